From an optimization exercise on the open Yosys and OpenROAD flow, aimed at small area, a short achievable clock period and few clock cycles per item; shortcuts taken in it are not production practice. Where RTL was checked, it was by simulation tests only, not by an equivalence proof against the original. Runs are listed by start time; runs that overlapped did not see each other's results, and the first one shown may already differ from the original design. Some runs may be left out. An edit can pass the tests and still lose a function that they never use. No functional check of the RTL was part of runs 6, 10 and 12. Power figures rest on the tool's default switching activity, not on a simulated workload.

==> design/flow/design.v <==
`timescale 1ns / 1ps
`default_nettype none
package ckcs_pkg;
	localparam int unsigned LUMA_W    = 8;
	localparam int unsigned CHROMA_W  = 8;
	localparam int unsigned ROW_W     = 9;
	localparam int unsigned COL_W     = 10;
	localparam int unsigned THR_W     = 10;
	localparam int unsigned KEY_W     = 24;
	localparam int unsigned CFG_IDX_W = 3;
	localparam int unsigned CFG_DAT_W = 24;
	localparam int unsigned IN_BITS    = 4 * LUMA_W + ROW_W + COL_W;
	localparam int unsigned IN_TDATA_W = ((IN_BITS + 7) / 8) * 8;
	localparam int unsigned OUT_BITS    = 2 * (ROW_W + COL_W);
	localparam int unsigned OUT_TDATA_W = ((OUT_BITS + 7) / 8) * 8;
	typedef enum logic [CFG_IDX_W-1:0] {
		CFG_LEFT_X      = 3'd0,
		CFG_LEFT_Y      = 3'd1,
		CFG_RIGHT_X     = 3'd2,
		CFG_RIGHT_Y     = 3'd3,
		CFG_LEFT_KEY    = 3'd4,
		CFG_RIGHT_KEY   = 3'd5,
		CFG_THRESHOLD   = 3'd6
	} cfg_index_t;
	localparam logic [KEY_W-1:0] KEY_RESET = 24'hFF8080;
	localparam logic [THR_W-1:0] THR_RESET = 10'd15;
	typedef struct packed {
		logic             frame_end;
		logic [COL_W-1:0] pair_column;
		logic [ROW_W-1:0] pixel_row;
		logic [7:0]       chroma_red;
		logic [7:0]       luma_second;
		logic [7:0]       chroma_blue;
		logic [7:0]       luma_first;
	} pixel_pair_t;
	typedef struct packed {
		logic [ROW_W-1:0] row;
		logic [COL_W-1:0] col;
	} corner_t;
	function automatic logic [7:0] abs_diff(input logic [7:0] a, input logic [7:0] b);
		abs_diff = (a > b) ? (a - b) : (b - a);
	endfunction
	function automatic logic [THR_W-1:0] color_dist(input logic [7:0] y, input logic [7:0] u,
			input logic [7:0] v, input logic [KEY_W-1:0] key);
		color_dist = THR_W'(abs_diff(key[23:16], y)) + THR_W'(abs_diff(key[15:8], u))
			+ THR_W'(abs_diff(key[7:0], v));
	endfunction
endpackage
`default_nettype wire
`timescale 1ns / 1ps
`default_nettype none
module color_key_corner_search #(
	parameter int unsigned FRAME_WIDTH  = 640,
	parameter int unsigned FRAME_HEIGHT = 480,
	parameter int unsigned RADIUS       = 25
) (
	input  wire logic                                clk,
	input  wire logic                                arst_n,
	input  wire logic                                s_axis_tvalid,
	output logic                                     s_axis_tready,
	input  wire logic [ckcs_pkg::IN_TDATA_W-1:0]     s_axis_tdata,
	input  wire logic                                s_axis_tlast,
	output logic                                     m_axis_tvalid,
	input  wire logic                                m_axis_tready,
	output logic [ckcs_pkg::OUT_TDATA_W-1:0]         m_axis_tdata,
	input  wire logic                                cfg_wen,
	input  wire logic [ckcs_pkg::CFG_IDX_W-1:0]      cfg_addr,
	input  wire logic [ckcs_pkg::CFG_DAT_W-1:0]      cfg_wdata
);
	localparam logic [10:0] RAD    = 11'(RADIUS);
	localparam logic [10:0] FW_LIM = 11'(FRAME_WIDTH);
	localparam logic [10:0] FH_LIM = 11'(FRAME_HEIGHT);
	logic [ckcs_pkg::COL_W-1:0] left_x_q, right_x_q;
	logic [ckcs_pkg::ROW_W-1:0] left_y_q, right_y_q;
	logic [ckcs_pkg::KEY_W-1:0] left_key_q, right_key_q;
	logic [ckcs_pkg::THR_W-1:0] thr_q;
	logic             valid_s1;
	ckcs_pkg::pixel_pair_t      item_s1;
	logic             left_fresh_q, right_fresh_q;
	ckcs_pkg::corner_t          left_best_q, right_best_q;
	logic             out_valid_q;
	ckcs_pkg::corner_t          out_left_q, out_right_q;
	logic [10:0] l_sx, l_ex, l_sy, l_ey, r_sx, r_ex, r_sy, r_ey;
	logic [10:0] l_cx, l_cy, r_cx, r_cy;
	ckcs_pkg::corner_t     left_init, right_init, left_cur, right_cur, left_next, right_next;
	logic [ckcs_pkg::COL_W-1:0] col0, col1;
	logic [10:0]      row_w, col0_w, col1_w;
	logic             l_in, r_in;
	logic [ckcs_pkg::THR_W-1:0] l_d0, l_d1, r_d0, r_d1;
	logic             l_m0, l_m1, r_m0, r_m1;
	logic             l_upd, r_upd;
	logic             go_s1, cfg_hit;
	always_comb begin
		l_cx = 11'(left_x_q);
		l_cy = 11'(left_y_q);
		r_cx = 11'(right_x_q);
		r_cy = 11'(right_y_q);
		l_sx = (l_cx > RAD) ? ((l_cx - RAD) & ~11'd1) : 11'd0;
		l_sy = (l_cy > RAD) ? ((l_cy - RAD) & ~11'd1) : 11'd0;
		r_sx = (r_cx > RAD) ? ((r_cx - RAD) & ~11'd1) : 11'd0;
		r_sy = (r_cy > RAD) ? ((r_cy - RAD) & ~11'd1) : 11'd0;
		l_ex = (l_cx + RAD <= FW_LIM) ? (l_cx + RAD) : FW_LIM;
		l_ey = (l_cy + RAD <= FH_LIM) ? (l_cy + RAD) : FH_LIM;
		r_ex = (r_cx + RAD <= FW_LIM) ? (r_cx + RAD) : FW_LIM;
		r_ey = (r_cy + RAD <= FH_LIM) ? (r_cy + RAD) : FH_LIM;
		left_init.col  = ckcs_pkg::COL_W'(l_ex - 11'd1);
		left_init.row  = ckcs_pkg::ROW_W'(l_sy);
		right_init.col = ckcs_pkg::COL_W'(r_sx);
		right_init.row = ckcs_pkg::ROW_W'(r_sy);
		left_cur  = left_fresh_q  ? left_init  : left_best_q;
		right_cur = right_fresh_q ? right_init : right_best_q;
	end
	always_comb begin
		col0   = {item_s1.pair_column[ckcs_pkg::COL_W-1:1], 1'b0};
		col1   = {item_s1.pair_column[ckcs_pkg::COL_W-1:1], 1'b1};
		row_w  = 11'(item_s1.pixel_row);
		col0_w = 11'(col0);
		col1_w = 11'(col1);
		l_in = (row_w >= l_sy) && (row_w < l_ey) && (col0_w >= l_sx) && (col0_w < l_ex);
		r_in = (row_w >= r_sy) && (row_w < r_ey) && (col0_w >= r_sx) && (col0_w < r_ex);
		l_d0 = ckcs_pkg::color_dist(item_s1.luma_first,  item_s1.chroma_blue, item_s1.chroma_red, left_key_q);
		l_d1 = ckcs_pkg::color_dist(item_s1.luma_second, item_s1.chroma_blue, item_s1.chroma_red, left_key_q);
		r_d0 = ckcs_pkg::color_dist(item_s1.luma_first,  item_s1.chroma_blue, item_s1.chroma_red, right_key_q);
		r_d1 = ckcs_pkg::color_dist(item_s1.luma_second, item_s1.chroma_blue, item_s1.chroma_red, right_key_q);
		l_m0 = l_d0 < thr_q;
		l_m1 = l_d1 < thr_q;
		r_m0 = r_d0 < thr_q;
		r_m1 = r_d1 < thr_q;
		left_next = left_cur;
		l_upd     = 1'b0;
		if (l_in && l_m0) begin
			if (row_w + 11'(left_cur.col) > 11'(left_cur.row) + col0_w) begin
				l_upd         = 1'b1;
				left_next.col = col0;
				left_next.row = item_s1.pixel_row;
			end
		end else if (l_in && l_m1) begin
			if (row_w + 11'(left_cur.col) > 11'(left_cur.row) + col1_w) begin
				l_upd         = 1'b1;
				left_next.col = col1;
				left_next.row = item_s1.pixel_row;
			end
		end
		right_next = right_cur;
		r_upd      = 1'b0;
		if (r_in && r_m1) begin
			if (row_w + col1_w > 11'(right_cur.row) + 11'(right_cur.col)) begin
				r_upd          = 1'b1;
				right_next.col = col1;
				right_next.row = item_s1.pixel_row;
			end
		end else if (r_in && r_m0) begin
			if (row_w + col0_w > 11'(right_cur.row) + 11'(right_cur.col)) begin
				r_upd          = 1'b1;
				right_next.col = col0;
				right_next.row = item_s1.pixel_row;
			end
		end
	end
	assign go_s1         = valid_s1 && (!item_s1.frame_end || !out_valid_q || m_axis_tready);
	assign s_axis_tready = !valid_s1 || go_s1;
	assign cfg_hit       = cfg_wen && (cfg_addr <= ckcs_pkg::CFG_THRESHOLD);
	always_ff @(posedge clk or negedge arst_n) begin
		if (!arst_n) begin
			left_x_q    <= '0;
			left_y_q    <= '0;
			right_x_q   <= '0;
			right_y_q   <= '0;
			left_key_q  <= ckcs_pkg::KEY_RESET;
			right_key_q <= ckcs_pkg::KEY_RESET;
			thr_q       <= ckcs_pkg::THR_RESET;
		end else if (cfg_wen) begin
			case (cfg_addr)
				ckcs_pkg::CFG_LEFT_X:    left_x_q    <= cfg_wdata[ckcs_pkg::COL_W-1:0];
				ckcs_pkg::CFG_LEFT_Y:    left_y_q    <= cfg_wdata[ckcs_pkg::ROW_W-1:0];
				ckcs_pkg::CFG_RIGHT_X:   right_x_q   <= cfg_wdata[ckcs_pkg::COL_W-1:0];
				ckcs_pkg::CFG_RIGHT_Y:   right_y_q   <= cfg_wdata[ckcs_pkg::ROW_W-1:0];
				ckcs_pkg::CFG_LEFT_KEY:  left_key_q  <= cfg_wdata[ckcs_pkg::KEY_W-1:0];
				ckcs_pkg::CFG_RIGHT_KEY: right_key_q <= cfg_wdata[ckcs_pkg::KEY_W-1:0];
				ckcs_pkg::CFG_THRESHOLD: thr_q       <= cfg_wdata[ckcs_pkg::THR_W-1:0];
				default: ;
			endcase
		end
	end
	always_ff @(posedge clk or negedge arst_n) begin
		if (!arst_n) begin
			valid_s1      <= 1'b0;
			left_fresh_q  <= 1'b1;
			right_fresh_q <= 1'b1;
			out_valid_q   <= 1'b0;
		end else begin
			if (s_axis_tready) begin
				valid_s1 <= s_axis_tvalid;
			end
			if (cfg_hit || (go_s1 && item_s1.frame_end)) begin
				left_fresh_q  <= 1'b1;
				right_fresh_q <= 1'b1;
			end else if (go_s1) begin
				if (l_upd) begin
					left_fresh_q <= 1'b0;
				end
				if (r_upd) begin
					right_fresh_q <= 1'b0;
				end
			end
			if (go_s1 && item_s1.frame_end) begin
				out_valid_q <= 1'b1;
			end else if (m_axis_tready) begin
				out_valid_q <= 1'b0;
			end
		end
	end
	always_ff @(posedge clk) begin
		if (s_axis_tready && s_axis_tvalid) begin
			item_s1.luma_first  <= s_axis_tdata[7:0];
			item_s1.chroma_blue <= s_axis_tdata[15:8];
			item_s1.luma_second <= s_axis_tdata[23:16];
			item_s1.chroma_red  <= s_axis_tdata[31:24];
			item_s1.pixel_row   <= s_axis_tdata[32 +: ckcs_pkg::ROW_W];
			item_s1.pair_column <= s_axis_tdata[32 + ckcs_pkg::ROW_W +: ckcs_pkg::COL_W];
			item_s1.frame_end   <= s_axis_tlast;
		end
		if (go_s1 && l_upd) begin
			left_best_q <= left_next;
		end
		if (go_s1 && r_upd) begin
			right_best_q <= right_next;
		end
		if (go_s1 && item_s1.frame_end) begin
			out_left_q  <= left_next;
			out_right_q <= right_next;
		end
	end
	assign m_axis_tvalid = out_valid_q;
	assign m_axis_tdata  = ckcs_pkg::OUT_TDATA_W'({out_right_q.row, out_right_q.col,
		out_left_q.row, out_left_q.col});
endmodule
`default_nettype wire
==> design/flow/run.sh <==
#!/bin/bash
# synth_recipe.tcl (not shown) runs the flow's synth.tcl, then flattens the netlist and writes it again
# the make line also repeats each setting of config.mk as NAME=value (left out here)
make -C /OpenROAD-flow-scripts/flow DESIGN_CONFIG=/design/flow/config.mk WORK_HOME=/design/flow/orfs CLKGATE_MAP_FILE= SYNTH_SCRIPT=/design/flow/synth_recipe.tcl finish
==> design/flow/config.mk <==
export PLATFORM = sky130hd
export DESIGN_NAME = color_key_corner_search
export DESIGN_NICKNAME = color_key_corner_search
export VERILOG_FILES = /design/flow/design.v
export SDC_FILE = /design/flow/constraint.sdc
export NUM_CORES = 4
export LEC_CHECK = 0
export CAP_MARGIN = 20
export CORE_MARGIN = 2
export CORE_UTILIZATION = 40
export SLEW_MARGIN = 20
==> design/flow/constraint.sdc <==
create_clock -name core_clock -period 7.5 [get_ports {clk}]
set_input_delay 1.5000 -clock core_clock [delete_from_list [all_inputs] [get_ports {clk}]]
set_output_delay 1.5000 -clock core_clock [all_outputs]
set_load 0.01 [all_outputs]
==> metrics.yaml, run 1 <==
run_status:
  outcome: "complete, no violations"
yosys:
  netlist_instances: 2302
  synth_top_area_frac: 0.190
  synth_area_leaders: "ha_1, edfxtp_1, dfrtp_1"
  synth_edf_count: 127
  synth_common_cells: "ha_1, inv_1, a21oi_1"
  syn-cell-area_um2: 22400
  synth_flop_cell: "edfxtp_1"
  ys_seq_area_frac: 0.284
  synth_cell_types: 84
  ys_ff_latch: 227
  yosysWarningCount: 1
  avgSynthCellArea_um2: 9.72
  synth_area_leader_cell: "ha_1"
  async_flop_share: 0.441
  yosysMostFrequentCell: "ha_1"
finish:
  final_util: 0.463
  area_growth_pct: 14.1
  drive_gt1_frac: 0.112
  fin_nets: 2902
  multi_input_area_um2: 14900
  fill_cells: 5144
  seq_area_um2: 6350
  diodes: 0
detailed_routing:
  vias: 17500
  avgViaCountPerCell: 5.49
  avgRoutedWirePerCell_um: 19.2
  routed_wirelength_mm: 61.3
  wl_met1_mm: 27.9
  wl_met2_mm: 29.2
  top_layer: "met5"
  drc: 0
  ant_nets: 0
  wl_met3_mm: 2.53
  drtIter0Drc: 1130
  firstDrtPassIters: 6
sta:
  maxClockFrequency_ghz: 0.140
  setup_viol_count_final: 0
  rsz0062_at_grt: "false"
  slew_headroom: 0.442
  tns_ns: 0
  timing.final.crit_period_ns: 7.14
  fin_skew_ns: 0.0173
  slew_viol_final: 0
  hold_violations: 0
  worst_slew_pin_slew_ns: 0.826
  period_share: 0.953
worst_setup_path:
  critPathTopFamily: "compound AO/OA/AOI/OAI gates"
  path_class: "reg -> reg"
  critPathMaxFanout: 11
  cp-end-kind: "register"
  cpPeakStageDelay_ns: 0.74
  crit_arrival_ns: 7.48
  path_buf_inv: 3
  crit_required_ns: 7.83
  setup.worst_path.start_class: "register"
  cp_slowest_cell: "or4bb_2"
pwr:
  ir_drop_mv: 0.472
  p_leak_nw: 11.3
  power_density_nw_per_um2: 493
die:
  fp-row-count: 86
  initial_core_util: 0.406
  die_h_um: 241
  dieArea_um2: 57900
  pin_count: 131
  chipWidth_um: 241
  core_um2: 55200
placement:
  dpl.hpwl_mm: 47.8
  gp_congestion: 0.898
  io_buffer_count: 122
clocking:
  clkTransAtPathRegs_ns: 0.06
  clkLatencyLatePin_ns: 0.59
  cts_buffers: 29
  htree_num_levels: 1
  root_buffer: "clkbuf_16"
  clock_path_buffers: 3
  holdBufCountCts: 0
  tritoncts: "done"
  clock-sinks: 227
grt:
  grt_first_pass_wirelength_mm: 95.9
  globalRoute.totalOverflow: 0
  grt_max_degree: 63
  grt_pass1_vias: 17500
  antenna_found_initial: 1
  track_usage: 0.212
job:
  cap_viol_max_count: 0
hold_path:
  hold_path_class: "reg -> reg"
==> what timing repair did <==
action,CTS,global route
endpoints found under the setup margin,0,110
gates resized for setup,0,12
endpoints found under the hold margin,0,0
setup buffers,0,2
==> layout make-up <==
type,count,share of cell area
multi-input cells,1792,0.585
flip-flops and latches,227,0.249
repair buffers,161,0.0611
well taps,748,0.0366
clock buffers,35,0.0305
inverters,204,0.0300
clock inverters,19,0.00857
==> worst register-to-register path, delay by kind of cell, from the launching register on <==
| kind | cells | cell delay [ns] |
|---|---|---|
| AOI/OAI and AO/OA | 12 | 2.53 |
| xor gates and xnor gates | 2 | 0.46 |
| adders and majority gates | 5 | 1.68 |
| buffers and inverters | 3 | 0.33 |
| DFF | 1 | 0.39 |
| muxes | 2 | 0.47 |
| and+or+nand+nor | 4 | 1.02 |
==> power by group <==
group | total, mW | internal (mW) | switching [mW] | leakage (nW)
clock network | 1.47 | 0.881 | 0.588 | 0.493
registers | 1.87 | 1.62 | 0.250 | 2.37
logic | 9.26 | 4.28 | 4.98 | 8.44
total | 12.6 | 6.79 | 5.81 | 11.3
==> per-stage QoR <==
| stage | total power [mW] | setup slack [ns] | area, um^2 | instances | hold slack [ns] |
|---|---|---|---|---|---|
| 2_1_floorplan | 8.84 | 0.514 | 22400 | 2303 | 0.479 |
| 3_3_place_gp | 10.8 | 0.282 | 24500 | 3130 | 0.490 |
| 3_5_place_dp | 11.1 | 0.221 | 24500 | 3130 | 0.495 |
| 4_1_cts | 12.6 | 0.177 | 25500 | 3184 | 0.508 |
| 5_1_grt | 14.0 | 0.0162 | 25500 | 3186 | 0.528 |
| 6_report | 12.6 | 0.356 | 25500 | 3186 | 0.505 |
==> layer usage <==
layer	track usage	vias to the layer above
met5	0	-
met4	0.0550	2
met3	0.0231	84
met2	0.370	394
met1	0.279	8522
li1	-	8477
==> state kept, by name, indices dropped and copies added, names as in the netlist <==
name / flops
left_y_q: 9
right_fresh_q: 1
out_left_q: 19
left_fresh_q: 1
out_right_q: 19
out_valid_q: 1
left_key_q: 24
item_s1: 51
right_x_q: 10
right_y_q: 9
thr_q: 10
left_x_q: 10
right_key_q: 24
valid_s1: 1
left_best_q: 19
right_best_q: 19
==> logic make-up (layout without fill, tap and decap cells) <==
| family | after synthesis | in the layout | synth area share |
|---|---|---|---|
| buf+inv | 284 | 419 | 0.0520 |
| simple gates | 477 | 477 | 0.106 |
| mux | 176 | 176 | 0.0882 |
| other cells | 1 | 2 | 0.000168 |
| flops | 227 | 227 | 0.284 |
| fa+ha+maj | 401 | 401 | 0.243 |
| compound gates | 576 | 576 | 0.164 |
| xor+xnor | 160 | 160 | 0.0626 |
==> placed cells by master, fill, tap and decap left out, drive strengths merged, types with 9 or more instances in the layout <==
| cell | n |
|---|---|
| nor3b | 10 |
| clkdlybuf4s50 | 121 |
| clkbuf | 35 |
| and3 | 10 |
| buf | 40 |
| nor2 | 80 |
| nand2 | 153 |
| dfstp | 26 |
| a211oi | 20 |
| xor2 | 63 |
| xnor2 | 97 |
| nor2b | 38 |
| o21bai | 35 |
| mux2i | 60 |
| nand3 | 44 |
| o211ai | 10 |
| fa | 58 |
| a21oi | 164 |
| nand2b | 31 |
| nor3 | 33 |
| nand4 | 26 |
| o21ai | 128 |
| o21a | 32 |
| edfxtp | 127 |
| clkinv | 11 |
| or2 | 10 |
| a31oi | 20 |
| inv | 207 |
| ha | 340 |
| o31ai | 11 |
| and2 | 9 |
| a221oi | 9 |
| dfrtp | 74 |
| a21o | 78 |
| mux2 | 116 |
==> path summary, 6_finish.rpt <==
path	end	slack [ns]	startpoint	cells past startpoint
worst max register to register	out_right_q[9]	0.36	right_key_q[8]	28
worst min-delay path	thr_q[7]	0.50	thr_q[7]	1
max in group asynchronous	thr_q[9]	5.34	arst_n	2
worst min register to register	thr_q[7]	0.50	thr_q[7]	1
min in group asynchronous	left_key_q[14]	0.93	arst_n	1
worst max-delay path	out_right_q[9]	0.36	right_key_q[8]	28
Testbench counts, summed over its fixed seeds: cycles 2,457,616, items 2,457,600.
==> run 2: changes to the inputs <==
==> design/flow/design.v (replaced) <==
`timescale 1ns / 1ps
`default_nettype none
package ckcs_pkg;
	localparam int unsigned LUMA_W    = 8;
	localparam int unsigned CHROMA_W  = 8;
	localparam int unsigned ROW_W     = 9;
	localparam int unsigned COL_W     = 10;
	localparam int unsigned THR_W     = 10;
	localparam int unsigned KEY_W     = 24;
	localparam int unsigned CFG_IDX_W = 3;
	localparam int unsigned CFG_DAT_W = 24;
	localparam int unsigned IN_BITS    = 4 * LUMA_W + ROW_W + COL_W;
	localparam int unsigned IN_TDATA_W = ((IN_BITS + 7) / 8) * 8;
	localparam int unsigned OUT_BITS    = 2 * (ROW_W + COL_W);
	localparam int unsigned OUT_TDATA_W = ((OUT_BITS + 7) / 8) * 8;
	typedef enum logic [CFG_IDX_W-1:0] {
		CFG_LEFT_X      = 3'd0,
		CFG_LEFT_Y      = 3'd1,
		CFG_RIGHT_X     = 3'd2,
		CFG_RIGHT_Y     = 3'd3,
		CFG_LEFT_KEY    = 3'd4,
		CFG_RIGHT_KEY   = 3'd5,
		CFG_THRESHOLD   = 3'd6
	} cfg_index_t;
	localparam logic [KEY_W-1:0] KEY_RESET = 24'hFF8080;
	localparam logic [THR_W-1:0] THR_RESET = 10'd15;
	typedef struct packed {
		logic             frame_end;
		logic [COL_W-1:0] pair_column;
		logic [ROW_W-1:0] pixel_row;
		logic [7:0]       chroma_red;
		logic [7:0]       luma_second;
		logic [7:0]       chroma_blue;
		logic [7:0]       luma_first;
	} pixel_pair_t;
	typedef struct packed {
		logic [ROW_W-1:0] row;
		logic [COL_W-1:0] col;
	} corner_t;
	function automatic logic [7:0] abs_diff(input logic [7:0] a, input logic [7:0] b);
		abs_diff = (a > b) ? (a - b) : (b - a);
	endfunction
	function automatic logic [THR_W-1:0] color_dist(input logic [7:0] y, input logic [7:0] u,
			input logic [7:0] v, input logic [KEY_W-1:0] key);
		color_dist = THR_W'(abs_diff(key[23:16], y)) + THR_W'(abs_diff(key[15:8], u))
			+ THR_W'(abs_diff(key[7:0], v));
	endfunction
endpackage
`default_nettype wire
`timescale 1ns / 1ps
`default_nettype none
module color_key_corner_search #(
	parameter int unsigned FRAME_WIDTH  = 640,
	parameter int unsigned FRAME_HEIGHT = 480,
	parameter int unsigned RADIUS       = 25
) (
	input  wire logic                                clk,
	input  wire logic                                arst_n,
	input  wire logic                                s_axis_tvalid,
	output logic                                     s_axis_tready,
	input  wire logic [ckcs_pkg::IN_TDATA_W-1:0]     s_axis_tdata,
	input  wire logic                                s_axis_tlast,
	output logic                                     m_axis_tvalid,
	input  wire logic                                m_axis_tready,
	output logic [ckcs_pkg::OUT_TDATA_W-1:0]         m_axis_tdata,
	input  wire logic                                cfg_wen,
	input  wire logic [ckcs_pkg::CFG_IDX_W-1:0]      cfg_addr,
	input  wire logic [ckcs_pkg::CFG_DAT_W-1:0]      cfg_wdata
);
	localparam logic [10:0] RAD    = 11'(RADIUS);
	localparam logic [10:0] FW_LIM = 11'(FRAME_WIDTH);
	localparam logic [10:0] FH_LIM = 11'(FRAME_HEIGHT);
	function automatic logic [7:0] absd(input logic [7:0] a, input logic [7:0] b);
		absd = (a > b) ? (a - b) : (b - a);
	endfunction
	logic [9:0]  lcx_q, rcx_q;
	logic [8:0]  lcy_q, rcy_q;
	logic [23:0] lkey_q, rkey_q;
	logic [9:0]  thr_q;
	always_ff @(posedge clk or negedge arst_n) begin
		if (!arst_n) begin
			lcx_q  <= '0;
			lcy_q  <= '0;
			rcx_q  <= '0;
			rcy_q  <= '0;
			lkey_q <= ckcs_pkg::KEY_RESET;
			rkey_q <= ckcs_pkg::KEY_RESET;
			thr_q  <= ckcs_pkg::THR_RESET;
		end else if (cfg_wen) begin
			case (cfg_addr)
				3'd0: lcx_q  <= cfg_wdata[9:0];
				3'd1: lcy_q  <= cfg_wdata[8:0];
				3'd2: rcx_q  <= cfg_wdata[9:0];
				3'd3: rcy_q  <= cfg_wdata[8:0];
				3'd4: lkey_q <= cfg_wdata[23:0];
				3'd5: rkey_q <= cfg_wdata[23:0];
				3'd6: thr_q  <= cfg_wdata[9:0];
				default: ;
			endcase
		end
	end
	logic [10:0] l_cx, l_cy, r_cx, r_cy;
	logic [9:0]  l_sx, l_exm1, r_sx, r_exm1;
	logic [8:0]  l_sy, l_eym1, r_sy, r_eym1;
	always_comb begin
		l_cx = 11'(lcx_q);
		l_cy = 11'(lcy_q);
		r_cx = 11'(rcx_q);
		r_cy = 11'(rcy_q);
		l_sx   = 10'((l_cx > RAD) ? ((l_cx - RAD) & ~11'd1) : 11'd0);
		r_sx   = 10'((r_cx > RAD) ? ((r_cx - RAD) & ~11'd1) : 11'd0);
		l_sy   = 9'((l_cy > RAD) ? ((l_cy - RAD) & ~11'd1) : 11'd0);
		r_sy   = 9'((r_cy > RAD) ? ((r_cy - RAD) & ~11'd1) : 11'd0);
		l_exm1 = 10'((l_cx + RAD <= FW_LIM) ? (l_cx + RAD - 11'd1) : (FW_LIM - 11'd1));
		r_exm1 = 10'((r_cx + RAD <= FW_LIM) ? (r_cx + RAD - 11'd1) : (FW_LIM - 11'd1));
		l_eym1 = 9'((l_cy + RAD <= FH_LIM) ? (l_cy + RAD - 11'd1) : (FH_LIM - 11'd1));
		r_eym1 = 9'((r_cy + RAD <= FH_LIM) ? (r_cy + RAD - 11'd1) : (FH_LIM - 11'd1));
	end
	logic [7:0] i_y0, i_u, i_y1, i_v;
	logic [8:0] i_row, i_ch;
	assign i_y0  = s_axis_tdata[7:0];
	assign i_u   = s_axis_tdata[15:8];
	assign i_y1  = s_axis_tdata[23:16];
	assign i_v   = s_axis_tdata[31:24];
	assign i_row = s_axis_tdata[40:32];
	assign i_ch  = s_axis_tdata[50:42];
	logic        tready_q, v1_q, in_frame_q, res_valid_q;
	logic        last1_q, lin1_q, rin1_q;
	logic [8:0]  row1_q, ch1_q;
	logic [7:0]  ly0_q, ly1_q, lu_q, lv_q, ry0_q, ry1_q, ru_q, rv_q;
	always_ff @(posedge clk) begin
		last1_q <= s_axis_tlast;
		row1_q  <= i_row;
		ch1_q   <= i_ch;
		lin1_q  <= (i_row >= l_sy) && (i_row <= l_eym1) && (i_ch >= l_sx[9:1]) && (i_ch <= l_exm1[9:1]);
		rin1_q  <= (i_row >= r_sy) && (i_row <= r_eym1) && (i_ch >= r_sx[9:1]) && (i_ch <= r_exm1[9:1]);
		ly0_q   <= absd(lkey_q[23:16], i_y0);
		ly1_q   <= absd(lkey_q[23:16], i_y1);
		lu_q    <= absd(lkey_q[15:8], i_u);
		lv_q    <= absd(lkey_q[7:0], i_v);
		ry0_q   <= absd(rkey_q[23:16], i_y0);
		ry1_q   <= absd(rkey_q[23:16], i_y1);
		ru_q    <= absd(rkey_q[15:8], i_u);
		rv_q    <= absd(rkey_q[7:0], i_v);
	end
	logic [9:0]  l_uv, r_uv;
	logic        lm0, lm1, rm0, rm1;
	logic [8:0]  lb_row, rb_row;
	logic [9:0]  lb_col, rb_col;
	logic [9:0]  c0;
	logic signed [12:0] lx, rx;
	logic        l_upd, r_upd, load;
	always_comb begin
		l_uv = 10'(lu_q) + 10'(lv_q);
		r_uv = 10'(ru_q) + 10'(rv_q);
		lm0  = (10'(ly0_q) + l_uv) < thr_q;
		lm1  = (10'(ly1_q) + l_uv) < thr_q;
		rm0  = (10'(ry0_q) + r_uv) < thr_q;
		rm1  = (10'(ry1_q) + r_uv) < thr_q;
		c0   = {ch1_q, 1'b0};
		lx = 13'(row1_q) + 13'(lb_col) - 13'(lb_row) - 13'(c0);
		rx = 13'(row1_q) + 13'(c0) - 13'(rb_row) - 13'(rb_col);
		l_upd = v1_q && lin1_q && (lm0 ? (lx > 13'sd0) : (lm1 && (lx > 13'sd1)));
		r_upd = v1_q && rin1_q && (rm1 ? (rx >= 13'sd0) : (rm0 && (rx > 13'sd0)));
		load  = !v1_q && !in_frame_q && !res_valid_q;
	end
	always_ff @(posedge clk) begin
		if (load) begin
			lb_row <= l_sy;
			lb_col <= l_exm1;
			rb_row <= r_sy;
			rb_col <= r_sx;
		end else begin
			if (l_upd) begin
				lb_row <= row1_q;
				lb_col <= {ch1_q, !lm0};
			end
			if (r_upd) begin
				rb_row <= row1_q;
				rb_col <= {ch1_q, rm1};
			end
		end
	end
	always_ff @(posedge clk or negedge arst_n) begin
		if (!arst_n) begin
			tready_q    <= 1'b1;
			v1_q        <= 1'b0;
			in_frame_q  <= 1'b0;
			res_valid_q <= 1'b0;
		end else begin
			v1_q <= s_axis_tvalid && tready_q;
			if (s_axis_tvalid && tready_q && s_axis_tlast) begin
				tready_q <= 1'b0;
			end else if (res_valid_q && m_axis_tready) begin
				tready_q <= 1'b1;
			end
			if (v1_q) begin
				in_frame_q <= !last1_q;
			end
			if (v1_q && last1_q) begin
				res_valid_q <= 1'b1;
			end else if (m_axis_tready) begin
				res_valid_q <= 1'b0;
			end
		end
	end
	assign s_axis_tready = tready_q;
	assign m_axis_tvalid = res_valid_q;
	assign m_axis_tdata  = {2'b00, rb_row, rb_col, lb_row, lb_col};
endmodule
`default_nettype wire
==> run 2 against run 1 <==
Still clean on timing, DRC and antenna. Via count down 5.0%. Worst hold slack worse by 0.031 ns. Maximum frequency up 33%. Non-clock buffer count down 32. Flip-flop and latch count down 4. Final area down 7.2%. Global-route usage down 1.0 points. Critical endpoint is now lb_row[2].
==> metrics.yaml, run 2 <==
placement:
  dpl_worst_slack_ns: 2.16
  io_buffer_count: 122
  gp_congestion: 0.901
  dpl.cell_count: 3059
  dpl.hpwl_mm: 44.4
  dpl_cell_area_um2: 22700
yosys:
  synth_flop_cell: "dfxtp_1"
  synth_common_cells: "ha_1, inv_1, a21oi_1"
  synth_cell_types: 80
  synth_comb_area_leader: "adder cells"
  synth_xor_area_frac: 0.0666
  netlist_instances: 2322
  synth_area_leaders: "ha_1, dfrtp_1, dfxtp_1"
  ys_seq_area_frac: 0.257
  yosys.area_share.simple: 0.122
  yosysMostFrequentCell: "ha_1"
  avgSynthCellArea_um2: 9.01
  synth_area_leader_cell: "ha_1"
  ys_ff_latch: 223
  synth_top_area_frac: 0.201
  synthMuxAreaShare: 0.0668
  synth_compound_area_frac: 0.182
  async_flop_share: 0.448
  synth_edf_count: 38
  synth-adder-area-share: 0.241
  yosysWarningCount: 1
  syn-cell-area_um2: 20900
finish:
  diodes: 0
  area_growth_pct: 13.4
  final_common_cell: "ha_1"
  fill_cells: 5013
  final_cell_area_um2: 23700
  drive_gt1_frac: 0.0851
  final_cells: 3112
  final_util: 0.460
  fin_nets: 2876
  layout_common_cells: "ha_1, inv_1, a21oi_1, nand2_1, o21ai_0"
  top_regs: "lkey_q (24), rkey_q (24)"
detailed_routing:
  firstDrtPassIters: 6
  drc: 0
  ant_nets: 0
  routed_wirelength_mm: 54.5
  vias: 16600
  avgRoutedWirePerCell_um: 17.5
  drtIter0Drc: 788
  avgViaCountPerCell: 5.33
worst_setup_path:
  cp-end-kind: "register"
  cp_slowest_cell: "a31o_1"
  path_class: "reg -> reg"
  crit_arrival_ns: 5.58
  setup.worst_path.start_class: "register"
  path_cells: "inv_1 > fa_1 > inv_1 > ha_1 > a211oi_1 > o21bai_1 > a21oi_1 > nor2b_1 > o21ai_0 > nand2b_1 > xor2_1 > ha_1 > or4_1 > o21ai_0 > a211oi_1 > o22a_2 > mux2i_1 > nor4_1 > o22ai_1 > a31o_1"
  critPathMaxFanout: 19
  crit_required_ns: 7.69
  cpPeakStageDelay_ns: 0.78
die:
  pin_count: 131
  die_h_um: 233
  chipWidth_um: 233
  dieArea_um2: 54200
  initial_core_util: 0.406
  core_um2: 51500
  fp-row-count: 83
run_status:
  outcome: "complete, no violations"
job:
  cap_viol_max_count: 0
sta:
  timing.final.crit_period_ns: 5.39
  tns_ns: 0
  period_share: 0.718
  rsz0062_at_grt: "false"
  slew_viol_final: 0
  hold_violations: 0
  worst_slew_pin_slew_ns: 0.935
  slew_headroom: 0.374
  fin_ws_ns: 2.11
  fin_skew_ns: 0.0129
  holdWs_ns: 0.473
  setup_viol_count_final: 0
  maxClockFrequency_ghz: 0.186
clocking:
  cts_buffers: 29
  root_buffer: "clkbuf_16"
  cts_resized: 0
  clkLatencyLatePin_ns: 0.58
  htree_num_levels: 1
  tritoncts: "done"
  post_cts_buffers: 0
  clock-sinks: 223
  clkTransAtPathRegs_ns: 0.06
  holdBufCountCts: 0
  clock_path_buffers: 3
pwr:
  fin_total_pwr_mw: 12.4
  ir_drop_mv: 0.382
  p_leak_nw: 11.0
  power_density_nw_per_um2: 525
grt:
  grt_max_degree: 65
  grt_pass1_vias: 16600
  antenna_found_initial: 1
  globalRoute.totalOverflow: 0
  track_usage: 0.202
  grt_first_pass_wirelength_mm: 86.9
hold_path:
  hold_path_class: "reg -> reg"
[run 2: worst max-delay path: cells and delay by family (launching register included)]
family | cells | cell delay, ns
simple gates | 4 | 0.76
compound gates | 9 | 2.29
mux | 1 | 0.17
fa+ha+maj | 3 | 1.12
buf+inv | 2 | 0.13
xor+xnor | 1 | 0.16
flops | 1 | 0.36
[run 2: logic make-up after synthesis]
| group | count (synthesis) |
|---|---|
| and+or+nand+nor | 514 |
| DFF | 223 |
| muxes | 130 |
| AOI/OAI and AO/OA | 575 |
| adders and majority gates | 379 |
| xor gates and xnor gates | 159 |
| buffers and inverters | 341 |
| other | 1 |
[run 2: final cells by class]
cell class | instances | area (um^2) | area share
clock buffer | 37 | 817 | 0.0344
clock inverter | 16 | 190 | 0.00802
inverter | 268 | 1010 | 0.0424
multi-input combinational | 1759 | 14200 | 0.599
sequential | 223 | 5380 | 0.227
tap | 680 | 851 | 0.0359
timing repair buffer | 129 | 1270 | 0.0536
[run 2: metal layers]
layer	routed length [um]	global-route usage	vias to the layer above
li1	-	-	8299
met1	24200	0.253	7827
met2	26200	0.355	356
met3	2120	0.0265	116
met4	1990	0.0683	2
met5	14	0	-
[run 2: worst paths after layout]
kind | startpoint | to | slack [ns] | cells after the start
max in group asynchronous | arst_n | lcy_q[3] | 5.32 | 2
min in group asynchronous | arst_n | lkey_q[14] | 0.92 | 1
hold reg to reg | last1_q | res_valid_q | 0.47 | 2
hold / removal | last1_q | res_valid_q | 0.47 | 2
setup reg to reg | lb_col[1] | lb_row[2] | 2.11 | 20
setup / recovery | lb_col[1] | lb_row[2] | 2.11 | 20
[run 2: report_power, final]
group	switching, mW	total, mW	internal [mW]
clock	0.581	1.46	0.879
sequential	0.372	2.07	1.70
combinational	4.87	8.91	4.04
Testbench counts for the RTL of run 2, summed over its fixed seeds: cycles 2,457,632, items 2,457,600.
==> run 3: changes to the inputs <==
==> design/flow/design.v (replaced) <==
`timescale 1ns / 1ps
`default_nettype none
package ckcs_pkg;
	localparam int unsigned LUMA_W    = 8;
	localparam int unsigned CHROMA_W  = 8;
	localparam int unsigned ROW_W     = 9;
	localparam int unsigned COL_W     = 10;
	localparam int unsigned THR_W     = 10;
	localparam int unsigned KEY_W     = 24;
	localparam int unsigned CFG_IDX_W = 3;
	localparam int unsigned CFG_DAT_W = 24;
	localparam int unsigned IN_BITS    = 4 * LUMA_W + ROW_W + COL_W;
	localparam int unsigned IN_TDATA_W = ((IN_BITS + 7) / 8) * 8;
	localparam int unsigned OUT_BITS    = 2 * (ROW_W + COL_W);
	localparam int unsigned OUT_TDATA_W = ((OUT_BITS + 7) / 8) * 8;
	typedef enum logic [CFG_IDX_W-1:0] {
		CFG_LEFT_X      = 3'd0,
		CFG_LEFT_Y      = 3'd1,
		CFG_RIGHT_X     = 3'd2,
		CFG_RIGHT_Y     = 3'd3,
		CFG_LEFT_KEY    = 3'd4,
		CFG_RIGHT_KEY   = 3'd5,
		CFG_THRESHOLD   = 3'd6
	} cfg_index_t;
	localparam logic [KEY_W-1:0] KEY_RESET = 24'hFF8080;
	localparam logic [THR_W-1:0] THR_RESET = 10'd15;
	typedef struct packed {
		logic             frame_end;
		logic [COL_W-1:0] pair_column;
		logic [ROW_W-1:0] pixel_row;
		logic [7:0]       chroma_red;
		logic [7:0]       luma_second;
		logic [7:0]       chroma_blue;
		logic [7:0]       luma_first;
	} pixel_pair_t;
	typedef struct packed {
		logic [ROW_W-1:0] row;
		logic [COL_W-1:0] col;
	} corner_t;
	function automatic logic [7:0] abs_diff(input logic [7:0] a, input logic [7:0] b);
		abs_diff = (a > b) ? (a - b) : (b - a);
	endfunction
	function automatic logic [THR_W-1:0] color_dist(input logic [7:0] y, input logic [7:0] u,
			input logic [7:0] v, input logic [KEY_W-1:0] key);
		color_dist = THR_W'(abs_diff(key[23:16], y)) + THR_W'(abs_diff(key[15:8], u))
			+ THR_W'(abs_diff(key[7:0], v));
	endfunction
endpackage
`default_nettype wire
`timescale 1ns / 1ps
`default_nettype none
module color_key_corner_search #(
	parameter int unsigned FRAME_WIDTH  = 640,
	parameter int unsigned FRAME_HEIGHT = 480,
	parameter int unsigned RADIUS       = 25
) (
	input  wire logic                                clk,
	input  wire logic                                arst_n,
	input  wire logic                                s_axis_tvalid,
	output logic                                     s_axis_tready,
	input  wire logic [ckcs_pkg::IN_TDATA_W-1:0]     s_axis_tdata,
	input  wire logic                                s_axis_tlast,
	output logic                                     m_axis_tvalid,
	input  wire logic                                m_axis_tready,
	output logic [ckcs_pkg::OUT_TDATA_W-1:0]         m_axis_tdata,
	input  wire logic                                cfg_wen,
	input  wire logic [ckcs_pkg::CFG_IDX_W-1:0]      cfg_addr,
	input  wire logic [ckcs_pkg::CFG_DAT_W-1:0]      cfg_wdata
);
	localparam logic [10:0] RAD = 11'(RADIUS);
	logic [10:0] w_c, w_hi;
	logic [9:0]  w_lo;
	always_comb begin
		w_c  = cfg_addr[0] ? 11'(cfg_wdata[8:0]) : 11'(cfg_wdata[9:0]);
		w_lo = 10'((w_c > RAD) ? ((w_c - RAD) >> 1) : 11'd0);
		if (cfg_addr[0]) begin
			w_hi = (w_c + RAD <= 11'(FRAME_HEIGHT)) ? (w_c + RAD - 11'd1) : 11'(FRAME_HEIGHT - 1);
		end else begin
			w_hi = (w_c + RAD <= 11'(FRAME_WIDTH)) ? (w_c + RAD - 11'd1) : 11'(FRAME_WIDTH - 1);
		end
	end
	logic [8:0]  l_sxh, r_sxh;      
	logic [9:0]  l_exm1, r_exm1;    
	logic [7:0]  l_syh, r_syh;      
	logic [8:0]  l_eym1, r_eym1;    
	logic [23:0] l_nkey, r_nkey;    
	logic [10:0] nthr;              
	always_ff @(posedge clk or negedge arst_n) begin
		if (!arst_n) begin
			l_sxh  <= '0;
			l_exm1 <= 10'(RADIUS - 1);
			l_syh  <= '0;
			l_eym1 <= 9'(RADIUS - 1);
			r_sxh  <= '0;
			r_exm1 <= 10'(RADIUS - 1);
			r_syh  <= '0;
			r_eym1 <= 9'(RADIUS - 1);
			l_nkey <= ~ckcs_pkg::KEY_RESET;
			r_nkey <= ~ckcs_pkg::KEY_RESET;
			nthr   <= 11'd1024 - 11'(ckcs_pkg::THR_RESET);
		end else if (cfg_wen) begin
			case (cfg_addr)
				3'd0: begin l_sxh <= w_lo[8:0]; l_exm1 <= w_hi[9:0]; end
				3'd1: begin l_syh <= w_lo[7:0]; l_eym1 <= w_hi[8:0]; end
				3'd2: begin r_sxh <= w_lo[8:0]; r_exm1 <= w_hi[9:0]; end
				3'd3: begin r_syh <= w_lo[7:0]; r_eym1 <= w_hi[8:0]; end
				3'd4: l_nkey <= ~cfg_wdata[23:0];
				3'd5: r_nkey <= ~cfg_wdata[23:0];
				3'd6: nthr   <= 11'd1024 - 11'(cfg_wdata[9:0]);
				default: ;
			endcase
		end
	end
	logic [8:0] i_row, i_ch;
	assign i_row = s_axis_tdata[40:32];
	assign i_ch  = s_axis_tdata[50:42];
	function automatic logic [8:0] kdiff(input logic [7:0] x, input logic [7:0] nk);
		logic [8:0] t;
		t     = 9'(x) + 9'(nk);
		kdiff = {t[8], t[7:0] ^ {8{~t[8]}}};
	endfunction
	logic        tready_q, v1_q, v2_q, in_frame_q, res_valid_q;
	logic        last1_q, lin1_q, rin1_q;
	logic [8:0]  row1_q, ch1_q;
	logic [8:0]  ly0_q, ly1_q, lu_q, lv_q, ry0_q, ry1_q, ru_q, rv_q;
	always_ff @(posedge clk) begin
		ly0_q   <= kdiff(s_axis_tdata[7:0],   l_nkey[23:16]);
		ly1_q   <= kdiff(s_axis_tdata[23:16], l_nkey[23:16]);
		lu_q    <= kdiff(s_axis_tdata[15:8],  l_nkey[15:8]);
		lv_q    <= kdiff(s_axis_tdata[31:24], l_nkey[7:0]);
		ry0_q   <= kdiff(s_axis_tdata[7:0],   r_nkey[23:16]);
		ry1_q   <= kdiff(s_axis_tdata[23:16], r_nkey[23:16]);
		ru_q    <= kdiff(s_axis_tdata[15:8],  r_nkey[15:8]);
		rv_q    <= kdiff(s_axis_tdata[31:24], r_nkey[7:0]);
		row1_q  <= i_row;
		ch1_q   <= i_ch;
		last1_q <= s_axis_tlast;
		lin1_q  <= (i_row[8:1] >= l_syh) && (i_row <= l_eym1) && (i_ch >= l_sxh) && (i_ch <= l_exm1[9:1]);
		rin1_q  <= (i_row[8:1] >= r_syh) && (i_row <= r_eym1) && (i_ch >= r_sxh) && (i_ch <= r_exm1[9:1]);
	end
	function automatic logic kmatch(input logic [8:0] dy, input logic [9:0] s1,
			input logic [9:0] k1, input logic dv_c, input logic nt_hi);
		logic [9:0]  y, s2;
		logic [10:0] k2;
		logic        co;
		y  = {2'b00, dy[7:0]};
		s2 = s1 ^ k1 ^ y;
		k2 = {(s1 & k1) | (s1 & y) | (k1 & y), dv_c};
		co = {s2, dy[8]} > {~k2[9:0], 1'b0};
		kmatch = ~(k2[10] ^ nt_hi ^ co);
	endfunction
	logic [9:0] l_a, l_b, l_s1, l_k1, r_a, r_b, r_s1, r_k1;
	logic [1:0] lm, rm;
	logic       last2_q, lhit2_q, lb2_q, rhit2_q, rb2_q;
	logic [8:0] row2_q, ch2_q;
	always_comb begin
		l_a  = {2'b00, lu_q[7:0]};
		l_b  = {2'b00, lv_q[7:0]};
		l_s1 = l_a ^ l_b ^ nthr[9:0];
		l_k1 = {(l_a & l_b) | (l_a & nthr[9:0]) | (l_b & nthr[9:0]), lu_q[8]};
		r_a  = {2'b00, ru_q[7:0]};
		r_b  = {2'b00, rv_q[7:0]};
		r_s1 = r_a ^ r_b ^ nthr[9:0];
		r_k1 = {(r_a & r_b) | (r_a & nthr[9:0]) | (r_b & nthr[9:0]), ru_q[8]};
		lm[0] = kmatch(ly0_q, l_s1, l_k1[9:0], lv_q[8], nthr[10]);
		lm[1] = kmatch(ly1_q, l_s1, l_k1[9:0], lv_q[8], nthr[10]);
		rm[0] = kmatch(ry0_q, r_s1, r_k1[9:0], rv_q[8], nthr[10]);
		rm[1] = kmatch(ry1_q, r_s1, r_k1[9:0], rv_q[8], nthr[10]);
	end
	always_ff @(posedge clk) begin
		row2_q  <= row1_q;
		ch2_q   <= ch1_q;
		last2_q <= last1_q;
		lhit2_q <= lin1_q && (lm[0] || lm[1]);
		lb2_q   <= !lm[0];
		rhit2_q <= rin1_q && (rm[0] || rm[1]);
		rb2_q   <= rm[1];
	end
	logic [8:0]  lb_row, rb_row;
	logic [9:0]  lb_col, rb_col;
	logic        l_upd, r_upd, load;
	function automatic logic nonneg4(input logic [12:0] a, input logic [12:0] b,
			input logic [12:0] c, input logic [12:0] d, input logic e0, input logic e1);
		logic [12:0] s1, k1, s2, k2;
		logic        co;
		s1 = a ^ b ^ c;
		k1 = {((a & b) | (a & c) | (b & c)), e0};
		s2 = s1 ^ k1 ^ d;
		k2 = {((s1[11:0] & k1[11:0]) | (s1[11:0] & d[11:0]) | (k1[11:0] & d[11:0])), e1};
		co = {s2[11:0], 1'b0} > {~k2[11:0], 1'b0};
		nonneg4 = ~(s2[12] ^ k2[12] ^ co);
	endfunction
	always_comb begin
		l_upd = v2_q && lhit2_q && nonneg4({4'd0, row2_q}, {3'd0, lb_col}, ~{4'd0, lb_row},
			~{3'd0, ch2_q, 1'b0}, !lb2_q, 1'b0);
		r_upd = v2_q && rhit2_q && nonneg4({4'd0, row2_q}, {3'd0, ch2_q, 1'b0}, ~{4'd0, rb_row},
			~{3'd0, rb_col}, rb2_q, 1'b1);
		load  = !v2_q && !in_frame_q && !res_valid_q;
	end
	always_ff @(posedge clk) begin
		if (load) begin
			lb_row <= {l_syh, 1'b0};
			lb_col <= l_exm1;
			rb_row <= {r_syh, 1'b0};
			rb_col <= {r_sxh, 1'b0};
		end else begin
			if (l_upd) begin
				lb_row <= row2_q;
				lb_col <= {ch2_q, lb2_q};
			end
			if (r_upd) begin
				rb_row <= row2_q;
				rb_col <= {ch2_q, rb2_q};
			end
		end
	end
	always_ff @(posedge clk or negedge arst_n) begin
		if (!arst_n) begin
			tready_q    <= 1'b1;
			v1_q        <= 1'b0;
			v2_q        <= 1'b0;
			in_frame_q  <= 1'b0;
			res_valid_q <= 1'b0;
		end else begin
			v1_q <= s_axis_tvalid && tready_q;
			v2_q <= v1_q;
			if (s_axis_tvalid && tready_q && s_axis_tlast) begin
				tready_q <= 1'b0;
			end else if (res_valid_q && m_axis_tready) begin
				tready_q <= 1'b1;
			end
			if (v2_q) begin
				in_frame_q <= !last2_q;
			end
			if (v2_q && last2_q) begin
				res_valid_q <= 1'b1;
			end else if (m_axis_tready) begin
				res_valid_q <= 1'b0;
			end
		end
	end
	assign s_axis_tready = tready_q;
	assign m_axis_tvalid = res_valid_q;
	assign m_axis_tdata  = {2'b00, rb_row, rb_col, lb_row, lb_col};
endmodule
`default_nettype wire
==> run 3 against run 2 <==
Clock-buffer cell count rose by 14. Critical path depth down 11. Sequential share of layout area increased by 10 points. Core utilization is 1.2 points higher. First-iteration DRC count decreased by 12%. Via count down 23%. Maximum frequency is 26% higher. Register-to-register slack improved by 1.2 ns. Synthesized cell count shrank 23%. Clock power rose by 14%. Total power decreased by 34%. Worst hold slack got worse by 0.15 ns. Critical path type is now in -> reg. Critical endpoint is now l_eym1[0].
==> metrics.yaml, run 3 <==
run_status:
  outcome: "complete, no violations"
yosys:
  yosysWarningCount: 1
  yosysMostFrequentCell: "inv_1"
  synth_common_cells: "inv_1, ha_1, nand2_1"
  synth_area_leader_cell: "ha_1"
  synth_top_area_frac: 0.141
  synth_edf_count: 35
  ys_seq_area_frac: 0.383
  netlist_instances: 1782
  async_flop_share: 0.467
  avgSynthCellArea_um2: 10.1
  synth_area_leaders: "ha_1, dfxtp_1, dfrtp_1"
  synth_flop_cell: "dfxtp_1"
  syn-cell-area_um2: 17900
  synth_cell_types: 70
  ys_ff_latch: 289
finish:
  top_regs: "l_nkey (24), r_nkey (24), nthr (11)"
  final_common_cell: "inv_1"
  area_growth_pct: 16.7
  drive_gt1_frac: 0.0706
  fin_nets: 2284
  layout_common_cells: "inv_1, ha_1, nand2_1, o21ai_0, clkdlybuf4s50_1"
  final_cell_area_um2: 20900
  diodes: 0
  fill_cells: 4146
clocking:
  cts_buffers: 34
  post_cts_buffers: 0
  tritoncts: "done"
  cts_resized: 0
  root_buffer: "clkbuf_16"
  clkTransAtPathRegs_ns: 0.06
  clock-sinks: 289
  clkLatencyLatePin_ns: 0.53
  htree_num_levels: 2
  holdBufCountCts: 0
  clock_path_buffers: 3
worst_setup_path:
  r2r_setup_slack_ns: 3.33
  reg2reg_from: "rb_row[3]"
  crit_required_ns: 7.93
  timing.rr.end: "rb_row[5]"
  path_class: "in -> reg"
  cp-end-kind: "register"
  r2r_cells: 9
  crit_arrival_ns: 4.71
  critPathMaxFanout: 17
  setup.worst_path.start_class: "primary input"
sta:
  slew_headroom: 0.237
  hold_violations: 0
  setup_viol_count_final: 0
  period_share: 0.571
  rsz0062_at_grt: "false"
  timing.final.crit_period_ns: 4.28
  slew_viol_final: 0
  holdWs_ns: 0.322
  worst_slew_pin_slew_ns: 1.13
  tns_ns: 0
  fin_skew_ns: 0.0149
  maxClockFrequency_ghz: 0.234
pwr:
  p_leak_nw: 9.30
  power_density_nw_per_um2: 390
  ir_drop_mv: 0.214
  pwr-share-comb: 0.503
  intPower_mw: 4.97
  p_sw_frac: 0.391
  switching_power_mw: 3.19
  clock_power_share: 0.204
  power_frac_seq: 0.293
die:
  core_um2: 44200
  initial_core_util: 0.405
  chipWidth_um: 216
  pin_count: 131
  die_h_um: 216
  fp-row-count: 77
  dieArea_um2: 46500
hold_path:
  hold_path_class: "reg -> reg"
  hold_depth: 0
  hold_end: "ch2_q[6]"
  min-delay-start: "ch1_q[6]"
placement:
  io_buffer_count: 122
  dpl.hpwl_mm: 35.4
  dpl_cell_area_um2: 19700
  gp_congestion: 0.901
detailed_routing:
  ant_nets: 0
  routed_wirelength_mm: 44.4
  drtIter0Drc: 692
  firstDrtPassIters: 6
  avgViaCountPerCell: 5.07
  drc: 0
  vias: 12800
  avgRoutedWirePerCell_um: 17.6
grt:
  grt_first_pass_wirelength_mm: 71.4
  globalRoute.totalOverflow: 0
  antenna_found_initial: 1
  track_usage: 0.196
  grt_pass1_vias: 13000
  grt_max_degree: 82
job:
  cap_viol_max_count: 0
-- run 3: critical path: stages --
cell and delay (ns):
clkdlybuf4s50_1 0.88, inv_1 0.16, ha_1 0.36, nor2b_1 0.18
a211oi_1 0.50, a31oi_1 0.18, nor2_1 0.60, nor2_1 0.14
o21ai_0 0.20
-- run 3: cell families (layout without fill, tap and decap cells) --
| logic type | Yosys count | after routing | share of synthesized area |
|---|---|---|---|
| other | 1 | 2 | 0.000209 |
| AOI/OAI and AO/OA | 390 | 390 | 0.137 |
| xor gates and xnor gates | 133 | 133 | 0.0650 |
| and+or+nand+nor | 399 | 399 | 0.106 |
| muxes | 14 | 14 | 0.00803 |
| buffers and inverters | 262 | 405 | 0.0557 |
| DFF | 289 | 289 | 0.383 |
| adders and majority gates | 294 | 294 | 0.244 |
-- run 3: cell type report --
cell class,count,area [um^2],area share
clock buffers,51,1050,0.0502
clock inverters,10,91.3,0.00437
inverters,214,803,0.0384
multi-input cells,1232,10100,0.481
flip-flops and latches,289,6870,0.329
well taps,592,741,0.0354
repair buffers,130,1290,0.0616
-- run 3: stage by stage --
stage	util	worst slack, ns	total power, mW	instances
floorplan	-	3.91	5.26	1783
global placement	0.447	2.77	6.38	2457
detailed placement	0.447	2.71	6.51	2457
CTS	0.472	3.28	8.23	2518
global route	0.473	2.93	8.95	2518
finish	0.473	3.22	8.16	2518
-- run 3: how the worst max path moves through the flow --
stage / from / endpoint / slack [ns] / depth (start not counted)
5_1_grt: cfg_wdata[3] / l_eym1[2] / 2.93 / 9
2_1_floorplan: cfg_wdata[4] / l_eym1[8] / 3.91 / 10
3_5_place_dp: cfg_wdata[3] / l_eym1[1] / 2.71 / 9
3_3_place_gp: cfg_wdata[3] / l_eym1[1] / 2.77 / 9
6_report: cfg_wdata[3] / l_eym1[0] / 3.22 / 9
4_1_cts: cfg_wdata[3] / l_eym1[0] / 3.28 / 9
-- run 3: power by group through the flow --
stage | clock, mW | combinational (mW) | sequential, mW
2_1_floorplan | 0 | 2.92 | 2.34
3_3_place_gp | 0 | 3.96 | 2.42
3_5_place_dp | 0 | 4.08 | 2.43
4_1_cts | 1.71 | 4.12 | 2.40
5_1_grt | 1.78 | 4.72 | 2.45
6_report | 1.66 | 4.10 | 2.39
-- run 3: routing by layer --
metal	GRT usage	part of all wire	vias up	routed length, um
li1	-	-	6296	-
met1	0.278	0.49	6142	21700
met2	0.309	0.44	260	19700
met3	0.0299	0.041	62	1810
met4	0.0586	0.026	0	1180
met5	0	0	-	0
Testbench counts for the RTL of run 3, summed over its fixed seeds: cycles 2,457,648, items 2,457,600.
==> run 4: changes to the inputs <==
--- a/design/flow/config.mk
+++ b/design/flow/config.mk
@@ -8,4 +8,5 @@
 export CAP_MARGIN = 20
 export CORE_MARGIN = 2
 export CORE_UTILIZATION = 40
+export SETUP_SLACK_MARGIN = 4.5
 export SLEW_MARGIN = 20
==> run 4 against run 3 <==
Final cell count rose by 1.9%. Non-clock buffer count up 42. Area after synthesis unchanged. Via count grew 1.6%. Worst setup slack gained 0.99 ns. Maximum frequency increased by 30%. Flip-flop and latch count stayed put. Clock-buffer cell count down 1. Largest cell class unchanged.
==> metrics.yaml, run 4 <==
run_status:
  outcome: "complete, no violations"
worst_setup_path:
  crit_arrival_ns: 3.58
  setup.worst_path.start_class: "register"
  crit_required_ns: 7.79
  cp-end-kind: "register"
  critPathMaxFanout: 6
  path_class: "reg -> reg"
sta:
  setup_viol_count_final: 0
  fin_skew_ns: 0.0123
  rsz0062_at_grt: "true"
  fin_ws_ns: 4.21
  period_share: 0.438
  worst_slew_pin_slew_ns: 0.797
  timing.final.crit_period_ns: 3.29
  slew_headroom: 0.469
  hold_violations: 0
  maxClockFrequency_ghz: 0.304
  slew_viol_final: 0
  tns_ns: 0
finish:
  fin_nets: 2330
  multi_input_area_um2: 11400
  drive_gt1_frac: 0.195
  top_regs: "l_nkey (24), r_nkey (24), nthr (11)"
  final_cell_area_um2: 22500
  final_common_cell: "inv_1"
  fill_cells: 3954
  seq_area_um2: 6880
  diodes: 0
  area_growth_pct: 25.8
  layout_common_cells: "inv_1, nand2_1, ha_1, o21ai_0, xnor2_1"
placement:
  io_buffer_count: 122
  dpl_worst_slack_ns: 2.86
  dpl_cell_area_um2: 20300
  gp_congestion: 0.899
  dpl.hpwl_mm: 35.3
detailed_routing:
  avgRoutedWirePerCell_um: 18.0
  drc: 0
  routed_wirelength_mm: 46.2
  vias: 13000
  ant_nets: 0
  avgViaCountPerCell: 5.05
  firstDrtPassIters: 5
  drtIter0Drc: 804
clocking:
  tritoncts: "done"
  htree_num_levels: 2
  clock-sinks: 289
  clkLatencyLatePin_ns: 0.53
  clkTransAtPathRegs_ns: 0.06
  root_buffer: "clkbuf_16"
  cts_buffers: 35
  clock_path_buffers: 3
  holdBufCountCts: 0
yosys:
  synth_flop_cell: "dfxtp_1"
  synth_common_cells: "inv_1, ha_1, nand2_1"
  synth_area_leaders: "ha_1, dfxtp_1, dfrtp_1"
  netlist_instances: 1782
  synth_top_area_frac: 0.141
  synth_edf_count: 35
  avgSynthCellArea_um2: 10.1
  ys_ff_latch: 289
  synth_cell_types: 70
  syn-cell-area_um2: 17900
  ys_seq_area_frac: 0.383
  synth_area_leader_cell: "ha_1"
  async_flop_share: 0.467
  yosysWarningCount: 1
  yosysMostFrequentCell: "inv_1"
die:
  core_um2: 44200
  chipWidth_um: 216
  fp-row-count: 77
  pin_count: 131
  die_h_um: 216
  dieArea_um2: 46500
  initial_core_util: 0.405
pwr:
  intPower_mw: 5.41
  p_sw_frac: 0.398
  p_leak_nw: 9.86
  pwr-share-comb: 0.554
  clock_power_share: 0.177
  power_frac_seq: 0.269
  switching_power_mw: 3.57
  ir_drop_mv: 0.259
  power_density_nw_per_um2: 398
grt:
  track_usage: 0.201
  grt_max_degree: 82
  globalRoute.totalOverflow: 0
  grt_pass1_vias: 13400
  antenna_found_initial: 0
  grt_first_pass_wirelength_mm: 73.3
job:
  cap_viol_max_count: 0
hold_path:
  hold_path_class: "reg -> reg"
run 4: path summary, 6_finish.rpt:
kind	startpoint	to	slack (ns)	depth (start not counted)
hold reg to reg	ch1_q[2]	ch2_q[2]	0.32	0
min in group asynchronous	arst_n	r_nkey[15]	1.02	1
setup / recovery	row2_q[5]	rb_col[5]	4.21	12
setup reg to reg	row2_q[5]	rb_col[5]	4.21	12
max in group asynchronous	arst_n	r_sxh[6]	5.23	2
hold / removal	ch1_q[2]	ch2_q[2]	0.32	0
run 4: critical path, cell delays in order (launching register included):
cell and delay, ns:
dfxtp_2 0.33, inv_2 0.05, fa_1 0.56, inv_2 0.05, fa_1 0.54, ha_4 0.21
a21o_1 0.16, a21o_1 0.20, a21oi_4 0.19, a21oi_4 0.10, o31a_4 0.32, buf_12 0.15
a22o_1 0.19
run 4: final cells by class:
| type | count | area share |
|---|---|---|
| tap | 592 | 0.0329 |
| timing repair buffer | 172 | 0.0733 |
| clock buffer | 50 | 0.0441 |
| multi-input combinational | 1235 | 0.504 |
| inverter | 214 | 0.0360 |
| clock inverter | 14 | 0.00405 |
| sequential | 289 | 0.305 |
run 4: repair_timing:
item / CTS / global route
pin swaps: 54 / 50
gates cloned: 3 / 1
setup buffers: 25 / 17
resized for setup: 206 / 104
endpoints found under the setup margin: 240 / 153
run 4: cell families after synthesis:
kind of cell,Yosys count,share of synthesized area
AND/OR/NAND/NOR,399,0.106
adder cells (fa/ha/maj),294,0.244
AO/OA/AOI/OAI,390,0.137
other,1,0.000209
multiplexers,14,0.00803
XOR/XNOR,133,0.0650
flip-flops,289,0.383
buffers and inverters,262,0.0557
run 4: through the flow:
stage | hold slack (ns) | cells | utilization | power, mW
after floorplan | 0.310 | 1783 | - | 5.37
after global placement | 0.310 | 2456 | 0.459 | 6.52
after detailed placement | 0.312 | 2456 | 0.459 | 6.63
after CTS | 0.319 | 2548 | 0.497 | 8.72
after global routing | 0.322 | 2566 | 0.510 | 9.79
final | 0.320 | 2566 | 0.510 | 8.98
run 4: per-layer routing:
metal	wire, um	GRT usage
met5	0	0
met4	900	0.0536
met3	1820	0.0328
met2	21400	0.326
met1	22100	0.279
run 4: power by group through the flow:
stage          registers (mW)  clock network (mW)  logic [mW]
2_1_floorplan            2.34                   0        3.02
3_3_place_gp             2.44                   0        4.08
3_5_place_dp             2.44                   0        4.19
4_1_cts                  2.42                1.63        4.67
5_1_grt                  2.47                1.70        5.62
6_report                 2.42                1.59        4.98
==> run 5: changes to the inputs <==
--- a/design/flow/config.mk
+++ b/design/flow/config.mk
@@ -8,5 +8,5 @@
 export CAP_MARGIN = 20
 export CORE_MARGIN = 2
 export CORE_UTILIZATION = 40
-export SETUP_SLACK_MARGIN = 4.5
+export SETUP_SLACK_MARGIN = 4.0
 export SLEW_MARGIN = 20
==> run 5 against run 4 <==
Maximum frequency fell by 4.4%. Combinational power fell by 14%. Global-route usage fell by 0.43 points. Critical path depth fell by 2. Sequential power barely moved. Core utilization fell by 3.0 points. Worst hold slack improved by 0.0039 ns. Critical endpoint is now ry0_q[6].
==> metrics.yaml, run 5 <==
hold_path:
  hold_depth: 0
  min-delay-start: "row1_q[2]"
  hold_path_class: "reg -> reg"
  hold_end: "row2_q[2]"
clocking:
  holdBufCountCts: 0
  root_buffer: "clkbuf_16"
  clkTransAtPathRegs_ns: 0.06
  tritoncts: "done"
  htree_num_levels: 2
  clock-sinks: 289
  cts_buffers: 34
  clock_path_buffers: 3
  clkLatencyLatePin_ns: 0.53
grt:
  gr-max-usage-layer: "met2"
  grt_first_pass_wirelength_mm: 71.5
  met1_usage: 0.273
  met3_usage: 0.0304
  globalRoute.totalOverflow: 0
  grt_max_degree: 73
  grt_pass1_vias: 13200
  track_usage: 0.197
  met2_usage: 0.316
  antenna_found_initial: 3
sta:
  slew_headroom: 0.447
  timing.final.crit_period_ns: 3.44
  slew_viol_final: 0
  worst_slew_pin_slew_ns: 0.829
  rsz0062_at_grt: "true"
  period_share: 0.458
  maxClockFrequency_ghz: 0.291
  fin_skew_ns: 0.0216
  hold_violations: 0
  tns_ns: 0
  setup_viol_count_final: 0
pwr:
  power_density_nw_per_um2: 389
  p_leak_nw: 9.43
  ir_drop_mv: 0.234
detailed_routing:
  vias: 12800
  drtIter0Drc: 666
  ant_nets: 0
  avgRoutedWirePerCell_um: 17.8
  drc: 0
  avgViaCountPerCell: 5.08
  routed_wirelength_mm: 45.1
  firstDrtPassIters: 6
yosys:
  syn-cell-area_um2: 17900
  synth_top_area_frac: 0.141
  async_flop_share: 0.467
  synth_area_leader_cell: "ha_1"
  synth_flop_cell: "dfxtp_1"
  netlist_instances: 1782
  yosysWarningCount: 1
  synth_cell_types: 70
  synth_edf_count: 35
  ys_seq_area_frac: 0.383
  synth_common_cells: "inv_1, ha_1, nand2_1"
  avgSynthCellArea_um2: 10.1
  ys_ff_latch: 289
  synth_area_leaders: "ha_1, dfxtp_1, dfrtp_1"
  yosysMostFrequentCell: "inv_1"
finish:
  diodes: 0
  final_cell_area_um2: 21200
  layout_common_cells: "inv_1, ha_1, nand2_1, o21ai_0, dfxtp_1"
  fin_nets: 2294
  area_growth_pct: 18.3
  top_regs: "l_nkey (24), r_nkey (24), nthr (11)"
  final_common_cell: "inv_1"
  fill_cells: 4118
  drive_gt1_frac: 0.0971
job:
  cap_viol_max_count: 0
die:
  chipWidth_um: 216
  die_h_um: 216
  initial_core_util: 0.405
  core_um2: 44200
  pin_count: 131
  dieArea_um2: 46500
  fp-row-count: 77
worst_setup_path:
  timing.rr.end: "rb_col[9]"
  critPathMaxFanout: 8
  cp-end-kind: "register"
  crit_required_ns: 7.91
  crit_arrival_ns: 3.85
  reg2reg_from: "rb_row[5]"
  path_class: "in -> reg"
  cpPeakStageDelay_ns: 0.50
  path_cells: "clkdlybuf4s50_1 > ha_1 > fa_1 > a21o_1 > a21oi_2 > nor2b_1 > o21a_1 > nor2_2 > o21ai_4 > xnor2_1"
  cp_slowest_cell: "clkdlybuf4s50_1"
  setup.worst_path.start_class: "primary input"
  r2r_cells: 10
  r2r_setup_slack_ns: 4.09
placement:
  gp_congestion: 0.911
  io_buffer_count: 122
  dpl_cell_area_um2: 19800
  dpl.hpwl_mm: 35.3
run_status:
  outcome: "complete, no violations"
-- run 5: cell types whose count changed in the layout (fill, tap and decap cells not counted), sizes merged, moves of 8 or more --
cell           before  now
clkdlybuf4s50      47  109
buf                61   20
dlygate4sd2        35    4
clkbuf             58   47
dlymetal6s2s       12    2
clkdlybuf4s15       9    1
-- run 5: through the flow --
stage / setup WS (ns) / hold slack (ns) / std cells / total power [mW] / utilization
finish: 4.06 / 0.324 / 2528 / 8.25 / 0.479
global route: 3.94 / 0.324 / 2528 / 9.02 / 0.479
CTS: 3.99 / 0.313 / 2526 / 8.23 / 0.475
detailed placement: 2.75 / 0.312 / 2458 / 6.52 / 0.447
global placement: 2.83 / 0.310 / 2458 / 6.39 / 0.447
floorplan: 4.06 / 0.310 / 1783 / 5.26 / -
-- run 5: cell type report --
class	instances	area, um^2	area share
Multi-Input combinational cell	1234	10400	0.490
Sequential cell	289	6870	0.324
Timing Repair Buffer	138	1340	0.0630
Clock buffer	45	953	0.0450
Inverter	214	803	0.0379
Tap cell	592	741	0.0350
Clock inverter	16	114	0.00537
-- run 5: critical path: cells and delay by family --
family,cells,cell delay (ns)
buf+inv,1,0.50
xor+xnor,1,0.16
compound gates,4,0.72
simple gates,2,0.28
fa+ha+maj,2,0.69
-- run 5: power by group --
| part | internal [mW] | switching [mW] | leakage (nW) |
|---|---|---|---|
| clock | 0.932 | 0.654 | 0.533 |
| sequential | 2.08 | 0.313 | 2.94 |
| combinational | 1.96 | 2.30 | 5.96 |
-- run 5: worst max path at each step --
stage / from / cells past startpoint / endpoint / slack, ns
2_1_floorplan: s_axis_tdata[24] / 9 / rv_q[7] / 4.06
3_3_place_gp: cfg_wdata[0] / 9 / l_eym1[1] / 2.83
3_5_place_dp: cfg_wdata[0] / 9 / l_eym1[3] / 2.75
4_1_cts: s_axis_tdata[8] / 10 / lu_q[2] / 3.99
5_1_grt: s_axis_tdata[17] / 9 / ly1_q[7] / 3.94
6_report: s_axis_tdata[0] / 10 / ry0_q[6] / 4.06
-- run 5: cell families (layout without fill, tap and decap cells) --
group           count (synthesis)  after routing  synth area share
mux                            14             14           0.00803
fa+ha+maj                     294            294             0.244
buf+inv                       262            413            0.0557
xor+xnor                      133            133            0.0650
compound gates                390            391             0.137
other cells                     1              2          0.000209
flops                         289            289             0.383
simple gates                  399            400             0.106
-- run 5: layer usage --
metal	routed length, um	part of all wire	vias up
met5	11	0.00024	-
met4	1220	0.027	2
met3	2110	0.047	67
met2	20300	0.45	290
met1	21400	0.48	6170
li1	-	-	6313
-- run 5: timing repair --
item,CTS,global route
gates cloned,2,0
pin swaps,5,6
setup endpoints to repair,133,131
setup buffers,5,2
gates resized for setup,42,44
hold endpoints to repair,0,0
==> run 6: changes to the inputs <==
--- a/design/flow/design.v
+++ b/design/flow/design.v
@@ -68,16 +68,23 @@
 	input  wire logic [ckcs_pkg::CFG_DAT_W-1:0]      cfg_wdata
 );
 	localparam logic [10:0] RAD = 11'(RADIUS);
+	logic        cw_q;          
+	logic [2:0]  cw_addr_q;
+	logic [9:0]  cw_data_q;
 	logic [10:0] w_c, w_hi;
 	logic [9:0]  w_lo;
 	always_comb begin
-		w_c  = cfg_addr[0] ? 11'(cfg_wdata[8:0]) : 11'(cfg_wdata[9:0]);
+		w_c  = cw_addr_q[0] ? 11'(cw_data_q[8:0]) : 11'(cw_data_q);
 		w_lo = 10'((w_c > RAD) ? ((w_c - RAD) >> 1) : 11'd0);
-		if (cfg_addr[0]) begin
+		if (cw_addr_q[0]) begin
 			w_hi = (w_c + RAD <= 11'(FRAME_HEIGHT)) ? (w_c + RAD - 11'd1) : 11'(FRAME_HEIGHT - 1);
 		end else begin
 			w_hi = (w_c + RAD <= 11'(FRAME_WIDTH)) ? (w_c + RAD - 11'd1) : 11'(FRAME_WIDTH - 1);
 		end
+	end
+	always_ff @(posedge clk) begin
+		cw_addr_q <= cfg_addr;
+		cw_data_q <= cfg_wdata[9:0];
 	end
 	logic [8:0]  l_sxh, r_sxh;      
 	logic [9:0]  l_exm1, r_exm1;    
@@ -98,17 +105,23 @@
 			l_nkey <= ~ckcs_pkg::KEY_RESET;
 			r_nkey <= ~ckcs_pkg::KEY_RESET;
 			nthr   <= 11'd1024 - 11'(ckcs_pkg::THR_RESET);
-		end else if (cfg_wen) begin
-			case (cfg_addr)
-				3'd0: begin l_sxh <= w_lo[8:0]; l_exm1 <= w_hi[9:0]; end
-				3'd1: begin l_syh <= w_lo[7:0]; l_eym1 <= w_hi[8:0]; end
-				3'd2: begin r_sxh <= w_lo[8:0]; r_exm1 <= w_hi[9:0]; end
-				3'd3: begin r_syh <= w_lo[7:0]; r_eym1 <= w_hi[8:0]; end
-				3'd4: l_nkey <= ~cfg_wdata[23:0];
-				3'd5: r_nkey <= ~cfg_wdata[23:0];
-				3'd6: nthr   <= 11'd1024 - 11'(cfg_wdata[9:0]);
-				default: ;
-			endcase
+		end else begin
+			if (cw_q && !cw_addr_q[2]) begin
+				case (cw_addr_q[1:0])
+					2'd0: begin l_sxh <= w_lo[8:0]; l_exm1 <= w_hi[9:0]; end
+					2'd1: begin l_syh <= w_lo[7:0]; l_eym1 <= w_hi[8:0]; end
+					2'd2: begin r_sxh <= w_lo[8:0]; r_exm1 <= w_hi[9:0]; end
+					default: begin r_syh <= w_lo[7:0]; r_eym1 <= w_hi[8:0]; end
+				endcase
+			end
+			if (cfg_wen) begin
+				case (cfg_addr)
+					3'd4: l_nkey <= ~cfg_wdata[23:0];
+					3'd5: r_nkey <= ~cfg_wdata[23:0];
+					3'd6: nthr   <= 11'd1024 - 11'(cfg_wdata[9:0]);
+					default: ;
+				endcase
+			end
 		end
 	end
 	logic [8:0] i_row, i_ch;
@@ -151,8 +164,10 @@
 	endfunction
 	logic [9:0] l_a, l_b, l_s1, l_k1, r_a, r_b, r_s1, r_k1;
 	logic [1:0] lm, rm;
-	logic       last2_q, lhit2_q, lb2_q, rhit2_q, rb2_q;
+	logic       last2_q, lhit2_q, lb2_q, rhit2_q, rb2_q, lblk2_q;
 	logic [8:0] row2_q, ch2_q;
+	logic signed [10:0] cs2l_q;
+	logic [10:0] cs2r_q;
 	always_comb begin
 		l_a  = {2'b00, lu_q[7:0]};
 		l_b  = {2'b00, lv_q[7:0]};
@@ -175,27 +190,36 @@
 		lb2_q   <= !lm[0];
 		rhit2_q <= rin1_q && (rm[0] || rm[1]);
 		rb2_q   <= rm[1];
+		lblk2_q <= !lm[0] && !l_exm1[0] && (ch1_q == l_exm1[9:1]) && (row1_q[8:1] == l_syh);
+		cs2l_q  <= 11'(row1_q) - 11'({ch1_q, 1'b0}) - 11'd1;
+		cs2r_q  <= 11'(row1_q) + 11'({ch1_q, 1'b0});
 	end
 	logic [8:0]  lb_row, rb_row;
 	logic [9:0]  lb_col, rb_col;
 	logic        l_upd, r_upd, load;
-	function automatic logic nonneg4(input logic [12:0] a, input logic [12:0] b,
-			input logic [12:0] c, input logic [12:0] d, input logic e0, input logic e1);
-		logic [12:0] s1, k1, s2, k2;
-		logic        co;
-		s1 = a ^ b ^ c;
-		k1 = {((a & b) | (a & c) | (b & c)), e0};
-		s2 = s1 ^ k1 ^ d;
-		k2 = {((s1[11:0] & k1[11:0]) | (s1[11:0] & d[11:0]) | (k1[11:0] & d[11:0])), e1};
-		co = {s2[11:0], 1'b0} > {~k2[11:0], 1'b0};
-		nonneg4 = ~(s2[12] ^ k2[12] ^ co);
-	endfunction
+	logic        l_fresh, r_fresh;      
+	logic signed [10:0] l_score;        
+	logic [10:0] r_score;               
 	always_comb begin
-		l_upd = v2_q && lhit2_q && nonneg4({4'd0, row2_q}, {3'd0, lb_col}, ~{4'd0, lb_row},
-			~{3'd0, ch2_q, 1'b0}, !lb2_q, 1'b0);
-		r_upd = v2_q && rhit2_q && nonneg4({4'd0, row2_q}, {3'd0, ch2_q, 1'b0}, ~{4'd0, rb_row},
-			~{3'd0, rb_col}, rb2_q, 1'b1);
+		l_upd = v2_q && lhit2_q && (l_fresh ? !lblk2_q
+			: ($signed({cs2l_q, !lb2_q}) > $signed({l_score, 1'b0})));
+		r_upd = v2_q && rhit2_q && (r_fresh || ({cs2r_q, rb2_q} > {r_score, 1'b0}));
 		load  = !v2_q && !in_frame_q && !res_valid_q;
+	end
+	always_ff @(posedge clk) begin
+		if (load) begin
+			l_fresh <= 1'b1;
+			r_fresh <= 1'b1;
+		end else begin
+			if (l_upd) begin
+				l_fresh <= 1'b0;
+				l_score <= cs2l_q + 11'(!lb2_q);
+			end
+			if (r_upd) begin
+				r_fresh <= 1'b0;
+				r_score <= cs2r_q + 11'(rb2_q);
+			end
+		end
 	end
 	always_ff @(posedge clk) begin
 		if (load) begin
@@ -217,16 +241,18 @@
 	always_ff @(posedge clk or negedge arst_n) begin
 		if (!arst_n) begin
 			tready_q    <= 1'b1;
+			cw_q        <= 1'b0;
 			v1_q        <= 1'b0;
 			v2_q        <= 1'b0;
 			in_frame_q  <= 1'b0;
 			res_valid_q <= 1'b0;
 		end else begin
+			cw_q <= cfg_wen;
 			v1_q <= s_axis_tvalid && tready_q;
 			v2_q <= v1_q;
-			if (s_axis_tvalid && tready_q && s_axis_tlast) begin
+			if (cfg_wen || (s_axis_tvalid && tready_q && s_axis_tlast)) begin
 				tready_q <= 1'b0;
-			end else if (res_valid_q && m_axis_tready) begin
+			end else if ((res_valid_q && m_axis_tready) || cw_q) begin
 				tready_q <= 1'b1;
 			end
 			if (v2_q) begin
--- a/design/flow/config.mk
+++ b/design/flow/config.mk
@@ -8,5 +8,5 @@
 export CAP_MARGIN = 20
 export CORE_MARGIN = 2
 export CORE_UTILIZATION = 40
-export SETUP_SLACK_MARGIN = 4.0
+export SETUP_SLACK_MARGIN = 4.5
 export SLEW_MARGIN = 20
==> run 6 against run 5 <==
Still clean. First-iteration DRC count is 23% higher. Final area is 14% higher. Register-to-register slack better by 0.23 ns. Core utilization is 0.68 points higher. Synthesized cell count is 10% higher. Clock-buffer cell count is 8 higher. Maximum frequency is 8.1% higher. Critical endpoint is now lhit2_q. Largest cell class unchanged.
==> metrics.yaml, run 6 <==
grt:
  antenna_found_initial: 2
  grt_max_degree: 72
  grt_first_pass_wirelength_mm: 79.1
  globalRoute.totalOverflow: 0
  track_usage: 0.192
  grt_pass1_vias: 14600
yosys:
  synth_edf_count: 57
  synth_area_leader_cell: "dfxtp_1"
  synth_flop_cell: "dfxtp_1"
  synth_cell_types: 85
  synth_area_leaders: "dfxtp_1, ha_1, dfrtp_1"
  synth-adder-area-share: 0.195
  synth_top_area_frac: 0.155
  netlist_instances: 1968
  synth_xor_area_frac: 0.0807
  async_flop_share: 0.390
  syn-cell-area_um2: 20100
  synthMuxAreaShare: 0.0110
  yosysWarningCount: 1
  yosysMostFrequentCell: "ha_1"
  avgSynthCellArea_um2: 10.2
  yosys.area_share.simple: 0.100
  ys_ff_latch: 349
  synth_common_cells: "ha_1, inv_1, nand2_1"
  ys_seq_area_frac: 0.413
  synth_comb_area_leader: "adder cells"
  synth_compound_area_frac: 0.150
finish:
  layout_common_cells: "ha_1, inv_1, nand2_1, dfxtp_1, o21ai_0"
  fin_nets: 2478
  drive_gt1_frac: 0.127
  area_growth_pct: 20.6
  final_cells: 2816
  top_regs: "l_nkey (24), r_nkey (24)"
  final_common_cell: "ha_1"
  final_cell_area_um2: 24200
  diodes: 0
placement:
  dpl_cell_area_um2: 22100
  dpl.hpwl_mm: 38.7
  dpl.cell_count: 2714
  gp_congestion: 0.866
  dpl_worst_slack_ns: 3.13
  io_buffer_count: 122
die:
  fp-row-count: 82
  dieArea_um2: 52100
  die_h_um: 228
  chipWidth_um: 228
  core_um2: 49900
  initial_core_util: 0.403
  pin_count: 131
detailed_routing:
  firstDrtPassIters: 7
  routed_wirelength_mm: 51.1
  avgViaCountPerCell: 5.14
  ant_nets: 0
  drtIter0Drc: 818
  vias: 14500
  avgRoutedWirePerCell_um: 18.1
  drc: 0
clocking:
  root_buffer: "clkbuf_16"
  cts_buffers: 42
  holdBufCountCts: 0
  tritoncts: "done"
  clock-sinks: 349
  htree_num_levels: 2
  clkTransAtPathRegs_ns: 0.06
  clkLatencyLatePin_ns: 0.60
  clock_path_buffers: 3
sta:
  rsz0062_at_grt: "true"
  period_share: 0.424
  timing.final.crit_period_ns: 3.18
  setup_viol_count_final: 0
  fin_ws_ns: 4.32
  maxClockFrequency_ghz: 0.315
  tns_ns: 0
  hold_violations: 0
  slew_headroom: 0.357
  fin_skew_ns: 0.0607
  worst_slew_pin_slew_ns: 0.962
  slew_viol_final: 0
worst_setup_path:
  path_class: "reg -> reg"
  setup.worst_path.start_class: "register"
  crit_arrival_ns: 3.61
  r2r_setup_slack_ns: 4.32
  reg2reg_from: "nthr[5]"
  crit_required_ns: 7.93
  timing.rr.end: "lhit2_q"
  cp-end-kind: "register"
  critPathMaxFanout: 2
  r2r_cells: 11
run_status:
  outcome: "complete, no violations"
hold_path:
  hold_path_class: "reg -> reg"
  hold_end: "last2_q"
  hold_depth: 0
  min-delay-start: "last1_q"
pwr:
  ir_drop_mv: 0.236
  p_leak_nw: 10.8
  power_frac_seq: 0.306
  clock_power_share: 0.240
  switching_power_mw: 3.36
  power_density_nw_per_um2: 368
  p_sw_frac: 0.376
  pwr-share-comb: 0.455
  intPower_mw: 5.56
job:
  cap_viol_max_count: 0
-- run 6: cell count changes after synthesis, sizes merged, moves of 19 or more --
| cell | previous run | this run |
|---|---|---|
| a31oi | 5 | 27 |
| dfxtp | 119 | 156 |
| edfxtp | 35 | 57 |
| fa | 92 | 58 |
| ha | 202 | 221 |
| nor2 | 63 | 91 |
| nor2b | 34 | 11 |
| o21a | 38 | 8 |
| o21bai | 1 | 27 |
| xor2 | 15 | 54 |
-- run 6: what timing repair did --
action / CTS / global route
gates cloned: 0 / 2
gates resized for setup: 49 / 65
pin swaps: 23 / 37
setup endpoints to repair: 83 / 83
setup buffers: 12 / 10
-- run 6: cell families (layout without fill, tap and decap cells) --
| family | after synthesis | after routing |
|---|---|---|
| AOI/OAI and AO/OA | 455 | 456 |
| xor gates and xnor gates | 183 | 183 |
| adders and majority gates | 279 | 279 |
| buffers and inverters | 258 | 431 |
| DFF | 349 | 349 |
| muxes | 21 | 21 |
| other | 1 | 2 |
| and+or+nand+nor | 422 | 423 |
-- run 6: metal layers --
layer  share of wire  up-vias  track usage
met3           0.039       74       0.0291
met4           0.026        4       0.0613
met1            0.47     6961        0.255
met5         0.00045        -            0
li1                -     7138            -
met2            0.47      294        0.323
-- run 6: layout make-up --
cell class / count / area, um^2
Sequential cell: 349 / 8300
Multi-Input combinational cell: 1364 / 11300
Clock buffer: 53 / 1170
Clock inverter: 25 / 305
Fill cell: 4612 / 25600
Inverter: 203 / 762
Timing Repair Buffer: 150 / 1560
Tap cell: 672 / 841
-- run 6: how the worst max path moves through the flow --
stage | start | end
detailed placement | s_axis_tdata[34] | rin1_q
global route | nthr[2] | lhit2_q
finish | nthr[5] | lhit2_q
CTS | s_axis_tdata[32] | rin1_q
floorplan | s_axis_tdata[8] | lu_q[2]
global placement | s_axis_tdata[34] | rin1_q
-- run 6: critical path, cell delays in order (launching register included) --
cell and delay (ns):
dfstp_2 0.56, buf_12 0.11, fa_2 0.45, fa_1 0.48, ha_1 0.32, o21ai_0 0.08
a21oi_1 0.21, o41ai_2 0.12, a221oi_2 0.27, buf_4 0.18, nand3b_1 0.07, and3b_1 0.16
-- run 6: power groups by stage --
stage          clock network, mW  registers [mW]  logic (mW)
6_report                    2.14            2.73        4.05
5_1_grt                     2.26            2.78        4.62
3_5_place_dp                   0            2.77        3.57
4_1_cts                     2.18            2.73        3.79
3_3_place_gp                   0            2.76        3.46
2_1_floorplan                  0            2.65        2.64
-- run 6: stage by stage --
stage | utilization | hold WS (ns) | power (mW)
after global placement | 0.444 | 0.318 | 6.21
after CTS | 0.478 | 0.329 | 8.71
after global routing | 0.486 | 0.337 | 9.66
final | 0.486 | 0.328 | 8.92
after floorplan | - | 0.310 | 5.29
after detailed placement | 0.444 | 0.315 | 6.34
==> run 7: changes to the inputs <==
==> design/flow/design.v: back to that of run 3 <==
--- a/design/flow/config.mk
+++ b/design/flow/config.mk
@@ -7,6 +7,6 @@
 export LEC_CHECK = 0
 export CAP_MARGIN = 20
 export CORE_MARGIN = 2
-export CORE_UTILIZATION = 40
-export SETUP_SLACK_MARGIN = 4.5
+export CORE_UTILIZATION = 60
+export SETUP_SLACK_MARGIN = 4.0
 export SLEW_MARGIN = 20
==> run 7 against run 6 <==
Sequential share of layout area decreased by 1.7 points. Register-to-register slack got worse by 0.27 ns. Final cell count decreased by 17%. Largest cell class unchanged. Critical path type unchanged. First-iteration DRC count increased by 4.8%. Flip-flop and latch count decreased by 60.
==> metrics.yaml, run 7 <==
finish:
  final_common_cell: "inv_1"
  layout_common_cells: "inv_1, ha_1, nand2_1, o21ai_0, dfxtp_1"
  drive_gt1_frac: 0.100
  fin_nets: 2293
  area_growth_pct: 17.9
  top_regs: "l_nkey (24), r_nkey (24), nthr (11)"
worst_setup_path:
  cp-end-kind: "register"
  crit_arrival_ns: 3.71
  path_class: "reg -> reg"
  path_cells: "fa_1 > inv_1 > fa_1 > ha_1 > a21o_1 > a21o_1 > a211oi_2 > o21a_1 > nor3_4 > buf_4 > a22o_1"
  cp_slowest_cell: "fa_1"
  cpPeakStageDelay_ns: 0.53
  setup.worst_path.start_class: "register"
  crit_required_ns: 7.76
  critPathMaxFanout: 9
yosys:
  netlist_instances: 1782
  yosysMostFrequentCell: "inv_1"
  yosysWarningCount: 1
  synth_common_cells: "inv_1, ha_1, nand2_1"
  synth_cell_types: 70
  synth_edf_count: 35
  synth_top_area_frac: 0.141
  synth_area_leader_cell: "ha_1"
  syn-cell-area_um2: 17900
  async_flop_share: 0.467
  ys_seq_area_frac: 0.383
  synth_area_leaders: "ha_1, dfxtp_1, dfrtp_1"
  avgSynthCellArea_um2: 10.1
  ys_ff_latch: 289
  synth_flop_cell: "dfxtp_1"
sta:
  maxClockFrequency_ghz: 0.290
  fin_skew_ns: 0.0200
  setup_viol_count_final: 0
  slew_viol_final: 0
  slew_headroom: 0.441
  rsz0062_at_grt: "true"
  period_share: 0.460
  timing.final.crit_period_ns: 3.45
  tns_ns: 0
  worst_slew_pin_slew_ns: 0.830
  hold_violations: 0
pwr:
  fin_total_pwr_mw: 8.42
  p_leak_nw: 9.51
  power_density_nw_per_um2: 399
  ir_drop_mv: 0.226
clocking:
  htree_num_levels: 2
  clock_path_buffers: 3
  cts_buffers: 34
  clkLatencyLatePin_ns: 0.52
  holdBufCountCts: 0
  root_buffer: "clkbuf_16"
  tritoncts: "done"
  clkTransAtPathRegs_ns: 0.06
  clock-sinks: 289
die:
  dieArea_um2: 31200
  die_h_um: 177
  pin_count: 131
  core_um2: 29500
  initial_core_util: 0.608
  chipWidth_um: 177
  fp-row-count: 63
grt:
  track_usage: 0.290
  antenna_found_initial: 1
  grt_max_degree: 79
  grt_first_pass_wirelength_mm: 69.7
  globalRoute.totalOverflow: 0
  grt_pass1_vias: 13000
placement:
  io_buffer_count: 122
  dpl.hpwl_mm: 33.4
  gp_congestion: 0.915
detailed_routing:
  avgRoutedWirePerCell_um: 19.1
  avgViaCountPerCell: 5.56
  firstDrtPassIters: 8
  drtIter0Drc: 857
  routed_wirelength_mm: 44.4
  ant_nets: 0
  drc: 0
  vias: 12900
hold_path:
  hold_path_class: "reg -> reg"
run_status:
  outcome: "complete, no violations"
job:
  cap_viol_max_count: 0
==> run 7: repair_timing <==
item	CTS	global route
gates cloned	2	0
gates resized for setup	44	45
hold endpoints to repair	0	0
setup buffers	5	4
setup endpoints to repair	143	170
pin swaps	2	6
==> run 7: kinds of logic after synthesis <==
kind of cell	after synthesis	share of synthesized area
AOI/OAI and AO/OA	390	0.137
xor gates and xnor gates	133	0.0650
adders and majority gates	294	0.244
buffers and inverters	262	0.0557
DFF	289	0.383
muxes	14	0.00803
other	1	0.000209
and+or+nand+nor	399	0.106
==> run 7: path summary, 6_finish.rpt <==
path	from	to	slack (ns)	depth (start not counted)
max in group asynchronous	arst_n	l_eym1[3]	5.38	3
worst max register to register	lb_row[2]	lb_row[2]	4.05	11
min in group asynchronous	arst_n	r_nkey[20]	0.95	1
worst max-delay path	lb_row[2]	lb_row[2]	4.05	11
worst min register to register	ch1_q[7]	ch2_q[7]	0.32	0
worst min-delay path	ch1_q[7]	ch2_q[7]	0.32	0
==> run 7: power by group <==
group	switching (mW)	internal, mW
Clock	0.671	1.05
Combinational	2.33	1.95
Sequential	0.339	2.08
==> run 7: per-layer routing <==
layer / global-route usage / vias up / wire length (um)
met5: 0 / - / 0
met2: 0.451 / 320 / 19900
met1: 0.429 / 6245 / 21200
li1: - / 6307 / -
met3: 0.0393 / 75 / 2150
met4: 0.0709 / 0 / 1020
==> run 7: metrics by stage <==
step	utilization	hold WS [ns]	instance area, um^2	std cells	setup WS, ns
finish	0.716	0.324	21100	2327	4.05
global route	0.716	0.329	21100	2326	3.94
CTS	0.708	0.325	20900	2321	4.01
detailed placement	0.661	0.312	19500	2252	2.77
global placement	0.661	0.311	19500	2252	2.82
floorplan	-	0.310	17900	1783	4.06
==> run 7: layout make-up <==
cell class | instances | area (um^2)
Multi-Input combinational cell | 1234 | 10400
Fill cell | 2255 | 8360
Sequential cell | 289 | 6870
Timing Repair Buffer | 137 | 1370
Clock buffer | 48 | 1050
Inverter | 214 | 803
Tap cell | 390 | 488
Clock inverter | 14 | 139
Antenna cell | 1 | 2.50
==> run 7: worst max-delay path, delay by kind of cell (launching register included) <==
kind                     cells  cell delay [ns]
flip-flops                   1             0.44
AO/OA/AOI/OAI                5             1.10
AND/OR/NAND/NOR              1             0.06
adder cells (fa/ha/maj)      3             1.32
buffers and inverters        2             0.27
Testbench counts for the RTL of run 7, summed over its fixed seeds: cycles 2,457,648, items 2,457,600.
==> run 8: changes to the inputs <==
==> design/flow/flow/run.sh (new file) <==
#!/bin/bash
# Standard layout, with the port buffers made from buf_1 cells.
cp standard.sh standard_sh.txt
export BUFFER_PORTS_ARGS="-buffer_cell sky130_fd_sc_hd__buf_1"
bash standard.sh > standard.log 2>&1
==> design/flow/standard.sh (new file) <==
#!/bin/bash
# synth_recipe.tcl (not shown) runs the flow's synth.tcl, then flattens the netlist and writes it again
# the make line also repeats each setting of config.mk as NAME=value (left out here)
make -C /OpenROAD-flow-scripts/flow DESIGN_CONFIG=/design/flow/config.mk WORK_HOME=/design/flow/orfs CLKGATE_MAP_FILE= SYNTH_SCRIPT=/design/flow/synth_recipe.tcl "${@:-finish}"
--- a/design/flow/config.mk
+++ b/design/flow/config.mk
@@ -7,6 +7,6 @@
 export LEC_CHECK = 0
 export CAP_MARGIN = 20
 export CORE_MARGIN = 2
-export CORE_UTILIZATION = 60
+export CORE_UTILIZATION = 40
 export SETUP_SLACK_MARGIN = 4.0
 export SLEW_MARGIN = 20
removed: design/flow/run.sh
==> run 8 against run 7 <==
Worst setup slack better by 0.024 ns. Still clean. Core utilization is 26 points lower. Worst hold slack worse by 0.0083 ns. Final area is 3.9% lower. Final cell count is 8.8% higher. Flip-flop and latch count stayed put. Via count is 1.2% lower. Synthesized cell count stayed put.
==> metrics.yaml, run 8 <==
sta:
  fin_skew_ns: 0.0129
  slew_viol_final: 0
  period_share: 0.457
  hold_violations: 0
  timing.final.crit_period_ns: 3.43
  setup_viol_count_final: 0
  fin_ws_ns: 4.07
  rsz0062_at_grt: "false"
  slew_headroom: 0.256
  maxClockFrequency_ghz: 0.292
  tns_ns: 0
  worst_slew_pin_slew_ns: 1.10
finish:
  top_regs: "l_nkey (24), r_nkey (24), nthr (11)"
  seq_area_um2: 6870
  multi_input_area_um2: 10200
  fill_cells: 4237
  final_common_cell: "inv_1"
  layout_common_cells: "inv_1, ha_1, nand2_1, o21ai_0, xnor2_1"
  area_growth_pct: 13.3
  drive_gt1_frac: 0.0820
  fin_nets: 2295
clocking:
  holdBufCountCts: 0
  root_buffer: "clkbuf_16"
  cts_buffers: 35
  clock_path_buffers: 3
  clock-sinks: 289
  clkTransAtPathRegs_ns: 0.06
  tritoncts: "done"
  htree_num_levels: 2
  clkLatencyLatePin_ns: 0.54
placement:
  dpl.hpwl_mm: 35.0
  io_buffer_count: 122
  dpl_worst_slack_ns: 3.10
  gp_congestion: 0.879
worst_setup_path:
  cp-end-kind: "register"
  critPathMaxFanout: 13
  setup.worst_path.start_class: "primary input"
  timing.rr.end: "rb_col[9]"
  crit_arrival_ns: 3.79
  reg2reg_from: "rb_row[3]"
  crit_required_ns: 7.86
  r2r_cells: 11
  path_class: "in -> reg"
  r2r_setup_slack_ns: 4.12
detailed_routing:
  avgViaCountPerCell: 5.05
  ant_nets: 0
  firstDrtPassIters: 4
  avgRoutedWirePerCell_um: 17.7
  drc: 0
  routed_wirelength_mm: 44.9
  drtIter0Drc: 658
  vias: 12800
yosys:
  yosysWarningCount: 1
  synth_flop_cell: "dfxtp_1"
  synth_top_area_frac: 0.141
  synth_common_cells: "inv_1, ha_1, nand2_1"
  ys_ff_latch: 289
  avgSynthCellArea_um2: 10.1
  synth_area_leader_cell: "ha_1"
  async_flop_share: 0.467
  ys_seq_area_frac: 0.383
  syn-cell-area_um2: 17900
  netlist_instances: 1782
  synth_area_leaders: "ha_1, dfxtp_1, dfrtp_1"
  synth_edf_count: 35
  yosysMostFrequentCell: "inv_1"
  synth_cell_types: 70
hold_path:
  hold_end: "ch2_q[6]"
  hold_path_class: "reg -> reg"
  hold_depth: 0
  min-delay-start: "ch1_q[6]"
job:
  cap_viol_max_count: 0
grt:
  track_usage: 0.198
  grt_pass1_vias: 13200
  grt_max_degree: 76
  antenna_found_initial: 5
  grt_first_pass_wirelength_mm: 72.0
  globalRoute.totalOverflow: 0
die:
  initial_core_util: 0.405
  pin_count: 131
  chipWidth_um: 216
  core_um2: 44200
  fp-row-count: 77
  die_h_um: 216
  dieArea_um2: 46500
pwr:
  p_sw_frac: 0.396
  pwr-share-comb: 0.499
  power_frac_seq: 0.296
  clock_power_share: 0.205
  switching_power_mw: 3.20
  p_leak_nw: 9.04
  ir_drop_mv: 0.207
  intPower_mw: 4.88
  power_density_nw_per_um2: 398
run_status:
  outcome: "complete, no violations"
[run 8: cell count changes in the layout (fill, tap and decap cells not counted), moves of 7 or more]
| cell | previous run | this run |
|---|---|---|
| a21oi_1 | 48 | 55 |
| a21oi_2 | 10 | 2 |
| buf_1 | 0 | 116 |
| clkbuf_1 | 5 | 13 |
| clkdlybuf4s50_1 | 107 | 0 |
| nor2_1 | 55 | 62 |
| o21ai_2 | 1 | 8 |
| o21ai_4 | 7 | 0 |
[run 8: power groups by stage]
| stage | clock (mW) | combinational [mW] | sequential, mW |
|---|---|---|---|
| floorplan | 0 | 2.92 | 2.34 |
| finish | 1.66 | 4.03 | 2.39 |
| CTS | 1.70 | 4.03 | 2.40 |
| global placement | 0 | 3.82 | 2.42 |
| detailed placement | 0 | 3.94 | 2.43 |
| global route | 1.77 | 4.68 | 2.45 |
[run 8: worst max path at each step]
stage	to	slack, ns	startpoint
finish	l_syh[3]	4.07	cfg_wdata[7]
global route	rb_col[9]	4.00	rb_row[2]
CTS	rb_row[8]	4.01	rb_row[5]
detailed placement	r_eym1[3]	3.10	cfg_wdata[0]
global placement	l_exm1[7]	3.12	cfg_wdata[3]
floorplan	rv_q[7]	4.06	s_axis_tdata[24]
[run 8: area by class of cell]
cell class                      count  share of cell area
Multi-Input combinational cell   1235               0.501
Sequential cell                   289               0.338
Clock buffer                       52              0.0488
Inverter                          214              0.0396
Tap cell                          592              0.0365
Timing Repair Buffer              137              0.0295
Clock inverter                     12             0.00629
Antenna cell                        1            0.000123
[run 8: logic make-up after synthesis]
family	synth area share
flops	0.383
simple gates	0.106
compound gates	0.137
fa+ha+maj	0.244
mux	0.00803
xor+xnor	0.0650
other cells	0.000209
buf+inv	0.0557
[run 8: layer usage]
layer / wire length (um) / part of all wire / GRT usage / vias up
li1: - / - / - / 6317
met1: 21000 / 0.47 / 0.273 / 6104
met2: 20400 / 0.45 / 0.317 / 289
met3: 2140 / 0.048 / 0.0352 / 80
met4: 1260 / 0.028 / 0.0616 / 8
met5: 46 / 0.0010 / 0 / -
[run 8: metrics by stage]
step | area [um^2] | total power, mW | util | hold slack (ns) | instances
finish | 20300 | 8.08 | 0.459 | 0.316 | 2532
global route | 20300 | 8.89 | 0.459 | 0.330 | 2532
CTS | 20200 | 8.13 | 0.457 | 0.312 | 2529
detailed placement | 19000 | 6.37 | 0.430 | 0.312 | 2460
global placement | 19000 | 6.25 | 0.430 | 0.310 | 2460
floorplan | 17900 | 5.26 | - | 0.310 | 1783
[run 8: timing repair]
action / CTS / global route
setup buffers: 2 / 2
gates resized for setup: 14 / 12
hold endpoints to repair: 0 / 0
cloned: 3 / 0
pin swaps: 3 / 2
endpoints found under the setup margin: 75 / 76
[run 8: critical path, stage by stage]
cell     delay, ns
buf_1         0.34
nor4_1        0.73
inv_1         0.08
o21ai_0       0.87
o21ai_0       0.25
==> run 9: changes to the inputs <==
--- a/design/flow/config.mk
+++ b/design/flow/config.mk
@@ -8,5 +8,7 @@
 export CAP_MARGIN = 20
 export CORE_MARGIN = 2
 export CORE_UTILIZATION = 40
+export CTS_BUF_LIST = sky130_fd_sc_hd__clkbuf_4 sky130_fd_sc_hd__clkbuf_8
+export CTS_CLUSTER_SIZE = 20
 export SETUP_SLACK_MARGIN = 4.0
 export SLEW_MARGIN = 20
==> run 9 against run 8 <==
Synthesized cell count did not move. Register-to-register slack about the same. Clock-buffer cell count increased by 25. Combinational power hardly changed. Critical path depth did not move. Sequential share of layout area about the same. Clock skew rose by 0.011 ns. Sequential power barely moved. Area after synthesis stayed put. Non-clock buffer count is 1 lower. Final area barely moved. Critical path type unchanged. Critical endpoint unchanged. Largest power group unchanged.
==> metrics.yaml, run 9 <==
run_status:
  outcome: "complete, no violations"
worst_setup_path:
  crit_arrival_ns: 3.85
  path_buf_inv: 2
  crit_required_ns: 7.96
  setup.worst_path.start_class: "primary input"
  cp-end-kind: "register"
  cp_slowest_cell: "o21ai_0"
  critPathTopFamily: "compound AO/OA/AOI/OAI gates"
  path_cells: "buf_1 > nor4_1 > inv_1 > o21ai_0 > o21ai_0"
  cp_common_cell: "o21ai_0"
  critPathMaxFanout: 14
  cpPeakStageDelay_ns: 0.88
  path_class: "in -> reg"
clocking:
  clock-sinks: 289
  root_buffer: "clkbuf_8"
  tritoncts: "done"
  clkLatencyLatePin_ns: 0.63
  holdBufCountCts: 0
  cts_buffers: 51
  clock_path_buffers: 3
  htree_num_levels: 2
  clkTransAtPathRegs_ns: 0.06
detailed_routing:
  vias: 12900
  routed_wirelength_mm: 44.4
  avgViaCountPerCell: 5.02
  drtIter0Drc: 674
  ant_nets: 0
  firstDrtPassIters: 5
  drc: 0
  avgRoutedWirePerCell_um: 17.3
finish:
  top_regs: "l_nkey (24), r_nkey (24), nthr (11)"
  drive_gt1_frac: 0.103
  fin_nets: 2309
  fill_cells: 4280
  final_cell_area_um2: 20300
  area_growth_pct: 13.4
  layout_common_cells: "inv_1, ha_1, nand2_1, o21ai_0"
  final_cells: 2562
  final_common_cell: "inv_1"
  multi_input_area_um2: 10100
  seq_area_um2: 6870
die:
  chipWidth_um: 216
  fp-row-count: 77
  dieArea_um2: 46500
  die_h_um: 216
  pin_count: 131
  initial_core_util: 0.405
  core_um2: 44200
sta:
  slew_headroom: 0.247
  rsz0062_at_grt: "false"
  slew_viol_final: 0
  maxClockFrequency_ghz: 0.295
  worst_slew_pin_slew_ns: 1.12
  period_share: 0.452
  fin_skew_ns: 0.0237
  setup_viol_count_final: 0
  fin_ws_ns: 4.11
  timing.final.crit_period_ns: 3.39
  hold_violations: 0
  tns_ns: 0
yosys:
  avgSynthCellArea_um2: 10.1
  syn-cell-area_um2: 17900
  synth_area_leaders: "ha_1, dfxtp_1, dfrtp_1"
  yosysWarningCount: 1
  netlist_instances: 1782
  yosysMostFrequentCell: "inv_1"
  async_flop_share: 0.467
  ys_seq_area_frac: 0.383
  synth_edf_count: 35
  synth_cell_types: 70
  synth_area_leader_cell: "ha_1"
  synth_flop_cell: "dfxtp_1"
  ys_ff_latch: 289
  synth_top_area_frac: 0.141
  synth_common_cells: "inv_1, ha_1, nand2_1"
grt:
  grt_max_degree: 76
  globalRoute.totalOverflow: 0
  grt_first_pass_wirelength_mm: 71.9
  track_usage: 0.197
  antenna_found_initial: 4
  grt_pass1_vias: 13300
job:
  cap_viol_max_count: 0
placement:
  dpl.hpwl_mm: 35.0
  gp_congestion: 0.879
  dpl_worst_slack_ns: 3.10
  io_buffer_count: 122
  dpl.cell_count: 2460
  dpl_cell_area_um2: 19000
hold_path:
  hold_path_class: "reg -> reg"
pwr:
  power_density_nw_per_um2: 395
  p_leak_nw: 9.10
  ir_drop_mv: 0.184
run 9: path summary, 6_finish.rpt:
kind	cells after the start	end	slack (ns)	from
max in group asynchronous	2	r_syh[6]	5.09	arst_n
setup / recovery	5	l_syh[3]	4.11	cfg_wdata[6]
hold / removal	0	ch2_q[6]	0.32	ch1_q[6]
hold reg to reg	0	ch2_q[6]	0.32	ch1_q[6]
setup reg to reg	11	rb_col[8]	4.12	rb_row[3]
min in group asynchronous	1	l_nkey[18]	0.95	arst_n
run 9: logic make-up after synthesis:
kind of cell    after synthesis  share of synthesized area
fa+ha+maj                   294                      0.244
simple gates                399                      0.106
xor+xnor                    133                     0.0650
buf+inv                     262                     0.0557
flops                       289                      0.383
other cells                   1                   0.000209
compound gates              390                      0.137
mux                          14                    0.00803
run 9: timing repair:
item / in CTS / in global routing
endpoints found under the setup margin: 73 / 89
resized for setup: 10 / 10
pin swaps: 2 / 2
cloned: 2 / 0
setup buffers: 2 / 1
run 9: cell type report:
| class | instances | area share |
|---|---|---|
| Antenna cell | 1 | 0.000123 |
| Clock buffer | 77 | 0.0479 |
| Clock inverter | 19 | 0.00930 |
| Inverter | 214 | 0.0396 |
| Multi-Input combinational cell | 1234 | 0.500 |
| Sequential cell | 289 | 0.338 |
| Tap cell | 592 | 0.0365 |
| Timing Repair Buffer | 136 | 0.0288 |
run 9: metal layers:
| metal | vias up | track usage | wire [um] |
|---|---|---|---|
| met5 | - | 0 | 36 |
| met1 | 6145 | 0.273 | 21000 |
| met2 | 286 | 0.311 | 19900 |
| met3 | 78 | 0.0341 | 2190 |
| li1 | 6358 | - | - |
| met4 | 6 | 0.0703 | 1310 |
run 9: stage by stage:
| step | total power, mW | hold slack, ns | util |
|---|---|---|---|
| 5_1_grt | 8.85 | 0.330 | 0.459 |
| 6_report | 8.03 | 0.322 | 0.459 |
| 2_1_floorplan | 5.26 | 0.310 | - |
| 4_1_cts | 8.09 | 0.321 | 0.458 |
| 3_3_place_gp | 6.25 | 0.310 | 0.430 |
| 3_5_place_dp | 6.37 | 0.312 | 0.430 |
run 9: power breakdown:
| part | switching (mW) | leakage (nW) | internal (mW) |
|---|---|---|---|
| Clock | 0.682 | 0.627 | 0.941 |
| Combinational | 2.22 | 5.53 | 1.80 |
| Sequential | 0.306 | 2.94 | 2.08 |
| Total | 3.21 | 9.10 | 4.82 |
==> run 10: changes to the inputs <==
--- a/design/flow/design.v
+++ b/design/flow/design.v
@@ -68,16 +68,23 @@
 	input  wire logic [ckcs_pkg::CFG_DAT_W-1:0]      cfg_wdata
 );
 	localparam logic [10:0] RAD = 11'(RADIUS);
+	logic        cw_q;          
+	logic [2:0]  cw_addr_q;
+	logic [9:0]  cw_data_q;
 	logic [10:0] w_c, w_hi;
 	logic [9:0]  w_lo;
 	always_comb begin
-		w_c  = cfg_addr[0] ? 11'(cfg_wdata[8:0]) : 11'(cfg_wdata[9:0]);
+		w_c  = cw_addr_q[0] ? 11'(cw_data_q[8:0]) : 11'(cw_data_q);
 		w_lo = 10'((w_c > RAD) ? ((w_c - RAD) >> 1) : 11'd0);
-		if (cfg_addr[0]) begin
+		if (cw_addr_q[0]) begin
 			w_hi = (w_c + RAD <= 11'(FRAME_HEIGHT)) ? (w_c + RAD - 11'd1) : 11'(FRAME_HEIGHT - 1);
 		end else begin
 			w_hi = (w_c + RAD <= 11'(FRAME_WIDTH)) ? (w_c + RAD - 11'd1) : 11'(FRAME_WIDTH - 1);
 		end
+	end
+	always_ff @(posedge clk) begin
+		cw_addr_q <= cfg_addr;
+		cw_data_q <= cfg_wdata[9:0];
 	end
 	logic [8:0]  l_sxh, r_sxh;      
 	logic [9:0]  l_exm1, r_exm1;    
@@ -98,17 +105,23 @@
 			l_nkey <= ~ckcs_pkg::KEY_RESET;
 			r_nkey <= ~ckcs_pkg::KEY_RESET;
 			nthr   <= 11'd1024 - 11'(ckcs_pkg::THR_RESET);
-		end else if (cfg_wen) begin
-			case (cfg_addr)
-				3'd0: begin l_sxh <= w_lo[8:0]; l_exm1 <= w_hi[9:0]; end
-				3'd1: begin l_syh <= w_lo[7:0]; l_eym1 <= w_hi[8:0]; end
-				3'd2: begin r_sxh <= w_lo[8:0]; r_exm1 <= w_hi[9:0]; end
-				3'd3: begin r_syh <= w_lo[7:0]; r_eym1 <= w_hi[8:0]; end
-				3'd4: l_nkey <= ~cfg_wdata[23:0];
-				3'd5: r_nkey <= ~cfg_wdata[23:0];
-				3'd6: nthr   <= 11'd1024 - 11'(cfg_wdata[9:0]);
-				default: ;
-			endcase
+		end else begin
+			if (cw_q && !cw_addr_q[2]) begin
+				case (cw_addr_q[1:0])
+					2'd0: begin l_sxh <= w_lo[8:0]; l_exm1 <= w_hi[9:0]; end
+					2'd1: begin l_syh <= w_lo[7:0]; l_eym1 <= w_hi[8:0]; end
+					2'd2: begin r_sxh <= w_lo[8:0]; r_exm1 <= w_hi[9:0]; end
+					default: begin r_syh <= w_lo[7:0]; r_eym1 <= w_hi[8:0]; end
+				endcase
+			end
+			if (cfg_wen) begin
+				case (cfg_addr)
+					3'd4: l_nkey <= ~cfg_wdata[23:0];
+					3'd5: r_nkey <= ~cfg_wdata[23:0];
+					3'd6: nthr   <= 11'd1024 - 11'(cfg_wdata[9:0]);
+					default: ;
+				endcase
+			end
 		end
 	end
 	logic [8:0] i_row, i_ch;
@@ -217,16 +230,18 @@
 	always_ff @(posedge clk or negedge arst_n) begin
 		if (!arst_n) begin
 			tready_q    <= 1'b1;
+			cw_q        <= 1'b0;
 			v1_q        <= 1'b0;
 			v2_q        <= 1'b0;
 			in_frame_q  <= 1'b0;
 			res_valid_q <= 1'b0;
 		end else begin
+			cw_q <= cfg_wen;
 			v1_q <= s_axis_tvalid && tready_q;
 			v2_q <= v1_q;
-			if (s_axis_tvalid && tready_q && s_axis_tlast) begin
+			if (cfg_wen || (s_axis_tvalid && tready_q && s_axis_tlast)) begin
 				tready_q <= 1'b0;
-			end else if (res_valid_q && m_axis_tready) begin
+			end else if ((res_valid_q && m_axis_tready) || cw_q) begin
 				tready_q <= 1'b1;
 			end
 			if (v2_q) begin
--- a/design/flow/config.mk
+++ b/design/flow/config.mk
@@ -8,7 +8,5 @@
 export CAP_MARGIN = 20
 export CORE_MARGIN = 2
 export CORE_UTILIZATION = 40
-export CTS_BUF_LIST = sky130_fd_sc_hd__clkbuf_4 sky130_fd_sc_hd__clkbuf_8
-export CTS_CLUSTER_SIZE = 20
 export SETUP_SLACK_MARGIN = 4.0
 export SLEW_MARGIN = 20
==> run 10 against run 9 <==
Sequential power about the same. Sequential share of layout area grew 0.74 points. Register-to-register slack lost 0.06 ns. Die area grew 2.5%. Still clean on timing, DRC and antenna. Largest cell class unchanged. Final cell count is 1.2% lower. Largest power group unchanged. Via count is 0.40% lower. Non-clock buffer count fell by 6. Area after synthesis is 2.5% higher. Wire length rose by 0.12%.
==> metrics.yaml, run 10 <==
pwr:
  power_density_nw_per_um2: 382
  clock_power_share: 0.225
  switching_power_mw: 3.05
  pwr-share-comb: 0.472
  power_frac_seq: 0.303
  p_sw_frac: 0.386
  intPower_mw: 4.85
  ir_drop_mv: 0.285
  p_leak_nw: 9.28
detailed_routing:
  drc: 0
  drtIter0Drc: 701
  vias: 12800
  ant_nets: 0
  avgRoutedWirePerCell_um: 17.6
  routed_wirelength_mm: 44.5
  firstDrtPassIters: 5
  avgViaCountPerCell: 5.07
finish:
  final_cell_area_um2: 20700
  layout_common_cells: "inv_1, ha_1, nand2_1, dfxtp_1, o21ai_0"
  area_growth_pct: 12.7
  diodes: 0
  fin_nets: 2287
  top_regs: "l_nkey (24), r_nkey (24), nthr (11)"
  fill_cells: 4340
  final_common_cell: "inv_1"
  drive_gt1_frac: 0.0839
  final_cells: 2530
clocking:
  clkTransAtPathRegs_ns: 0.06
  htree_num_levels: 2
  holdBufCountCts: 0
  root_buffer: "clkbuf_16"
  clkLatencyLatePin_ns: 0.55
  clock-sinks: 303
  cts_buffers: 36
  tritoncts: "done"
  clock_path_buffers: 3
sta:
  rsz0062_at_grt: "true"
  hold_violations: 0
  period_share: 0.458
  maxClockFrequency_ghz: 0.291
  slew_viol_final: 0
  worst_slew_pin_slew_ns: 1.01
  slew_headroom: 0.328
  fin_skew_ns: 0.0193
  setup_viol_count_final: 0
  timing.final.crit_period_ns: 3.44
  tns_ns: 0
worst_setup_path:
  setup.worst_path.start_class: "register"
  critPathMaxFanout: 22
  path_class: "reg -> reg"
  crit_arrival_ns: 3.74
  cp-end-kind: "register"
  crit_required_ns: 7.80
  r2r_cells: 11
die:
  chipWidth_um: 218
  initial_core_util: 0.405
  pin_count: 131
  fp-row-count: 78
  die_h_um: 218
  core_um2: 45400
  dieArea_um2: 47600
job:
  cap_viol_max_count: 0
yosys:
  synth_cell_types: 82
  synth_common_cells: "inv_1, ha_1, nand2_1"
  yosysMostFrequentCell: "inv_1"
  async_flop_share: 0.449
  synth_edf_count: 35
  ys_seq_area_frac: 0.389
  netlist_instances: 1775
  synth_area_leader_cell: "dfxtp_1"
  synth_top_area_frac: 0.144
  ys_ff_latch: 303
  avgSynthCellArea_um2: 10.3
  synth_flop_cell: "dfxtp_1"
  synth_area_leaders: "dfxtp_1, ha_1, dfrtp_1"
  yosysWarningCount: 1
  syn-cell-area_um2: 18400
placement:
  io_buffer_count: 122
  dpl.cell_count: 2460
  dpl_cell_area_um2: 19400
  dpl.hpwl_mm: 35.4
  gp_congestion: 0.890
grt:
  grt_pass1_vias: 13200
  track_usage: 0.191
  antenna_found_initial: 3
  grt_max_degree: 78
  globalRoute.totalOverflow: 0
  grt_first_pass_wirelength_mm: 70.8
run_status:
  outcome: "complete, no violations"
hold_path:
  hold_path_class: "reg -> reg"
  hold_depth: 0
==> run 10: cell count changes after synthesis, moves of 9 or more <==
cell | previous run | this run
nand3_1 | 28 | 18
dfxtp_1 | 119 | 132
nand2_1 | 178 | 157
o21ai_0 | 151 | 129
clkbuf_1 | 39 | 30
a22oi_1 | 0 | 10
==> run 10: metrics by stage <==
| stage | setup WS, ns | power (mW) | hold slack [ns] | utilization |
|---|---|---|---|---|
| floorplan | 4.11 | 5.07 | 0.310 | - |
| global placement | 3.51 | 5.97 | 0.310 | 0.427 |
| detailed placement | 3.51 | 6.10 | 0.312 | 0.427 |
| CTS | 4.00 | 7.95 | 0.318 | 0.455 |
| global route | 3.95 | 8.64 | 0.332 | 0.456 |
| finish | 4.06 | 7.90 | 0.311 | 0.456 |
==> run 10: layer usage <==
layer  part of all wire  track usage  wire length, um
met4              0.024       0.0522             1070
met1               0.47        0.255            20700
met3              0.051       0.0404             2250
met2               0.46        0.314            20400
met5            0.00074            0               33
==> run 10: cell families (layout without fill, tap and decap cells) <==
family,after synthesis,after routing,synth area share
xor gates and xnor gates,132,132,0.0634
AOI/OAI and AO/OA,380,380,0.134
buffers and inverters,259,411,0.0570
muxes,17,17,0.00995
other,1,2,0.000204
adders and majority gates,296,296,0.239
DFF,303,303,0.389
and+or+nand+nor,387,389,0.107
==> run 10: worst paths after layout <==
kind                           start         end  slack [ns]
max                        rb_row[2]   rb_row[5]        4.06
min                         ch1_q[8]    ch2_q[8]        0.31
max reg2reg                rb_row[2]   rb_row[5]        4.06
min reg2reg                 ch1_q[8]    ch2_q[8]        0.31
max in group asynchronous     arst_n   l_eym1[5]        4.88
min in group asynchronous     arst_n  l_nkey[23]        1.08
==> run 10: power by group through the flow <==
stage	Clock [mW]	Combinational, mW	Sequential (mW)
after global placement	0	3.55	2.42
after CTS	1.83	3.73	2.40
after detailed placement	0	3.67	2.43
final	1.78	3.73	2.39
after global routing	1.89	4.30	2.44
after floorplan	0	2.75	2.32
==> run 10: timing repair <==
| action | 4_1_cts | 5_1_grt |
|---|---|---|
| resized for setup | 3 | 9 |
| endpoints found under the setup margin | 18 | 40 |
| pin swaps | 0 | 3 |
| cloned | 1 | 1 |
| setup buffers | 0 | 1 |
==> run 10: critical path: stages, from the launching register on <==
cell      delay (ns)
edfxtp_1        0.42
fa_1            0.55
inv_1           0.06
fa_1            0.46
ha_1            0.32
nor2b_1         0.13
o21a_1          0.17
o21bai_2        0.20
a21oi_1         0.10
o31a_1          0.28
buf_12          0.17
or2_4           0.30
==> run 10: final cells by class <==
class                      count  area, um^2  share of cell area
timing repair buffer         130         542              0.0262
clock inverter                22         240              0.0116
sequential                   303        7150               0.346
tap                          600         751              0.0363
clock buffer                  44         982              0.0475
multi-input combinational   1216       10200               0.494
inverter                     215         807              0.0390
==> run 11: changes to the inputs <==
==> design/flow/design.v: back to that of run 3 <==
--- a/design/flow/config.mk
+++ b/design/flow/config.mk
@@ -8,5 +8,5 @@
 export CAP_MARGIN = 20
 export CORE_MARGIN = 2
 export CORE_UTILIZATION = 40
-export SETUP_SLACK_MARGIN = 4.0
+export SETUP_SLACK_MARGIN = 4.3
 export SLEW_MARGIN = 20
==> run 11 against run 10 <==
Global-route usage increased by 0.86 points. Non-clock buffer count increased by 26. Register-to-register slack improved by 0.14 ns. Total power increased by 10%. Worst setup slack improved by 0.14 ns. Clock power decreased by 4%. Clock-buffer cell count increased by 4. Flip-flop and latch count decreased by 14.
==> metrics.yaml, run 11 <==
yosys:
  synth_area_leaders: "ha_1, dfxtp_1, dfrtp_1"
  ys_seq_area_frac: 0.383
  ys_ff_latch: 289
  synth_flop_cell: "dfxtp_1"
  yosysWarningCount: 1
  synth_top_area_frac: 0.141
  synth_common_cells: "inv_1, ha_1, nand2_1"
  avgSynthCellArea_um2: 10.1
  netlist_instances: 1782
  yosysMostFrequentCell: "inv_1"
  synth_edf_count: 35
  async_flop_share: 0.467
  synth_cell_types: 70
  synth_area_leader_cell: "ha_1"
  syn-cell-area_um2: 17900
sta:
  timing.final.crit_period_ns: 3.30
  period_share: 0.440
  holdWs_ns: 0.326
  fin_skew_ns: 0.0188
  tns_ns: 0
  setup_viol_count_final: 0
  hold_violations: 0
  maxClockFrequency_ghz: 0.303
  slew_headroom: 0.431
  rsz0062_at_grt: "true"
  slew_viol_final: 0
  worst_slew_pin_slew_ns: 0.852
  fin_ws_ns: 4.20
clocking:
  clkTransAtPathRegs_ns: 0.06
  root_buffer: "clkbuf_16"
  clock-sinks: 289
  tritoncts: "done"
  htree_num_levels: 2
  clkLatencyLatePin_ns: 0.55
  holdBufCountCts: 0
  cts_buffers: 35
  clock_path_buffers: 3
die:
  pin_count: 131
  initial_core_util: 0.405
  die_h_um: 216
  chipWidth_um: 216
  dieArea_um2: 46500
  fp-row-count: 77
  core_um2: 44200
finish:
  multi_input_area_um2: 10700
  final_cells: 2554
  layout_common_cells: "inv_1, ha_1, nand2_1, o21ai_0, xnor2_1"
  fill_cells: 4110
  seq_area_um2: 6880
  final_util: 0.477
  final_cell_area_um2: 21100
  drive_gt1_frac: 0.139
  final_common_cell: "inv_1"
  area_growth_pct: 17.7
  top_regs: "l_nkey (24), r_nkey (24), nthr (11)"
  fin_nets: 2316
worst_setup_path:
  cp-end-kind: "register"
  path_class: "reg -> reg"
  critPathMaxFanout: 7
  crit_arrival_ns: 3.62
  crit_required_ns: 7.81
  setup.worst_path.start_class: "register"
hold_path:
  hold_path_class: "reg -> reg"
placement:
  dpl.hpwl_mm: 35.0
  dpl_cell_area_um2: 19200
  io_buffer_count: 122
  dpl_worst_slack_ns: 3.14
  dpl.cell_count: 2460
  gp_congestion: 0.875
detailed_routing:
  drtIter0Drc: 647
  vias: 13000
  avgViaCountPerCell: 5.10
  drc: 0
  routed_wirelength_mm: 45.5
  avgRoutedWirePerCell_um: 17.8
  firstDrtPassIters: 4
  ant_nets: 0
run_status:
  outcome: "complete, no violations"
grt:
  antenna_found_initial: 3
  globalRoute.totalOverflow: 0
  grt_pass1_vias: 13500
  grt_max_degree: 56
  grt_first_pass_wirelength_mm: 72.9
  track_usage: 0.200
job:
  cap_viol_max_count: 0
pwr:
  fin_total_pwr_mw: 8.70
  power_density_nw_per_um2: 413
  p_leak_nw: 9.27
  ir_drop_mv: 0.203
run 11: path summary, 6_finish.rpt:
kind / slack [ns] / endpoint / cells past startpoint / from
hold / removal: 0.33 / ch2_q[8] / 0 / ch1_q[8]
hold reg to reg: 0.33 / ch2_q[8] / 0 / ch1_q[8]
min in group asynchronous: 1.07 / r_nkey[23] / 1 / arst_n
max in group asynchronous: 5.33 / l_eym1[3] / 2 / arst_n
setup reg to reg: 4.20 / lb_col[5] / 10 / lb_row[7]
setup / recovery: 4.20 / lb_col[5] / 10 / lb_row[7]
run 11: critical path, stage by stage, from the launching register on:
cell	delay [ns]
edfxtp_1	0.43
fa_1	0.54
inv_2	0.04
fa_1	0.54
ha_4	0.22
a211o_1	0.34
a211oi_2	0.20
o21a_1	0.20
nor3_4	0.08
or2_4	0.31
clkbuf_16	0.18
run 11: cell families (layout without fill, tap and decap cells):
logic type | Yosys count | count (layout) | synth area share
AO/OA/AOI/OAI | 390 | 393 | 0.137
XOR/XNOR | 133 | 133 | 0.0650
adder cells (fa/ha/maj) | 294 | 294 | 0.244
buffers and inverters | 262 | 434 | 0.0557
flip-flops | 289 | 289 | 0.383
multiplexers | 14 | 14 | 0.00803
other | 1 | 4 | 0.000209
AND/OR/NAND/NOR | 399 | 401 | 0.106
run 11: repair_timing:
action,4_1_cts,5_1_grt
resized for setup,42,61
pin swaps,21,37
setup buffers,12,9
cloned,6,1
endpoints found under the setup margin,105,114
run 11: report_power, final:
part,internal [mW],leakage [nW],switching [mW]
clock network,1.02,0.580,0.691
logic,2.12,5.75,2.48
registers,2.08,2.94,0.310
run 11: final cells by class:
type,count,area share
multi-input combinational,1237,0.507
clock inverter,16,0.00849
inverter,214,0.0381
clock buffer,48,0.0477
sequential,289,0.326
tap,592,0.0351
antenna,2,0.000237
timing repair buffer,156,0.0376
run 11: metal layers:
layer  GRT usage  share of wire
met1       0.273           0.47
met2       0.323           0.46
met3      0.0319          0.045
met4      0.0664          0.026
met5           0        0.00044
Testbench counts for the RTL of run 11, summed over its fixed seeds: cycles 2,457,648, items 2,457,600.
==> run 12: changes to the inputs <==
==> design/flow/design.v: back to that of run 10 <==
--- a/design/flow/config.mk
+++ b/design/flow/config.mk
@@ -8,5 +8,5 @@
 export CAP_MARGIN = 20
 export CORE_MARGIN = 2
 export CORE_UTILIZATION = 40
-export SETUP_SLACK_MARGIN = 4.3
+export SETUP_SLACK_MARGIN = 4.4
 export SLEW_MARGIN = 20
==> run 12 against run 11 <==
Final cell count up 0.20%. Flip-flop and latch count grew 14. Via count rose by 0.95%. Worst hold slack got worse by 0.0021 ns. Clock skew rose by 0.0016 ns.
==> metrics.yaml, run 12 <==
grt:
  grt_max_degree: 137
  track_usage: 0.199
  grt_pass1_vias: 13500
  globalRoute.totalOverflow: 0
  grt_first_pass_wirelength_mm: 73.5
  antenna_found_initial: 3
worst_setup_path:
  cp_slowest_cell: "fa_1"
  critPathMaxFanout: 6
  path_cells: "fa_1 > inv_1 > fa_1 > ha_4 > a211o_1 > a211oi_1 > o21ai_1 > nor3b_4 > buf_4 > buf_6 > a22o_1"
  r2r_setup_slack_ns: 4.12
  path_class: "reg -> reg"
  setup.worst_path.start_class: "register"
  cp-startpoint: "lb_row[8]"
  cpPeakStageDelay_ns: 0.57
  crit_required_ns: 7.80
  crit_arrival_ns: 3.68
  path_buf_inv: 3
  cp-end-kind: "register"
  critPathTopFamily: "adder cells"
  reg2reg_from: "lb_row[8]"
  cp_common_cell: "fa_1"
finish:
  final_common_cell: "inv_1"
  drive_gt1_frac: 0.147
  layout_common_cells: "inv_1, ha_1, nand2_1, dfxtp_1, o21ai_0"
  final_util: 0.475
  top_regs: "l_nkey (24), r_nkey (24), nthr (11)"
  area_growth_pct: 17.3
  fill_cells: 4250
  fin_nets: 2315
yosys:
  async_flop_share: 0.449
  synth_top_area_frac: 0.144
  yosysMostFrequentCell: "inv_1"
  ys_ff_latch: 303
  yosysWarningCount: 1
  avgSynthCellArea_um2: 10.3
  synth_area_leader_cell: "dfxtp_1"
  synth_flop_cell: "dfxtp_1"
  ys_seq_area_frac: 0.389
  synth_cell_types: 82
  netlist_instances: 1775
  synth_common_cells: "inv_1, ha_1, nand2_1"
  syn-cell-area_um2: 18400
  synth_area_leaders: "dfxtp_1, ha_1, dfrtp_1"
  synth_edf_count: 35
clocking:
  clkLatencyLatePin_ns: 0.56
  clock-sinks: 303
  holdBufCountCts: 0
  cts_buffers: 36
  clock_path_buffers: 3
  root_buffer: "clkbuf_16"
  htree_num_levels: 2
  clkTransAtPathRegs_ns: 0.06
  tritoncts: "done"
die:
  pin_count: 131
  die_h_um: 218
  initial_core_util: 0.405
  core_um2: 45400
  fp-row-count: 78
  chipWidth_um: 218
  dieArea_um2: 47600
sta:
  period_share: 0.451
  hold_violations: 0
  holdWs_ns: 0.324
  fin_ws_ns: 4.12
  setup_viol_count_final: 0
  slew_viol_final: 0
  slew_headroom: 0.310
  fin_skew_ns: 0.0204
  timing.final.crit_period_ns: 3.38
  tns_ns: 0
  worst_slew_pin_slew_ns: 1.04
  maxClockFrequency_ghz: 0.296
  rsz0062_at_grt: "true"
pwr:
  p_leak_nw: 9.55
  fin_total_pwr_mw: 8.45
  power_density_nw_per_um2: 392
  ir_drop_mv: 0.212
detailed_routing:
  avgViaCountPerCell: 5.14
  wl_met3_mm: 2.30
  firstDrtPassIters: 5
  wl_met2_mm: 21.5
  avgRoutedWirePerCell_um: 18.1
  top_layer: "met5"
  routed_wirelength_mm: 46.2
  drc: 0
  wl_met1_mm: 21.2
  ant_nets: 0
  drtIter0Drc: 778
  vias: 13200
hold_path:
  hold_path_class: "reg -> reg"
  min-delay-start: "ch1_q[1]"
placement:
  dpl_worst_slack_ns: 3.84
  io_buffer_count: 122
  dpl.hpwl_mm: 35.7
  gp_congestion: 0.900
job:
  cap_viol_max_count: 0
run_status:
  outcome: "complete, no violations"
-- run 12: layer usage --
| layer | vias up | global-route usage |
|---|---|---|
| met3 | 72 | 0.0365 |
| met2 | 310 | 0.326 |
| li1 | 6376 | - |
| met1 | 6394 | 0.265 |
| met4 | 4 | 0.0658 |
| met5 | - | 0 |
-- run 12: metrics by stage --
step	cell area, um^2	instances
after floorplan	18700	1776
after detailed placement	19700	2459
after global placement	19700	2459
after CTS	21200	2539
after global routing	21500	2558
final	21500	2559
-- run 12: layout make-up --
| class | instances | area (um^2) | area share |
|---|---|---|---|
| clock buffers | 46 | 1030 | 0.0479 |
| flip-flops and latches | 303 | 7160 | 0.332 |
| repair buffers | 155 | 786 | 0.0365 |
| diodes | 1 | 2.50 | 0.000116 |
| clock inverters | 20 | 256 | 0.0119 |
| well taps | 600 | 751 | 0.0348 |
| inverters | 215 | 807 | 0.0375 |
| multi-input cells | 1219 | 10800 | 0.499 |
-- run 12: cell families after synthesis --
group | after synthesis | share of synthesized area
and+or+nand+nor | 387 | 0.107
buffers and inverters | 259 | 0.0570
adders and majority gates | 296 | 0.239
AOI/OAI and AO/OA | 380 | 0.134
xor gates and xnor gates | 132 | 0.0634
DFF | 303 | 0.389
muxes | 17 | 0.00995
other | 1 | 0.000204
-- run 12: what timing repair did --
item,in CTS,in global routing
endpoints found under the setup margin,66,71
resized for setup,33,50
pin swaps,7,41
setup buffers,10,15
gates cloned,4,4
-- run 12: power by group --
group	total, mW	switching, mW	internal (mW)
registers	2.40	0.292	2.10
clock network	1.89	0.729	1.16
logic	4.17	2.24	1.93
total	8.45	3.26	5.19
-- run 12: worst paths after layout --
check                              to  depth (start not counted)
hold / removal               ch2_q[1]                          0
setup / recovery            lb_row[1]                         11
hold reg to reg              ch2_q[1]                          0
max in group asynchronous    l_syh[6]                          2
min in group asynchronous  r_nkey[16]                          2
setup reg to reg            lb_row[1]                         11
==> run 13: changes to the inputs <==
--- a/design/flow/design.v
+++ b/design/flow/design.v
@@ -166,6 +166,7 @@
 	logic [1:0] lm, rm;
 	logic       last2_q, lhit2_q, lb2_q, rhit2_q, rb2_q;
 	logic [8:0] row2_q, ch2_q;
+	logic [10:0] ql2_q, qr2_q;    
 	always_comb begin
 		l_a  = {2'b00, lu_q[7:0]};
 		l_b  = {2'b00, lv_q[7:0]};
@@ -183,6 +184,8 @@
 	always_ff @(posedge clk) begin
 		row2_q  <= row1_q;
 		ch2_q   <= ch1_q;
+		ql2_q   <= 11'(row1_q) - 11'({ch1_q, 1'b0}) - 11'd1;
+		qr2_q   <= 11'(row1_q) + 11'({ch1_q, 1'b0});
 		last2_q <= last1_q;
 		lhit2_q <= lin1_q && (lm[0] || lm[1]);
 		lb2_q   <= !lm[0];
@@ -192,22 +195,20 @@
 	logic [8:0]  lb_row, rb_row;
 	logic [9:0]  lb_col, rb_col;
 	logic        l_upd, r_upd, load;
-	function automatic logic nonneg4(input logic [12:0] a, input logic [12:0] b,
-			input logic [12:0] c, input logic [12:0] d, input logic e0, input logic e1);
-		logic [12:0] s1, k1, s2, k2;
+	function automatic logic nonneg3(input logic [12:0] a, input logic [12:0] b,
+			input logic [12:0] c, input logic e0, input logic e1);
+		logic [12:0] s1, k1;
 		logic        co;
 		s1 = a ^ b ^ c;
-		k1 = {((a & b) | (a & c) | (b & c)), e0};
-		s2 = s1 ^ k1 ^ d;
-		k2 = {((s1[11:0] & k1[11:0]) | (s1[11:0] & d[11:0]) | (k1[11:0] & d[11:0])), e1};
-		co = {s2[11:0], 1'b0} > {~k2[11:0], 1'b0};
-		nonneg4 = ~(s2[12] ^ k2[12] ^ co);
+		k1 = {((a[11:0] & b[11:0]) | (a[11:0] & c[11:0]) | (b[11:0] & c[11:0])), e0};
+		co = {s1[11:0], e1} > {~k1[11:0], 1'b0};
+		nonneg3 = ~(s1[12] ^ k1[12] ^ co);
 	endfunction
 	always_comb begin
-		l_upd = v2_q && lhit2_q && nonneg4({4'd0, row2_q}, {3'd0, lb_col}, ~{4'd0, lb_row},
-			~{3'd0, ch2_q, 1'b0}, !lb2_q, 1'b0);
-		r_upd = v2_q && rhit2_q && nonneg4({4'd0, row2_q}, {3'd0, ch2_q, 1'b0}, ~{4'd0, rb_row},
-			~{3'd0, rb_col}, rb2_q, 1'b1);
+		l_upd = v2_q && lhit2_q && nonneg3({{2{ql2_q[10]}}, ql2_q}, {3'd0, lb_col}, ~{4'd0, lb_row},
+			!lb2_q, 1'b0);
+		r_upd = v2_q && rhit2_q && nonneg3({2'd0, qr2_q}, ~{3'd0, rb_col}, ~{4'd0, rb_row},
+			rb2_q, 1'b1);
 		load  = !v2_q && !in_frame_q && !res_valid_q;
 	end
 	always_ff @(posedge clk) begin
--- a/design/flow/config.mk
+++ b/design/flow/config.mk
@@ -8,5 +8,5 @@
 export CAP_MARGIN = 20
 export CORE_MARGIN = 2
 export CORE_UTILIZATION = 40
-export SETUP_SLACK_MARGIN = 4.4
+export SETUP_SLACK_MARGIN = 4.3
 export SLEW_MARGIN = 20
==> run 13 against run 12 <==
Register-to-register slack better by 0.19 ns. Via count grew 3.5%. Flip-flop and latch count up 21. Largest cell class unchanged. Area after synthesis rose by 3.7%. Largest power group unchanged. Critical path type unchanged. Final area up 0.31%. Clock-buffer cell count up 5.
==> metrics.yaml, run 13 <==
sta:
  setup_viol_count_final: 0
  timing.final.crit_period_ns: 3.20
  hold_violations: 0
  worst_slew_pin_slew_ns: 0.970
  tns_ns: 0
  slew_viol_final: 0
  slew_headroom: 0.353
  fin_ws_ns: 4.30
  fin_skew_ns: 0.0247
  rsz0062_at_grt: "true"
  period_share: 0.426
  maxClockFrequency_ghz: 0.313
finish:
  final_common_cell: "inv_1"
  area_growth_pct: 13.5
  fin_nets: 2402
  final_cell_area_um2: 21600
  top_regs: "l_nkey (24), r_nkey (24)"
  fill_cells: 4430
  drive_gt1_frac: 0.0991
  layout_common_cells: "inv_1, ha_1, nand2_1, dfxtp_1, o21ai_0"
  final_util: 0.462
worst_setup_path:
  cp-end-kind: "register"
  path_cells: "fa_2 > fa_1 > ha_1 > nand4_1 > o21ai_1 > o2111ai_2 > a21oi_2 > mux2i_2 > and2_4"
  cp_slowest_cell: "dfstp_2"
  path_buf_inv: 0
  path_class: "reg -> reg"
  critPathMaxFanout: 3
  setup.worst_path.start_class: "register"
  critPathTopFamily: "adder cells"
  cpPeakStageDelay_ns: 0.60
  crit_arrival_ns: 3.70
  crit_required_ns: 8.01
die:
  chipWidth_um: 222
  core_um2: 46800
  fp-row-count: 79
  pin_count: 131
  dieArea_um2: 49400
  die_h_um: 222
  initial_core_util: 0.407
pwr:
  fin_total_pwr_mw: 8.17
  ir_drop_mv: 0.204
  p_leak_nw: 9.72
  clock_power_share: 0.221
  intPower_mw: 4.98
  power_density_nw_per_um2: 378
  p_sw_frac: 0.390
  power_frac_seq: 0.310
  switching_power_mw: 3.19
  pwr-share-comb: 0.469
detailed_routing:
  routed_wirelength_mm: 46.2
  vias: 13600
  ant_nets: 0
  avgViaCountPerCell: 5.12
  avgRoutedWirePerCell_um: 17.4
  drc: 0
  drtIter0Drc: 725
  firstDrtPassIters: 5
clocking:
  clkLatencyLatePin_ns: 0.56
  tritoncts: "done"
  cts_buffers: 38
  clkTransAtPathRegs_ns: 0.06
  htree_num_levels: 2
  clock-sinks: 324
  clock_path_buffers: 3
  root_buffer: "clkbuf_16"
  holdBufCountCts: 0
grt:
  antenna_found_initial: 5
  grt_first_pass_wirelength_mm: 73.7
  grt_max_degree: 79
  track_usage: 0.191
  globalRoute.totalOverflow: 0
  grt_pass1_vias: 13700
placement:
  gp_congestion: 0.885
  io_buffer_count: 122
  dpl.hpwl_mm: 36.8
  dpl_worst_slack_ns: 3.59
  dpl_cell_area_um2: 20300
yosys:
  synth_cell_types: 74
  netlist_instances: 1894
  yosysMostFrequentCell: "inv_1"
  synth_flop_cell: "dfxtp_1"
  yosysWarningCount: 1
  ys_ff_latch: 324
  ys_seq_area_frac: 0.398
  syn-cell-area_um2: 19000
  async_flop_share: 0.420
  synth_edf_count: 35
  synth_area_leaders: "dfxtp_1, ha_1, dfrtp_1"
  synth_common_cells: "inv_1, ha_1, nand2_1"
  avgSynthCellArea_um2: 10.1
  synth_top_area_frac: 0.161
  synth_area_leader_cell: "dfxtp_1"
hold_path:
  hold_path_class: "reg -> reg"
job:
  cap_viol_max_count: 0
run_status:
  outcome: "complete, no violations"
==> run 13: per-stage QoR <==
stage / std cells / hold WS [ns]
3_3_place_gp: 2585 / 0.312
6_report: 2660 / 0.333
4_1_cts: 2655 / 0.336
2_1_floorplan: 1895 / 0.310
5_1_grt: 2659 / 0.341
3_5_place_dp: 2585 / 0.324
==> run 13: area by class of cell <==
| class | instances | area [um^2] | area share |
|---|---|---|---|
| repair buffers | 129 | 522 | 0.0241 |
| inverters | 239 | 897 | 0.0415 |
| well taps | 607 | 759 | 0.0351 |
| clock inverters | 19 | 176 | 0.00816 |
| multi-input cells | 1287 | 10600 | 0.492 |
| clock buffers | 51 | 1040 | 0.0482 |
| diodes | 4 | 10.0 | 0.000463 |
| flip-flops and latches | 324 | 7570 | 0.350 |
==> run 13: per-layer routing <==
layer  part of all wire  global-route usage  wire length [um]  vias to the layer above
met5                  0                   0                 0                        -
met4              0.033              0.0732              1520                        0
met3              0.046              0.0295              2130                       79
met2               0.45               0.304             20600                      287
met1               0.47               0.263             21900                     6528
li1                   -                   -                 -                     6720
==> run 13: kinds of logic (layout without fill, tap and decap cells) <==
group	count (synthesis)	after routing	synth area share
and+or+nand+nor	418	418	0.105
AOI/OAI and AO/OA	410	410	0.139
DFF	324	324	0.398
adders and majority gates	294	294	0.223
buffers and inverters	284	438	0.0582
xor gates and xnor gates	147	147	0.0676
muxes	16	16	0.00913
other	1	6	0.000197
==> run 13: power by group through the flow <==
stage,clock (mW),sequential (mW),combinational [mW]
after global routing,1.93,2.59,4.43
after detailed placement,0,2.57,3.70
after global placement,0,2.56,3.60
after floorplan,0,2.46,2.77
after CTS,1.86,2.54,3.77
final,1.80,2.53,3.83
==> run 13: timing repair <==
action	4_1_cts	5_1_grt
endpoints found under the setup margin	42	41
setup buffers	0	1
gates resized for setup	16	20
pin swaps	1	10
==> run 13: worst paths after layout <==
path | startpoint | slack [ns] | cells after the start | to
setup / recovery | nthr[5] | 4.30 | 9 | rhit2_q
hold / removal | last1_q | 0.33 | 0 | last2_q
setup reg to reg | nthr[5] | 4.30 | 9 | rhit2_q
hold reg to reg | last1_q | 0.33 | 0 | last2_q
max in group asynchronous | arst_n | 5.16 | 2 | r_eym1[7]
min in group asynchronous | arst_n | 1.08 | 1 | l_nkey[7]
Testbench counts for the RTL of run 13, summed over its fixed seeds: cycles 2,457,656, items 2,457,600.
==> run 14: changes to the inputs <==
--- a/design/flow/config.mk
+++ b/design/flow/config.mk
@@ -8,5 +8,5 @@
 export CAP_MARGIN = 20
 export CORE_MARGIN = 2
 export CORE_UTILIZATION = 40
-export SETUP_SLACK_MARGIN = 4.3
+export SETUP_SLACK_MARGIN = 4.6
 export SLEW_MARGIN = 20
==> run 14 against run 13 <==
Core utilization is 1.2 points higher. Maximum frequency is 4.5% higher. Non-clock buffer count is 23 higher. First-iteration DRC count is 13% lower. Synthesized cell count stayed put. Clock skew is 0.0065 ns lower. Clock power hardly changed. Sequential power hardly changed. Still clean on timing, DRC and antenna. Via count is 0.12% higher. Global-route usage is 0.29 points higher.
==> metrics.yaml, run 14 <==
run_status:
  outcome: "complete, no violations"
sta:
  timing.final.crit_period_ns: 3.06
  rsz0062_at_grt: "true"
  tns_ns: 0
  slew_viol_final: 0
  fin_skew_ns: 0.0182
  slew_headroom: 0.366
  hold_violations: 0
  holdWs_ns: 0.324
  period_share: 0.408
  maxClockFrequency_ghz: 0.327
  setup_viol_count_final: 0
  fin_ws_ns: 4.44
  worst_slew_pin_slew_ns: 0.951
yosys:
  synth_area_leaders: "dfxtp_1, ha_1, dfrtp_1"
  yosysMostFrequentCell: "inv_1"
  synth_xor_area_frac: 0.0676
  syn-cell-area_um2: 19000
  ys_ff_latch: 324
  synthMuxAreaShare: 0.00913
  synth_area_leader_cell: "dfxtp_1"
  synth_comb_area_leader: "adder cells"
  synth_flop_cell: "dfxtp_1"
  netlist_instances: 1894
  synth_top_area_frac: 0.161
  ys_seq_area_frac: 0.398
  async_flop_share: 0.420
  yosysWarningCount: 1
  synth_edf_count: 35
  synth_compound_area_frac: 0.139
  synth-adder-area-share: 0.223
  synth_common_cells: "inv_1, ha_1, nand2_1"
  avgSynthCellArea_um2: 10.1
  synth_cell_types: 74
  yosys.area_share.simple: 0.105
detailed_routing:
  drc: 0
  avgRoutedWirePerCell_um: 17.7
  avgViaCountPerCell: 5.08
  vias: 13600
  ant_nets: 0
  firstDrtPassIters: 5
  routed_wirelength_mm: 47.5
  drtIter0Drc: 633
grt:
  grt_pass1_vias: 13900
  gr-max-usage-layer: "met2"
  antenna_found_initial: 3
  grt_first_pass_wirelength_mm: 74.6
  met1_usage: 0.257
  met3_usage: 0.0391
  track_usage: 0.194
  met2_usage: 0.314
  globalRoute.totalOverflow: 0
  grt_max_degree: 59
finish:
  final_cell_area_um2: 22200
  layout_common_cells: "inv_1, ha_1, nand2_1, dfxtp_1, o21ai_0"
  area_growth_pct: 16.5
  fin_nets: 2429
  fill_cells: 4367
  drive_gt1_frac: 0.141
  final_common_cell: "inv_1"
  top_regs: "l_nkey (24), r_nkey (24)"
clocking:
  htree_num_levels: 2
  clock-sinks: 324
  clock_path_buffers: 3
  clkLatencyLatePin_ns: 0.55
  cts_buffers: 38
  tritoncts: "done"
  root_buffer: "clkbuf_16"
  clkTransAtPathRegs_ns: 0.06
worst_setup_path:
  cp_slowest_cell: "dfstp_2"
  setup.worst_path.start_class: "register"
  crit_arrival_ns: 3.56
  critPathMaxFanout: 3
  cpPeakStageDelay_ns: 0.57
  path_class: "reg -> reg"
  r2r_cells: 10
  crit_required_ns: 8.00
  cp-end-kind: "register"
  path_cells: "fa_2 > fa_1 > ha_4 > o21a_1 > o21bai_1 > a21oi_1 > o21ai_2 > and2_4 > mux2i_2 > and2_4"
  cp_common_cell: "and2_4"
pwr:
  ir_drop_mv: 0.203
  p_leak_nw: 9.97
  power_density_nw_per_um2: 377
  fin_total_pwr_mw: 8.36
die:
  die_h_um: 222
  chipWidth_um: 222
  pin_count: 131
  fp-row-count: 79
  dieArea_um2: 49400
  initial_core_util: 0.407
  core_um2: 46800
placement:
  io_buffer_count: 122
  dpl_worst_slack_ns: 3.60
  gp_congestion: 0.906
  dpl.hpwl_mm: 37.2
  dpl_cell_area_um2: 20400
hold_path:
  hold_depth: 0
  hold_path_class: "reg -> reg"
job:
  cap_viol_max_count: 0
run 14: changes by cell type in the layout (fill, tap and decap cells not counted), sizes merged:
cell,delta
o31a,+1
or2,+3
buf,+23
clkbuf,+3
clkinv,-3
clkinvlp,+1
diode,-2
bufinv,-2
run 14: timing repair:
action | in CTS | in global routing
gates cloned | 3 | 1
hold buffers | 0 | 0
pin swaps | 22 | 63
setup buffers | 7 | 16
resized for setup | 43 | 52
setup endpoints to repair | 108 | 121
run 14: cells by family after synthesis:
group,count (synthesis)
and+or+nand+nor,418
AOI/OAI and AO/OA,410
DFF,324
adders and majority gates,294
buffers and inverters,284
xor gates and xnor gates,147
muxes,16
other,1
run 14: final cells by class:
| class | count | area [um^2] | share of cell area |
|---|---|---|---|
| inverters | 239 | 897 | 0.0404 |
| multi-input cells | 1291 | 11000 | 0.496 |
| repair buffers | 152 | 732 | 0.0330 |
| well taps | 607 | 759 | 0.0342 |
| clock inverters | 15 | 95.1 | 0.00429 |
| clock buffers | 54 | 1110 | 0.0501 |
| diodes | 2 | 5.00 | 0.000226 |
| flip-flops and latches | 324 | 7580 | 0.342 |
run 14: report_power, final:
group	switching, mW	internal, mW	leakage (nW)
Clock	0.745	1.04	0.600
Combinational	2.21	1.82	6.14
Sequential	0.315	2.23	3.24
run 14: final timing paths:
path / start / endpoint / slack (ns)
worst max-delay path: nthr[7] / rhit2_q / 4.44
worst min-delay path: last1_q / last2_q / 0.32
worst max register to register: nthr[7] / rhit2_q / 4.44
worst min register to register: last1_q / last2_q / 0.32
max in group asynchronous: arst_n / l_eym1[0] / 5.24
min in group asynchronous: arst_n / r_nkey[16] / 1.08
run 14: layer usage:
metal  vias to the layer above  part of all wire
li1                       6778                 -
met5                         -           0.00027
met3                        80             0.049
met2                       270              0.45
met4                         2             0.030
met1                      6501              0.47
run 14: worst max-delay path, delay by kind of cell, from the launching register on:
kind	cells	cell delay [ns]
adder cells (fa/ha/maj)	3	1.33
flip-flops	1	0.57
AO/OA/AOI/OAI	4	0.49
AND/OR/NAND/NOR	2	0.38
multiplexers	1	0.23
run 14: metrics by stage:
stage	cells	util
after global placement	2586	0.437
after detailed placement	2586	0.437
final	2684	0.474
after floorplan	1895	-
after CTS	2665	0.467
after global routing	2684	0.474
==> run 15: changes to the inputs <==
--- a/design/flow/config.mk
+++ b/design/flow/config.mk
@@ -8,5 +8,5 @@
 export CAP_MARGIN = 20
 export CORE_MARGIN = 2
 export CORE_UTILIZATION = 40
-export SETUP_SLACK_MARGIN = 4.6
+export SETUP_SLACK_MARGIN = 4.8
 export SLEW_MARGIN = 20
==> run 15 against run 14 <==
Clock power increased by 9%. Synthesized cell count did not move. Combinational power increased by 15%. Critical path depth is 1 lower. Via count increased by 2.9%. Still clean on timing, DRC and antenna. Total power up 9.1%. Final cell count up 1.7%. Clock-buffer cell count is 5 higher. Register-to-register slack better by 0.02 ns. Clock skew grew 0.020 ns.
==> metrics.yaml, run 15 <==
run_status:
  outcome: "complete, no violations"
detailed_routing:
  firstDrtPassIters: 5
  avgRoutedWirePerCell_um: 18.4
  vias: 14000
  avgViaCountPerCell: 5.14
  ant_nets: 0
  drtIter0Drc: 695
  routed_wirelength_mm: 50.2
  drc: 0
die:
  core_um2: 46800
  pin_count: 131
  die_h_um: 222
  fp-row-count: 79
  dieArea_um2: 49400
  chipWidth_um: 222
  initial_core_util: 0.407
worst_setup_path:
  r2r_cells: 9
  cp-end-kind: "register"
  r2r_setup_slack_ns: 4.46
  reg2reg_from: "nthr[5]"
  crit_arrival_ns: 3.56
  setup.worst_path.start_class: "register"
  crit_required_ns: 8.02
  timing.rr.end: "rhit2_q"
  path_class: "reg -> reg"
  critPathMaxFanout: 3
sta:
  period_share: 0.405
  worst_slew_pin_slew_ns: 0.942
  hold_violations: 0
  setup_viol_count_final: 0
  timing.final.crit_period_ns: 3.04
  maxClockFrequency_ghz: 0.329
  slew_viol_final: 0
  fin_skew_ns: 0.0384
  slew_headroom: 0.372
  rsz0062_at_grt: "true"
  tns_ns: 0
yosys:
  ys_ff_latch: 324
  synth_common_cells: "inv_1, ha_1, nand2_1"
  ys_seq_area_frac: 0.398
  avgSynthCellArea_um2: 10.1
  synth_area_leader_cell: "dfxtp_1"
  synth_top_area_frac: 0.161
  async_flop_share: 0.420
  syn-cell-area_um2: 19000
  synth_edf_count: 35
  yosysWarningCount: 1
  synth_flop_cell: "dfxtp_1"
  synth_cell_types: 74
  synth_area_leaders: "dfxtp_1, ha_1, dfrtp_1"
  netlist_instances: 1894
  yosysMostFrequentCell: "inv_1"
finish:
  final_common_cell: "inv_1"
  fill_cells: 4229
  layout_common_cells: "inv_1, ha_1, nand2_1, dfxtp_1, o21ai_0"
  top_regs: "l_nkey (24), r_nkey (24)"
  multi_input_area_um2: 11700
  seq_area_um2: 7580
  area_growth_pct: 23.7
  fin_nets: 2474
  drive_gt1_frac: 0.208
  final_util: 0.504
grt:
  grt_first_pass_wirelength_mm: 78.1
  track_usage: 0.203
  antenna_found_initial: 2
  grt_max_degree: 78
  grt_pass1_vias: 14700
  globalRoute.totalOverflow: 0
hold_path:
  hold_path_class: "reg -> reg"
  hold_depth: 0
  min-delay-start: "last1_q"
  hold_end: "last2_q"
job:
  cap_viol_max_count: 0
clocking:
  clock-sinks: 324
  root_buffer: "clkbuf_16"
  clkTransAtPathRegs_ns: 0.06
  tritoncts: "done"
  htree_num_levels: 2
  cts_buffers: 38
  clock_path_buffers: 3
  clkLatencyLatePin_ns: 0.59
  holdBufCountCts: 0
pwr:
  pwr-share-comb: 0.506
  p_leak_nw: 10.4
  ir_drop_mv: 0.210
  power_density_nw_per_um2: 387
  fin_total_pwr_mw: 9.12
  clock_power_share: 0.213
  switching_power_mw: 3.56
  power_frac_seq: 0.281
  p_sw_frac: 0.390
  intPower_mw: 5.56
placement:
  dpl.hpwl_mm: 37.7
  io_buffer_count: 122
  gp_congestion: 0.915
run 15: cell counts after synthesis:
Identical to the previous run, type by type.
run 15: routing by layer:
metal / GRT usage / vias to the layer above / share of wire
met2: 0.329 / 300 / 0.46
met1: 0.268 / 6764 / 0.46
met3: 0.0365 / 92 / 0.043
li1: - / 6866 / -
met4: 0.0824 / 0 / 0.034
met5: 0 / - / 0
run 15: logic make-up (layout without fill, tap and decap cells):
logic type,Yosys count,count (layout),synth area share
and+or+nand+nor,418,423,0.105
AOI/OAI and AO/OA,410,410,0.139
DFF,324,324,0.398
adders and majority gates,294,294,0.223
buffers and inverters,284,505,0.0582
xor gates and xnor gates,147,147,0.0676
muxes,16,16,0.00913
other,1,4,0.000197
run 15: final cells by class:
class / instances / share of cell area
Inverter: 239 / 0.0386
Sequential cell: 324 / 0.322
Clock buffer: 59 / 0.0475
Timing Repair Buffer: 196 / 0.0536
Multi-Input combinational cell: 1292 / 0.497
Clock inverter: 11 / 0.00860
Tap cell: 607 / 0.0322
Antenna cell: 2 / 0.000212
run 15: how the worst max path moves through the flow:
| stage | start | endpoint | depth (start not counted) | slack (ns) |
|---|---|---|---|---|
| after detailed placement | s_axis_tdata[33] | lin1_q | 9 | 3.64 |
| after floorplan | s_axis_tdata[0] | ly0_q[0] | 9 | 4.34 |
| final | nthr[5] | rhit2_q | 9 | 4.46 |
| after global routing | nthr[6] | lhit2_q | 10 | 4.34 |
| after CTS | nthr[5] | lhit2_q | 9 | 4.44 |
| after global placement | s_axis_tdata[33] | lin1_q | 9 | 3.69 |
run 15: worst max-delay path, cell delays in order (launching register included):
cell       delay [ns]
dfstp_2          0.58
fa_2             0.47
fa_1             0.51
ha_4             0.29
nand4_1          0.13
o21ai_2          0.17
o2111ai_2        0.12
a21oi_2          0.19
mux2i_2          0.32
and2_4           0.21
run 15: timing repair:
item                                    CTS  global route
resized for setup                       111           147
endpoints found under the setup margin  187           147
setup buffers                            42            24
pin swaps                               114           106
gates cloned                              6             1
run 15: through the flow:
step	hold slack, ns	area [um^2]	cells	worst slack [ns]
floorplan	0.310	19500	1895	4.34
global placement	0.313	20500	2585	3.69
detailed placement	0.321	20500	2585	3.64
CTS	0.328	22600	2703	4.44
global route	0.348	23600	2730	4.34
finish	0.325	23600	2730	4.46
run 15: power by group through the flow:
stage	Clock, mW	Combinational [mW]	Sequential [mW]
finish	1.94	4.62	2.56
global route	2.05	5.26	2.61
CTS	1.99	4.14	2.56
detailed placement	0	3.82	2.58
global placement	0	3.68	2.57
floorplan	0	2.84	2.46
==> run 16: changes to the inputs <==
--- a/design/flow/design.v
+++ b/design/flow/design.v
@@ -164,7 +164,9 @@
 	endfunction
 	logic [9:0] l_a, l_b, l_s1, l_k1, r_a, r_b, r_s1, r_k1;
 	logic [1:0] lm, rm;
-	logic       last2_q, lhit2_q, lb2_q, rhit2_q, rb2_q;
+	logic       last2_q, lin2_q, rin2_q;
+	logic [1:0] lm2_q, rm2_q;
+	logic       lhit2, lb2, rhit2, rb2;
 	logic [8:0] row2_q, ch2_q;
 	logic [10:0] ql2_q, qr2_q;    
 	always_comb begin
@@ -187,10 +189,10 @@
 		ql2_q   <= 11'(row1_q) - 11'({ch1_q, 1'b0}) - 11'd1;
 		qr2_q   <= 11'(row1_q) + 11'({ch1_q, 1'b0});
 		last2_q <= last1_q;
-		lhit2_q <= lin1_q && (lm[0] || lm[1]);
-		lb2_q   <= !lm[0];
-		rhit2_q <= rin1_q && (rm[0] || rm[1]);
-		rb2_q   <= rm[1];
+		lin2_q  <= lin1_q;
+		rin2_q  <= rin1_q;
+		lm2_q   <= lm;
+		rm2_q   <= rm;
 	end
 	logic [8:0]  lb_row, rb_row;
 	logic [9:0]  lb_col, rb_col;
@@ -205,10 +207,14 @@
 		nonneg3 = ~(s1[12] ^ k1[12] ^ co);
 	endfunction
 	always_comb begin
-		l_upd = v2_q && lhit2_q && nonneg3({{2{ql2_q[10]}}, ql2_q}, {3'd0, lb_col}, ~{4'd0, lb_row},
-			!lb2_q, 1'b0);
-		r_upd = v2_q && rhit2_q && nonneg3({2'd0, qr2_q}, ~{3'd0, rb_col}, ~{4'd0, rb_row},
-			rb2_q, 1'b1);
+		lhit2 = lin2_q && (lm2_q[0] || lm2_q[1]);
+		lb2 = !lm2_q[0];
+		rhit2 = rin2_q && (rm2_q[0] || rm2_q[1]);
+		rb2 = rm2_q[1];
+		l_upd = v2_q && lhit2 && nonneg3({{2{ql2_q[10]}}, ql2_q}, {3'd0, lb_col}, ~{4'd0, lb_row},
+			!lb2, 1'b0);
+		r_upd = v2_q && rhit2 && nonneg3({2'd0, qr2_q}, ~{3'd0, rb_col}, ~{4'd0, rb_row},
+			rb2, 1'b1);
 		load  = !v2_q && !in_frame_q && !res_valid_q;
 	end
 	always_ff @(posedge clk) begin
@@ -220,11 +226,11 @@
 		end else begin
 			if (l_upd) begin
 				lb_row <= row2_q;
-				lb_col <= {ch2_q, lb2_q};
+				lb_col <= {ch2_q, lb2};
 			end
 			if (r_upd) begin
 				rb_row <= row2_q;
-				rb_col <= {ch2_q, rb2_q};
+				rb_col <= {ch2_q, rb2};
 			end
 		end
 	end
==> run 16 against run 15 <==
Non-clock buffer count shrank 7. Register-to-register slack gained 0.13 ns. Area after synthesis grew 0.17%. Wire length shrank 1.9%. Critical path depth grew 1. Final cell count shrank 0.40%. Total power shrank 3.7%. Clock skew shrank 0.014 ns. Clock power shrank 6%. Sequential share of layout area grew 1.1 points.
==> metrics.yaml, run 16 <==
yosys:
  synth_common_cells: "inv_1, ha_1, nand2_1"
  syn-cell-area_um2: 19100
  synth_edf_count: 35
  synth_top_area_frac: 0.163
  ys_seq_area_frac: 0.399
  synth_area_leader_cell: "dfxtp_1"
  synth_area_leaders: "dfxtp_1, ha_1, dfrtp_1"
  ys_ff_latch: 326
  yosysMostFrequentCell: "inv_1"
  async_flop_share: 0.417
  yosysWarningCount: 1
  avgSynthCellArea_um2: 10.1
  synth_cell_types: 71
  netlist_instances: 1881
  synth_flop_cell: "dfxtp_1"
grt:
  globalRoute.totalOverflow: 0
  track_usage: 0.200
  grt_pass1_vias: 14200
  grt_first_pass_wirelength_mm: 77.3
  grt_max_degree: 137
  antenna_found_initial: 4
die:
  initial_core_util: 0.402
  fp-row-count: 80
  core_um2: 47400
  dieArea_um2: 49500
  pin_count: 131
  chipWidth_um: 222
  die_h_um: 222
worst_setup_path:
  setup.worst_path.end: "lm2_q[0]"
  critPathMaxFanout: 3
  path_class: "reg -> reg"
  cp-startpoint: "nthr[1]"
  cp-end-kind: "register"
  setup.worst_path.start_class: "register"
  reg2reg_from: "nthr[1]"
  crit_arrival_ns: 3.34
  crit_required_ns: 7.93
  r2r_setup_slack_ns: 4.59
  r2r_cells: 10
  timing.rr.end: "lm2_q[0]"
finish:
  area_growth_pct: 20.0
  multi_input_area_um2: 11300
  seq_area_um2: 7620
  fin_nets: 2455
  drive_gt1_frac: 0.175
  layout_common_cells: "inv_1, ha_1, nand2_1, dfxtp_1, o21ai_0"
  top_regs: "l_nkey (24), r_nkey (24)"
  final_common_cell: "inv_1"
  fill_cells: 4380
  final_util: 0.482
sta:
  rsz0062_at_grt: "true"
  slew_headroom: 0.413
  tns_ns: 0
  hold_violations: 0
  worst_slew_pin_slew_ns: 0.881
  maxClockFrequency_ghz: 0.344
  fin_skew_ns: 0.0247
  period_share: 0.388
  setup_viol_count_final: 0
  timing.final.crit_period_ns: 2.91
  slew_viol_final: 0
clocking:
  clkLatencyLatePin_ns: 0.56
  holdBufCountCts: 0
  tritoncts: "done"
  clkTransAtPathRegs_ns: 0.06
  cts_buffers: 38
  htree_num_levels: 2
  clock-sinks: 326
  root_buffer: "clkbuf_16"
  clock_path_buffers: 3
detailed_routing:
  avgRoutedWirePerCell_um: 18.1
  ant_nets: 0
  routed_wirelength_mm: 49.2
  drc: 0
  firstDrtPassIters: 7
  drtIter0Drc: 742
  vias: 13900
  avgViaCountPerCell: 5.10
placement:
  dpl.hpwl_mm: 37.0
  io_buffer_count: 122
  gp_congestion: 0.868
pwr:
  ir_drop_mv: 0.228
  p_leak_nw: 10.2
  power_density_nw_per_um2: 384
job:
  cap_viol_max_count: 0
run_status:
  outcome: "complete, no violations"
hold_path:
  hold_path_class: "reg -> reg"
-- run 16: repair_timing --
action	CTS	global route
pin swaps	72	58
cloned	6	3
setup buffers	42	19
resized for setup	79	69
setup endpoints to repair	158	147
-- run 16: power by group --
part | switching [mW] | internal (mW) | total [mW]
Clock | 0.763 | 1.06 | 1.82
Sequential | 0.303 | 2.25 | 2.55
Combinational | 2.34 | 2.07 | 4.41
-- run 16: logic make-up (layout without fill, tap and decap cells) --
kind of cell,Yosys count,count (layout),share of synthesized area
buffers and inverters,272,482,0.0554
AND/OR/NAND/NOR,395,404,0.0983
multiplexers,20,20,0.0112
adder cells (fa/ha/maj),294,294,0.223
AO/OA/AOI/OAI,424,424,0.145
flip-flops,326,326,0.399
other,1,5,0.000197
XOR/XNOR,149,149,0.0684
-- run 16: per-layer routing --
layer  part of all wire  up-vias  GRT usage
met1               0.45     6720      0.264
met5            0.00026        -          0
li1                   -     6801          -
met3              0.040       80     0.0287
met4              0.028        2     0.0621
met2               0.48      277      0.340
-- run 16: worst min-delay path by stage --
stage	from	cells past startpoint	end	slack, ns
floorplan	last1_q	0	last2_q	0.31
global placement	last1_q	0	last2_q	0.31
detailed placement	v1_q	0	v2_q	0.34
CTS	last1_q	0	last2_q	0.33
global route	last1_q	0	last2_q	0.34
finish	last1_q	0	last2_q	0.33
-- run 16: final cells by class --
cell class	count	area share
tap	615	0.0336
clock inverter	13	0.00388
sequential	326	0.333
timing repair buffer	189	0.0503
multi-input combinational	1293	0.492
antenna	3	0.000328
inverter	224	0.0373
clock buffer	56	0.0499
-- run 16: through the flow --
stage | worst slack, ns | total power [mW] | area, um^2 | instances | hold WS (ns)
finish | 4.59 | 8.79 | 22900 | 2719 | 0.328
global route | 4.52 | 9.51 | 22900 | 2718 | 0.336
CTS | 4.59 | 8.52 | 22400 | 2693 | 0.328
detailed placement | 3.80 | 6.46 | 20500 | 2576 | 0.336
global placement | 3.78 | 6.31 | 20500 | 2576 | 0.313
floorplan | 4.40 | 5.38 | 19400 | 1882 | 0.310
-- run 16: critical path, cell delays in order (launching register included) --
cell	delay, ns
dfrtp_2	0.45
fa_2	0.64
fa_1	0.47
ha_4	0.23
nor2b_1	0.13
o21a_1	0.16
o21a_1	0.16
o21a_1	0.17
o21ai_2	0.12
a21oi_2	0.11
xnor2_1	0.15
Testbench counts for the RTL of run 16, summed over its fixed seeds: cycles 2,457,656, items 2,457,600.
==> run 17: changes to the inputs <==
--- a/design/flow/config.mk
+++ b/design/flow/config.mk
@@ -5,8 +5,8 @@
 export SDC_FILE = /design/flow/constraint.sdc
 export NUM_CORES = 4
 export LEC_CHECK = 0
-export CAP_MARGIN = 20
+export CAP_MARGIN = 5
 export CORE_MARGIN = 2
 export CORE_UTILIZATION = 40
 export SETUP_SLACK_MARGIN = 4.8
-export SLEW_MARGIN = 20
+export SLEW_MARGIN = 5
==> run 17 against run 16 <==
Still clean on timing, DRC and antenna. Clock power barely moved. Maximum frequency about the same. Core utilization about the same. First-iteration DRC count is 1.1% lower. Wire length is essentially flat. Sequential share of layout area barely moved. Critical path depth stayed put. Worst hold slack about the same. Total power about the same. Critical path type unchanged. Critical endpoint unchanged.
==> metrics.yaml, run 17 <==
detailed_routing:
  drtIter0Drc: 734
  avgRoutedWirePerCell_um: 18.1
  firstDrtPassIters: 5
  ant_nets: 0
  routed_wirelength_mm: 49.3
  vias: 13800
  avgViaCountPerCell: 5.09
  drc: 0
grt:
  antenna_found_initial: 4
  track_usage: 0.200
  grt_max_degree: 137
  grt_first_pass_wirelength_mm: 77.3
  grt_pass1_vias: 14200
  globalRoute.totalOverflow: 0
yosys:
  async_flop_share: 0.417
  synth-adder-area-share: 0.223
  synth_area_leader_cell: "dfxtp_1"
  synth_edf_count: 35
  synth_compound_area_frac: 0.145
  netlist_instances: 1881
  synth_top_area_frac: 0.163
  synth_common_cells: "inv_1, ha_1, nand2_1"
  synthMuxAreaShare: 0.0112
  ys_seq_area_frac: 0.399
  synth_cell_types: 71
  yosys.area_share.simple: 0.0983
  synth_comb_area_leader: "adder cells"
  avgSynthCellArea_um2: 10.1
  synth_flop_cell: "dfxtp_1"
  synth_xor_area_frac: 0.0684
  syn-cell-area_um2: 19100
  yosysWarningCount: 1
  ys_ff_latch: 326
  yosysMostFrequentCell: "inv_1"
  synth_area_leaders: "dfxtp_1, ha_1, dfrtp_1"
finish:
  final_util: 0.482
  fin_nets: 2454
  drive_gt1_frac: 0.174
  layout_common_cells: "inv_1, ha_1, nand2_1, dfxtp_1, o21ai_0"
  area_growth_pct: 19.9
  final_common_cell: "inv_1"
  top_regs: "l_nkey (24), r_nkey (24)"
worst_setup_path:
  crit_arrival_ns: 3.34
  r2r_cells: 10
  cpPeakStageDelay_ns: 0.64
  critPathMaxFanout: 3
  crit_required_ns: 7.93
  path_cells: "fa_2 > fa_1 > ha_4 > nor2b_1 > o21a_1 > o21a_1 > o21a_1 > o21ai_2 > a21oi_2 > xnor2_1"
  cp-end-kind: "register"
  cp_common_cell: "o21a_1"
  setup.worst_path.start_class: "register"
  cp_slowest_cell: "fa_2"
  path_class: "reg -> reg"
  r2r_setup_slack_ns: 4.59
hold_path:
  hold_depth: 0
  hold_path_class: "reg -> reg"
placement:
  dpl.hpwl_mm: 37.0
  io_buffer_count: 122
  gp_congestion: 0.868
sta:
  maxClockFrequency_ghz: 0.344
  timing.final.crit_period_ns: 2.91
  tns_ns: 0
  rsz0062_at_grt: "true"
  slew_headroom: 0.238
  hold_violations: 0
  worst_slew_pin_slew_ns: 1.14
  slew_viol_final: 0
  fin_skew_ns: 0.0247
  period_share: 0.388
  setup_viol_count_final: 0
clocking:
  clock_path_buffers: 3
  clock-sinks: 326
  clkTransAtPathRegs_ns: 0.06
  clkLatencyLatePin_ns: 0.57
  root_buffer: "clkbuf_16"
  tritoncts: "done"
  cts_buffers: 38
  htree_num_levels: 2
die:
  pin_count: 131
  chipWidth_um: 222
  dieArea_um2: 49500
  initial_core_util: 0.402
  fp-row-count: 80
  core_um2: 47400
  die_h_um: 222
run_status:
  outcome: "complete, no violations"
pwr:
  fin_total_pwr_mw: 8.79
  p_leak_nw: 10.2
  power_density_nw_per_um2: 384
  ir_drop_mv: 0.228
job:
  cap_viol_max_count: 0
==> run 17: cell counts after synthesis <==
Identical to the previous run, type by type.
==> run 17: cells by family (layout without fill, tap and decap cells) <==
family	count (synthesis)	count (layout)
buffers and inverters	272	481
AOI/OAI and AO/OA	424	424
DFF	326	326
adders and majority gates	294	294
other	1	4
xor gates and xnor gates	149	149
muxes	20	20
and+or+nand+nor	395	404
==> run 17: layout make-up <==
cell class,count,area (um^2)
inverter,224,853
tap,615,769
clock buffer,56,1140
antenna,2,5.00
sequential,326,7620
multi-input combinational,1293,11300
fill,4382,24600
clock inverter,13,88.8
timing repair buffer,188,1140
==> run 17: what timing repair did <==
item	4_1_cts	5_1_grt
pin swaps	72	58
cloned	6	3
setup buffers	42	19
endpoints found under the setup margin	158	147
hold buffers	0	0
gates resized for setup	79	69
==> run 17: final timing paths <==
kind	from	endpoint
worst max register to register	nthr[1]	lm2_q[0]
worst min register to register	last1_q	last2_q
min in group asynchronous	arst_n	l_nkey[18]
worst min-delay path	last1_q	last2_q
max in group asynchronous	arst_n	nthr[2]
worst max-delay path	nthr[1]	lm2_q[0]
==> run 17: power by group <==
group / leakage, nW / switching (mW) / total (mW) / internal [mW]
Combinational: 6.36 / 2.34 / 4.41 / 2.07
Sequential: 3.25 / 0.304 / 2.55 / 2.25
Clock: 0.610 / 0.762 / 1.82 / 1.06
==> run 17: stage by stage <==
step,hold slack (ns),instance area (um^2),instances,worst slack (ns)
floorplan,0.310,19400,1882,4.40
global placement,0.313,20500,2576,3.78
detailed placement,0.336,20500,2576,3.80
CTS,0.328,22400,2693,4.59
global route,0.336,22900,2717,4.52
finish,0.328,22900,2717,4.59
==> run 17: critical path: cells and delay by family (launching register included) <==
kind | cells | cell delay, ns
compound gates | 5 | 0.72
xor+xnor | 1 | 0.15
fa+ha+maj | 3 | 1.34
flops | 1 | 0.45
simple gates | 1 | 0.13
==> run 17: metal layers <==
| metal | share of wire | up-vias | GRT usage |
|---|---|---|---|
| li1 | - | 6801 | - |
| met4 | 0.029 | 2 | 0.0621 |
| met5 | 0.00026 | - | 0 |
| met2 | 0.48 | 287 | 0.340 |
| met1 | 0.45 | 6655 | 0.264 |
| met3 | 0.040 | 87 | 0.0287 |
==> run 18: changes to the inputs <==
--- a/design/flow/config.mk
+++ b/design/flow/config.mk
@@ -5,8 +5,8 @@
 export SDC_FILE = /design/flow/constraint.sdc
 export NUM_CORES = 4
 export LEC_CHECK = 0
-export CAP_MARGIN = 5
+export CAP_MARGIN = 20
 export CORE_MARGIN = 2
 export CORE_UTILIZATION = 40
-export SETUP_SLACK_MARGIN = 4.8
-export SLEW_MARGIN = 5
+export SETUP_SLACK_MARGIN = 4.4
+export SLEW_MARGIN = 20
==> run 18 against run 17 <==
Still clean on timing, DRC and antenna. Total power decreased by 5.6%. Register-to-register slack lost 0.14 ns. Non-clock buffer count down 57. Worst hold slack gained 0.0028 ns. Final cell count decreased by 2.3%. Area after synthesis did not move. Sequential share of layout area is 1.8 points higher. Synthesized cell count stayed put. Combinational power shrank 12%. Clock skew down 0.0014 ns. Maximum frequency is 4.6% lower. First-iteration DRC count decreased by 7.4%.
==> metrics.yaml, run 18 <==
pwr:
  p_leak_nw: 9.72
  pwr-share-comb: 0.467
  switching_power_mw: 3.15
  clock_power_share: 0.228
  ir_drop_mv: 0.224
  power_density_nw_per_um2: 383
  p_sw_frac: 0.380
  intPower_mw: 5.15
  power_frac_seq: 0.305
clocking:
  tritoncts: "done"
  htree_num_levels: 2
  clock-sinks: 326
  clock_path_buffers: 3
  holdBufCountCts: 0
  clkTransAtPathRegs_ns: 0.06
  clkLatencyLatePin_ns: 0.56
  cts_buffers: 38
  root_buffer: "clkbuf_16"
yosys:
  syn-cell-area_um2: 19100
  synth_edf_count: 35
  yosysWarningCount: 1
  netlist_instances: 1881
  synth_flop_cell: "dfxtp_1"
  synth_cell_types: 71
  yosysMostFrequentCell: "inv_1"
  synth_area_leaders: "dfxtp_1, ha_1, dfrtp_1"
  avgSynthCellArea_um2: 10.1
  synth_top_area_frac: 0.163
  synth_common_cells: "inv_1, ha_1, nand2_1"
  ys_ff_latch: 326
  async_flop_share: 0.417
  ys_seq_area_frac: 0.399
  synth_area_leader_cell: "dfxtp_1"
finish:
  final_cell_area_um2: 21700
  area_growth_pct: 13.7
  multi_input_area_um2: 10600
  seq_area_um2: 7610
  layout_common_cells: "inv_1, ha_1, nand2_1, dfxtp_1"
  fin_nets: 2392
  fill_cells: 4500
  final_common_cell: "inv_1"
  diodes: 0
  final_cells: 2654
  top_regs: "l_nkey (24), r_nkey (24)"
  drive_gt1_frac: 0.105
sta:
  tns_ns: 0
  hold_violations: 0
  maxClockFrequency_ghz: 0.328
  timing.final.crit_period_ns: 3.05
  fin_skew_ns: 0.0233
  rsz0062_at_grt: "false"
  slew_headroom: 0.484
  period_share: 0.406
  fin_ws_ns: 4.45
  setup_viol_count_final: 0
  worst_slew_pin_slew_ns: 0.771
  slew_viol_final: 0
worst_setup_path:
  crit_required_ns: 7.94
  path_class: "reg -> reg"
  timing.rr.end: "lm2_q[0]"
  crit_arrival_ns: 3.49
  cp-end-kind: "register"
  cp-startpoint: "nthr[1]"
  r2r_setup_slack_ns: 4.45
  r2r_cells: 10
  critPathMaxFanout: 3
  setup.worst_path.start_class: "register"
  reg2reg_from: "nthr[1]"
run_status:
  outcome: "complete, no violations"
detailed_routing:
  routed_wirelength_mm: 46.4
  drtIter0Drc: 680
  avgRoutedWirePerCell_um: 17.5
  firstDrtPassIters: 5
  ant_nets: 0
  avgViaCountPerCell: 5.04
  vias: 13400
  drc: 0
hold_path:
  min-delay-start: "last1_q"
  hold_path_class: "reg -> reg"
  hold_end: "last2_q"
  hold_depth: 0
grt:
  track_usage: 0.190
  antenna_found_initial: 2
  globalRoute.totalOverflow: 0
  grt_max_degree: 76
  grt_pass1_vias: 13600
  grt_first_pass_wirelength_mm: 73.5
die:
  chipWidth_um: 222
  pin_count: 131
  initial_core_util: 0.402
  core_um2: 47400
  fp-row-count: 80
  dieArea_um2: 49500
  die_h_um: 222
placement:
  io_buffer_count: 122
  dpl_worst_slack_ns: 3.71
  dpl_cell_area_um2: 20300
  dpl.cell_count: 2578
  dpl.hpwl_mm: 36.9
  gp_congestion: 0.888
job:
  cap_viol_max_count: 0
run 18: cell counts after synthesis:
Identical to the previous run, type by type.
run 18: worst max-delay path: stages, from the launching register on:
cell	delay (ns)
dfrtp_2	0.44
fa_2	0.62
fa_1	0.43
ha_1	0.33
nor2b_1	0.15
o21a_1	0.16
o21a_1	0.16
o21a_1	0.16
o21ai_0	0.20
a21oi_2	0.14
xnor2_1	0.14
run 18: logic make-up (layout without fill, tap and decap cells):
family / after synthesis / after routing / share of synthesized area
buf+inv: 272 / 425 / 0.0554
xor+xnor: 149 / 149 / 0.0684
flops: 326 / 326 / 0.399
other cells: 1 / 2 / 0.000197
simple gates: 395 / 399 / 0.0983
fa+ha+maj: 294 / 294 / 0.223
compound gates: 424 / 424 / 0.145
mux: 20 / 20 / 0.0112
run 18: power by group through the flow:
| stage | clock [mW] | combinational, mW | sequential (mW) |
|---|---|---|---|
| after floorplan | 0 | 2.85 | 2.47 |
| after global placement | 0 | 3.70 | 2.56 |
| after detailed placement | 0 | 3.81 | 2.58 |
| after CTS | 1.94 | 3.85 | 2.54 |
| after global routing | 2.00 | 4.50 | 2.59 |
| final | 1.89 | 3.87 | 2.54 |
run 18: what timing repair did:
action / 4_1_cts / 5_1_grt
setup buffers: 0 / 1
pin swaps: 2 / 2
cloned: 2 / 2
endpoints found under the setup margin: 53 / 42
resized for setup: 9 / 15
run 18: worst max-delay path by stage:
stage	end	depth (start not counted)
global route	lm2_q[0]	10
finish	lm2_q[0]	10
CTS	lb_row[5]	12
global placement	lin1_q	10
detailed placement	lin1_q	10
floorplan	ru_q[7]	9
run 18: per-layer routing:
metal,global-route usage,routed length (um),part of all wire
met5,0,26,0.00056
met4,0.0556,1070,0.023
met3,0.0255,1840,0.040
met2,0.315,21200,0.46
met1,0.261,22200,0.48
run 18: layout make-up:
type | instances | area share
Inverter | 224 | 0.0388
Tap cell | 615 | 0.0355
Clock inverter | 17 | 0.00865
Clock buffer | 53 | 0.0507
Timing Repair Buffer | 131 | 0.0256
Sequential cell | 326 | 0.351
Multi-Input combinational cell | 1288 | 0.490
run 18: through the flow:
stage          total power, mW  hold slack, ns   util
2_1_floorplan             5.32           0.310      -
3_3_place_gp              6.26           0.313  0.427
3_5_place_dp              6.39           0.324  0.427
4_1_cts                   8.34           0.337  0.455
5_1_grt                   9.09           0.353  0.457
6_report                  8.30           0.331  0.457
==> run 19: changes to the inputs <==
--- a/design/flow/config.mk
+++ b/design/flow/config.mk
@@ -8,5 +8,5 @@
 export CAP_MARGIN = 20
 export CORE_MARGIN = 2
 export CORE_UTILIZATION = 40
-export SETUP_SLACK_MARGIN = 4.4
+export SETUP_SLACK_MARGIN = 4.5
 export SLEW_MARGIN = 20
==> run 19 against run 18 <==
Clock skew rose by 0.020 ns. Clock power increased by 4%. Final cell count up 0.64%. Maximum frequency up 3.4%. Wire length increased by 1.2%. Critical path type unchanged.
==> metrics.yaml, run 19 <==
run_status:
  outcome: "complete, no violations"
clocking:
  root_buffer: "clkbuf_16"
  htree_num_levels: 2
  holdBufCountCts: 0
  clkTransAtPathRegs_ns: 0.06
  cts_buffers: 40
  clock_path_buffers: 3
  clkLatencyLatePin_ns: 0.59
  tritoncts: "done"
  clock-sinks: 326
grt:
  grt_max_degree: 137
  antenna_found_initial: 4
  grt_pass1_vias: 13800
  track_usage: 0.195
  globalRoute.totalOverflow: 0
  grt_first_pass_wirelength_mm: 75.3
yosys:
  synth_top_area_frac: 0.163
  ys_ff_latch: 326
  async_flop_share: 0.417
  synth_area_leaders: "dfxtp_1, ha_1, dfrtp_1"
  yosysWarningCount: 1
  synth_area_leader_cell: "dfxtp_1"
  synth_common_cells: "inv_1, ha_1, nand2_1"
  synth_cell_types: 71
  synth_edf_count: 35
  netlist_instances: 1881
  avgSynthCellArea_um2: 10.1
  syn-cell-area_um2: 19100
  yosysMostFrequentCell: "inv_1"
  ys_seq_area_frac: 0.399
  synth_flop_cell: "dfxtp_1"
finish:
  final_common_cell: "inv_1"
  drive_gt1_frac: 0.123
  final_util: 0.465
  fin_nets: 2404
  top_regs: "l_nkey (24), r_nkey (24)"
  fill_cells: 4500
  layout_common_cells: "inv_1, ha_1, nand2_1, dfxtp_1, o21ai_0"
  area_growth_pct: 15.7
die:
  fp-row-count: 80
  chipWidth_um: 222
  core_um2: 47400
  initial_core_util: 0.402
  die_h_um: 222
  pin_count: 131
  dieArea_um2: 49500
placement:
  gp_congestion: 0.849
  dpl_worst_slack_ns: 3.76
  dpl.hpwl_mm: 36.6
  io_buffer_count: 122
sta:
  setup_viol_count_final: 0
  slew_viol_final: 0
  worst_slew_pin_slew_ns: 0.925
  hold_violations: 0
  rsz0062_at_grt: "true"
  fin_skew_ns: 0.0435
  timing.final.crit_period_ns: 2.95
  fin_ws_ns: 4.55
  maxClockFrequency_ghz: 0.340
  slew_headroom: 0.383
  tns_ns: 0
  period_share: 0.393
worst_setup_path:
  setup.worst_path.start_class: "register"
  cp-end-kind: "register"
  setup.worst_path.end: "rb_col[7]"
  critPathMaxFanout: 10
  reg2reg_from: "rb_row[1]"
  timing.rr.end: "rb_col[7]"
  cp-startpoint: "rb_row[1]"
  crit_arrival_ns: 3.28
  r2r_setup_slack_ns: 4.55
  r2r_cells: 11
  path_class: "reg -> reg"
  crit_required_ns: 7.84
detailed_routing:
  vias: 13500
  drc: 0
  routed_wirelength_mm: 46.9
  firstDrtPassIters: 7
  avgRoutedWirePerCell_um: 17.6
  avgViaCountPerCell: 5.07
  ant_nets: 0
  drtIter0Drc: 640
hold_path:
  hold_path_class: "reg -> reg"
job:
  cap_viol_max_count: 0
pwr:
  power_density_nw_per_um2: 385
  ir_drop_mv: 0.193
  p_leak_nw: 9.83
==> run 19: cell counts after synthesis <==
No cell type changed its count.
==> run 19: power by group <==
| part | leakage (nW) | internal (mW) | switching, mW |
|---|---|---|---|
| Clock | 0.666 | 1.15 | 0.805 |
| Combinational | 5.92 | 1.85 | 2.16 |
| Sequential | 3.25 | 2.25 | 0.297 |
| Total | 9.83 | 5.25 | 3.26 |
==> run 19: area by class of cell <==
class | instances | area, um^2 | share of cell area
Timing Repair Buffer | 139 | 609 | 0.0276
Inverter | 224 | 841 | 0.0381
Antenna cell | 3 | 7.51 | 0.000340
Clock buffer | 55 | 1180 | 0.0535
Tap cell | 615 | 769 | 0.0349
Clock inverter | 19 | 184 | 0.00833
Multi-Input combinational cell | 1290 | 10900 | 0.492
Sequential cell | 326 | 7620 | 0.345
==> run 19: metrics by stage <==
| step | std cells | power, mW | hold slack [ns] | instance area [um^2] |
|---|---|---|---|---|
| 2_1_floorplan | 1882 | 5.34 | 0.310 | 19300 |
| 3_3_place_gp | 2577 | 6.29 | 0.315 | 20400 |
| 3_5_place_dp | 2577 | 6.41 | 0.321 | 20400 |
| 4_1_cts | 2658 | 8.49 | 0.329 | 21900 |
| 5_1_grt | 2670 | 9.29 | 0.349 | 22100 |
| 6_report | 2671 | 8.50 | 0.325 | 22100 |
==> run 19: metal layers <==
metal	part of all wire	vias to the layer above	global-route usage	routed length, um
li1	-	6696	-	-
met1	0.47	6491	0.271	22200
met2	0.45	278	0.307	21000
met3	0.049	70	0.0331	2310
met4	0.029	4	0.0695	1380
met5	0.00060	-	0	28
==> run 19: kinds of logic (layout without fill, tap and decap cells) <==
family / Yosys count / count (layout) / share of synthesized area
xor gates and xnor gates: 149 / 149 / 0.0684
adders and majority gates: 294 / 294 / 0.223
and+or+nand+nor: 395 / 401 / 0.0983
AOI/OAI and AO/OA: 424 / 424 / 0.145
other: 1 / 5 / 0.000197
DFF: 326 / 326 / 0.399
muxes: 20 / 20 / 0.0112
buffers and inverters: 272 / 437 / 0.0554
==> run 19: worst min-delay path by stage <==
| stage | start | end | slack [ns] | cells after the start |
|---|---|---|---|---|
| 2_1_floorplan | last1_q | last2_q | 0.31 | 0 |
| 4_1_cts | last1_q | last2_q | 0.33 | 0 |
| 3_3_place_gp | last1_q | last2_q | 0.31 | 0 |
| 6_report | last1_q | last2_q | 0.32 | 0 |
| 5_1_grt | v1_q | v2_q | 0.35 | 0 |
| 3_5_place_dp | last1_q | last2_q | 0.32 | 0 |
==> run 19: worst max-delay path: stages (launching register included) <==
cell	delay, ns
edfxtp_1	0.41
inv_1	0.10
fa_1	0.44
ha_1	0.30
o21a_1	0.10
o21ai_0	0.14
nand2_1	0.13
a221oi_4	0.36
o21ai_4	0.14
and2_4	0.22
buf_4	0.16
a22o_1	0.19
==> run 19: repair_timing <==
item,4_1_cts,5_1_grt
gates resized for setup,25,25
pin swaps,6,23
setup buffers,2,8
setup endpoints to repair,61,66
cloned,5,2
==> run 20: changes to the inputs <==
--- a/design/flow/config.mk
+++ b/design/flow/config.mk
@@ -8,5 +8,5 @@
 export CAP_MARGIN = 20
 export CORE_MARGIN = 2
 export CORE_UTILIZATION = 40
-export SETUP_SLACK_MARGIN = 4.5
+export SETUP_SLACK_MARGIN = 4.6
 export SLEW_MARGIN = 20
==> run 20 against run 19 <==
Still clean on timing, DRC and antenna. Final cell count grew 0.41%. Sequential power is essentially flat. First-iteration DRC count shrank 5.6%. Synthesized cell count is the same. Worst setup slack gained 0.035 ns. Critical path type unchanged. Largest cell class unchanged.
==> metrics.yaml, run 20 <==
clocking:
  tritoncts: "done"
  clock_path_buffers: 3
  clkLatencyLatePin_ns: 0.55
  holdBufCountCts: 0
  root_buffer: "clkbuf_16"
  cts_buffers: 38
  clock-sinks: 326
  clkTransAtPathRegs_ns: 0.05
  htree_num_levels: 2
finish:
  multi_input_area_um2: 11000
  final_common_cell: "inv_1"
  fill_cells: 4422
  top_regs: "l_nkey (24), r_nkey (24)"
  layout_common_cells: "inv_1, ha_1, nand2_1, dfxtp_1, o21ai_0"
  seq_area_um2: 7620
  final_util: 0.468
  area_growth_pct: 16.4
  fin_nets: 2420
  drive_gt1_frac: 0.140
  final_cells: 2682
die:
  pin_count: 131
  chipWidth_um: 222
  die_h_um: 222
  core_um2: 47400
  initial_core_util: 0.402
  fp-row-count: 80
  dieArea_um2: 49500
worst_setup_path:
  cp-end-kind: "register"
  r2r_cells: 10
  reg2reg_from: "lb_col[0]"
  crit_required_ns: 7.79
  r2r_setup_slack_ns: 4.59
  crit_arrival_ns: 3.21
  setup.worst_path.start_class: "register"
  timing.rr.end: "lb_row[8]"
  critPathMaxFanout: 7
  path_class: "reg -> reg"
hold_path:
  hold_path_class: "reg -> reg"
  min-delay-start: "last1_q"
  hold_end: "last2_q"
  hold_depth: 0
detailed_routing:
  avgRoutedWirePerCell_um: 17.7
  routed_wirelength_mm: 47.6
  vias: 13600
  ant_nets: 0
  drtIter0Drc: 604
  avgViaCountPerCell: 5.07
  firstDrtPassIters: 5
  drc: 0
sta:
  hold_violations: 0
  worst_slew_pin_slew_ns: 0.868
  slew_viol_final: 0
  slew_headroom: 0.422
  maxClockFrequency_ghz: 0.344
  fin_skew_ns: 0.0226
  tns_ns: 0
  period_share: 0.388
  fin_ws_ns: 4.59
  rsz0062_at_grt: "true"
  timing.final.crit_period_ns: 2.91
  setup_viol_count_final: 0
yosys:
  yosysWarningCount: 1
  synth_common_cells: "inv_1, ha_1, nand2_1"
  syn-cell-area_um2: 19100
  synth_top_area_frac: 0.163
  synth_flop_cell: "dfxtp_1"
  ys_ff_latch: 326
  yosysMostFrequentCell: "inv_1"
  avgSynthCellArea_um2: 10.1
  async_flop_share: 0.417
  synth_area_leader_cell: "dfxtp_1"
  netlist_instances: 1881
  synth_cell_types: 71
  synth_area_leaders: "dfxtp_1, ha_1, dfrtp_1"
  synth_edf_count: 35
  ys_seq_area_frac: 0.399
grt:
  globalRoute.totalOverflow: 0
  grt_max_degree: 62
  track_usage: 0.195
  antenna_found_initial: 3
  grt_pass1_vias: 14000
  grt_first_pass_wirelength_mm: 75.1
placement:
  dpl_worst_slack_ns: 3.59
  io_buffer_count: 122
  dpl.cell_count: 2578
  dpl.hpwl_mm: 36.9
  gp_congestion: 0.861
job:
  cap_viol_max_count: 0
pwr:
  fin_total_pwr_mw: 8.55
  p_leak_nw: 9.87
  ir_drop_mv: 0.228
  power_density_nw_per_um2: 385
run_status:
  outcome: "complete, no violations"
run 20: cell counts after synthesis:
No cell type changed its count.
run 20: cell type report:
class	count	area share
repair buffers	156	0.0341
diodes	1	0.000113
flip-flops and latches	326	0.343
clock inverters	15	0.00626
multi-input cells	1291	0.497
inverters	224	0.0380
well taps	615	0.0347
clock buffers	54	0.0470
run 20: worst max-delay path by stage:
stage,startpoint,endpoint,slack [ns]
global placement,s_axis_tdata[33],lin1_q,3.57
floorplan,s_axis_tdata[24],lv_q[7],4.40
CTS,lb_col[1],lb_row[8],4.50
finish,lb_col[0],lb_row[8],4.59
detailed placement,s_axis_tdata[33],lin1_q,3.59
global route,lb_col[1],lb_col[3],4.49
run 20: layer usage:
layer  GRT usage  share of wire
met4      0.0686          0.030
met2       0.317           0.46
met5           0        0.00046
met1       0.267           0.48
met3      0.0280          0.037
run 20: metrics by stage:
stage	hold slack, ns	area (um^2)
floorplan	0.310	19300
global placement	0.314	20400
detailed placement	0.316	20400
CTS	0.335	21900
global route	0.341	22200
finish	0.330	22200
run 20: critical path, cell delays in order, from the launching register on:
cell	delay, ns
edfxtp_1	0.43
fa_1	0.50
ha_4	0.27
nor2b_4	0.11
o21a_1	0.17
o21ai_1	0.13
nand2b_1	0.14
a221oi_2	0.33
nor3_2	0.10
buf_6	0.18
or2_4	0.28
run 20: kinds of logic (layout without fill, tap and decap cells):
kind of cell,after synthesis,after routing,share of synthesized area
mux,20,20,0.0112
flops,326,326,0.399
buf+inv,272,449,0.0554
fa+ha+maj,294,294,0.223
other cells,1,3,0.000197
simple gates,395,402,0.0983
compound gates,424,424,0.145
xor+xnor,149,149,0.0684
run 20: what timing repair did:
action	4_1_cts	5_1_grt
pin swaps	40	41
setup buffers	13	13
endpoints found under the setup margin	84	145
gates cloned	7	1
gates resized for setup	43	54
run 20: report_power, final:
part	internal (mW)	total, mW	switching [mW]
Clock	1.04	1.77	0.731
Sequential	2.25	2.55	0.301
Combinational	1.96	4.23	2.26
Total	5.25	8.55	3.30
==> run 21: changes to the inputs <==
--- a/design/flow/config.mk
+++ b/design/flow/config.mk
@@ -8,5 +8,5 @@
 export CAP_MARGIN = 20
 export CORE_MARGIN = 2
 export CORE_UTILIZATION = 40
-export SETUP_SLACK_MARGIN = 4.6
+export SETUP_SLACK_MARGIN = 4.7
 export SLEW_MARGIN = 20
==> run 21 against run 20 <==
Wire length increased by 1.3%. Non-clock buffer count increased by 14. Sequential share of layout area decreased by 0.69 points. Synthesized cell count unchanged. Sequential power about the same. Area after synthesis unchanged. Final cell count increased by 0.71%. Final area increased by 2.1%. Die area unchanged. Worst setup slack got worse by 0.010 ns. Core utilization increased by 0.97 points. First-iteration DRC count increased by 6.8%. Highest routed layer is now met4.
==> metrics.yaml, run 21 <==
detailed_routing:
  drtIter0Drc: 645
  avgRoutedWirePerCell_um: 17.8
  drc: 0
  vias: 13700
  firstDrtPassIters: 4
  routed_wirelength_mm: 48.2
  ant_nets: 0
  avgViaCountPerCell: 5.08
worst_setup_path:
  r2r_cells: 10
  cp_common_cell: "o21a_1"
  path_cells: "fa_2 > fa_1 > ha_1 > nor2b_1 > o21a_1 > o21a_1 > o21a_1 > o21ai_2 > a31oi_2 > xnor2_1"
  reg2reg_from: "nthr[1]"
  setup.worst_path.start_class: "register"
  cp_slowest_cell: "fa_2"
  crit_required_ns: 7.94
  critPathMaxFanout: 3
  path_class: "reg -> reg"
  cpPeakStageDelay_ns: 0.61
  r2r_setup_slack_ns: 4.58
  cp-end-kind: "register"
  timing.rr.end: "rm2_q[1]"
  crit_arrival_ns: 3.36
hold_path:
  hold_path_class: "reg -> reg"
  hold_depth: 0
  hold_end: "last2_q"
  min-delay-start: "last1_q"
finish:
  area_growth_pct: 18.8
  top_regs: "l_nkey (24), r_nkey (24)"
  final_common_cell: "inv_1"
  final_cells: 2701
  layout_common_cells: "inv_1, ha_1, nand2_1, dfxtp_1, o21ai_0"
  drive_gt1_frac: 0.160
  fin_nets: 2436
  fill_cells: 4424
yosys:
  synth_area_leader_cell: "dfxtp_1"
  avgSynthCellArea_um2: 10.1
  ys_ff_latch: 326
  ys_seq_area_frac: 0.399
  synth_edf_count: 35
  synth_cell_types: 71
  synth_area_leaders: "dfxtp_1, ha_1, dfrtp_1"
  yosysMostFrequentCell: "inv_1"
  synth_common_cells: "inv_1, ha_1, nand2_1"
  yosysWarningCount: 1
  synth_top_area_frac: 0.163
  netlist_instances: 1881
  async_flop_share: 0.417
  syn-cell-area_um2: 19100
  synth_flop_cell: "dfxtp_1"
sta:
  maxClockFrequency_ghz: 0.342
  period_share: 0.389
  timing.final.crit_period_ns: 2.92
  worst_slew_pin_slew_ns: 0.733
  slew_viol_final: 0
  tns_ns: 0
  hold_violations: 0
  rsz0062_at_grt: "true"
  setup_viol_count_final: 0
  fin_skew_ns: 0.0196
  slew_headroom: 0.509
grt:
  met1_usage: 0.262
  grt_pass1_vias: 14100
  met3_usage: 0.0305
  globalRoute.totalOverflow: 0
  met2_usage: 0.334
  grt_max_degree: 77
  grt_first_pass_wirelength_mm: 76.2
  track_usage: 0.198
  antenna_found_initial: 2
  gr-max-usage-layer: "met2"
die:
  core_um2: 47400
  initial_core_util: 0.402
  fp-row-count: 80
  chipWidth_um: 222
  dieArea_um2: 49500
  die_h_um: 222
  pin_count: 131
pwr:
  ir_drop_mv: 0.237
  p_leak_nw: 10.1
  power_density_nw_per_um2: 396
clocking:
  cts_buffers: 40
  clock-sinks: 326
  holdBufCountCts: 0
  clkTransAtPathRegs_ns: 0.06
  tritoncts: "done"
  htree_num_levels: 2
  root_buffer: "clkbuf_16"
  clkLatencyLatePin_ns: 0.58
  clock_path_buffers: 3
job:
  cap_viol_max_count: 0
placement:
  gp_congestion: 0.843
  dpl.hpwl_mm: 37.2
  io_buffer_count: 122
  dpl.cell_count: 2577
run_status:
  outcome: "complete, no violations"
[run 21: kinds of logic after synthesis]
family / synth area share
adder cells (fa/ha/maj): 0.223
AND/OR/NAND/NOR: 0.0983
flip-flops: 0.399
buffers and inverters: 0.0554
XOR/XNOR: 0.0684
other: 0.000197
multiplexers: 0.0112
AO/OA/AOI/OAI: 0.145
[run 21: cell type report]
cell class,count,area (um^2),share of cell area
clock inverters,18,209,0.00922
repair buffers,170,898,0.0396
multi-input cells,1291,11100,0.489
well taps,615,769,0.0340
clock buffers,56,1220,0.0537
inverters,224,853,0.0377
diodes,1,2.50,0.000110
flip-flops and latches,326,7620,0.336
[run 21: worst max-delay path: cells and delay by family (launching register included)]
| kind | cells | cell delay (ns) |
|---|---|---|
| adder cells (fa/ha/maj) | 3 | 1.31 |
| AO/OA/AOI/OAI | 5 | 0.76 |
| AND/OR/NAND/NOR | 1 | 0.13 |
| XOR/XNOR | 1 | 0.15 |
| flip-flops | 1 | 0.44 |
[run 21: stage by stage]
stage	area (um^2)	total power, mW	utilization	setup WS (ns)	hold WS [ns]
final	22700	8.98	0.478	4.58	0.333
after global routing	22700	9.73	0.478	4.49	0.345
after CTS	22300	8.76	0.469	4.59	0.336
after detailed placement	20400	6.42	0.431	3.84	0.327
after global placement	20400	6.29	0.431	3.88	0.314
after floorplan	19400	5.36	-	4.40	0.310
[run 21: how the worst max path moves through the flow]
| stage | from | end | slack [ns] | cells after the start |
|---|---|---|---|---|
| floorplan | s_axis_tdata[24] | lv_q[7] | 4.40 | 9 |
| global placement | s_axis_tdata[33] | lin1_q | 3.88 | 9 |
| detailed placement | s_axis_tdata[33] | rin1_q | 3.84 | 9 |
| CTS | nthr[1] | rm2_q[1] | 4.59 | 10 |
| global route | nthr[7] | rm2_q[1] | 4.49 | 9 |
| finish | nthr[1] | rm2_q[1] | 4.58 | 10 |
[run 21: where the power goes]
group,internal (mW),switching (mW),total [mW]
sequential,2.25,0.301,2.55
combinational,2.08,2.33,4.41
clock,1.22,0.800,2.02
total,5.54,3.43,8.98
[run 21: per-layer routing]
layer	vias to the layer above	share of wire
li1	6748	-
met1	6607	0.46
met2	287	0.47
met3	76	0.043
met4	0	0.028
met5	-	0
[run 21: what timing repair did]
item,4_1_cts,5_1_grt
endpoints found under the setup margin,130,129
cloned,6,1
pin swaps,52,61
setup buffers,26,15
endpoints found under the hold margin,0,0
resized for setup,58,57
==> run 22: changes to the inputs <==
--- a/design/flow/design.v
+++ b/design/flow/design.v
@@ -124,6 +124,14 @@
 			end
 		end
 	end
+	function automatic logic gtc(input logic [12:0] a, input logic [12:0] b, input logic ci);
+		logic g;
+		g = ci;
+		for (int i = 0; i < 13; i++) begin
+			g = (a[i] != b[i]) ? a[i] : g;
+		end
+		gtc = g;
+	endfunction
 	logic [8:0] i_row, i_ch;
 	assign i_row = s_axis_tdata[40:32];
 	assign i_ch  = s_axis_tdata[50:42];
@@ -148,18 +156,22 @@
 		row1_q  <= i_row;
 		ch1_q   <= i_ch;
 		last1_q <= s_axis_tlast;
-		lin1_q  <= (i_row[8:1] >= l_syh) && (i_row <= l_eym1) && (i_ch >= l_sxh) && (i_ch <= l_exm1[9:1]);
-		rin1_q  <= (i_row[8:1] >= r_syh) && (i_row <= r_eym1) && (i_ch >= r_sxh) && (i_ch <= r_exm1[9:1]);
+		lin1_q  <= !gtc(13'(l_syh), 13'(i_row[8:1]), 1'b0) && !gtc(13'(i_row), 13'(l_eym1), 1'b0)
+			&& !gtc(13'(l_sxh), 13'(i_ch), 1'b0) && !gtc(13'(i_ch), 13'(l_exm1[9:1]), 1'b0);
+		rin1_q  <= !gtc(13'(r_syh), 13'(i_row[8:1]), 1'b0) && !gtc(13'(i_row), 13'(r_eym1), 1'b0)
+			&& !gtc(13'(r_sxh), 13'(i_ch), 1'b0) && !gtc(13'(i_ch), 13'(r_exm1[9:1]), 1'b0);
 	end
 	function automatic logic kmatch(input logic [8:0] dy, input logic [9:0] s1,
 			input logic [9:0] k1, input logic dv_c, input logic nt_hi);
 		logic [9:0]  y, s2;
 		logic [10:0] k2;
+		logic [9:0]  nk2;
 		logic        co;
 		y  = {2'b00, dy[7:0]};
 		s2 = s1 ^ k1 ^ y;
 		k2 = {(s1 & k1) | (s1 & y) | (k1 & y), dv_c};
-		co = {s2, dy[8]} > {~k2[9:0], 1'b0};
+		nk2 = ~k2[9:0];
+		co = gtc(13'(s2), 13'(nk2), dy[8]);
 		kmatch = ~(k2[10] ^ nt_hi ^ co);
 	endfunction
 	logic [9:0] l_a, l_b, l_s1, l_k1, r_a, r_b, r_s1, r_k1;
@@ -200,10 +212,12 @@
 	function automatic logic nonneg3(input logic [12:0] a, input logic [12:0] b,
 			input logic [12:0] c, input logic e0, input logic e1);
 		logic [12:0] s1, k1;
+		logic [11:0] nk1;
 		logic        co;
 		s1 = a ^ b ^ c;
 		k1 = {((a[11:0] & b[11:0]) | (a[11:0] & c[11:0]) | (b[11:0] & c[11:0])), e0};
-		co = {s1[11:0], e1} > {~k1[11:0], 1'b0};
+		nk1 = ~k1[11:0];
+		co = gtc(13'(s1[11:0]), 13'(nk1), e1);
 		nonneg3 = ~(s1[12] ^ k1[12] ^ co);
 	endfunction
 	always_comb begin
--- a/design/flow/config.mk
+++ b/design/flow/config.mk
@@ -8,5 +8,5 @@
 export CAP_MARGIN = 20
 export CORE_MARGIN = 2
 export CORE_UTILIZATION = 40
-export SETUP_SLACK_MARGIN = 4.7
+export SETUP_SLACK_MARGIN = 4.6
 export SLEW_MARGIN = 20
==> run 22 against run 21 <==
Die area down 7.3%. Register-to-register slack lost 0.16 ns. Worst setup slack got worse by 0.16 ns. Sequential share of layout area up 2.9 points. Flip-flop and latch count unchanged. Via count decreased by 6.6%. Non-clock buffer count decreased by 17. Clock-buffer cell count increased by 3. Final cell count is 7.7% lower. Wire length shrank 11%. Synthesized cell count down 8.0%.
==> metrics.yaml, run 22 <==
run_status:
  outcome: "complete, no violations"
placement:
  dpl.hpwl_mm: 33.2
  dpl_worst_slack_ns: 3.70
  gp_congestion: 0.849
  io_buffer_count: 122
pwr:
  pwr-share-comb: 0.435
  switching_power_mw: 2.98
  intPower_mw: 5.10
  ir_drop_mv: 0.224
  power_frac_seq: 0.319
  fin_total_pwr_mw: 8.08
  p_leak_nw: 8.78
  p_sw_frac: 0.368
  clock_power_share: 0.246
  power_density_nw_per_um2: 388
yosys:
  ys_seq_area_frac: 0.431
  yosysWarningCount: 1
  synth_common_cells: "nand2_1, dfxtp_1, inv_1"
  synth_area_leader_cell: "dfxtp_1"
  yosysMostFrequentCell: "nand2_1"
  synth_top_area_frac: 0.176
  synth_flop_cell: "dfxtp_1"
  synth_cell_types: 83
  synth_edf_count: 35
  netlist_instances: 1730
  syn-cell-area_um2: 17700
  ys_ff_latch: 326
  avgSynthCellArea_um2: 10.2
  synth_area_leaders: "dfxtp_1, dfrtp_1, fa_1"
  async_flop_share: 0.417
detailed_routing:
  avgViaCountPerCell: 5.14
  avgRoutedWirePerCell_um: 17.2
  vias: 12800
  routed_wirelength_mm: 42.9
  ant_nets: 0
  firstDrtPassIters: 7
  drc: 0
  drtIter0Drc: 646
worst_setup_path:
  crit_required_ns: 7.93
  cp-startpoint: "nthr[7]"
  timing.rr.end: "rm2_q[1]"
  critPathTopFamily: "adder cells"
  setup.worst_path.start_class: "register"
  path_buf_inv: 2
  reg2reg_from: "nthr[7]"
  r2r_cells: 11
  path_class: "reg -> reg"
  cpPeakStageDelay_ns: 0.59
  cp_slowest_cell: "fa_1"
  r2r_setup_slack_ns: 4.42
  crit_arrival_ns: 3.51
  path_cells: "buf_4 > fa_1 > inv_1 > fa_1 > nor2b_1 > a21oi_1 > o21ai_0 > a211oi_2 > a211oi_2 > maj3_2 > xnor2_4"
  cp-end-kind: "register"
  critPathMaxFanout: 3
hold_path:
  hold_depth: 0
  hold_path_class: "reg -> reg"
  hold_end: "last2_q"
  min-delay-start: "last1_q"
finish:
  drive_gt1_frac: 0.159
  top_regs: "l_nkey (24), r_nkey (24)"
  final_common_cell: "nand2_1"
  area_growth_pct: 18.0
  fin_nets: 2130
  layout_common_cells: "nand2_1, dfxtp_1, inv_1, xnor2_1, o21ai_0"
  diodes: 0
  fill_cells: 4053
sta:
  fin_skew_ns: 0.0134
  maxClockFrequency_ghz: 0.324
  fin_ws_ns: 4.42
  rsz0062_at_grt: "true"
  worst_slew_pin_slew_ns: 1.07
  period_share: 0.411
  timing.final.crit_period_ns: 3.08
  holdWs_ns: 0.329
  setup_viol_count_final: 0
  slew_headroom: 0.288
  tns_ns: 0
  slew_viol_final: 0
  hold_violations: 0
clocking:
  tritoncts: "done"
  cts_buffers: 39
  clock-sinks: 326
  holdBufCountCts: 0
  clkTransAtPathRegs_ns: 0.06
  clkLatencyLatePin_ns: 0.56
  clock_path_buffers: 3
  root_buffer: "clkbuf_16"
  htree_num_levels: 2
die:
  die_h_um: 214
  pin_count: 131
  dieArea_um2: 45800
  chipWidth_um: 214
  fp-row-count: 76
  initial_core_util: 0.407
  core_um2: 43400
grt:
  grt_first_pass_wirelength_mm: 68.6
  antenna_found_initial: 0
  globalRoute.totalOverflow: 0
  track_usage: 0.189
  grt_max_degree: 78
  grt_pass1_vias: 12800
job:
  cap_viol_max_count: 0
## run 22: through the flow
step                area (um^2)  cells  utilization
finish                    20800   2492        0.480
global route              20800   2492        0.480
CTS                       20600   2480        0.474
detailed placement        19000   2394        0.438
global placement          19000   2394        0.438
floorplan                 17900   1731            -
## run 22: what timing repair did
action	CTS	global route
resized for setup	43	46
setup endpoints to repair	50	127
pin swaps	31	44
cloned	3	0
setup buffers	11	11
## run 22: how the worst max path moves through the flow
| stage | endpoint | cells past startpoint |
|---|---|---|
| global route | rm2_q[1] | 11 |
| floorplan | lin1_q | 7 |
| global placement | lin1_q | 8 |
| finish | rm2_q[1] | 11 |
| CTS | rm2_q[1] | 10 |
| detailed placement | lin1_q | 8 |
## run 22: power groups by stage
stage	registers, mW	logic (mW)	clock network, mW
finish	2.58	3.52	1.98
CTS	2.59	3.40	2.03
global placement	2.61	3.13	0
detailed placement	2.61	3.22	0
floorplan	2.50	2.51	0
global route	2.64	3.94	2.10
## run 22: cells by family (layout without fill, tap and decap cells)
family | count (synthesis) | in the layout | synth area share
fa+ha+maj | 195 | 195 | 0.167
simple gates | 394 | 396 | 0.105
mux | 15 | 15 | 0.00942
other cells | 1 | 2 | 0.000212
buf+inv | 188 | 362 | 0.0418
xor+xnor | 156 | 156 | 0.0774
compound gates | 455 | 455 | 0.168
flops | 326 | 326 | 0.431
## run 22: final cells by class
type / count / area [um^2] / area share
clock buffer: 59 / 1200 / 0.0575
clock inverter: 13 / 178 / 0.00853
inverter: 137 / 522 / 0.0250
multi-input combinational: 1219 / 9830 / 0.472
sequential: 326 / 7610 / 0.365
tap: 585 / 732 / 0.0351
timing repair buffer: 153 / 762 / 0.0366
## run 22: per-layer routing
layer,part of all wire,up-vias,track usage
li1,-,6303,-
met1,0.48,6155,0.261
met2,0.45,294,0.304
met3,0.045,66,0.0315
met4,0.027,0,0.0611
met5,0,-,0
Testbench counts for the RTL of run 22, summed over its fixed seeds: cycles 2,457,656, items 2,457,600.
==> run 23: changes to the inputs <==
--- a/design/flow/config.mk
+++ b/design/flow/config.mk
@@ -8,5 +8,5 @@
 export CAP_MARGIN = 20
 export CORE_MARGIN = 2
 export CORE_UTILIZATION = 40
-export SETUP_SLACK_MARGIN = 4.6
+export SETUP_SLACK_MARGIN = 4.5
 export SLEW_MARGIN = 20
==> run 23 against run 22 <==
Still clean on timing, DRC and antenna. Clock skew is 0.0052 ns higher. First-iteration DRC count is 20% higher. Sequential power hardly changed. Clock-buffer cell count is 5 lower. Total power is 0.15% lower. Sequential share of layout area is 0.22 points higher. Via count is 1.2% lower. Core utilization is 0.29 points lower. Die area stayed put. Clock power is 2% lower. Flip-flop and latch count stayed put. Critical endpoint unchanged. Largest power group unchanged. Highest routed layer unchanged.
==> metrics.yaml, run 23 <==
run_status:
  outcome: "complete, no violations"
yosys:
  async_flop_share: 0.417
  avgSynthCellArea_um2: 10.2
  syn-cell-area_um2: 17700
  yosysMostFrequentCell: "nand2_1"
  netlist_instances: 1730
  synth_area_leaders: "dfxtp_1, dfrtp_1, fa_1"
  synth_area_leader_cell: "dfxtp_1"
  yosysWarningCount: 1
  synth_top_area_frac: 0.176
  synth_edf_count: 35
  ys_seq_area_frac: 0.431
  synth_cell_types: 83
  ys_ff_latch: 326
  synth_common_cells: "nand2_1, dfxtp_1, inv_1"
  synth_flop_cell: "dfxtp_1"
finish:
  fill_cells: 4077
  final_common_cell: "nand2_1"
  multi_input_area_um2: 9780
  layout_common_cells: "nand2_1, dfxtp_1, inv_1, xnor2_1, o21ai_0"
  seq_area_um2: 7610
  diodes: 0
  drive_gt1_frac: 0.147
  area_growth_pct: 17.3
  top_regs: "l_nkey (24), r_nkey (24)"
  fin_nets: 2120
placement:
  gp_congestion: 0.858
  dpl.hpwl_mm: 33.4
  io_buffer_count: 122
grt:
  grt_first_pass_wirelength_mm: 68.5
  met2_usage: 0.300
  grt_max_degree: 78
  gr-max-usage-layer: "met2"
  grt_pass1_vias: 12700
  antenna_found_initial: 0
  track_usage: 0.188
  met1_usage: 0.262
  met3_usage: 0.0338
  globalRoute.totalOverflow: 0
sta:
  period_share: 0.406
  fin_skew_ns: 0.0186
  rsz0062_at_grt: "true"
  hold_violations: 0
  timing.final.crit_period_ns: 3.04
  slew_viol_final: 0
  slew_headroom: 0.267
  tns_ns: 0
  worst_slew_pin_slew_ns: 1.10
  setup_viol_count_final: 0
  maxClockFrequency_ghz: 0.329
detailed_routing:
  routed_wirelength_mm: 43.0
  drc: 0
  firstDrtPassIters: 5
  ant_nets: 0
  avgViaCountPerCell: 5.11
  avgRoutedWirePerCell_um: 17.3
  vias: 12700
  drtIter0Drc: 773
worst_setup_path:
  cp-end-kind: "register"
  critPathMaxFanout: 3
  crit_required_ns: 7.94
  crit_arrival_ns: 3.49
  path_buf_inv: 1
  critPathTopFamily: "adder cells"
  cpPeakStageDelay_ns: 0.54
  cp_common_cell: "fa_1"
  setup.worst_path.start_class: "register"
  path_class: "reg -> reg"
  path_cells: "fa_1 > inv_2 > fa_1 > nor2b_1 > o221a_2 > a221oi_2 > or4_1 > a211oi_2 > maj3_2 > xnor2_2"
  cp_slowest_cell: "fa_1"
pwr:
  fin_total_pwr_mw: 8.07
  power_frac_seq: 0.320
  switching_power_mw: 2.98
  p_sw_frac: 0.370
  pwr-share-comb: 0.439
  clock_power_share: 0.241
  intPower_mw: 5.08
  power_density_nw_per_um2: 390
  p_leak_nw: 8.70
  ir_drop_mv: 0.219
die:
  dieArea_um2: 45800
  die_h_um: 214
  chipWidth_um: 214
  core_um2: 43400
  fp-row-count: 76
  pin_count: 131
  initial_core_util: 0.407
clocking:
  cts_buffers: 38
  clock_path_buffers: 3
  clkTransAtPathRegs_ns: 0.06
  clkLatencyLatePin_ns: 0.56
  holdBufCountCts: 0
  htree_num_levels: 2
  clock-sinks: 326
  tritoncts: "done"
  root_buffer: "clkbuf_16"
job:
  cap_viol_max_count: 0
hold_path:
  hold_path_class: "reg -> reg"
run 23: cell counts after synthesis:
No cell type changed its count.
run 23: through the flow:
stage,utilization,hold WS [ns],setup slack (ns),std cells,instance area (um^2)
after CTS,0.471,0.317,4.43,2468,20400
final,0.478,0.312,4.46,2481,20700
after detailed placement,0.437,0.312,3.70,2394,19000
after global placement,0.437,0.311,3.71,2394,19000
after global routing,0.478,0.342,4.39,2481,20700
after floorplan,-,0.310,4.35,1731,17900
run 23: layout make-up:
class	instances	area share
clock buffer	54	0.0558
clock inverter	16	0.00924
inverter	137	0.0248
multi-input combinational	1217	0.473
sequential	326	0.368
tap	585	0.0353
timing repair buffer	146	0.0346
run 23: what timing repair did:
action	CTS	global route
gates resized for setup	28	36
pin swaps	21	29
setup buffers	4	10
endpoints found under the setup margin	25	62
gates cloned	0	2
run 23: per-layer routing:
| layer | wire, um | vias up |
|---|---|---|
| met1 | 20500 | 6069 |
| met5 | 0 | - |
| li1 | - | 6265 |
| met4 | 1090 | 0 |
| met3 | 1960 | 71 |
| met2 | 19500 | 261 |
run 23: power groups by stage:
stage	Sequential [mW]	Combinational (mW)	Clock, mW
2_1_floorplan	2.50	2.51	0
3_3_place_gp	2.61	3.13	0
3_5_place_dp	2.61	3.23	0
4_1_cts	2.58	3.36	1.99
5_1_grt	2.64	3.96	2.06
6_report	2.58	3.54	1.94
run 23: cell families after synthesis:
family,synth area share
compound gates,0.168
buf+inv,0.0418
fa+ha+maj,0.167
xor+xnor,0.0774
simple gates,0.105
other cells,0.000212
mux,0.00942
flops,0.431
run 23: final timing paths:
kind | from | end | slack [ns] | depth (start not counted)
max | nthr[0] | rm2_q[1] | 4.46 | 10
min in group asynchronous | arst_n | r_nkey[21] | 0.99 | 1
max in group asynchronous | arst_n | r_exm1[3] | 5.37 | 3
max reg2reg | nthr[0] | rm2_q[1] | 4.46 | 10
min reg2reg | rin1_q | rin2_q | 0.31 | 0
min | rin1_q | rin2_q | 0.31 | 0
==> run 24: changes to the inputs <==
--- a/design/flow/design.v
+++ b/design/flow/design.v
@@ -171,7 +171,7 @@
 		s2 = s1 ^ k1 ^ y;
 		k2 = {(s1 & k1) | (s1 & y) | (k1 & y), dv_c};
 		nk2 = ~k2[9:0];
-		co = gtc(13'(s2), 13'(nk2), dy[8]);
+		co = {s2, dy[8]} > {nk2, 1'b0};
 		kmatch = ~(k2[10] ^ nt_hi ^ co);
 	endfunction
 	logic [9:0] l_a, l_b, l_s1, l_k1, r_a, r_b, r_s1, r_k1;
--- a/design/flow/config.mk
+++ b/design/flow/config.mk
@@ -8,5 +8,5 @@
 export CAP_MARGIN = 20
 export CORE_MARGIN = 2
 export CORE_UTILIZATION = 40
-export SETUP_SLACK_MARGIN = 4.5
+export SETUP_SLACK_MARGIN = 4.7
 export SLEW_MARGIN = 20
==> run 24 against run 23 <==
Register-to-register slack improved by 0.11 ns. Global-route usage grew 1.2 points. Wire length grew 7.3%. Final area increased by 4.7%. Critical path depth stayed put. Synthesized cell count increased by 3.4%. Clock skew up 0.0034 ns. First-iteration DRC count fell by 6.5%. Total power increased by 6.0%. Largest cell class unchanged.
==> metrics.yaml, run 24 <==
grt:
  track_usage: 0.199
  antenna_found_initial: 1
  grt_first_pass_wirelength_mm: 73.3
  grt_pass1_vias: 13600
  globalRoute.totalOverflow: 0
  grt_max_degree: 55
worst_setup_path:
  r2r_setup_slack_ns: 4.56
  cp-end-kind: "register"
  crit_required_ns: 7.95
  reg2reg_from: "nthr[1]"
  timing.rr.end: "rm2_q[0]"
  path_class: "reg -> reg"
  r2r_cells: 10
  setup.worst_path.start_class: "register"
  crit_arrival_ns: 3.39
  critPathMaxFanout: 3
clocking:
  clkTransAtPathRegs_ns: 0.06
  root_buffer: "clkbuf_16"
  holdBufCountCts: 0
  clock-sinks: 326
  clkLatencyLatePin_ns: 0.56
  clock_path_buffers: 3
  tritoncts: "done"
  htree_num_levels: 2
  cts_buffers: 38
detailed_routing:
  ant_nets: 0
  routed_wirelength_mm: 46.1
  drc: 0
  drtIter0Drc: 723
  avgViaCountPerCell: 5.08
  vias: 13100
  avgRoutedWirePerCell_um: 17.8
  firstDrtPassIters: 5
finish:
  diodes: 0
  final_common_cell: "inv_1"
  fill_cells: 4150
  fin_nets: 2252
  area_growth_pct: 19.2
  layout_common_cells: "inv_1, nand2_1, dfxtp_1, ha_1, o21ai_0"
  top_regs: "l_nkey (24), r_nkey (24)"
  drive_gt1_frac: 0.165
placement:
  dpl.hpwl_mm: 35.4
  io_buffer_count: 122
  gp_congestion: 0.908
yosys:
  avgSynthCellArea_um2: 10.2
  synthMuxAreaShare: 0.0145
  yosysWarningCount: 1
  synth_area_leaders: "dfxtp_1, dfrtp_1, ha_1"
  async_flop_share: 0.417
  ys_ff_latch: 326
  yosys.area_share.simple: 0.109
  yosysMostFrequentCell: "inv_1"
  synth_area_leader_cell: "dfxtp_1"
  ys_seq_area_frac: 0.418
  synth_xor_area_frac: 0.0727
  syn-cell-area_um2: 18200
  synth_edf_count: 35
  synth_common_cells: "inv_1, nand2_1, dfxtp_1"
  synth_flop_cell: "dfxtp_1"
  synth_top_area_frac: 0.170
  netlist_instances: 1788
  synth-adder-area-share: 0.187
  synth_comb_area_leader: "adder cells"
  synth_compound_area_frac: 0.151
  synth_cell_types: 83
die:
  chipWidth_um: 217
  dieArea_um2: 47200
  initial_core_util: 0.403
  die_h_um: 217
  pin_count: 131
  core_um2: 45200
  fp-row-count: 78
sta:
  maxClockFrequency_ghz: 0.340
  rsz0062_at_grt: "true"
  hold_violations: 0
  slew_viol_final: 0
  period_share: 0.392
  worst_slew_pin_slew_ns: 1.02
  timing.final.crit_period_ns: 2.94
  tns_ns: 0
  setup_viol_count_final: 0
  slew_headroom: 0.320
  fin_skew_ns: 0.0220
  holdWs_ns: 0.326
pwr:
  power_density_nw_per_um2: 394
  ir_drop_mv: 0.198
  p_leak_nw: 9.41
hold_path:
  hold_depth: 0
  min-delay-start: "last1_q"
  hold_end: "last2_q"
  hold_path_class: "reg -> reg"
job:
  cap_viol_max_count: 0
run_status:
  outcome: "complete, no violations"
run 24: cell types whose count changed in the layout (fill, tap and decap cells not counted), sizes merged, moves of 17 or more:
cell   previous run  this run
buf             137       160
nand2           184       167
ha               89       130
o21ai           158       141
inv             139       183
run 24: cells by family (layout without fill, tap and decap cells):
family | after synthesis | in the layout
xor+xnor | 151 | 151
simple gates | 413 | 417
mux | 25 | 25
fa+ha+maj | 231 | 231
buf+inv | 221 | 414
flops | 326 | 326
other cells | 1 | 2
compound gates | 420 | 420
run 24: how the worst max path moves through the flow:
stage,startpoint,end,slack [ns],cells past startpoint
after floorplan,s_axis_tdata[24],rv_q[7],4.41,9
after global placement,s_axis_tdata[34],lin1_q,3.73,8
after detailed placement,s_axis_tdata[34],lin1_q,3.74,8
after CTS,lb_col[0],lb_col[9],4.57,9
after global routing,lb_col[0],lb_row[7],4.50,9
final,nthr[1],rm2_q[0],4.56,10
run 24: through the flow:
stage / util / cell area [um^2] / worst slack (ns) / total power [mW] / std cells
5_1_grt: 0.480 / 21700 / 4.50 / 9.29 / 2586
2_1_floorplan: - / 18500 / 4.41 / 5.25 / 1789
6_report: 0.480 / 21700 / 4.56 / 8.55 / 2586
4_1_cts: 0.472 / 21300 / 4.57 / 8.43 / 2573
3_5_place_dp: 0.434 / 19600 / 3.74 / 6.25 / 2477
3_3_place_gp: 0.434 / 19600 / 3.73 / 6.16 / 2477
run 24: worst max-delay path, cell delays in order, from the launching register on:
cell and delay [ns]:
dfrtp_2 0.43, fa_2 0.52, fa_1 0.59, ha_4 0.21
nor2b_1 0.13, o21a_1 0.16, o21a_1 0.17, o21a_1 0.18
o21ai_2 0.12, a21oi_2 0.09, xnor2_2 0.25
run 24: repair_timing:
action / in CTS / in global routing
gates cloned: 3 / 1
setup buffers: 24 / 12
endpoints found under the setup margin: 138 / 170
endpoints found under the hold margin: 0 / 0
pin swaps: 51 / 47
gates resized for setup: 58 / 56
run 24: layer usage:
layer  global-route usage  routed length, um  share of wire  up-vias
li1                     -                  -              -     6484
met1                0.277              22100           0.48     6316
met2                0.315              20500           0.44      279
met3               0.0375               2360          0.051       68
met4               0.0612               1180          0.025        2
met5                    0                 10        0.00022        -
run 24: cell type report:
type,count,area (um^2),share of cell area
multi-input combinational,1246,10400,0.480
tap,600,751,0.0346
timing repair buffer,165,917,0.0423
sequential,326,7610,0.351
inverter,180,678,0.0313
clock inverter,20,211,0.00975
clock buffer,49,1100,0.0505
run 24: power by group:
group | switching [mW] | leakage (nW) | internal [mW]
combinational | 2.14 | 5.52 | 1.93
sequential | 0.327 | 3.25 | 2.25
clock | 0.767 | 0.638 | 1.15
total | 3.23 | 9.41 | 5.32
Testbench counts for the RTL of run 24, summed over its fixed seeds: cycles 2,457,656, items 2,457,600.
==> run 25: changes to the inputs <==
--- a/design/flow/config.mk
+++ b/design/flow/config.mk
@@ -8,5 +8,5 @@
 export CAP_MARGIN = 20
 export CORE_MARGIN = 2
 export CORE_UTILIZATION = 40
-export SETUP_SLACK_MARGIN = 4.7
+export SETUP_SLACK_MARGIN = 4.6
 export SLEW_MARGIN = 20
==> run 25 against run 24 <==
Non-clock buffer count decreased by 15. First-iteration DRC count increased by 8.7%. Clock power decreased by 4%. Via count increased by 0.13%. Area after synthesis unchanged. Final cell count decreased by 0.50%. Maximum frequency decreased by 0.77%. Sequential power about the same. Final area decreased by 1.7%. Die area unchanged. Worst hold slack improved by 0.012 ns. Critical path type unchanged. Critical endpoint is now lm2_q[1]. Highest routed layer unchanged.
==> metrics.yaml, run 25 <==
sta:
  hold_violations: 0
  maxClockFrequency_ghz: 0.338
  setup_viol_count_final: 0
  rsz0062_at_grt: "true"
  period_share: 0.395
  tns_ns: 0
  fin_ws_ns: 4.54
  timing.final.crit_period_ns: 2.96
  worst_slew_pin_slew_ns: 1.06
  slew_headroom: 0.290
  slew_viol_final: 0
  holdWs_ns: 0.338
  fin_skew_ns: 0.0261
placement:
  dpl.hpwl_mm: 35.2
  io_buffer_count: 122
  dpl_worst_slack_ns: 3.74
  gp_congestion: 0.903
  dpl_cell_area_um2: 19600
  dpl.cell_count: 2477
yosys:
  synth_area_leaders: "dfxtp_1, dfrtp_1, ha_1"
  yosysWarningCount: 1
  syn-cell-area_um2: 18200
  avgSynthCellArea_um2: 10.2
  synth_top_area_frac: 0.170
  synth_common_cells: "inv_1, nand2_1, dfxtp_1"
  async_flop_share: 0.417
  synth_cell_types: 83
  ys_ff_latch: 326
  synth_area_leader_cell: "dfxtp_1"
  synth_edf_count: 35
  netlist_instances: 1788
  ys_seq_area_frac: 0.418
  synth_flop_cell: "dfxtp_1"
  yosysMostFrequentCell: "inv_1"
worst_setup_path:
  crit_arrival_ns: 3.42
  cp_slowest_cell: "fa_2"
  setup.worst_path.start_class: "register"
  path_cells: "fa_2 > fa_1 > ha_1 > nor2b_1 > o21a_1 > o21a_1 > o21a_1 > o21ai_2 > a21oi_2 > xnor2_1"
  cp_common_cell: "o21a_1"
  r2r_setup_slack_ns: 4.54
  cp-end-kind: "register"
  critPathTopFamily: "adder cells"
  path_buf_inv: 0
  path_class: "reg -> reg"
  crit_required_ns: 7.96
  cpPeakStageDelay_ns: 0.61
  critPathMaxFanout: 3
pwr:
  intPower_mw: 5.22
  ir_drop_mv: 0.230
  power_frac_seq: 0.304
  switching_power_mw: 3.26
  p_leak_nw: 9.21
  pwr-share-comb: 0.480
  p_sw_frac: 0.385
  clock_power_share: 0.217
  power_density_nw_per_um2: 398
clocking:
  holdBufCountCts: 0
  clock_path_buffers: 3
  clkTransAtPathRegs_ns: 0.06
  tritoncts: "done"
  cts_buffers: 39
  root_buffer: "clkbuf_16"
  htree_num_levels: 2
  clock-sinks: 326
  clkLatencyLatePin_ns: 0.58
die:
  die_h_um: 217
  chipWidth_um: 217
  core_um2: 45200
  pin_count: 131
  fp-row-count: 78
  dieArea_um2: 47200
  initial_core_util: 0.403
detailed_routing:
  ant_nets: 0
  drc: 0
  vias: 13200
  avgViaCountPerCell: 5.12
  routed_wirelength_mm: 45.9
  firstDrtPassIters: 6
  drtIter0Drc: 786
  avgRoutedWirePerCell_um: 17.8
grt:
  grt_pass1_vias: 13400
  antenna_found_initial: 3
  track_usage: 0.199
  grt_max_degree: 55
  grt_first_pass_wirelength_mm: 73.2
  globalRoute.totalOverflow: 0
finish:
  fill_cells: 4264
  final_cell_area_um2: 21300
  area_growth_pct: 17.1
  final_cells: 2573
  fin_nets: 2235
  drive_gt1_frac: 0.145
  multi_input_area_um2: 10300
  final_common_cell: "inv_1"
  layout_common_cells: "inv_1, nand2_1, dfxtp_1, ha_1, o21ai_0"
  seq_area_um2: 7620
  top_regs: "l_nkey (24), r_nkey (24)"
run_status:
  outcome: "complete, no violations"
job:
  cap_viol_max_count: 0
hold_path:
  hold_path_class: "reg -> reg"
-- run 25: cell type report --
type | instances | share of cell area
Multi-Input combinational cell | 1243 | 0.482
Sequential cell | 326 | 0.357
Clock buffer | 56 | 0.0516
Timing Repair Buffer | 150 | 0.0353
Tap cell | 600 | 0.0352
Inverter | 180 | 0.0317
Clock inverter | 16 | 0.00710
Antenna cell | 2 | 0.000235
-- run 25: path summary, 6_finish.rpt --
kind | from | endpoint | cells past startpoint
min | rin1_q | rin2_q | 0
max in group asynchronous | arst_n | r_exm1[8] | 2
min reg2reg | rin1_q | rin2_q | 0
min in group asynchronous | arst_n | r_nkey[22] | 1
max | nthr[1] | lm2_q[1] | 10
max reg2reg | nthr[1] | lm2_q[1] | 10
-- run 25: worst reg2reg max path, delay by kind of cell, from the launching register on --
| kind | cells | cell delay (ns) |
|---|---|---|
| adder cells (fa/ha/maj) | 3 | 1.34 |
| AO/OA/AOI/OAI | 5 | 0.69 |
| flip-flops | 1 | 0.43 |
| XOR/XNOR | 1 | 0.25 |
| AND/OR/NAND/NOR | 1 | 0.14 |
-- run 25: cell families (layout without fill, tap and decap cells) --
| group | after synthesis | after routing | synth area share |
|---|---|---|---|
| flops | 326 | 326 | 0.418 |
| simple gates | 413 | 414 | 0.109 |
| mux | 25 | 25 | 0.0145 |
| buf+inv | 221 | 402 | 0.0472 |
| compound gates | 420 | 420 | 0.151 |
| fa+ha+maj | 231 | 231 | 0.187 |
| xor+xnor | 151 | 151 | 0.0727 |
| other cells | 1 | 4 | 0.000206 |
-- run 25: timing repair --
action | 4_1_cts | 5_1_grt
endpoints found under the hold margin | 0 | 0
gates resized for setup | 25 | 46
setup buffers | 11 | 10
endpoints found under the setup margin | 72 | 128
gates cloned | 0 | 1
pin swaps | 27 | 27
-- run 25: power by group through the flow --
stage          clock network [mW]  logic (mW)  registers, mW
6_report                     1.84        4.07           2.57
5_1_grt                      1.95        4.63           2.63
4_1_cts                      1.88        3.85           2.58
3_5_place_dp                    0        3.66           2.61
3_3_place_gp                    0        3.55           2.60
2_1_floorplan                   0        2.76           2.49
-- run 25: per-stage QoR --
step / utilization / power, mW
floorplan: - / 5.24
global placement: 0.434 / 6.15
detailed placement: 0.434 / 6.27
CTS: 0.466 / 8.31
global route: 0.472 / 9.21
finish: 0.472 / 8.48
-- run 25: routing by layer --
layer,vias up,track usage,part of all wire
li1,6457,-,-
met1,6402,0.277,0.48
met2,245,0.318,0.45
met3,58,0.0337,0.044
met4,4,0.0582,0.020
met5,-,0,0.00050
==> run 26: changes to the inputs <==
--- a/design/flow/config.mk
+++ b/design/flow/config.mk
@@ -8,5 +8,5 @@
 export CAP_MARGIN = 20
 export CORE_MARGIN = 2
 export CORE_UTILIZATION = 40
-export SETUP_SLACK_MARGIN = 4.6
+export SETUP_SLACK_MARGIN = 4.5
 export SLEW_MARGIN = 20
==> run 26 against run 25 <==
Largest power group unchanged. Critical path depth fell by 3. Sequential power about the same. Register-to-register slack improved by 0.06 ns. Core utilization decreased by 0.54 points. Worst setup slack better by 0.026 ns. Die area is the same. Largest cell class unchanged. Combinational power is 7.4% lower. Via count is 0.73% lower. Clock-buffer cell count fell by 5. Still clean.
==> metrics.yaml, run 26 <==
detailed_routing:
  drtIter0Drc: 667
  drc: 0
  vias: 13100
  ant_nets: 0
  routed_wirelength_mm: 45.0
  avgViaCountPerCell: 5.11
  firstDrtPassIters: 5
  avgRoutedWirePerCell_um: 17.6
finish:
  layout_common_cells: "inv_1, nand2_1, dfxtp_1, ha_1, buf_1"
  final_common_cell: "inv_1"
  fin_nets: 2224
  top_regs: "l_nkey (24), r_nkey (24)"
  final_cell_area_um2: 21100
  drive_gt1_frac: 0.126
  area_growth_pct: 15.8
  final_util: 0.466
worst_setup_path:
  crit_arrival_ns: 3.36
  crit_required_ns: 7.93
  cp-end-kind: "register"
  setup.worst_path.start_class: "primary input"
  path_class: "in -> reg"
  critPathMaxFanout: 4
yosys:
  yosysMostFrequentCell: "inv_1"
  netlist_instances: 1788
  ys_ff_latch: 326
  synth_flop_cell: "dfxtp_1"
  yosysWarningCount: 1
  synth_area_leaders: "dfxtp_1, dfrtp_1, ha_1"
  async_flop_share: 0.417
  avgSynthCellArea_um2: 10.2
  synth_area_leader_cell: "dfxtp_1"
  ys_seq_area_frac: 0.418
  synth_common_cells: "inv_1, nand2_1, dfxtp_1"
  synth_cell_types: 83
  synth_top_area_frac: 0.170
  syn-cell-area_um2: 18200
  synth_edf_count: 35
sta:
  rsz0062_at_grt: "false"
  maxClockFrequency_ghz: 0.341
  fin_skew_ns: 0.0229
  period_share: 0.391
  setup_viol_count_final: 0
  hold_violations: 0
  slew_headroom: 0.296
  tns_ns: 0
  fin_ws_ns: 4.57
  timing.final.crit_period_ns: 2.93
  worst_slew_pin_slew_ns: 1.05
  slew_viol_final: 0
placement:
  gp_congestion: 0.924
  dpl_cell_area_um2: 19600
  io_buffer_count: 122
  dpl_worst_slack_ns: 3.74
  dpl.hpwl_mm: 35.2
clocking:
  clkLatencyLatePin_ns: 0.55
  clock-sinks: 326
  tritoncts: "done"
  clock_path_buffers: 3
  clkTransAtPathRegs_ns: 0.06
  root_buffer: "clkbuf_16"
  cts_buffers: 38
  htree_num_levels: 2
grt:
  grt_pass1_vias: 13200
  globalRoute.totalOverflow: 0
  antenna_found_initial: 4
  grt_max_degree: 81
  track_usage: 0.194
  grt_first_pass_wirelength_mm: 71.6
die:
  dieArea_um2: 47200
  core_um2: 45200
  die_h_um: 217
  initial_core_util: 0.403
  fp-row-count: 78
  chipWidth_um: 217
  pin_count: 131
run_status:
  outcome: "complete, no violations"
pwr:
  power_density_nw_per_um2: 387
  ir_drop_mv: 0.205
  p_leak_nw: 9.13
job:
  cap_viol_max_count: 0
hold_path:
  hold_path_class: "reg -> reg"
[run 26: per-layer routing]
metal | up-vias | share of wire | track usage
met1 | 6331 | 0.48 | 0.273
met2 | 249 | 0.45 | 0.311
met4 | 6 | 0.016 | 0.0447
li1 | 6424 | - | -
met5 | - | 0.00091 | 0
met3 | 60 | 0.051 | 0.0342
[run 26: worst paths after layout]
path	startpoint	end	slack [ns]	cells after the start
setup / recovery	s_axis_tdata[43]	lin1_q	4.57	7
setup reg to reg	lb_col[0]	lb_row[0]	4.60	10
hold reg to reg	lin1_q	lin2_q	0.33	0
min in group asynchronous	arst_n	l_nkey[18]	1.09	1
hold / removal	lin1_q	lin2_q	0.33	0
max in group asynchronous	arst_n	r_exm1[6]	5.18	2
[run 26: logic make-up after synthesis]
| family | after synthesis | share of synthesized area |
|---|---|---|
| compound gates | 420 | 0.151 |
| mux | 25 | 0.0145 |
| xor+xnor | 151 | 0.0727 |
| fa+ha+maj | 231 | 0.187 |
| flops | 326 | 0.418 |
| simple gates | 413 | 0.109 |
| other cells | 1 | 0.000206 |
| buf+inv | 221 | 0.0472 |
[run 26: stage by stage]
step	hold WS (ns)	power, mW	std cells
2_1_floorplan	0.310	5.24	1789
3_3_place_gp	0.317	6.13	2476
3_5_place_dp	0.317	6.22	2476
4_1_cts	0.333	8.13	2556
5_1_grt	0.344	8.87	2560
6_report	0.331	8.15	2560
[run 26: critical path, cell delays in order]
cell and delay [ns]:
buf_1 0.18, inv_2 0.09, maj3_2 0.32, maj3_1 0.38
maj3_2 0.33, o2111a_1 0.17, a2111oi_4 0.39
[run 26: cell type report]
type,instances,area [um^2]
Fill cell,4282,24100
Tap cell,600,751
Timing Repair Buffer,138,629
Sequential cell,326,7610
Antenna cell,1,2.50
Inverter,180,676
Multi-Input combinational cell,1245,10200
Clock inverter,19,169
Clock buffer,51,1060
[run 26: report_power, final]
part	internal, mW	switching (mW)	leakage [nW]
Clock	1.07	0.742	0.614
Combinational	1.74	2.03	5.27
Sequential	2.25	0.324	3.25
Total	5.06	3.09	9.13
[run 26: repair_timing]
item,4_1_cts,5_1_grt
gates resized for setup,20,26
gates cloned,3,0
pin swaps,5,19
setup endpoints to repair,83,102
hold buffers,0,0
setup buffers,7,3

re-timing with driven ports:
How much do the figures lean on ideal ports? The routed layouts below were timed once more, with nothing changed but the port constraints.
Step 1 assumes that a clkbuf_16 drives the clock port and a buf_2 every other input.
Step 2 moves the port delays by t, midway between the first and last clock arrival at a register: inputs arrive t later, outputs are due t later. That takes back most of the time a late clock gives input paths.
a / b / c = ideal ports / drivers / drivers and shift; a / b = the first two.
run	t, ns	slack for setup (ns)	clock arrival spread, ns	worst register clock-pin slew, ns	pins driven straight from the clock port
run 1	0.639	0.356 / 0.356 / 0.356	0.017 / 0.017	0.07 / 0.07	1
run 2	0.625	2.112 / 2.112 / 2.112	0.013 / 0.013	0.06 / 0.06	1
run 3	0.575	3.219 / 3.249 / 2.674	0.017 / 0.017	0.06 / 0.06	1
run 4	0.581	4.212 / 4.212 / 3.916	0.014 / 0.014	0.06 / 0.06	1
run 5	0.578	4.062 / 4.086 / 3.511	0.022 / 0.022	0.06 / 0.06	1
run 6	0.627	4.321 / 4.321 / 3.939	0.061 / 0.061	0.06 / 0.06	1
run 7	0.560	4.049 / 4.049 / 3.547	0.020 / 0.020	0.06 / 0.06	1
run 8	0.587	4.073 / 4.093 / 3.506	0.015 / 0.015	0.06 / 0.06	1
run 9	0.667	4.109 / 4.116 / 3.449	0.031 / 0.031	0.07 / 0.07	1
run 10	0.599	4.062 / 4.062 / 3.581	0.025 / 0.025	0.06 / 0.06	1
run 11	0.591	4.199 / 4.199 / 3.819	0.023 / 0.023	0.06 / 0.06	1
run 12	0.597	4.117 / 4.117 / 3.890	0.028 / 0.028	0.06 / 0.06	1
run 13	0.604	4.304 / 4.304 / 3.782	0.026 / 0.026	0.06 / 0.06	1
run 14	0.599	4.442 / 4.442 / 4.047	0.018 / 0.019	0.06 / 0.06	1
run 15	0.619	4.464 / 4.464 / 4.070	0.039 / 0.039	0.06 / 0.06	1
run 16	0.602	4.592 / 4.592 / 4.075	0.028 / 0.028	0.06 / 0.06	1
run 17	0.603	4.593 / 4.593 / 4.071	0.029 / 0.028	0.06 / 0.06	1
run 18	0.603	4.454 / 4.454 / 3.916	0.025 / 0.025	0.06 / 0.06	1
run 19	0.621	4.555 / 4.555 / 3.961	0.049 / 0.048	0.06 / 0.06	1
run 20	0.597	4.589 / 4.589 / 4.026	0.026 / 0.026	0.06 / 0.06	1
run 21	0.617	4.579 / 4.579 / 4.088	0.026 / 0.027	0.06 / 0.06	1
run 22	0.609	4.416 / 4.416 / 3.944	0.016 / 0.017	0.06 / 0.06	1
run 23	0.602	4.456 / 4.456 / 3.951	0.023 / 0.022	0.06 / 0.06	1
run 24	0.601	4.563 / 4.563 / 4.084	0.024 / 0.023	0.06 / 0.06	1
run 25	0.615	4.540 / 4.540 / 4.000	0.029 / 0.029	0.06 / 0.06	1
run 26	0.593	4.566 / 4.563 / 3.970	0.028 / 0.028	0.06 / 0.06	1
After both steps setup and hold are still met in every run listed. For run 9, which loses most, drivers alone change the setup slack by +0.007 ns; drivers and shift together by -0.660 ns.
